Source: an optimization exercise on an open RTL-to-GDS flow (aim: small area and few clock cycles). Production flows keep margins and buffers that such runs may drop.
RTL that was checked went through simulation tests only; none was proved equivalent to the original.
Order is by start time. A run may have started before the one above it ended, and the first run may already hold edits.
Some runs may be left out. An edit can pass the tests and still lose a function that they never use.
For runs 3 to 7 and 10, only the layout was checked, not whether the RTL still works.

**design/flow/config.mk**
```make
export PLATFORM = sky130hd
export DESIGN_NAME = accel_top
export DESIGN_NICKNAME = accel_top
export VERILOG_FILES = /design/flow/design.v
export SDC_FILE = /design/flow/constraint.sdc
export NUM_CORES = 4
export LEC_CHECK = 0
export CAP_MARGIN = 20
export CORE_MARGIN = 2
export CORE_UTILIZATION = 40
export SLEW_MARGIN = 20
```
**design/flow/constraint.sdc**
```tcl
create_clock -name core_clock -period 10.0 [get_ports {clk}]
set_input_delay 2.0000 -clock core_clock [delete_from_list [all_inputs] [get_ports {clk}]]
set_output_delay 2.0000 -clock core_clock [all_outputs]
set_load 0.01 [all_outputs]
```
**design/flow/design.v**
```verilog
package accel_pkg;
    localparam int DATA_W = 8;
    localparam int ACC_W  = 32;
    localparam int N_ROWS = 4;
    localparam int N_COLS = 4;
    localparam int BUF_DEPTH = 16;
    localparam int BUF_AW    = $clog2(BUF_DEPTH);
    localparam int TX_CREDITS_INIT = 4;
    localparam logic [7:0] CSR_K_LEN     = 8'h00;
    localparam logic [7:0] CSR_RUN_COUNT = 8'h01;
    typedef enum logic [3:0] {
        CMD_CSR_WR   = 4'h0,
        CMD_CSR_RD   = 4'h1,
        CMD_BUF_WR_A = 4'h2,
        CMD_BUF_WR_B = 4'h3,
        CMD_RD_OUT   = 4'h4,
        CMD_START    = 4'h5,
        CMD_ABORT    = 4'h6,
        CMD_STATUS   = 4'h7
    } cmd_e;
    typedef enum logic [2:0] {
        RX_CMD,
        RX_ADDR_L,
        RX_ADDR_H,
        RX_DATA0,
        RX_DATA1,
        RX_DATA2,
        RX_DATA3
    } rx_state_e;
    typedef enum logic [1:0] {
        MAC_IDLE,
        MAC_RUN,
        MAC_DRAIN
    } mac_state_e;
endpackage
import accel_pkg::*;
module packet_rx (
    input  logic        clk,
    input  logic        rst_n,
    input  logic        i_rx_valid,
    input  logic [7:0]  i_rx_data,
    output logic [7:0]  o_cmd_byte,
    output logic [7:0]  o_addr,
    output logic [31:0] o_data,
    output logic        o_csr_wr,
    output logic        o_csr_rd,
    output logic        o_buf_wr_a,
    output logic        o_buf_wr_b,
    output logic        o_rd_out,
    output logic        o_start,
    output logic        o_abort,
    output logic        o_status
);
    accel_pkg::rx_state_e r_state;
    always_ff @(posedge clk) begin
        if (!rst_n) begin
            r_state    <= RX_CMD;
            o_csr_wr   <= 1'b0;
            o_csr_rd   <= 1'b0;
            o_buf_wr_a <= 1'b0;
            o_buf_wr_b <= 1'b0;
            o_rd_out   <= 1'b0;
            o_start    <= 1'b0;
            o_abort    <= 1'b0;
            o_status   <= 1'b0;
        end else begin
            o_csr_wr   <= 1'b0;
            o_csr_rd   <= 1'b0;
            o_buf_wr_a <= 1'b0;
            o_buf_wr_b <= 1'b0;
            o_rd_out   <= 1'b0;
            o_start    <= 1'b0;
            o_abort    <= 1'b0;
            o_status   <= 1'b0;
            if (i_rx_valid) begin
                case (r_state)
                    RX_CMD:    r_state <= RX_ADDR_L;
                    RX_ADDR_L: r_state <= RX_ADDR_H;
                    RX_ADDR_H: r_state <= RX_DATA0;
                    RX_DATA0:  r_state <= RX_DATA1;
                    RX_DATA1:  r_state <= RX_DATA2;
                    RX_DATA2:  r_state <= RX_DATA3;
                    RX_DATA3: begin
                        r_state <= RX_CMD;
                        case (o_cmd_byte[7:4])
                            CMD_CSR_WR:   o_csr_wr   <= 1'b1;
                            CMD_CSR_RD:   o_csr_rd   <= 1'b1;
                            CMD_BUF_WR_A: o_buf_wr_a <= 1'b1;
                            CMD_BUF_WR_B: o_buf_wr_b <= 1'b1;
                            CMD_RD_OUT:   o_rd_out   <= 1'b1;
                            CMD_START:    o_start    <= 1'b1;
                            CMD_ABORT:    o_abort    <= 1'b1;
                            CMD_STATUS:   o_status   <= 1'b1;
                            default:      ;
                        endcase
                    end
                    default: r_state <= RX_CMD;
                endcase
            end
        end
    end
    always_ff @(posedge clk) begin
        if (i_rx_valid) begin
            case (r_state)
                RX_CMD:    o_cmd_byte    <= i_rx_data;
                RX_ADDR_L: o_addr        <= i_rx_data;
                RX_DATA0:  o_data[7:0]   <= i_rx_data;
                RX_DATA1:  o_data[15:8]  <= i_rx_data;
                RX_DATA2:  o_data[23:16] <= i_rx_data;
                RX_DATA3:  o_data[31:24] <= i_rx_data;
                default:   ;
            endcase
        end
    end
endmodule
import accel_pkg::*;
module csr_regs #(
    parameter int BUF_AW = accel_pkg::BUF_AW
) (
    input  logic                          clk,
    input  logic                          rst_n,
    input  logic                          i_wr,
    input  logic                          i_rd,
    input  logic [7:0]                    i_addr,
    input  logic [accel_pkg::ACC_W-1:0]   i_wdata,
    input  logic                          i_run_done,
    output logic [accel_pkg::ACC_W-1:0]   o_rdata,
    output logic [BUF_AW:0]               o_k_len
);
    localparam int K_MAX = 2 ** BUF_AW;
    logic [ACC_W-1:0] r_run_count;
    always_ff @(posedge clk) begin
        if (!rst_n) begin
            o_k_len     <= (BUF_AW+1)'(1);
            r_run_count <= '0;
        end else begin
            if (i_wr && (i_addr == CSR_K_LEN)) begin
                if (i_wdata > ACC_W'(K_MAX)) begin
                    o_k_len <= (BUF_AW+1)'(K_MAX);
                end else begin
                    o_k_len <= i_wdata[BUF_AW:0];
                end
            end
            if (i_run_done) begin
                r_run_count <= r_run_count + 1'b1;
            end
        end
    end
    always_ff @(posedge clk) begin
        if (i_rd) begin
            case (i_addr)
                CSR_K_LEN:     o_rdata <= ACC_W'(o_k_len);
                CSR_RUN_COUNT: o_rdata <= r_run_count;
                default:       o_rdata <= '0;
            endcase
        end
    end
endmodule
import accel_pkg::*;
module operand_buffer #(
    parameter int N_ROWS = accel_pkg::N_ROWS,
    parameter int N_COLS = accel_pkg::N_COLS,
    parameter int BUF_AW = accel_pkg::BUF_AW
) (
    input  logic                                   clk,
    input  logic                                   i_we_a,
    input  logic                                   i_we_b,
    input  logic [BUF_AW-1:0]                      i_waddr,
    input  logic [accel_pkg::ACC_W-1:0]            i_wdata,
    input  logic [BUF_AW-1:0]                      i_raddr,
    output logic [N_ROWS*accel_pkg::DATA_W-1:0]    o_a_row,
    output logic [N_COLS*accel_pkg::DATA_W-1:0]    o_b_row
);
    localparam int MEM_DEPTH = 2 ** BUF_AW;
    localparam int A_W       = N_ROWS * DATA_W;
    localparam int B_W       = N_COLS * DATA_W;
    logic [A_W-1:0] mem_a [MEM_DEPTH];
    logic [B_W-1:0] mem_b [MEM_DEPTH];
    always_ff @(posedge clk) begin
        if (i_we_a) begin
            mem_a[i_waddr] <= i_wdata[A_W-1:0];
        end
        if (i_we_b) begin
            mem_b[i_waddr] <= i_wdata[B_W-1:0];
        end
    end
    always_ff @(posedge clk) begin
        o_a_row <= mem_a[i_raddr];
        o_b_row <= mem_b[i_raddr];
    end
endmodule
import accel_pkg::*;
module mac_engine #(
    parameter int N_ROWS = accel_pkg::N_ROWS,
    parameter int N_COLS = accel_pkg::N_COLS,
    parameter int BUF_AW = accel_pkg::BUF_AW
) (
    input  logic                                   clk,
    input  logic                                   rst_n,
    input  logic                                   i_start,
    input  logic                                   i_abort,
    input  logic [BUF_AW:0]                        i_k_len,
    input  logic [N_ROWS*accel_pkg::DATA_W-1:0]    i_a_row,
    input  logic [N_COLS*accel_pkg::DATA_W-1:0]    i_b_row,
    input  logic [$clog2(N_ROWS*N_COLS)-1:0]       i_sel,
    output logic [BUF_AW-1:0]                      o_raddr,
    output logic [accel_pkg::ACC_W-1:0]            o_acc,
    output logic                                   o_busy,
    output logic                                   o_done
);
    localparam int N_ACC  = N_ROWS * N_COLS;
    localparam int PROD_W = 2 * DATA_W;
    accel_pkg::mac_state_e             r_state;
    logic                     r_valid;
    logic                     r_drain;
    logic [BUF_AW:0]          w_k_eff;
    logic                     w_last;
    logic signed [PROD_W-1:0] w_prod [N_ACC];
    logic signed [ACC_W-1:0]  r_acc  [N_ACC];
    assign w_k_eff = (i_k_len == '0) ? (BUF_AW+1)'(1) : i_k_len;
    assign w_last  = ({1'b0, o_raddr} == (w_k_eff - 1'b1));
    always_comb begin
        for (int r = 0; r < N_ROWS; r++) begin
            for (int c = 0; c < N_COLS; c++) begin
                w_prod[r*N_COLS+c] = $signed(i_a_row[r*DATA_W +: DATA_W]) *
                                     $signed(i_b_row[c*DATA_W +: DATA_W]);
            end
        end
    end
    always_ff @(posedge clk) begin
        if (!rst_n) begin
            r_state <= MAC_IDLE;
            r_valid <= 1'b0;
            r_drain <= 1'b0;
            o_raddr <= '0;
            o_done  <= 1'b0;
            for (int p = 0; p < N_ACC; p++) begin
                r_acc[p] <= '0;
            end
        end else begin
            o_done <= 1'b0;
            r_valid <= (r_state == MAC_RUN);
            if (r_valid) begin
                for (int p = 0; p < N_ACC; p++) begin
                    r_acc[p] <= r_acc[p] +
                        {{(ACC_W-PROD_W){w_prod[p][PROD_W-1]}}, w_prod[p]};
                end
            end
            if (i_abort) begin
                r_state <= MAC_IDLE;
                r_valid <= 1'b0;
                for (int p = 0; p < N_ACC; p++) begin
                    r_acc[p] <= '0;
                end
            end else begin
                case (r_state)
                    MAC_IDLE: begin
                        if (i_start) begin
                            r_state <= MAC_RUN;
                            o_raddr <= '0;
                            for (int p = 0; p < N_ACC; p++) begin
                                r_acc[p] <= '0;
                            end
                        end
                    end
                    MAC_RUN: begin
                        if (w_last) begin
                            r_state <= MAC_DRAIN;
                            r_drain <= 1'b0;
                        end else begin
                            o_raddr <= o_raddr + 1'b1;
                        end
                    end
                    MAC_DRAIN: begin
                        r_drain <= 1'b1;
                        if (r_drain) begin
                            r_state <= MAC_IDLE;
                            o_done  <= 1'b1;
                        end
                    end
                    default: r_state <= MAC_IDLE;
                endcase
            end
        end
    end
    assign o_busy = (r_state != MAC_IDLE);
    assign o_acc  = r_acc[i_sel];
endmodule
import accel_pkg::*;
module resp_tx #(
    parameter int TX_CREDITS_INIT = accel_pkg::TX_CREDITS_INIT
) (
    input  logic                          clk,
    input  logic                          rst_n,
    input  logic                          i_csr_rd,
    input  logic                          i_rd_out,
    input  logic                          i_status,
    input  logic [7:0]                    i_cmd_byte,
    input  logic [accel_pkg::ACC_W-1:0]   i_csr_rdata,
    input  logic [accel_pkg::ACC_W-1:0]   i_acc,
    input  logic                          i_busy,
    input  logic                          i_tx_credit,
    output logic                          o_tx_valid,
    output logic [7:0]                    o_tx_data
);
    logic             r_active;
    logic             r_load;
    logic [2:0]       r_idx;
    logic [7:0]       r_credits;
    logic [7:0]       r_cmd;
    logic [ACC_W-1:0] r_word;
    logic             r_is_rd_out;
    logic             r_is_status;
    logic             w_req;
    logic             w_send;
    logic [ACC_W-1:0] w_word;
    assign w_req = i_csr_rd | i_rd_out | i_status;
    assign w_word = r_is_status ? {{(ACC_W-1){1'b0}}, i_busy} :
                    r_is_rd_out ? i_acc : i_csr_rdata;
    assign o_tx_valid = r_active && (r_credits != '0);
    assign w_send     = o_tx_valid;
    always_comb begin
        case (r_idx)
            3'd0:    o_tx_data = r_cmd;
            3'd1:    o_tx_data = r_word[7:0];
            3'd2:    o_tx_data = r_word[15:8];
            3'd3:    o_tx_data = r_word[23:16];
            default: o_tx_data = r_word[31:24];
        endcase
    end
    always_ff @(posedge clk) begin
        if (!rst_n) begin
            r_active  <= 1'b0;
            r_load    <= 1'b0;
            r_idx     <= '0;
            r_credits <= 8'(TX_CREDITS_INIT);
        end else begin
            r_load <= 1'b0;
            if (!r_active && w_req) begin
                r_active <= 1'b1;
                r_load   <= 1'b1;
                r_idx    <= '0;
            end else if (w_send) begin
                r_idx <= r_idx + 1'b1;
                if (r_idx == 3'd4) begin
                    r_active <= 1'b0;
                end
            end
            case ({i_tx_credit, w_send})
                2'b10:   r_credits <= r_credits + 1'b1;
                2'b01:   r_credits <= r_credits - 1'b1;
                default: ;
            endcase
        end
    end
    always_ff @(posedge clk) begin
        if (!r_active && w_req) begin
            r_cmd       <= i_cmd_byte;
            r_is_rd_out <= i_rd_out;
            r_is_status <= i_status;
        end
        if (r_load) begin
            r_word <= w_word;
        end
    end
endmodule
import accel_pkg::*;
module accel_top #(
    parameter int N_ROWS          = accel_pkg::N_ROWS,
    parameter int N_COLS          = accel_pkg::N_COLS,
    parameter int BUF_AW          = accel_pkg::BUF_AW,
    parameter int TX_CREDITS_INIT = accel_pkg::TX_CREDITS_INIT
) (
    input  logic       clk,
    input  logic       rst_n,
    input  logic       i_rx_valid,
    input  logic [7:0] i_rx_data,
    output logic       o_tx_valid,
    output logic [7:0] o_tx_data,
    input  logic       i_tx_credit,
    output logic       o_busy,
    output logic       o_done
);
    logic [7:0]              cmd_byte;
    logic [7:0]              addr;
    logic [ACC_W-1:0]        data;
    logic                    csr_wr;
    logic                    csr_rd;
    logic                    buf_wr_a;
    logic                    buf_wr_b;
    logic                    rd_out;
    logic                    start;
    logic                    abort;
    logic                    status;
    logic [ACC_W-1:0]        csr_rdata;
    logic [BUF_AW:0]         k_len;
    logic [BUF_AW-1:0]       raddr;
    logic [N_ROWS*DATA_W-1:0] a_row;
    logic [N_COLS*DATA_W-1:0] b_row;
    logic [ACC_W-1:0]        acc;
    packet_rx u_rx (
        .clk(clk), .rst_n(rst_n),
        .i_rx_valid(i_rx_valid), .i_rx_data(i_rx_data),
        .o_cmd_byte(cmd_byte), .o_addr(addr), .o_data(data),
        .o_csr_wr(csr_wr), .o_csr_rd(csr_rd),
        .o_buf_wr_a(buf_wr_a), .o_buf_wr_b(buf_wr_b),
        .o_rd_out(rd_out), .o_start(start),
        .o_abort(abort), .o_status(status)
    );
    csr_regs #(.BUF_AW(BUF_AW)) u_csr (
        .clk(clk), .rst_n(rst_n),
        .i_wr(csr_wr), .i_rd(csr_rd), .i_addr(addr), .i_wdata(data),
        .i_run_done(o_done), .o_rdata(csr_rdata), .o_k_len(k_len)
    );
    operand_buffer #(.N_ROWS(N_ROWS), .N_COLS(N_COLS), .BUF_AW(BUF_AW)) u_buf (
        .clk(clk), .i_we_a(buf_wr_a), .i_we_b(buf_wr_b),
        .i_waddr(addr[BUF_AW-1:0]), .i_wdata(data),
        .i_raddr(raddr), .o_a_row(a_row), .o_b_row(b_row)
    );
    mac_engine #(.N_ROWS(N_ROWS), .N_COLS(N_COLS), .BUF_AW(BUF_AW)) u_mac (
        .clk(clk), .rst_n(rst_n),
        .i_start(start), .i_abort(abort), .i_k_len(k_len),
        .i_a_row(a_row), .i_b_row(b_row), .i_sel(addr[$clog2(N_ROWS*N_COLS)-1:0]),
        .o_raddr(raddr), .o_acc(acc), .o_busy(o_busy), .o_done(o_done)
    );
    resp_tx #(.TX_CREDITS_INIT(TX_CREDITS_INIT)) u_tx (
        .clk(clk), .rst_n(rst_n),
        .i_csr_rd(csr_rd), .i_rd_out(rd_out), .i_status(status),
        .i_cmd_byte(cmd_byte), .i_csr_rdata(csr_rdata), .i_acc(acc),
        .i_busy(o_busy), .i_tx_credit(i_tx_credit),
        .o_tx_valid(o_tx_valid), .o_tx_data(o_tx_data)
    );
endmodule
```
**design/flow/run.sh**
```bash
#!/bin/bash
# synth_recipe.tcl (not shown) runs the flow's synth.tcl, then flattens the netlist and writes it again
# the make line also repeats each setting of config.mk as NAME=value (left out here)
make -C /OpenROAD-flow-scripts/flow DESIGN_CONFIG=/design/flow/config.mk WORK_HOME=/design/flow/orfs CLKGATE_MAP_FILE= SYNTH_SCRIPT=/design/flow/synth_recipe.tcl finish
```
==> summary.md, run 1 <==
| Metric | Value |
|---|---|
| Overflow after GRT | 0 |
| Largest family of logic cells by synthesized area | adder cells |
| CP Data Arrival Time | 9300 ps |
| Max Cap Viol | 0 |
| Synth area leader | edfxtp_1 |
| Starting Density | 40.2% |
| Post-route ant nets | 0 |
| Worst path slowest cell | dfxtp_1 |
| RSZ-0062 raised after global routing | no |
| Worst R2R Start | u_buf.o_b_row[6] |
| CP top delay family | compound AO/OA/AOI/OAI gates |
| Die area | 331000 µm² |
| H-tree depth | 4 |
| Post-CTS Setup Bufs | 0 |
| P&R area growth vs syn | 9.32% |
| Buffers on Ports | 22 |
| Register area share after synthesis | 36.3% |
| CP Depth | 30 |
| Post-synth top area share | 26.4% |
| Post-synthesis compound-gate area fraction | 10.7% |
| Final Cell Area | 143000 µm² |
| Cts bufs inserted | 196 |
| Commonest cells post-synth | inv_1 (1536), edfxtp_1 (1146), ha_1 (978), fa_1 (897), and2_1 (800) |
| Synth top area cells | edfxtp_1 (26%), fa_1 (14%), dfxtp_1 (9.9%), ha_1 (9.4%), mux4_2 (5.5%) |
| Period minus WS final | 8570 ps |
| Nets@finish | 13.9k |
| #FFs+latches synth | 1792 |
| Core box area | 324000 µm² |
| Max Buffers Root-to-Sink | 4 |
| Post-Syn Nets | 14.0k |
| Top-count cell post-synth | inv_1 |
| Asr flop ratio synth | 0% |
| Post-Syn Area | 130000 µm² |
| Largest net degree at the start of global routing | 139 |
| DP Wirelength | 282000 µm |
| CP Capture Type | register |
| Routability cong. | 0.944 |
| Crit Path Max Fanout | 27 |
| Final setup viols | 0 |
| Cell count after synthesis | 12.1k |
| Worst skew pair latency | 930 ps |
| Placed cell areas | 136000 µm² |
| Row count | 209 |
| First-pass GRT wire length | 578000 µm |
| Mux cell area share after synthesis | 7.69% |
| Worst Path Buf+Inv | 5 |
| Hold Crit Class | register to register |
| Post_cts resized | 0 |
| Max transition margin | 20.4% |
| R2R Path End | u_mac.r_acc[12][30] |
| Critical Path Max Stage Delay | 950 ps |
| Routed length per instance | 23.9 µm |
| FILL cells | 30.6k |
| Syn_area_per_cell | 10.8 µm² |
| Routed WL | 395000 µm |
| Area of the multi-input gates | 75800 µm² |
| Gr usage total | 23.5% |
| Vias in the first global route | 88.1k |
| Sum Neg Setup Slack | 0 ps |
| Reg2reg setup slack | 1430 ps |
| Yosys cell types | 93 |
| Crit Path Class | register to register |
| Die Width | 575 µm |
| Via count | 90.8k |
| CTS tree | built |
| Crit path launch type | register |
| Worst hold margin | 417 ps |
| Die H | 575 µm |
| Vias per cell | 5.49 |
| Post-CTS Hold Buffers | 0 |
| CTS clk-pin slew, worst paths | 60 ps |
| Synth warnings | 7 |
| Number of flops mapped to enable cells by yosys | 1146 |
| Ys flop type | edfxtp_1 |
| XOR/XNOR Fraction of Synth Area | 4.77% |
| Register area | 47400 µm² |
| Simple-gate share of the synthesized area | 11.6% |
| Setup crit end | u_mac.r_acc[12][30] |
| Detailed Route Iter0 Violations | 7773 |
| Post-synthesis adder-cell area fraction | 23.1% |
| Worst Reg-to-Reg Cells | 30 |
| Hold Fails Final Rpt | 0 |
| # IOs | 23 |
| Antenna violations before repair | 33 |
| DR DRC count | 0 |
| Clk Tree Root Cell | clkbuf_16 |
| Critical path origin | u_buf.o_b_row[6] |
| Fin. max-slew vios | 0 |
| Clk sinks | 1792 |
| Required @ worst endpoint | 10730 ps |
| Maximum clock frequency | 117 MHz |
| Share of post-route cells with drive strength above 1 | 8.02% |
| Clock skew | 106 ps |
| Status | complete, no violations |
| First-pass detailed-route iteration total | 8 |
| Final worst-path cycle share | 85.7% |
| Worst-Margin Slew | 1190 ps |
-- layer usage --
| layer | GRT usage (%) | wire length (µm) | vias up |
|---|---|---|---|
| met3 | 3.94 | 31600 | 488 |
| met5 | 0 | 35 | - |
| met2 | 37.5 | 181000 | 2932 |
| met1 | 31.8 | 165000 | 45700 |
| met4 | 9.18 | 17700 | 6 |
| li1 | - | - | 41600 |
-- per-stage QoR --
step                      util [%]  instances  setup slack [ps]
after floorplan                  -      12100              2680
after global placement        42.0      16200              1370
after detailed placement      42.0      16200              1470
after CTS                     43.9      16500              1460
after global routing          44.0      16500               859
final                         44.0      16500              1430
-- cell type report --
cell class | count | share of cell area (%)
Antenna cell | 17 | 0.0298
Clock buffer | 255 | 3.76
Timing Repair Buffer | 221 | 1.27
Tap cell | 4325 | 3.80
Multi-Input combinational cell | 8290 | 53.1
Clock inverter | 97 | 0.737
Sequential cell | 1792 | 33.2
Inverter | 1537 | 4.05
-- cell families (layout without fill, tap and decap cells) --
logic type                 Yosys count  after routing
and+or+nand+nor                   2960           2960
AOI/OAI and AO/OA                 2144           2144
buffers and inverters             2029           2110
adders and majority gates         1875           1875
DFF                               1792           1792
xor gates and xnor gates           711            711
muxes                              600            600
other                                0             17
-- how the worst min path moves through the flow --
stage	depth (start not counted)	startpoint	slack (ps)	end
6_report	0	u_rx.o_cmd_byte[3]	420	u_tx.r_cmd[3]
5_1_grt	0	u_rx.o_cmd_byte[1]	440	u_tx.r_cmd[1]
4_1_cts	0	u_rx.o_cmd_byte[3]	440	u_tx.r_cmd[3]
3_5_place_dp	0	u_rx.o_cmd_byte[3]	410	u_tx.r_cmd[3]
3_3_place_gp	0	u_rx.o_cmd_byte[3]	410	u_tx.r_cmd[3]
2_1_floorplan	0	u_rx.o_cmd_byte[0]	400	u_tx.r_cmd[0]
-- layout by cell type (no fill, tap or decap), types with 320 or more instances in the layout --
master	instances
xnor2_1	524
dfxtp_1	634
nand2_1	592
edfxtp_1	1146
ha_1	978
nor2_1	693
a21oi_1	681
mux4_2	320
and2_1	768
fa_1	897
inv_1	1536
-- flip-flops by register name, indices dropped and copies added, names as in the netlist, 2 cells and up --
| name | flops |
|---|---|
| u_csr.o_rdata | 32 |
| u_buf.mem_a | 512 |
| u_rx.o_cmd_byte | 8 |
| u_mac.o_raddr | 4 |
| u_tx.r_credits | 8 |
| u_tx.r_cmd | 8 |
| u_tx.r_idx | 3 |
| u_tx.r_word | 32 |
| u_buf.o_a_row | 32 |
| u_mac.r_state | 2 |
| u_csr.o_k_len | 5 |
| u_mac.r_acc | 512 |
| u_csr.r_run_count | 32 |
| u_rx.o_addr | 8 |
| u_buf.mem_b | 512 |
| u_buf.o_b_row | 32 |
| u_rx.r_state | 3 |
| u_rx.o_data | 32 |
-- worst register-to-register path: cells and delay by family (launching register included) --
| family | cells | cell delay, ps |
|---|---|---|
| compound gates | 14 | 3300 |
| fa+ha+maj | 6 | 2630 |
| flops | 1 | 950 |
| buf+inv | 5 | 830 |
| simple gates | 3 | 390 |
| xor+xnor | 2 | 340 |
Testbench counts, summed over its fixed seeds: cycles 39,799.
Power of run 1 is not shown: the default activity estimate is doubtful for this run.
==> inputs of run 2 (changes only) <==
==> design/flow/design.v (replaced) <==
package accel_pkg;
    localparam int DATA_W = 8;
    localparam int ACC_W  = 32;
    localparam int N_ROWS = 4;
    localparam int N_COLS = 4;
    localparam int BUF_DEPTH = 16;
    localparam int BUF_AW    = $clog2(BUF_DEPTH);
    localparam int TX_CREDITS_INIT = 4;
    localparam int RING_LEN = BUF_DEPTH + 1;
    localparam int SUM_W = 20;
    localparam int RUN_LEN = RING_LEN * N_COLS;
    localparam logic [3:0] CMD_CSR_WR   = 4'h0;
    localparam logic [3:0] CMD_CSR_RD   = 4'h1;
    localparam logic [3:0] CMD_BUF_WR_A = 4'h2;
    localparam logic [3:0] CMD_BUF_WR_B = 4'h3;
    localparam logic [3:0] CMD_RD_OUT   = 4'h4;
    localparam logic [3:0] CMD_START    = 4'h5;
    localparam logic [3:0] CMD_ABORT    = 4'h6;
    localparam logic [3:0] CMD_STATUS   = 4'h7;
endpackage
import accel_pkg::*;
module packet_rx (
    input  logic        clk,
    input  logic        rst_n,
    input  logic        i_rx_valid,
    input  logic [7:0]  i_rx_data,
    output logic [7:0]  o_cmd,         
    output logic [3:0]  o_addr,        
    output logic        o_addr_hi0,    
    output logic        o_last,        
    output logic        o_first_start, 
    output logic [31:0] o_word         
);
    logic [2:0]  r_pos;
    logic [23:0] r_stage;
    assign o_last        = i_rx_valid && (r_pos == 3'd6);
    assign o_first_start = i_rx_valid && (r_pos == 3'd0) && (i_rx_data[7:4] == CMD_START);
    assign o_word        = {i_rx_data, r_stage};
    always_ff @(posedge clk) begin
        if (!rst_n) begin
            r_pos <= 3'd0;
        end else if (i_rx_valid) begin
            r_pos <= (r_pos == 3'd6) ? 3'd0 : r_pos + 3'd1;
        end
    end
    always_ff @(posedge clk) begin
        if (i_rx_valid && (r_pos == 3'd0)) o_cmd <= i_rx_data;
        if (i_rx_valid && (r_pos == 3'd1)) begin
            o_addr     <= i_rx_data[3:0];
            o_addr_hi0 <= (i_rx_data[7:4] == 4'd0);
        end
        if (i_rx_valid && (r_pos >= 3'd3) && (r_pos <= 3'd5)) begin
            r_stage <= {i_rx_data, r_stage[23:8]};
        end
    end
endmodule
import accel_pkg::*;
module csr_regs (
    input  logic        clk,
    input  logic        rst_n,
    input  logic        i_wr,         
    input  logic [3:0]  i_addr,
    input  logic        i_addr_hi0,
    input  logic [31:0] i_wdata,
    input  logic        i_run_done,   
    output logic [4:0]  o_k_len,
    output logic [31:0] o_run_count,
    output logic [31:0] o_rdata       
);
    logic w_is_k;
    logic w_is_cnt;
    logic w_big;
    assign w_is_k   = i_addr_hi0 && (i_addr == 4'h0);
    assign w_is_cnt = i_addr_hi0 && (i_addr == 4'h1);
    assign w_big    = (|i_wdata[31:5]) || (i_wdata[4] && (|i_wdata[3:0]));
    always_ff @(posedge clk) begin
        if (!rst_n) begin
            o_k_len     <= 5'd1;
            o_run_count <= '0;
        end else begin
            if (i_wr && w_is_k) begin
                o_k_len <= w_big ? 5'd16 : i_wdata[4:0];
            end
            o_run_count <= o_run_count + {31'd0, i_run_done};
        end
    end
    always_comb begin
        o_rdata = '0;
        if (w_is_k)   o_rdata = {27'd0, o_k_len};
        if (w_is_cnt) o_rdata = o_run_count;
    end
endmodule
import accel_pkg::*;
module operand_buffer (
    input  logic        clk,
    input  logic        rst_n,
    input  logic        i_wr,         
    input  logic        i_wr_b,       
    input  logic [3:0]  i_waddr,
    input  logic [31:0] i_wdata,
    output logic [4:0]  o_phase,      
    output logic        o_pending,    
    output logic [31:0] o_a_row,
    output logic [31:0] o_b_row
);
    localparam int L = RING_LEN;
    logic [31:0] r_a [L];
    logic [31:0] r_b [L];
    logic        r_pend;
    logic        r_pend_b;
    logic [3:0]  r_waddr;
    logic [31:0] r_wdata;
    logic [4:0]  r_phase;
    logic [5:0] w_s0, w_s6, w_s12;
    logic [4:0] w_r0, w_r6, w_r12;
    assign w_s0  = {1'b0, r_phase} + 6'd1;
    assign w_s6  = {1'b0, r_phase} + 6'd7;
    assign w_s12 = {1'b0, r_phase} + 6'd13;
    assign w_r0  = (w_s0  >= 6'd17) ? 5'(w_s0  - 6'd17) : w_s0[4:0];
    assign w_r6  = (w_s6  >= 6'd17) ? 5'(w_s6  - 6'd17) : w_s6[4:0];
    assign w_r12 = (w_s12 >= 6'd17) ? 5'(w_s12 - 6'd17) : w_s12[4:0];
    logic w_ins0, w_ins6, w_ins12;
    assign w_ins0  = r_pend && (w_r0  == {1'b0, r_waddr});
    assign w_ins6  = r_pend && (w_r6  == {1'b0, r_waddr});
    assign w_ins12 = r_pend && (w_r12 == {1'b0, r_waddr});
    always_ff @(posedge clk) begin
        if (!rst_n) begin
            r_phase <= '0;
            r_pend  <= 1'b0;
        end else begin
            r_phase <= (r_phase == 5'(L - 1)) ? 5'd0 : r_phase + 5'd1;
            if (i_wr) begin
                r_pend <= 1'b1;
            end else if (w_ins0 || w_ins6 || w_ins12) begin
                r_pend <= 1'b0;
            end
        end
    end
    always_ff @(posedge clk) begin
        if (i_wr) begin
            r_pend_b <= i_wr_b;
            r_waddr  <= i_waddr;
            r_wdata  <= i_wdata;
        end
    end
    always_ff @(posedge clk) begin
        for (int j = 0; j < L; j++) begin
            if ((j == 0 && w_ins0) || (j == 6 && w_ins6) || (j == 12 && w_ins12)) begin
                r_a[j] <= r_pend_b ? r_a[(j + 1) % L] : r_wdata;
                r_b[j] <= r_pend_b ? r_wdata : r_b[(j + 1) % L];
            end else begin
                r_a[j] <= r_a[(j + 1) % L];
                r_b[j] <= r_b[(j + 1) % L];
            end
        end
    end
    assign o_phase   = r_phase;
    assign o_pending = r_pend;
    assign o_a_row   = r_a[0];
    assign o_b_row   = r_b[0];
endmodule
import accel_pkg::*;
module mac_engine (
    input  logic        clk,
    input  logic        rst_n,
    input  logic        i_start_req,   
    input  logic        i_start,       
    input  logic        i_abort,       
    input  logic        i_wr_pending,  
    input  logic [4:0]  i_k_len,
    input  logic [4:0]  i_phase,       
    input  logic [31:0] i_a_row,
    input  logic [31:0] i_b_row,
    input  logic [3:0]  i_sel,         
    output logic        o_cap,         
    output logic [31:0] o_result,      
    output logic        o_busy,
    output logic        o_done,
    output logic        o_done_set     
);
    localparam int W = SUM_W;
    logic          r_run;       
    logic          r_sent;      
    logic          r_req;       
    logic [6:0]    r_cnt;
    logic [2:0]    r_clr;       
    logic [1:0]    r_col;       
    logic [W-1:0]  r_acc [4][4];   
    logic          w_start;
    logic          w_last;
    logic          w_row_en;
    logic [7:0]    w_b;
    logic [W-1:0]  w_sum [4];
    assign w_start  = (r_req || i_start_req) && !r_run && !i_wr_pending;
    assign w_last   = r_run && (r_cnt == 7'(RUN_LEN - 1));
    assign w_row_en = r_run && ((i_phase < i_k_len) || (i_phase == 5'd0));
    assign w_b      = w_row_en ? i_b_row[8*r_col +: 8] : 8'd0;
    always_comb begin
        for (int r = 0; r < 4; r++) begin
            logic signed [15:0] p;
            p = $signed(i_a_row[8*r +: 8]) * $signed(w_b);
            w_sum[r] = ((r_clr != 3'd0) ? W'(0) : r_acc[r][3]) + W'(p);
        end
    end
    always_ff @(posedge clk) begin
        if (!rst_n) begin
            r_run  <= 1'b0;
            r_sent <= 1'b0;
            r_req  <= 1'b0;
            r_cnt  <= '0;
            r_clr  <= 3'd4;
            r_col  <= '0;
            o_done <= 1'b0;
        end else begin
            r_col  <= r_col + 2'd1;
            o_done <= 1'b0;
            if (r_clr != 3'd0) r_clr <= r_clr - 3'd1;
            if (r_run) r_cnt <= r_cnt + 7'd1;
            if (i_start) r_sent <= 1'b1;
            if (i_abort) begin
                r_run  <= 1'b0;
                r_sent <= 1'b0;
                r_req  <= 1'b0;
                r_clr  <= 3'd4;
            end else begin
                if (i_start_req) r_req <= 1'b1;
                if (w_start) begin
                    r_req <= 1'b0;
                    r_run <= 1'b1;
                    r_cnt <= '0;
                    r_clr <= 3'd4;
                end else if (w_last) begin
                    r_run  <= 1'b0;
                    r_sent <= 1'b0;
                    o_done <= 1'b1;
                end
            end
        end
    end
    always_ff @(posedge clk) begin
        for (int r = 0; r < 4; r++) begin
            r_acc[r][0] <= w_sum[r];
            r_acc[r][1] <= r_acc[r][0];
            r_acc[r][2] <= r_acc[r][1];
            r_acc[r][3] <= r_acc[r][2];
        end
    end
    assign o_done_set = w_last && !i_abort;
    assign o_busy     = r_sent;
    assign o_cap      = (r_col == i_sel[1:0]);
    assign o_result   = {{(32-W){r_acc[i_sel[3:2]][3][W-1]}}, r_acc[i_sel[3:2]][3]};
endmodule
import accel_pkg::*;
module resp_tx (
    input  logic        clk,
    input  logic        rst_n,
    input  logic        i_req,        
    input  logic        i_req_rd,     
    input  logic [7:0]  i_cmd,
    input  logic [3:0]  i_sel,        
    input  logic [31:0] i_word,       
    input  logic        i_cap,        
    input  logic [31:0] i_result,
    input  logic        i_tx_credit,
    output logic [3:0]  o_sel,        
    output logic        o_tx_valid,
    output logic [7:0]  o_tx_data
);
    logic        r_active;
    logic        r_wait;      
    logic [2:0]  r_idx;
    logic [3:0]  r_credits;
    logic [7:0]  r_cmd;
    logic [3:0]  r_sel;
    logic [31:0] r_word;
    logic        w_send;
    logic        w_take;
    assign o_sel      = i_req ? i_sel : r_sel;
    assign w_take     = (i_req && i_req_rd) || r_wait;
    assign o_tx_valid = r_active && (r_credits != 4'd0) && ((r_idx == 3'd0) || !r_wait);
    assign w_send     = o_tx_valid;
    always_comb begin
        case (r_idx)
            3'd0:    o_tx_data = r_cmd;
            3'd1:    o_tx_data = r_word[7:0];
            3'd2:    o_tx_data = r_word[15:8];
            3'd3:    o_tx_data = r_word[23:16];
            default: o_tx_data = r_word[31:24];
        endcase
    end
    always_ff @(posedge clk) begin
        if (!rst_n) begin
            r_active  <= 1'b0;
            r_wait    <= 1'b0;
            r_idx     <= '0;
            r_credits <= 4'(TX_CREDITS_INIT);
        end else begin
            if (i_req) begin
                r_active <= 1'b1;
                r_idx    <= '0;
                r_wait   <= i_req_rd && !i_cap;
            end else begin
                if (r_wait && i_cap) r_wait <= 1'b0;
                if (w_send) begin
                    r_idx <= r_idx + 3'd1;
                    if (r_idx == 3'd4) r_active <= 1'b0;
                end
            end
            r_credits <= r_credits + {3'd0, i_tx_credit} - {3'd0, w_send};
        end
    end
    always_ff @(posedge clk) begin
        if (i_req) begin
            r_cmd <= i_cmd;
            r_sel <= i_sel;
        end
        if (i_req && !i_req_rd) begin
            r_word <= i_word;
        end else if (w_take && i_cap) begin
            r_word <= i_result;
        end
    end
endmodule
import accel_pkg::*;
module accel_top #(
    parameter int N_ROWS          = accel_pkg::N_ROWS,
    parameter int N_COLS          = accel_pkg::N_COLS,
    parameter int BUF_AW          = accel_pkg::BUF_AW,
    parameter int TX_CREDITS_INIT = accel_pkg::TX_CREDITS_INIT
) (
    input  logic       clk,
    input  logic       rst_n,
    input  logic       i_rx_valid,
    input  logic [7:0] i_rx_data,
    output logic       o_tx_valid,
    output logic [7:0] o_tx_data,
    input  logic       i_tx_credit,
    output logic       o_busy,
    output logic       o_done
);
    logic [7:0]  cmd;
    logic [3:0]  addr;
    logic        addr_hi0;
    logic        last;
    logic        first_start;
    logic [31:0] word;
    logic [3:0]  typ;
    logic [4:0]  k_len;
    logic [31:0] run_count;
    logic [31:0] csr_rdata;
    logic [4:0]  phase;
    logic        wr_pending;
    logic [31:0] a_row;
    logic [31:0] b_row;
    logic [3:0]  sel;
    logic        cap;
    logic [31:0] result;
    logic        done_set;
    logic        req;
    logic        req_rd;
    logic [31:0] req_word;
    assign typ = cmd[7:4];
    packet_rx u_rx (
        .clk(clk), .rst_n(rst_n),
        .i_rx_valid(i_rx_valid), .i_rx_data(i_rx_data),
        .o_cmd(cmd), .o_addr(addr), .o_addr_hi0(addr_hi0),
        .o_last(last), .o_first_start(first_start), .o_word(word)
    );
    csr_regs u_csr (
        .clk(clk), .rst_n(rst_n),
        .i_wr(last && (typ == CMD_CSR_WR)), .i_addr(addr), .i_addr_hi0(addr_hi0),
        .i_wdata(word), .i_run_done(done_set),
        .o_k_len(k_len), .o_run_count(run_count), .o_rdata(csr_rdata)
    );
    operand_buffer u_buf (
        .clk(clk), .rst_n(rst_n),
        .i_wr(last && ((typ == CMD_BUF_WR_A) || (typ == CMD_BUF_WR_B))),
        .i_wr_b(typ[0]), .i_waddr(addr), .i_wdata(word),
        .o_phase(phase), .o_pending(wr_pending),
        .o_a_row(a_row), .o_b_row(b_row)
    );
    mac_engine u_mac (
        .clk(clk), .rst_n(rst_n),
        .i_start_req(first_start),
        .i_start(last && (typ == CMD_START)),
        .i_abort(last && (typ == CMD_ABORT)),
        .i_wr_pending(wr_pending), .i_k_len(k_len), .i_phase(phase),
        .i_a_row(a_row), .i_b_row(b_row), .i_sel(sel),
        .o_cap(cap), .o_result(result),
        .o_busy(o_busy), .o_done(o_done), .o_done_set(done_set)
    );
    assign req      = last && ((typ == CMD_CSR_RD) || (typ == CMD_RD_OUT) || (typ == CMD_STATUS));
    assign req_rd   = (typ == CMD_RD_OUT);
    assign req_word = (typ == CMD_STATUS) ? {31'd0, o_busy} : csr_rdata;
    resp_tx u_tx (
        .clk(clk), .rst_n(rst_n),
        .i_req(req), .i_req_rd(req_rd), .i_cmd(cmd), .i_sel(addr),
        .i_word(req_word), .i_cap(cap), .i_result(result),
        .i_tx_credit(i_tx_credit), .o_sel(sel),
        .o_tx_valid(o_tx_valid), .o_tx_data(o_tx_data)
    );
endmodule
==> summary.md, run 2 <==
| Metric | Value |
|---|---|
| Row count | 134 (-36%) |
| Antenna violations before repair | 3 (-91%) |
| Commonest cells post-synth | dfxtp_1 (1483), inv_1 (390), and2_1 (247), fa_1 (225), ha_1 (221) |
| Vias per cell | 4.53 (-17%) |
| Final worst-path cycle share | 93.0% (+7.3 points) |
| Die Width | 371 µm (-36%) |
| Core box area | 133000 µm² (-59%) |
| Crit path launch type | register |
| Yosys cell types | 83 (-11%) |
| Commonest non-fill, non-tap cells in the layout | dfxtp_1 (1483), inv_1 (390), and2_1 (245) |
| DR DRC count | 0 (unchanged) |
| Post-CTS Setup Bufs | 0 (unchanged) |
| Ys flop type | dfxtp_1 |
| Final setup viols | 0 (unchanged) |
| Nets@finish | 4701 (-66%) |
| Period minus WS final | 9300 ps (+730 ps) |
| Commonest non-fill, non-tap cell in the layout | dfxtp_1 |
| Clk Tree Root Cell | clkbuf_16 |
| H-tree depth | 4 (unchanged) |
| Largest net degree at the start of global routing | 53 (-62%) |
| Post-CTS Hold Buffers | 0 (unchanged) |
| Crit Path Max Fanout | 35 (+30%) |
| Detailed Route Iter0 Violations | 1485 (-81%) |
| Syn_area_per_cell | 13.0 µm² (+20%) |
| Post-route ant nets | 0 (unchanged) |
| Hold Fails Final Rpt | 0 (unchanged) |
| Crit Path Class | register to register |
| Post-Syn Nets | 4602 (-67%) |
| Max Buffers Root-to-Sink | 3 (-1) |
| Buffers on Ports | 22 (unchanged) |
| CP Data Arrival Time | 10000 ps (+700 ps) |
| Post_cts resized | 0 (unchanged) |
| Regs by FF count | u_buf.r_a: 544 flops, u_buf.r_b: 544 flops, u_mac.r_acc: 320 flops |
| Critical Path Max Stage Delay | 740 ps (-210 ps) |
| Die area | 137000 µm² (-58%) |
| P&R area growth vs syn | 13.3% |
| DP Wirelength | 70300 µm (-75%) |
| Routed WL | 103000 µm (-74%) |
| CP Capture Type | register |
| Fin. max-slew vios | 0 (unchanged) |
| Cts bufs inserted | 145 (-26%) |
| Overflow after GRT | 0 (unchanged) |
| Clk sinks | 1597 (-11%) |
| Worst-Margin Slew | 1100 ps (-81.3 ps) |
| Top-count cell post-synth | dfxtp_1 |
| Starting Density | 40.3% (+0.066 points) |
| Share of post-route cells with drive strength above 1 | 11.9% (+3.8 points) |
| Routed length per instance | 16.8 µm (-30%) |
| Via count | 27.8k (-69%) |
| Maximum clock frequency | 108 MHz (-7.9%) |
| Register area share after synthesis | 61.6% (+25 points) |
| # IOs | 23 (unchanged) |
| Max Cap Viol | 0 (unchanged) |
| Asr flop ratio synth | 0% (unchanged) |
| #FFs+latches synth | 1597 (-11%) |
| Post-synth top area share | 55.2% (+29 points) |
| Routability cong. | 0.821 (-13%) |
| FILL cells | 12.1k (-61%) |
| Post-Syn Area | 53800 µm² (-59%) |
| Clock skew | 28.5 ps (-77.8 ps) |
| Required @ worst endpoint | 10700 ps (-30 ps) |
| Pre-CTS setup slack | 776 ps (-696 ps) |
| Synth top area cells | dfxtp_1 (55%), fa_1 (8.4%), edfxtp_1 (6.4%), ha_1 (5.1%), mux2_2 (4.0%) |
| Worst path slowest cell | o21ai_1 |
| CTS clk-pin slew, worst paths | 70 ps (about the same) |
| Top cell by count, worst path | inv_1 |
| Worst skew pair latency | 770 ps (-160 ps) |
| Synth warnings | 9 (+2) |
| RSZ-0062 raised after global routing | no |
| Die H | 371 µm (-36%) |
| Number of flops mapped to enable cells by yosys | 114 (-90%) |
| First-pass detailed-route iteration total | 6 (-2) |
| Gr usage total | 15.4% (-8.1 points) |
| First-pass GRT wire length | 162000 µm (-72%) |
| Synth area leader | dfxtp_1 |
| Vias in the first global route | 28.0k (-68%) |
| Final WS setup | 700 ps (-730 ps) |
| Status | complete, no violations |
| Cell count after synthesis | 4144 (-66%) |
| Hold Crit Class | register to register |
| Max transition margin | 26.3% (+5.9 points) |
| CTS tree | built |
| Sum Neg Setup Slack | 0 ps (unchanged) |
-- run 2: cell count changes after synthesis, sizes merged, moves of 434 or more --
| cell | delta |
|---|---|
| fa | -672 |
| edfxtp | -1032 |
| and2 | -553 |
| inv | -1147 |
| a21oi | -570 |
| dfxtp | +837 |
| ha | -757 |
| nand2 | -434 |
| nor2 | -516 |
-- run 2: stage by stage --
step / utilization, % / cell area [µm²] / instances / hold WS [ps]
after CTS: 45.6 / 60900 / 6124 / 312
after global routing: 45.6 / 60900 / 6124 / 317
after global placement: 42.0 / 56000 / 5863 / 310
final: 45.6 / 60900 / 6126 / 314
after floorplan: - / 53800 / 4144 / 310
after detailed placement: 42.0 / 56000 / 5864 / 312
-- run 2: worst paths after layout --
| kind | end | cells past startpoint | slack, ps | from |
|---|---|---|---|---|
| setup / recovery | u_mac.r_acc[8][17] | 31 | 700 | u_buf.r_phase[0] |
| setup reg to reg | u_mac.r_acc[8][17] | 31 | 700 | u_buf.r_phase[0] |
| hold reg to reg | u_buf.r_b[15][22] | 0 | 310 | u_buf.r_b[16][22] |
| hold / removal | u_buf.r_b[15][22] | 0 | 310 | u_buf.r_b[16][22] |
-- run 2: layout make-up --
class,instances,area [µm²],area share (%)
flip-flops and latches,1597,33100,54.4
multi-input cells,2058,18800,30.8
clock buffers,203,4170,6.85
well taps,1768,2210,3.63
inverters,390,1460,2.40
clock inverters,57,732,1.20
repair buffers,51,435,0.715
diodes,2,5.00,0.00822
-- run 2: cell families (layout without fill, tap and decap cells) --
logic type      after synthesis  after routing  share of synthesized area [%]
mux                         248            248                           5.65
compound gates              377            377                           4.71
other cells                   0              2                              0
buf+inv                     489            701                           3.64
fa+ha+maj                   446            446                           13.5
xor+xnor                    198            198                           3.39
flops                      1597           1597                           61.6
simple gates                789            789                           7.52
-- run 2: worst max-delay path, delay by kind of cell, from the launching register on --
kind	cells	cell delay, ps
buffers and inverters	6	1010
XOR/XNOR	2	500
flip-flops	1	730
AO/OA/AOI/OAI	11	3110
adder cells (fa/ha/maj)	7	3090
AND/OR/NAND/NOR	5	800
-- run 2: layer usage --
layer / vias up / routed length (µm) / GRT usage [%]
met5: - / 0 / 0
met4: 0 / 2620 / 5.02
met3: 153 / 4200 / 2.86
met2: 427 / 44400 / 23.0
met1: 13500 / 51800 / 22.3
li1: 13700 / - / -
Testbench counts for the RTL of run 2, summed over its fixed seeds: cycles 45,792.
Power of run 2 is not shown: the default activity estimate is doubtful for this run.
==> inputs of run 3 (changes only) <==
--- a/design/flow/design.v
+++ b/design/flow/design.v
@@ -72,2 +72,9 @@
     logic w_big;
+    logic [32:0] w_carry;
+    logic [31:0] w_count_next;
+    assign w_carry[0] = i_run_done;
+    for (genvar i = 0; i < 32; i++) begin : g_inc
+        assign w_count_next[i] = o_run_count[i] ^ w_carry[i];
+        assign w_carry[i+1]    = o_run_count[i] & w_carry[i];
+    end
     assign w_is_k   = i_addr_hi0 && (i_addr == 4'h0);
@@ -83,3 +90,3 @@
             end
-            o_run_count <= o_run_count + {31'd0, i_run_done};
+            o_run_count <= w_count_next;
         end
@@ -197,8 +204,8 @@
     assign w_b      = w_row_en ? i_b_row[8*r_col +: 8] : 8'd0;
-    always_comb begin
-        for (int r = 0; r < 4; r++) begin
-            logic signed [15:0] p;
-            p = $signed(i_a_row[8*r +: 8]) * $signed(w_b);
-            w_sum[r] = ((r_clr != 3'd0) ? W'(0) : r_acc[r][3]) + W'(p);
-        end
+    for (genvar r = 0; r < 4; r++) begin : g_mac
+        mac_unit u_mac (
+            .a(i_a_row[8*r +: 8]), .b(w_b),
+            .c((r_clr != 3'd0) ? W'(0) : r_acc[r][3]),
+            .y(w_sum[r])
+        );
     end
@@ -252,2 +259,255 @@
 endmodule
+module mac_unit (
+    input  logic [7:0]   a,
+    input  logic [7:0]   b,
+    input  logic [19:0]  c,
+    output logic [19:0]  y
+);
+    wire n1 = (a[0] & b[0]);
+    wire n2 = (a[0] & b[1]);
+    wire n3 = (a[1] & b[0]);
+    wire n4 = (a[0] & b[2]);
+    wire n5 = (a[1] & b[1]);
+    wire n6 = (a[2] & b[0]);
+    wire n7 = (a[0] & b[3]);
+    wire n8 = (a[1] & b[2]);
+    wire n9 = (a[2] & b[1]);
+    wire n10 = (a[3] & b[0]);
+    wire n11 = (a[0] & b[4]);
+    wire n12 = (a[1] & b[3]);
+    wire n13 = (a[2] & b[2]);
+    wire n14 = (a[3] & b[1]);
+    wire n15 = (a[4] & b[0]);
+    wire n16 = (a[0] & b[5]);
+    wire n17 = (a[1] & b[4]);
+    wire n18 = (a[2] & b[3]);
+    wire n19 = (a[3] & b[2]);
+    wire n20 = (a[4] & b[1]);
+    wire n21 = (a[5] & b[0]);
+    wire n22 = (a[0] & b[6]);
+    wire n23 = (a[1] & b[5]);
+    wire n24 = (a[2] & b[4]);
+    wire n25 = (a[3] & b[3]);
+    wire n26 = (a[4] & b[2]);
+    wire n27 = (a[5] & b[1]);
+    wire n28 = (a[6] & b[0]);
+    wire n29 = ~(a[0] & b[7]);
+    wire n30 = (a[1] & b[6]);
+    wire n31 = (a[2] & b[5]);
+    wire n32 = (a[3] & b[4]);
+    wire n33 = (a[4] & b[3]);
+    wire n34 = (a[5] & b[2]);
+    wire n35 = (a[6] & b[1]);
+    wire n36 = ~(a[7] & b[0]);
+    wire n37 = ~(a[1] & b[7]);
+    wire n38 = (a[2] & b[6]);
+    wire n39 = (a[3] & b[5]);
+    wire n40 = (a[4] & b[4]);
+    wire n41 = (a[5] & b[3]);
+    wire n42 = (a[6] & b[2]);
+    wire n43 = ~(a[7] & b[1]);
+    wire n44 = ~(a[2] & b[7]);
+    wire n45 = (a[3] & b[6]);
+    wire n46 = (a[4] & b[5]);
+    wire n47 = (a[5] & b[4]);
+    wire n48 = (a[6] & b[3]);
+    wire n49 = ~(a[7] & b[2]);
+    wire n50 = ~(a[3] & b[7]);
+    wire n51 = (a[4] & b[6]);
+    wire n52 = (a[5] & b[5]);
+    wire n53 = (a[6] & b[4]);
+    wire n54 = ~(a[7] & b[3]);
+    wire n55 = ~(a[4] & b[7]);
+    wire n56 = (a[5] & b[6]);
+    wire n57 = (a[6] & b[5]);
+    wire n58 = ~(a[7] & b[4]);
+    wire n59 = ~(a[5] & b[7]);
+    wire n60 = (a[6] & b[6]);
+    wire n61 = ~(a[7] & b[5]);
+    wire n62 = ~(a[6] & b[7]);
+    wire n63 = ~(a[7] & b[6]);
+    wire n64 = (a[7] & b[7]);
+    wire n65 = n16 ^ n17;
+    wire n66 = n16 & n17;
+    wire n67 = n22 ^ n23 ^ n24;
+    wire n68 = (n22 & n23) | (n22 & n24) | (n23 & n24);
+    wire n69 = n25 ^ n26;
+    wire n70 = n25 & n26;
+    wire n71 = n29 ^ n30 ^ n31;
+    wire n72 = (n29 & n30) | (n29 & n31) | (n30 & n31);
+    wire n73 = n32 ^ n33 ^ n34;
+    wire n74 = (n32 & n33) | (n32 & n34) | (n33 & n34);
+    wire n75 = n35 ^ n36;
+    wire n76 = n35 & n36;
+    wire n77 = n37 ^ n38 ^ n39;
+    wire n78 = (n37 & n38) | (n37 & n39) | (n38 & n39);
+    wire n79 = n40 ^ n41 ^ n42;
+    wire n80 = (n40 & n41) | (n40 & n42) | (n41 & n42);
+    wire n81 = n43 ^ 1'b1 ^ c[8];
+    wire n82 = (n43 & 1'b1) | (n43 & c[8]) | (1'b1 & c[8]);
+    wire n83 = n44 ^ n45 ^ n46;
+    wire n84 = (n44 & n45) | (n44 & n46) | (n45 & n46);
+    wire n85 = n47 ^ n48 ^ n49;
+    wire n86 = (n47 & n48) | (n47 & n49) | (n48 & n49);
+    wire n87 = n50 ^ n51 ^ n52;
+    wire n88 = (n50 & n51) | (n50 & n52) | (n51 & n52);
+    wire n89 = n7 ^ n8;
+    wire n90 = n7 & n8;
+    wire n91 = n11 ^ n12 ^ n13;
+    wire n92 = (n11 & n12) | (n11 & n13) | (n12 & n13);
+    wire n93 = n14 ^ n15;
+    wire n94 = n14 & n15;
+    wire n95 = n65 ^ n18 ^ n19;
+    wire n96 = (n65 & n18) | (n65 & n19) | (n18 & n19);
+    wire n97 = n20 ^ n21 ^ c[5];
+    wire n98 = (n20 & n21) | (n20 & c[5]) | (n21 & c[5]);
+    wire n99 = n66 ^ n67 ^ n69;
+    wire n100 = (n66 & n67) | (n66 & n69) | (n67 & n69);
+    wire n101 = n27 ^ n28 ^ c[6];
+    wire n102 = (n27 & n28) | (n27 & c[6]) | (n28 & c[6]);
+    wire n103 = n68 ^ n70 ^ n71;
+    wire n104 = (n68 & n70) | (n68 & n71) | (n70 & n71);
+    wire n105 = n73 ^ n75 ^ c[7];
+    wire n106 = (n73 & n75) | (n73 & c[7]) | (n75 & c[7]);
+    wire n107 = n72 ^ n74 ^ n76;
+    wire n108 = (n72 & n74) | (n72 & n76) | (n74 & n76);
+    wire n109 = n77 ^ n79 ^ n81;
+    wire n110 = (n77 & n79) | (n77 & n81) | (n79 & n81);
+    wire n111 = n78 ^ n80 ^ n82;
+    wire n112 = (n78 & n80) | (n78 & n82) | (n80 & n82);
+    wire n113 = n83 ^ n85 ^ c[9];
+    wire n114 = (n83 & n85) | (n83 & c[9]) | (n85 & c[9]);
+    wire n115 = n84 ^ n86 ^ n87;
+    wire n116 = (n84 & n86) | (n84 & n87) | (n86 & n87);
+    wire n117 = n53 ^ n54 ^ c[10];
+    wire n118 = (n53 & n54) | (n53 & c[10]) | (n54 & c[10]);
+    wire n119 = n88 ^ n55 ^ n56;
+    wire n120 = (n88 & n55) | (n88 & n56) | (n55 & n56);
+    wire n121 = n57 ^ n58 ^ c[11];
+    wire n122 = (n57 & n58) | (n57 & c[11]) | (n58 & c[11]);
+    wire n123 = n59 ^ n60 ^ n61;
+    wire n124 = (n59 & n60) | (n59 & n61) | (n60 & n61);
+    wire n125 = n4 ^ n5;
+    wire n126 = n4 & n5;
+    wire n127 = n89 ^ n9 ^ n10;
+    wire n128 = (n89 & n9) | (n89 & n10) | (n9 & n10);
+    wire n129 = n90 ^ n91 ^ n93;
+    wire n130 = (n90 & n91) | (n90 & n93) | (n91 & n93);
+    wire n131 = n92 ^ n94 ^ n95;
+    wire n132 = (n92 & n94) | (n92 & n95) | (n94 & n95);
+    wire n133 = n96 ^ n98 ^ n99;
+    wire n134 = (n96 & n98) | (n96 & n99) | (n98 & n99);
+    wire n135 = n100 ^ n102 ^ n103;
+    wire n136 = (n100 & n102) | (n100 & n103) | (n102 & n103);
+    wire n137 = n104 ^ n106 ^ n107;
+    wire n138 = (n104 & n106) | (n104 & n107) | (n106 & n107);
+    wire n139 = n108 ^ n110 ^ n111;
+    wire n140 = (n108 & n110) | (n108 & n111) | (n110 & n111);
+    wire n141 = n112 ^ n114 ^ n115;
+    wire n142 = (n112 & n114) | (n112 & n115) | (n114 & n115);
+    wire n143 = n116 ^ n118 ^ n119;
+    wire n144 = (n116 & n118) | (n116 & n119) | (n118 & n119);
+    wire n145 = n120 ^ n122 ^ n123;
+    wire n146 = (n120 & n122) | (n120 & n123) | (n122 & n123);
+    wire n147 = n124 ^ n62 ^ n63;
+    wire n148 = (n124 & n62) | (n124 & n63) | (n62 & n63);
+    wire n149 = n2 ^ n3;
+    wire n150 = n2 & n3;
+    wire n151 = n125 ^ n6 ^ c[2];
+    wire n152 = (n125 & n6) | (n125 & c[2]) | (n6 & c[2]);
+    wire n153 = n126 ^ n127 ^ c[3];
+    wire n154 = (n126 & n127) | (n126 & c[3]) | (n127 & c[3]);
+    wire n155 = n128 ^ n129 ^ c[4];
+    wire n156 = (n128 & n129) | (n128 & c[4]) | (n129 & c[4]);
+    wire n157 = n130 ^ n131 ^ n97;
+    wire n158 = (n130 & n131) | (n130 & n97) | (n131 & n97);
+    wire n159 = n132 ^ n133 ^ n101;
+    wire n160 = (n132 & n133) | (n132 & n101) | (n133 & n101);
+    wire n161 = n134 ^ n135 ^ n105;
+    wire n162 = (n134 & n135) | (n134 & n105) | (n135 & n105);
+    wire n163 = n136 ^ n137 ^ n109;
+    wire n164 = (n136 & n137) | (n136 & n109) | (n137 & n109);
+    wire n165 = n138 ^ n139 ^ n113;
+    wire n166 = (n138 & n139) | (n138 & n113) | (n139 & n113);
+    wire n167 = n140 ^ n141 ^ n117;
+    wire n168 = (n140 & n141) | (n140 & n117) | (n141 & n117);
+    wire n169 = n142 ^ n143 ^ n121;
+    wire n170 = (n142 & n143) | (n142 & n121) | (n143 & n121);
+    wire n171 = n144 ^ n145 ^ c[12];
+    wire n172 = (n144 & n145) | (n144 & c[12]) | (n145 & c[12]);
+    wire n173 = n146 ^ n147 ^ c[13];
+    wire n174 = (n146 & n147) | (n146 & c[13]) | (n147 & c[13]);
+    wire n175 = n148 ^ n64 ^ c[14];
+    wire n176 = (n148 & n64) | (n148 & c[14]) | (n64 & c[14]);
+    wire n177 = 1'b1 ^ c[15];
+    wire n178 = 1'b1 & c[15];
+    wire n179 = 1'b1 ^ c[16];
+    wire n180 = 1'b1 & c[16];
+    wire n181 = 1'b1 ^ c[17];
+    wire n182 = 1'b1 & c[17];
+    wire n183 = 1'b1 ^ c[18];
+    wire n184 = 1'b1 & c[18];
+    wire n185 = 1'b1 ^ c[19];
+    wire n186 = 1'b1 & c[19];
+    wire n187 = n1 ^ c[0];
+    wire n188 = n1 & c[0];
+    wire n189 = n149 ^ c[1] ^ n188;
+    wire n190 = (n149 & c[1]) | (n149 & n188) | (c[1] & n188);
+    wire n191 = n150 ^ n151 ^ n190;
+    wire n192 = (n150 & n151) | (n150 & n190) | (n151 & n190);
+    wire n193 = n152 ^ n153 ^ n192;
+    wire n194 = (n152 & n153) | (n152 & n192) | (n153 & n192);
+    wire n195 = n154 ^ n155 ^ n194;
+    wire n196 = (n154 & n155) | (n154 & n194) | (n155 & n194);
+    wire n197 = n156 ^ n157 ^ n196;
+    wire n198 = (n156 & n157) | (n156 & n196) | (n157 & n196);
+    wire n199 = n158 ^ n159 ^ n198;
+    wire n200 = (n158 & n159) | (n158 & n198) | (n159 & n198);
+    wire n201 = n160 ^ n161 ^ n200;
+    wire n202 = (n160 & n161) | (n160 & n200) | (n161 & n200);
+    wire n203 = n162 ^ n163 ^ n202;
+    wire n204 = (n162 & n163) | (n162 & n202) | (n163 & n202);
+    wire n205 = n164 ^ n165 ^ n204;
+    wire n206 = (n164 & n165) | (n164 & n204) | (n165 & n204);
+    wire n207 = n166 ^ n167 ^ n206;
+    wire n208 = (n166 & n167) | (n166 & n206) | (n167 & n206);
+    wire n209 = n168 ^ n169 ^ n208;
+    wire n210 = (n168 & n169) | (n168 & n208) | (n169 & n208);
+    wire n211 = n170 ^ n171 ^ n210;
+    wire n212 = (n170 & n171) | (n170 & n210) | (n171 & n210);
+    wire n213 = n172 ^ n173 ^ n212;
+    wire n214 = (n172 & n173) | (n172 & n212) | (n173 & n212);
+    wire n215 = n174 ^ n175 ^ n214;
+    wire n216 = (n174 & n175) | (n174 & n214) | (n175 & n214);
+    wire n217 = n176 ^ n177 ^ n216;
+    wire n218 = (n176 & n177) | (n176 & n216) | (n177 & n216);
+    wire n219 = n178 ^ n179 ^ n218;
+    wire n220 = (n178 & n179) | (n178 & n218) | (n179 & n218);
+    wire n221 = n180 ^ n181 ^ n220;
+    wire n222 = (n180 & n181) | (n180 & n220) | (n181 & n220);
+    wire n223 = n182 ^ n183 ^ n222;
+    wire n224 = (n182 & n183) | (n182 & n222) | (n183 & n222);
+    wire n225 = n184 ^ n185 ^ n224;
+    wire n226 = (n184 & n185) | (n184 & n224) | (n185 & n224);
+    assign y[0] = n187;
+    assign y[1] = n189;
+    assign y[2] = n191;
+    assign y[3] = n193;
+    assign y[4] = n195;
+    assign y[5] = n197;
+    assign y[6] = n199;
+    assign y[7] = n201;
+    assign y[8] = n203;
+    assign y[9] = n205;
+    assign y[10] = n207;
+    assign y[11] = n209;
+    assign y[12] = n211;
+    assign y[13] = n213;
+    assign y[14] = n215;
+    assign y[15] = n217;
+    assign y[16] = n219;
+    assign y[17] = n221;
+    assign y[18] = n223;
+    assign y[19] = n225;
+endmodule
 import accel_pkg::*;
--- a/design/flow/config.mk
+++ b/design/flow/config.mk
@@ -10,2 +10,3 @@
 export CORE_UTILIZATION = 40
+export CTS_BUF_LIST = sky130_fd_sc_hd__clkbuf_8
 export SLEW_MARGIN = 20
==> summary.md, run 3 <==
| Metric | Value |
|---|---|
| Post-CTS Hold Buffers | 0 (unchanged) |
| # IOs | 23 (unchanged) |
| Required @ worst endpoint | 10810 ps (+110 ps) |
| Top-count cell post-synth | dfxtp_1 |
| Hold_sp | u_buf.r_a[6][30] |
| Share of post-route cells with drive strength above 1 | 16.3% (+4.4 points) |
| Syn_area_per_cell | 14.4 µm² (+11%) |
| Crit Path Max Fanout | 14 (-60%) |
| Regs by FF count | u_buf.r_a: 544 flops, u_buf.r_b: 544 flops, u_mac.r_acc: 320 flops |
| Commonest cells post-synth | dfxtp_1 (1483), inv_1 (324), fa_1 (265), and2_1 (250), nand2_1 (184) |
| Largest net degree at the start of global routing | 64 (+21%) |
| Commonest non-fill, non-tap cells in the layout | dfxtp_1 (1483), inv_1 (408), clkbuf_8 (291) |
| Commonest non-fill, non-tap cell in the layout | dfxtp_1 |
| Asr flop ratio synth | 0% (unchanged) |
| Worst R2R Start | u_csr.o_k_len[1] |
| Fin. max-slew vios | 0 (unchanged) |
| Crit Path Class | register to register |
| Worst path slowest cell | a211oi_4 |
| Die Width | 353 µm (-4.8%) |
| Hold path depth | 0 (unchanged) |
| CP Data Arrival Time | 10380 ps (+380 ps) |
| Cell count after synthesis | 3393 (-18%) |
| H-tree depth | 4 (unchanged) |
| Final worst-path cycle share | 95.8% (+2.7 points) |
| Reg2reg setup slack | 420 ps (-270 ps) |
| Worst skew pair latency | 880 ps (+110 ps) |
| Critical path origin | u_csr.o_k_len[1] |
| P&R area growth vs syn | 15.1% |
| Clk sinks | 1597 (unchanged) |
| Routed WL | 88700 µm (-14%) |
| Row count | 128 (-4.5%) |
| Register area share after synthesis | 68.0% (+6.4 points) |
| Post-route ant nets | 0 (unchanged) |
| Max transition margin | 28.9% (+2.6 points) |
| WHS Endpoint | u_buf.r_a[5][30] |
| Max Buffers Root-to-Sink | 3 (unchanged) |
| Max Cap Viol | 0 (unchanged) |
| First-pass detailed-route iteration total | 5 (-1) |
| #FFs+latches synth | 1597 (unchanged) |
| Number of flops mapped to enable cells by yosys | 114 (unchanged) |
| Clk Tree Root Cell | clkbuf_8 |
| DR DRC count | 0 (unchanged) |
| Critical Path Max Stage Delay | 620 ps (-120 ps) |
| Sum Neg Setup Slack | 0 ps (unchanged) |
| Status | complete, no violations |
| Die H | 353 µm (-4.8%) |
| Post-synth top area share | 61.0% (+5.8 points) |
| Routed length per instance | 16.4 µm (-2.8%) |
| Ys flop type | dfxtp_1 |
| Buffers on Ports | 22 (unchanged) |
| Die area | 125000 µm² (-9.3%) |
| Via count | 23.5k (-15%) |
| Period minus WS final | 9580 ps (+275 ps) |
| Worst-Margin Slew | 1070 ps (-38.2 ps) |
| Antenna violations before repair | 5 (+2) |
| Post_cts resized | 0 (unchanged) |
| Routability cong. | 0.799 (-2.6%) |
| Synth top area cells | dfxtp_1 (61%), fa_1 (11%), edfxtp_1 (7.0%), and2_1 (3.2%), mux2_2 (3.0%) |
| Final setup viols | 0 (unchanged) |
| RSZ-0062 raised after global routing | no |
| Hold Crit Class | register to register |
| DP Wirelength | 57500 µm (-18%) |
| Synth warnings | 10 (+1) |
| Synth area leader | dfxtp_1 |
| Gr usage total | 14.6% (-0.80 points) |
| Post-Syn Nets | 3760 (-18%) |
| Vias in the first global route | 24.4k (-13%) |
| Core box area | 121000 µm² (-9.2%) |
| R2R Path End | u_mac.r_acc[4][18] |
| Vias per cell | 4.33 (-4.5%) |
| First-pass GRT wire length | 140000 µm (-14%) |
| Overflow after GRT | 0 (unchanged) |
| Worst Reg-to-Reg Cells | 32 (+3.2%) |
| Post-Syn Area | 48700 µm² (-9.4%) |
| Post-CTS Setup Bufs | 0 (unchanged) |
| Starting Density | 40.2% (-0.13 points) |
| Maximum clock frequency | 104 MHz (-2.9%) |
| Hold Fails Final Rpt | 0 (unchanged) |
| CTS tree | built |
| CTS clk-pin slew, worst paths | 60 ps (about the same) |
| Clock skew | 47.9 ps (+19.4 ps) |
| Top cell by count, worst path | fa_1 |
| Yosys cell types | 76 (-8.4%) |
| Detailed Route Iter0 Violations | 1267 (-15%) |
| Crit path launch type | register |
| Cts bufs inserted | 232 (+60%) |
| Nets@finish | 3964 (-16%) |
| CP Capture Type | register |
-- run 3: cell types whose count changed after synthesis, sizes merged, moves of 18 or more --
cell and change:
ha -131, nor2 -130, xnor2 -117, a21oi -86, inv -66, xor2 -41
fa +40, o21bai -27, nand2 +24, nor3 -22, o21ai -20, mux2i -18
nand3 -18
-- run 3: cell families (layout without fill, tap and decap cells) --
logic type / count (synthesis) / in the layout / synth area share, %
fa+ha+maj: 355 / 355 / 13.2
simple gates: 582 / 582 / 6.30
compound gates: 191 / 192 / 2.91
mux: 212 / 212 / 5.53
flops: 1597 / 1597 / 68.0
buf+inv: 421 / 822 / 3.41
other cells: 0 / 2 / 0
xor+xnor: 35 / 35 / 0.630
-- run 3: layout make-up --
class | instances | area [µm²]
clock buffers | 291 | 4010
clock inverters | 141 | 962
flip-flops and latches | 1597 | 33100
well taps | 1625 | 2030
multi-input cells | 1376 | 14100
fillers | 10800 | 65200
inverters | 324 | 1220
repair buffers | 66 | 603
diodes | 2 | 5.00
-- run 3: routing by layer --
metal,GRT usage [%],vias up,wire length [µm]
met5,0,-,0
met4,5.89,0,2720
met3,3.18,158,3600
met2,21.8,435,38900
met1,20.6,11600,43400
li1,-,11300,-
-- run 3: worst max path at each step --
stage | slack [ps] | end
final | 420 | u_mac.r_acc[4][18]
after global routing | 2 | u_mac.r_acc[8][18]
after CTS | 220 | u_mac.r_acc[12][18]
after detailed placement | 160 | u_mac.r_acc[12][18]
after global placement | 360 | u_mac.r_acc[12][18]
after floorplan | 930 | u_mac.r_acc[0][18]
-- run 3: per-stage QoR --
stage	area, µm²	util, %	cells	hold WS [ps]	setup slack, ps
final	56000	46.2	5422	279	425
after global routing	56000	46.2	5422	284	1.70
after CTS	56000	46.2	5418	269	215
after detailed placement	51000	42.1	4986	312	158
after global placement	51000	42.1	4986	310	356
after floorplan	48700	-	3393	310	934
-- run 3: worst max-delay path, delay by kind of cell, from the launching register on --
kind / cells / cell delay, ps
buf+inv: 7 / 870
flops: 1 / 330
compound gates: 5 / 1400
simple gates: 1 / 140
fa+ha+maj: 19 / 6750
Power of run 3 is not shown: the default activity estimate is doubtful for this run.
==> inputs of run 4 (changes only) <==
--- a/design/flow/config.mk
+++ b/design/flow/config.mk
@@ -10,3 +10,3 @@
 export CORE_UTILIZATION = 40
-export CTS_BUF_LIST = sky130_fd_sc_hd__clkbuf_8
+export CTS_BUF_LIST = sky130_fd_sc_hd__clkbuf_4
 export SLEW_MARGIN = 20
==> summary.md, run 4 <==
| Metric | Value |
|---|---|
| Dpl cells | 4986 (unchanged) |
| Status | complete, no violations |
| CP Capture Type | register |
| Synth warnings | 10 (unchanged) |
| Asr flop ratio synth | 0% (unchanged) |
| CTS clk-pin slew, worst paths | 70 ps (about the same) |
| Row count | 128 (unchanged) |
| Post_cts resized | 0 (unchanged) |
| Starting Density | 40.2% (unchanged) |
| Crit Path Max Fanout | 14 (unchanged) |
| #FFs+latches synth | 1597 (unchanged) |
| Routed length per instance | 15.8 µm (-3.4%) |
| Hold path depth | 0 (unchanged) |
| Final Util | 46.1% (-0.15 points) |
| Worst Reg-to-Reg Cells | 32 (unchanged) |
| Hold Fails Final Rpt | 0 (unchanged) |
| Vias per cell | 4.30 (-0.66%) |
| Commonest non-fill, non-tap cell in the layout | dfxtp_1 |
| Post-synth top area share | 61.0% (unchanged) |
| Max Buffers Root-to-Sink | 4 (+1) |
| # IOs | 23 (unchanged) |
| Worst R2R Start | u_csr.o_k_len[1] |
| Detailed Route Iter0 Violations | 1039 (-18%) |
| Hold Crit Class | register to register |
| Reg2reg setup slack | 450 ps (+20 ps) |
| R2R Path End | u_mac.r_acc[4][18] |
| Yosys cell types | 76 (unchanged) |
| Overflow after GRT | 0 (unchanged) |
| Synth area leader | dfxtp_1 |
| First-pass detailed-route iteration total | 7 (+2) |
| Routability cong. | 0.799 (unchanged) |
| Final std cells w/o fill | 5670 (+4.6%) |
| Clk Tree Root Cell | clkbuf_4 |
| Cell count after synthesis | 3393 (unchanged) |
| Ys flop type | dfxtp_1 |
| Sum Neg Setup Slack | 0 ps (unchanged) |
| Share of post-route cells with drive strength above 1 | 21.6% (+5.3 points) |
| Number of flops mapped to enable cells by yosys | 114 (unchanged) |
| Top cell by count, worst path | fa_1 |
| Commonest cells post-synth | dfxtp_1 (1483), inv_1 (324), fa_1 (265), and2_1 (250), nand2_1 (184) |
| Regs by FF count | u_buf.r_a: 544 flops, u_buf.r_b: 544 flops, u_mac.r_acc: 320 flops |
| Crit path launch type | register |
| Hold_sp | u_mac.r_acc[4][4] |
| Post-Syn Area | 48700 µm² (unchanged) |
| Core box area | 121000 µm² (unchanged) |
| DR DRC count | 0 (unchanged) |
| Final worst-path cycle share | 95.5% (-0.24 points) |
| Cts bufs inserted | 392 (+69%) |
| DP Wirelength | 57500 µm (unchanged) |
| Worst hold margin | 227 ps (-52.1 ps) |
| RSZ-0062 raised after global routing | no |
| CP Data Arrival Time | 10640 ps (+260 ps) |
| Routed WL | 89500 µm (+0.98%) |
| Commonest non-fill, non-tap cells in the layout | dfxtp_1 (1483), clkbuf_4 (573), inv_1 (324) |
| Die area | 125000 µm² (unchanged) |
| P&R area growth vs syn | 14.7% |
| Register area share after synthesis | 68.0% (unchanged) |
| Antenna violations before repair | 5 (unchanged) |
| Via count | 24.4k (+3.9%) |
| Top-count cell post-synth | dfxtp_1 |
| Clock skew | 106 ps (+57.7 ps) |
| Nets@finish | 4124 (+4.0%) |
| CTS tree | built |
| Vias in the first global route | 25.6k (+5.1%) |
| First-pass GRT wire length | 142000 µm (+1.8%) |
| Maximum clock frequency | 105 MHz (+0.25%) |
| Largest net degree at the start of global routing | 64 (unchanged) |
| Synth top area cells | dfxtp_1 (61%), fa_1 (11%), edfxtp_1 (7.0%), and2_1 (3.2%), mux2_2 (3.0%) |
| Crit Path Class | register to register |
| Max transition margin | 28.0% (-0.92 points) |
| Worst-Margin Slew | 1080 ps (+13.7 ps) |
| Post-Syn Nets | 3760 (unchanged) |
| Worst path slowest cell | a211oi_4 |
| Required @ worst endpoint | 11090 ps (+280 ps) |
| Gr usage total | 14.8% (+0.19 points) |
| Critical path origin | u_csr.o_k_len[1] |
| H-tree depth | 5 (+1) |
| Max Cap Viol | 0 (unchanged) |
| Clk sinks | 1597 (unchanged) |
| Syn_area_per_cell | 14.4 µm² (unchanged) |
| Post-route ant nets | 0 (unchanged) |
| Critical Path Max Stage Delay | 620 ps (about the same) |
| Period minus WS final | 9550 ps (-23.5 ps) |
| Final setup viols | 0 (unchanged) |
| Fin. max-slew vios | 0 (unchanged) |
| Worst skew pair latency | 1180 ps (+300 ps) |
| Buffers on Ports | 22 (unchanged) |
| Setup crit end | u_mac.r_acc[4][18] |
| Die H | 353 µm (unchanged) |
| Die Width | 353 µm (unchanged) |
## run 4: per-stage QoR
step | instance area [µm²] | setup WS [ps]
2_1_floorplan | 48700 | 934
3_3_place_gp | 51000 | 356
3_5_place_dp | 51000 | 158
4_1_cts | 55800 | 215
5_1_grt | 55800 | 8.28
6_report | 55800 | 448
## run 4: worst min-delay path by stage
| stage | to |
|---|---|
| 2_1_floorplan | u_buf.r_a[10][0] |
| 3_3_place_gp | u_mac.r_acc[1][2] |
| 3_5_place_dp | u_buf.r_a[1][10] |
| 4_1_cts | u_mac.r_acc[5][4] |
| 5_1_grt | u_mac.r_acc[5][4] |
| 6_report | u_mac.r_acc[5][4] |
## run 4: kinds of logic (layout without fill, tap and decap cells)
group	count (synthesis)	after routing	synth area share, %
flops	1597	1597	68.0
simple gates	582	582	6.30
buf+inv	421	1062	3.41
fa+ha+maj	355	355	13.2
mux	212	212	5.53
compound gates	191	192	2.91
xor+xnor	35	35	0.630
other cells	0	10	0
## run 4: repair_timing
action / in CTS / in global routing
setup buffers: 0 / 0
endpoints found under the setup margin: 0 / 1
hold buffers: 0 / 0
## run 4: area by class of cell
type	instances	area, µm²
clock inverters	99	458
clock buffers	573	4300
fillers	11000	65400
well taps	1625	2030
repair buffers	66	603
inverters	324	1220
flip-flops and latches	1597	33100
diodes	10	25.0
multi-input cells	1376	14100
## run 4: metal layers
layer  track usage [%]  up-vias  share of wire [%]
li1                  -    11800                  -
met1              20.3    12000                 48
met2              22.1      463                 45
met3              3.48      155                4.1
met4              6.74        0                2.8
met5                 0        -                  0
## run 4: worst max-delay path, delay by kind of cell, from the launching register on
kind                       cells  cell delay, ps
adders and majority gates     19            6740
buffers and inverters          7             870
AOI/OAI and AO/OA              5            1400
DFF                            1             330
and+or+nand+nor                1             140
Power of run 4 is not shown: the default activity estimate is doubtful for this run.
==> inputs of run 5 (changes only) <==
--- a/design/flow/config.mk
+++ b/design/flow/config.mk
@@ -10,3 +10,5 @@
 export CORE_UTILIZATION = 40
-export CTS_BUF_LIST = sky130_fd_sc_hd__clkbuf_4
+export CTS_BUF_LIST = sky130_fd_sc_hd__clkbuf_16
+export CTS_CLUSTER_DIAMETER = 60
+export CTS_CLUSTER_SIZE = 40
 export SLEW_MARGIN = 20
==> summary.md, run 5 <==
| Metric | Value |
|---|---|
| Vias per cell | 4.38 (+1.7%) |
| Row count | 128 (unchanged) |
| Clk sinks | 1597 (unchanged) |
| Status | complete, no violations |
| FILL cells | 10.8k (-1.6%) |
| Commonest non-fill, non-tap cell in the layout | dfxtp_1 |
| Commonest cells post-synth | dfxtp_1 (1483), inv_1 (324), fa_1 (265), and2_1 (250), nand2_1 (184) |
| Max transition margin | 28.6% (+0.58 points) |
| Number of flops mapped to enable cells by yosys | 114 (unchanged) |
| Routability cong. | 0.799 (unchanged) |
| Worst R2R Start | u_csr.o_k_len[1] |
| First-pass GRT wire length | 135000 µm (-5.0%) |
| R2R Path End | u_mac.r_acc[4][18] |
| Top cell by count, worst path | fa_1 |
| Worst Reg-to-Reg Cells | 32 (unchanged) |
| Post_cts resized | 0 (unchanged) |
| Crit path launch type | register |
| Post-route ant nets | 0 (unchanged) |
| Hold Fails Final Rpt | 0 (unchanged) |
| Clock skew | 52.6 ps (-53.0 ps) |
| Detailed Route Iter0 Violations | 1333 (+28%) |
| Worst path slowest cell | a211oi_4 |
| DR DRC count | 0 (unchanged) |
| Max Buffers Root-to-Sink | 3 (-1) |
| Worst skew pair latency | 700 ps (-480 ps) |
| Largest net degree at the start of global routing | 64 (unchanged) |
| Fin. max-slew vios | 0 (unchanged) |
| ANT cells | 0 (-10) |
| Via count | 22.6k (-7.4%) |
| #FFs+latches synth | 1597 (unchanged) |
| Period minus WS final | 9460 ps (-93.3 ps) |
| Post-Syn Nets | 3760 (unchanged) |
| Buffers on Ports | 22 (unchanged) |
| Regs by FF count | u_buf.r_a: 544 flops, u_buf.r_b: 544 flops, u_mac.r_acc: 320 flops |
| Antenna violations before repair | 2 (-3) |
| Final setup viols | 0 (unchanged) |
| Routed length per instance | 16.6 µm (+5.0%) |
| # IOs | 23 (unchanged) |
| Final worst-path cycle share | 94.6% (-0.93 points) |
| Yosys cell types | 76 (unchanged) |
| Worst-Margin Slew | 1070 ps (-8.76 ps) |
| Asr flop ratio synth | 0% (unchanged) |
| RSZ-0062 raised after global routing | no |
| Hold_sp | u_buf.r_a[6][30] |
| Required @ worst endpoint | 10620 ps (-470 ps) |
| Max Cap Viol | 0 (unchanged) |
| Starting Density | 40.2% (unchanged) |
| Cts bufs inserted | 91 (-77%) |
| P&R area growth vs syn | 12.3% |
| CTS clk-pin slew, worst paths | 120 ps (+50 ps) |
| Synth warnings | 10 (unchanged) |
| Hold path depth | 0 (unchanged) |
| Commonest non-fill, non-tap cells in the layout | dfxtp_1 (1483), inv_1 (327), fa_1 (265) |
| Register area share after synthesis | 68.0% (unchanged) |
| Clk Tree Root Cell | clkbuf_16 |
| Vias in the first global route | 22.8k (-11%) |
| CTS tree | built |
| Nets@finish | 3823 (-7.3%) |
| First-pass detailed-route iteration total | 6 (-1) |
| Post-CTS Setup Bufs | 0 (unchanged) |
| Syn_area_per_cell | 14.4 µm² (unchanged) |
| Die Width | 353 µm (unchanged) |
| CP top delay family | adder cells |
| H-tree depth | 3 (-2) |
| Routed WL | 85600 µm (-4.4%) |
| Critical Path Max Stage Delay | 610 ps (about the same) |
| Crit Path Class | register to register |
| WHS Endpoint | u_buf.r_a[5][30] |
| Synth top area cells | dfxtp_1 (61%), fa_1 (11%), edfxtp_1 (7.0%), and2_1 (3.2%), mux2_2 (3.0%) |
| Cell count after synthesis | 3393 (unchanged) |
| Overflow after GRT | 0 (unchanged) |
| CP Depth | 32 (unchanged) |
| CP Data Arrival Time | 10080 ps (-560 ps) |
| CP Capture Type | register |
| Die area | 125000 µm² (unchanged) |
| Top-count cell post-synth | dfxtp_1 |
| Post-Syn Area | 48700 µm² (unchanged) |
| Synth area leader | dfxtp_1 |
| Core box area | 121000 µm² (unchanged) |
| Post-synth top area share | 61.0% (unchanged) |
| Post-CTS Hold Buffers | 0 (unchanged) |
| Gr usage total | 14.0% (-0.72 points) |
| DP Wirelength | 57500 µm (unchanged) |
| Maximum clock frequency | 106 MHz (+0.99%) |
| Crit Path Max Fanout | 14 (unchanged) |
| Worst Path Buf+Inv | 7 (unchanged) |
| Hold Crit Class | register to register |
| Die H | 353 µm (unchanged) |
| Share of post-route cells with drive strength above 1 | 12.5% (-9.1 points) |
| Reg2reg setup slack | 540 ps (+90 ps) |
| Ys flop type | dfxtp_1 |
| Sum Neg Setup Slack | 0 ps (unchanged) |
[run 5: cell counts after synthesis]
Identical to the previous run, type by type.
[run 5: layout make-up]
type                    count  area [µm²]  area share (%)
multi-input cells        1375       14100            25.7
well taps                1625        2030            3.72
inverters                 324        1220            2.22
clock inverters            77        1280            2.34
clock buffers              94        2350            4.30
repair buffers             67         614            1.12
flip-flops and latches   1597       33100            60.6
[run 5: how the worst max path moves through the flow]
| stage | start | end | slack [ps] |
|---|---|---|---|
| after floorplan | u_buf.r_phase[0] | u_mac.r_acc[0][18] | 930 |
| after global placement | u_csr.o_k_len[1] | u_mac.r_acc[12][18] | 360 |
| after detailed placement | u_csr.o_k_len[1] | u_mac.r_acc[12][18] | 160 |
| after CTS | u_csr.o_k_len[1] | u_mac.r_acc[12][18] | 200 |
| after global routing | u_csr.o_k_len[1] | u_mac.r_acc[8][18] | 140 |
| final | u_csr.o_k_len[1] | u_mac.r_acc[4][18] | 540 |
[run 5: through the flow]
step | util [%] | cells | setup slack [ps] | instance area (µm²) | hold WS, ps
after floorplan | - | 3393 | 934 | 48700 | 310
after global routing | 45.1 | 5159 | 143 | 54700 | 287
after global placement | 42.1 | 4986 | 356 | 51000 | 310
after detailed placement | 42.1 | 4986 | 158 | 51000 | 312
after CTS | 45.1 | 5157 | 197 | 54600 | 275
final | 45.1 | 5159 | 542 | 54700 | 274
[run 5: worst register-to-register path, delay by kind of cell, from the launching register on]
kind                     cells  cell delay (ps)
AND/OR/NAND/NOR              1              150
buffers and inverters        7              850
adder cells (fa/ha/maj)     19             6750
flip-flops                   1              340
AO/OA/AOI/OAI                5             1330
[run 5: cells by family after synthesis]
kind of cell	share of synthesized area (%)
mux	5.53
xor+xnor	0.630
flops	68.0
compound gates	2.91
buf+inv	3.41
simple gates	6.30
fa+ha+maj	13.2
[run 5: metal layers]
metal	GRT usage, %	share of wire [%]	vias up
li1	-	-	10900
met1	20.7	50	11300
met2	21.5	44	287
met3	2.28	3.3	122
met4	3.79	2.5	0
met5	0	0	-
Power of run 5 is not shown: the default activity estimate is doubtful for this run.
==> inputs of run 6 (changes only) <==
==> design/flow/flow/run.sh (new file) <==
#!/bin/bash
set -euo pipefail
export CTS_ARGS="-sink_clustering_enable -repair_clock_nets -dont_use_dummy_load -buf_list sky130_fd_sc_hd__clkbuf_8 -sink_clustering_size 20 -sink_clustering_max_diameter 50"
bash standard.sh > standard.log 2>&1
==> design/flow/standard.sh (new file) <==
#!/bin/bash
# synth_recipe.tcl (not shown) runs the flow's synth.tcl, then flattens the netlist and writes it again
# the make line also repeats each setting of config.mk as NAME=value (left out here)
make -C /OpenROAD-flow-scripts/flow DESIGN_CONFIG=/design/flow/config.mk WORK_HOME=/design/flow/orfs CLKGATE_MAP_FILE= SYNTH_SCRIPT=/design/flow/synth_recipe.tcl "${@:-finish}"
--- a/design/flow/config.mk
+++ b/design/flow/config.mk
@@ -10,5 +10,2 @@
 export CORE_UTILIZATION = 40
-export CTS_BUF_LIST = sky130_fd_sc_hd__clkbuf_16
-export CTS_CLUSTER_DIAMETER = 60
-export CTS_CLUSTER_SIZE = 40
 export SLEW_MARGIN = 20
removed: design/flow/run.sh
==> summary.md, run 6 <==
| Metric | Value |
|---|---|
| Required @ worst endpoint | 10740 ps (+120 ps) |
| Hold Fails Final Rpt | 0 (unchanged) |
| GR Util met1 | 20.5% (-0.20 points) |
| Post-Syn Area | 48700 µm² (unchanged) |
| Dpl cells | 4986 (unchanged) |
| Fin. max-slew vios | 0 (unchanged) |
| GR Util met2 | 20.9% (-0.51 points) |
| Crit Path Class | register to register |
| Die Width | 353 µm (unchanged) |
| Pre-CTS setup slack | 158 ps (unchanged) |
| Ys flop type | dfxtp_1 |
| Worst path slowest cell | fa_1 |
| Largest net degree at the start of global routing | 64 (unchanged) |
| Top-count cell post-synth | dfxtp_1 |
| Post-CTS Setup Bufs | 0 (unchanged) |
| Die H | 353 µm (unchanged) |
| Cts bufs inserted | 117 (+29%) |
| Post-Syn Nets | 3760 (unchanged) |
| Routed length per instance | 16.8 µm (+1.2%) |
| Commonest cells post-synth | dfxtp_1 (1483), inv_1 (324), fa_1 (265), and2_1 (250), nand2_1 (184) |
| First-pass detailed-route iteration total | 5 (-1) |
| Commonest non-fill, non-tap cells in the layout | dfxtp_1 (1483), inv_1 (324), fa_1 (265) |
| Register area share after synthesis | 68.0% (unchanged) |
| Starting Density | 40.2% (unchanged) |
| Period minus WS final | 9510 ps (+54.8 ps) |
| Max Cap Viol | 0 (unchanged) |
| Vias in the first global route | 22.8k (+0.14%) |
| H-tree depth | 3 (unchanged) |
| Final WS setup | 487 ps (-54.8 ps) |
| Sum Neg Setup Slack | 0 ps (unchanged) |
| Regs by FF count | u_buf.r_a: 544 flops, u_buf.r_b: 544 flops, u_mac.r_acc: 320 flops |
| Routed WL | 85800 µm (+0.27%) |
| Final worst-path cycle share | 95.1% (+0.55 points) |
| Status | complete, no violations |
| Worst skew pair latency | 810 ps (+110 ps) |
| Post-CTS Hold Buffers | 0 (unchanged) |
| Post_cts resized | 0 (unchanged) |
| Grt met3 use | 2.54% (+0.26 points) |
| Yosys cell types | 76 (unchanged) |
| CTS clk-pin slew, worst paths | 110 ps (about the same) |
| Post-synth top area share | 61.0% (unchanged) |
| Hold Crit Class | register to register |
| CTS tree | built |
| Worst-Margin Slew | 1080 ps (+4.31 ps) |
| Die area | 125000 µm² (unchanged) |
| Clock skew | 124 ps (+71.1 ps) |
| Synth top area cells | dfxtp_1 (61%), fa_1 (11%), edfxtp_1 (7.0%), and2_1 (3.2%), mux2_2 (3.0%) |
| Cell count after synthesis | 3393 (unchanged) |
| Grt peak-use layer | met2 |
| Crit Path Max Fanout | 13 (-1) |
| RSZ-0062 raised after global routing | no |
| Max transition margin | 28.3% (-0.29 points) |
| Share of post-route cells with drive strength above 1 | 11.2% (-1.2 points) |
| Buffers on Ports | 22 (unchanged) |
| Clk Tree Root Cell | clkbuf_8 |
| Gr usage total | 14.0% (-0.027 points) |
| Number of flops mapped to enable cells by yosys | 114 (unchanged) |
| Syn_area_per_cell | 14.4 µm² (unchanged) |
| Synth area leader | dfxtp_1 |
| Antenna violations before repair | 5 (+3) |
| Nets@finish | 3849 (+0.68%) |
| Overflow after GRT | 0 (unchanged) |
| Crit path launch type | register |
| DR DRC count | 0 (unchanged) |
| CP Capture Type | register |
| Top cell by count, worst path | fa_1 |
| Critical Path Max Stage Delay | 550 ps (-60 ps) |
| Synth warnings | 10 (unchanged) |
| Final setup viols | 0 (unchanged) |
| Maximum clock frequency | 105 MHz (-0.58%) |
| Detailed Route Iter0 Violations | 1268 (-4.9%) |
| CP Data Arrival Time | 10250 ps (+170 ps) |
| Worst Path Buf+Inv | 6 (-1) |
| P&R area growth vs syn | 8.18% |
| Final std cells w/o fill | 5110 (-0.95%) |
| #FFs+latches synth | 1597 (unchanged) |
| Row count | 128 (unchanged) |
| CP top delay family | adder cells |
| Vias per cell | 4.40 (+0.60%) |
| Commonest non-fill, non-tap cell in the layout | dfxtp_1 |
| # IOs | 23 (unchanged) |
| Routability cong. | 0.799 (unchanged) |
| Clk sinks | 1597 (unchanged) |
| Worst hold margin | 221 ps (-53.3 ps) |
| Max Buffers Root-to-Sink | 3 (unchanged) |
| Via count | 22.5k (-0.35%) |
| Asr flop ratio synth | 0% (unchanged) |
| Post-route ant nets | 0 (unchanged) |
| First-pass GRT wire length | 135000 µm (-0.42%) |
| Core box area | 121000 µm² (unchanged) |
| DP Wirelength | 57500 µm (unchanged) |
[run 6: routing by layer]
metal,part of all wire (%),wire length [µm]
met5,0,0
met4,3.4,2940
met3,4.0,3460
met2,43,36900
met1,50,42500
[run 6: logic make-up (layout without fill, tap and decap cells)]
family	Yosys count	in the layout	synth area share, %
compound gates	191	192	2.91
xor+xnor	35	35	0.630
fa+ha+maj	355	355	13.2
buf+inv	421	507	3.41
flops	1597	1597	68.0
mux	212	212	5.53
other cells	0	5	0
simple gates	582	582	6.30
[run 6: cell type report]
type	instances	area (µm²)
multi-input combinational	1376	14100
inverter	324	1220
clock buffer	117	1610
sequential	1597	33100
tap	1625	2030
antenna	5	12.5
fill	11000	68600
timing repair buffer	66	603
[run 6: final timing paths]
path	from	to	slack, ps	depth (start not counted)
min	u_buf.r_a[9][31]	u_buf.r_a[8][31]	220	0
min reg2reg	u_buf.r_a[9][31]	u_buf.r_a[8][31]	220	0
max reg2reg	u_csr.o_k_len[1]	u_mac.r_acc[4][18]	490	30
max	u_csr.o_k_len[1]	u_mac.r_acc[4][18]	490	30
[run 6: per-stage QoR]
step	util (%)	instance area (µm²)
3_3_place_gp	42.1	51000
3_5_place_dp	42.1	51000
5_1_grt	43.4	52700
4_1_cts	43.4	52600
6_report	43.4	52700
2_1_floorplan	-	48700
[run 6: worst reg2reg max path, delay by kind of cell (launching register included)]
| family | cells | cell delay (ps) |
|---|---|---|
| AOI/OAI and AO/OA | 5 | 1270 |
| adders and majority gates | 18 | 6990 |
| buffers and inverters | 6 | 800 |
| DFF | 1 | 330 |
| and+or+nand+nor | 1 | 100 |
Power of run 6 is not shown: the default activity estimate is doubtful for this run.
==> inputs of run 7 (changes only) <==
==> design/flow/flow/run.sh (replaced) <==
#!/bin/bash
set -euo pipefail
export CTS_ARGS="-sink_clustering_enable -repair_clock_nets -dont_use_dummy_load -buf_list sky130_fd_sc_hd__clkbuf_16 -sink_clustering_size 40 -sink_clustering_max_diameter 60"
bash standard.sh > standard.log 2>&1
==> summary.md, run 7 <==
| Metric | Value |
|---|---|
| Crit Path Max Fanout | 14 (+1) |
| Period minus WS final | 9430 ps (-83.4 ps) |
| Post-Syn Nets | 3760 (unchanged) |
| Maximum clock frequency | 106 MHz (+0.88%) |
| Antenna violations before repair | 2 (-3) |
| Row count | 128 (unchanged) |
| Detailed Route Iter0 Violations | 1403 (+11%) |
| DP Wirelength | 57500 µm (unchanged) |
| Top cell by count, worst path | fa_1 |
| CTS clk-pin slew, worst paths | 120 ps (about the same) |
| Worst Path Buf+Inv | 7 (+1) |
| Met2 WL | 37400 µm (+1.2%) |
| Nets@finish | 3823 (-0.68%) |
| Commonest non-fill, non-tap cell in the layout | dfxtp_1 |
| Reg2reg setup slack | 570 ps (+80 ps) |
| Mux cell area share after synthesis | 5.53% (unchanged) |
| Clk Tree Root Cell | clkbuf_16 |
| Gr usage total | 14.0% (-0.017 points) |
| P&R area growth vs syn | 9.52% |
| Register area share after synthesis | 68.0% (unchanged) |
| Fin. max-slew vios | 0 (unchanged) |
| Post-Syn Area | 48700 µm² (unchanged) |
| Max Buffers Root-to-Sink | 3 (unchanged) |
| First-pass GRT wire length | 135000 µm (about the same) |
| Die H | 353 µm (unchanged) |
| Crit path launch type | register |
| Commonest non-fill, non-tap cells in the layout | dfxtp_1 (1483), inv_1 (324), fa_1 (265) |
| Area of the multi-input gates | 14100 µm² (about the same) |
| DR top layer | met4 |
| Asr flop ratio synth | 0% (unchanged) |
| Vias in the first global route | 22.7k (-0.55%) |
| Worst skew pair latency | 700 ps (-110 ps) |
| Final worst-path cycle share | 94.3% (-0.83 points) |
| Synth top area cells | dfxtp_1 (61%), fa_1 (11%), edfxtp_1 (7.0%), and2_1 (3.2%), mux2_2 (3.0%) |
| Sum Neg Setup Slack | 0 ps (unchanged) |
| Worst path slowest cell | a211oi_4 |
| Yosys cell types | 76 (unchanged) |
| Status | complete, no violations |
| Hold Fails Final Rpt | 0 (unchanged) |
| ANT cells | 0 (-5) |
| Final setup viols | 0 (unchanged) |
| Overflow after GRT | 0 (unchanged) |
| Critical Path Max Stage Delay | 610 ps (+60 ps) |
| Buffers on Ports | 22 (unchanged) |
| Core box area | 121000 µm² (unchanged) |
| Post-CTS Setup Bufs | 0 (unchanged) |
| XOR/XNOR Fraction of Synth Area | 0.630% (unchanged) |
| DR DRC count | 0 (unchanged) |
| #FFs+latches synth | 1597 (unchanged) |
| Post-route ant nets | 0 (unchanged) |
| Starting Density | 40.2% (unchanged) |
| Die Width | 353 µm (unchanged) |
| Largest family of logic cells by synthesized area | adder cells |
| Routed WL | 85300 µm (-0.62%) |
| Cts bufs inserted | 91 (-22%) |
| Clk sinks | 1597 (unchanged) |
| Vias per cell | 4.41 (+0.11%) |
| CTS tree | built |
| Largest net degree at the start of global routing | 64 (unchanged) |
| Simple-gate share of the synthesized area | 6.30% (unchanged) |
| Met3 routed WL | 2880 µm (-17%) |
| Clock skew | 102 ps (-21.9 ps) |
| Max transition margin | 28.4% (+0.14 points) |
| Post-synth top area share | 61.0% (unchanged) |
| Commonest cells post-synth | dfxtp_1 (1483), inv_1 (324), fa_1 (265), and2_1 (250), nand2_1 (184) |
| First-pass detailed-route iteration total | 5 (unchanged) |
| Post_cts resized | 0 (unchanged) |
| Regs by FF count | u_buf.r_a: 544 flops, u_buf.r_b: 544 flops, u_mac.r_acc: 320 flops |
| Number of flops mapped to enable cells by yosys | 114 (unchanged) |
| H-tree depth | 3 (unchanged) |
| CP Capture Type | register |
| Ys flop type | dfxtp_1 |
| Max Cap Viol | 0 (unchanged) |
| CP top delay family | adder cells |
| Worst-Margin Slew | 1070 ps (-2.11 ps) |
| Hold Crit Class | register to register |
| Via count | 22.4k (-0.49%) |
| Die area | 125000 µm² (unchanged) |
| Post-CTS Hold Buffers | 0 (unchanged) |
| Syn_area_per_cell | 14.4 µm² (unchanged) |
| Share of post-route cells with drive strength above 1 | 10.5% (-0.67 points) |
| RSZ-0062 raised after global routing | no |
| Post-synthesis adder-cell area fraction | 13.2% (unchanged) |
| Cell count after synthesis | 3393 (unchanged) |
| # IOs | 23 (unchanged) |
| Synth warnings | 10 (unchanged) |
| CP Data Arrival Time | 10040 ps (-210 ps) |
| Synth area leader | dfxtp_1 |
| Metal-1 WL | 43000 µm (+1.1%) |
| Routed length per instance | 16.8 µm (about the same) |
| Post-synthesis compound-gate area fraction | 2.91% (unchanged) |
| FILL cells | 10.9k (-0.79%) |
| Required @ worst endpoint | 10610 ps (-130 ps) |
| Routability cong. | 0.799 (unchanged) |
| Register area | 33100 µm² (unchanged) |
| Crit Path Class | register to register |
| Top-count cell post-synth | dfxtp_1 |
-- run 7: final timing paths --
kind | startpoint | end | cells after the start
hold reg to reg | u_buf.r_a[6][30] | u_buf.r_a[5][30] | 0
setup reg to reg | u_csr.o_k_len[1] | u_mac.r_acc[12][18] | 32
setup / recovery | u_csr.o_k_len[1] | u_mac.r_acc[12][18] | 32
hold / removal | u_buf.r_a[6][30] | u_buf.r_a[5][30] | 0
-- run 7: layout make-up --
| type | count | share of cell area (%) |
|---|---|---|
| sequential | 1597 | 62.1 |
| multi-input combinational | 1375 | 26.4 |
| clock buffer | 91 | 4.27 |
| tap | 1625 | 3.81 |
| inverter | 324 | 2.28 |
| timing repair buffer | 67 | 1.15 |
-- run 7: metrics by stage --
stage	hold slack [ps]	area [µm²]	setup slack (ps)	util [%]	std cells
after global placement	310	51000	356	42.1	4986
after floorplan	310	48700	934	-	3393
after global routing	253	53300	144	44.0	5079
after detailed placement	312	51000	158	42.1	4986
final	242	53300	570	44.0	5079
after CTS	242	53300	230	44.0	5077
-- run 7: cells by family (layout without fill, tap and decap cells) --
family,after synthesis,in the layout
compound gates,191,191
xor+xnor,35,35
fa+ha+maj,355,355
buf+inv,421,482
flops,1597,1597
mux,212,212
simple gates,582,582
-- run 7: per-layer routing --
metal,vias to the layer above,track usage [%]
met2,307,21.4
li1,10800,-
met4,0,3.71
met3,134,2.21
met1,11100,20.6
met5,-,0
Power of run 7 is not shown: the default activity estimate is doubtful for this run.
==> inputs of run 8 (changes only) <==
--- a/design/flow/design.v
+++ b/design/flow/design.v
@@ -197,2 +197,5 @@
     logic          w_last;
+    logic          w_below;
+    logic [4:0]    w_k_top;
+    logic          r_fwd;       
     logic          w_row_en;
@@ -201,4 +204,7 @@
     assign w_start  = (r_req || i_start_req) && !r_run && !i_wr_pending;
-    assign w_last   = r_run && (r_cnt == 7'(RUN_LEN - 1));
-    assign w_row_en = r_run && ((i_phase < i_k_len) || (i_phase == 5'd0));
+    assign w_below  = (i_phase < i_k_len) || (i_phase == 5'd0);
+    assign w_row_en = r_run && w_below;
+    assign w_k_top  = (i_k_len == 5'd0) ? 5'd0 : i_k_len - 5'd1;
+    assign w_last   = r_run && ((r_cnt == 7'(RUN_LEN - 1)) ||
+                                (r_fwd && (r_cnt >= 7'(RUN_LEN - RING_LEN)) && (i_phase == w_k_top)));
     assign w_b      = w_row_en ? i_b_row[8*r_col +: 8] : 8'd0;
@@ -217,2 +223,3 @@
             r_cnt  <= '0;
+            r_fwd  <= 1'b0;
             r_clr  <= 3'd4;
@@ -225,2 +232,3 @@
             if (r_run) r_cnt <= r_cnt + 7'd1;
+            if (r_run && (r_cnt == 7'd0)) r_fwd <= (i_phase == 5'd0) || !w_below;
             if (i_start) r_sent <= 1'b1;
==> design/flow/flow/run.sh (replaced) <==
#!/bin/bash
set -euo pipefail
export CTS_ARGS="-sink_clustering_enable -repair_clock_nets -dont_use_dummy_load -buf_list sky130_fd_sc_hd__clkbuf_8 -sink_clustering_size 20 -sink_clustering_max_diameter 50"
bash standard.sh > standard.log 2>&1
==> summary.md, run 8 <==
| Metric | Value |
|---|---|
| Regs by FF count | u_buf.r_a: 544 flops, u_buf.r_b: 544 flops, u_mac.r_acc: 320 flops |
| Critical Path Max Stage Delay | 560 ps (-50 ps) |
| FILL cells | 10.9k (+0.12%) |
| Mux cell area share after synthesis | 6.42% (+0.89 points) |
| Post-synthesis adder-cell area fraction | 13.2% (-0.023 points) |
| Syn_area_per_cell | 14.5 µm² (+0.74%) |
| Vias per cell | 4.41 (about the same) |
| First-pass detailed-route iteration total | 7 (+2) |
| Largest net degree at the start of global routing | 61 (-4.7%) |
| Cell count after synthesis | 3387 (-0.18%) |
| Clock skew | 142 ps (+40.6 ps) |
| Nets@finish | 3874 (+1.3%) |
| Via count | 22.6k (+1.1%) |
| Crit Path Class | register to register |
| Simple-gate share of the synthesized area | 6.25% (-0.053 points) |
| Post-Syn Area | 49000 µm² (+0.56%) |
| CTS clk-pin slew, worst paths | 110 ps (about the same) |
| Synth top area cells | dfxtp_1 (61%), fa_1 (11%), edfxtp_1 (7.0%), and2_1 (3.2%), mux2_2 (3.0%) |
| Cts bufs inserted | 130 (+43%) |
| Period minus WS final | 9590 ps (+161 ps) |
| P&R area growth vs syn | 8.61% |
| Final Util | 43.8% (-0.24 points) |
| Ys flop type | dfxtp_1 |
| CP Capture Type | register |
| XOR/XNOR Fraction of Synth Area | 0.680% (+0.050 points) |
| Yosys cell types | 73 (-3.9%) |
| Reg2reg setup slack | 410 ps (-160 ps) |
| Overflow after GRT | 0 (unchanged) |
| Gr usage total | 14.5% (+0.47 points) |
| Final worst-path cycle share | 95.9% (+1.6 points) |
| Worst path slowest cell | fa_1 |
| Routed WL | 87900 µm (+3.1%) |
| Row count | 128 (unchanged) |
| Hold Fails Final Rpt | 0 (unchanged) |
| Crit path launch type | register |
| Clk sinks | 1598 (+0.063%) |
| Hold Crit Class | register to register |
| Core box area | 122000 µm² (+0.26%) |
| Detailed Route Iter0 Violations | 1243 (-11%) |
| Routability cong. | 0.820 (+2.6%) |
| Final setup viols | 0 (unchanged) |
| Antenna violations before repair | 6 (+4) |
| Share of post-route cells with drive strength above 1 | 12.3% (+1.8 points) |
| DR DRC count | 0 (unchanged) |
| Clk Tree Root Cell | clkbuf_8 |
| Routed length per instance | 17.1 µm (+2.1%) |
| Commonest cells post-synth | dfxtp_1 (1484), inv_1 (328), fa_1 (265), and2_1 (251), nand2_1 (167) |
| Post-CTS Hold Buffers | 0 (unchanged) |
| Die H | 354 µm (+0.28%) |
| Largest family of logic cells by synthesized area | adder cells |
| Synth area leader | dfxtp_1 |
| Maximum clock frequency | 104 MHz (-1.7%) |
| Fin. max-slew vios | 0 (unchanged) |
| Post-synth top area share | 60.7% (-0.30 points) |
| Max transition margin | 34.4% (+6.0 points) |
| Post-route ant nets | 0 (unchanged) |
| Synth warnings | 10 (unchanged) |
| Worst-Margin Slew | 984 ps (-89.7 ps) |
| Die Width | 354 µm (+0.28%) |
| Critical path origin | u_csr.o_k_len[1] |
| Worst Reg-to-Reg Cells | 30 (-6.3%) |
| # IOs | 23 (unchanged) |
| CTS tree | built |
| Worst skew pair latency | 850 ps (+150 ps) |
| Setup crit end | u_mac.r_acc[0][18] |
| First-pass GRT wire length | 139000 µm (+2.8%) |
| Commonest non-fill, non-tap cell in the layout | dfxtp_1 |
| Max Cap Viol | 0 (unchanged) |
| DP Wirelength | 60100 µm (+4.4%) |
| Commonest non-fill, non-tap cells in the layout | dfxtp_1 (1484), inv_1 (328), fa_1 (265) |
| Dpl cells | 4994 (+0.16%) |
| Crit Path Max Fanout | 9 (-5) |
| #FFs+latches synth | 1598 (+0.063%) |
| H-tree depth | 4 (+1) |
| Required @ worst endpoint | 10730 ps (+120 ps) |
| RSZ-0062 raised after global routing | no |
| R2R Path End | u_mac.r_acc[0][18] |
| Post-synthesis compound-gate area fraction | 2.42% (-0.49 points) |
| Buffers on Ports | 22 (unchanged) |
| Post-Syn Nets | 3756 (-0.11%) |
| Top-count cell post-synth | dfxtp_1 |
| Top cell by count, worst path | fa_1 |
| Vias in the first global route | 23.2k (+2.3%) |
| Status | complete, no violations |
| Worst R2R Start | u_csr.o_k_len[1] |
| Sum Neg Setup Slack | 0 ps (unchanged) |
| Max Buffers Root-to-Sink | 3 (unchanged) |
| Number of flops mapped to enable cells by yosys | 114 (unchanged) |
| Starting Density | 40.3% (+0.12 points) |
| Die area | 125000 µm² (+0.56%) |
| Register area share after synthesis | 67.7% (-0.34 points) |
| Final std cells w/o fill | 5132 (+1.0%) |
| Asr flop ratio synth | 0% (unchanged) |
| CP Data Arrival Time | 10320 ps (+280 ps) |
-- run 8: metal layers --
layer | track usage (%) | vias to the layer above | wire length (µm)
met4 | 4.64 | 0 | 2070
met3 | 2.52 | 128 | 3340
met2 | 22.3 | 351 | 39100
met1 | 20.7 | 11300 | 43400
li1 | - | 10900 | -
met5 | 0 | - | 0
-- run 8: cell type report --
| type | instances | area, µm² | area share (%) |
|---|---|---|---|
| sequential | 1598 | 33100 | 62.3 |
| multi-input combinational | 1367 | 14300 | 26.9 |
| tap | 1625 | 2030 | 3.82 |
| clock buffer | 130 | 1790 | 3.36 |
| inverter | 329 | 1230 | 2.32 |
| timing repair buffer | 79 | 681 | 1.28 |
| antenna | 4 | 10.0 | 0.0188 |
-- run 8: cell families after synthesis --
group	count (synthesis)
compound gates	164
xor+xnor	38
fa+ha+maj	357
buf+inv	422
flops	1598
mux	236
simple gates	572
-- run 8: critical path: cells and delay by family, from the launching register on --
family                     cells  cell delay [ps]
adders and majority gates     19             7110
buffers and inverters          5              700
and+or+nand+nor                1              140
AOI/OAI and AO/OA              5             1190
DFF                            1              380
-- run 8: worst min-delay path by stage --
stage | start | end | slack (ps) | cells past startpoint
6_report | u_buf.r_a[5][25] | u_buf.r_a[4][25] | 240 | 0
5_1_grt | u_mac.r_acc[8][5] | u_mac.r_acc[9][5] | 230 | 0
4_1_cts | u_buf.r_a[5][25] | u_buf.r_a[4][25] | 230 | 0
3_5_place_dp | u_buf.r_a[6][26] | u_buf.r_a[5][26] | 310 | 0
3_3_place_gp | u_buf.r_b[16][0] | u_buf.r_b[15][0] | 310 | 0
2_1_floorplan | u_buf.r_a[11][0] | u_buf.r_a[10][0] | 310 | 0
-- run 8: repair_timing --
item,4_1_cts,5_1_grt
resized for setup,0,0
setup buffers,0,4
setup endpoints to repair,0,3
-- run 8: stage by stage --
step                      hold slack (ps)  worst slack, ps  cell area (µm²)
after floorplan                       310              991            49000
after global placement                310              417            51300
after detailed placement              312              217            51300
after CTS                             226              233            53100
after global routing                  233             30.2            53200
final                                 237              409            53200
Testbench counts for the RTL of run 8, summed over its fixed seeds: cycles 45,586.
Power of run 8 is not shown: the default activity estimate is doubtful for this run.
==> inputs of run 9 (changes only) <==
--- a/design/flow/config.mk
+++ b/design/flow/config.mk
@@ -9,3 +9,3 @@
 export CORE_MARGIN = 2
-export CORE_UTILIZATION = 40
+export CORE_UTILIZATION = 65
 export SLEW_MARGIN = 20
==> summary.md, run 9 <==
| Metric | Value |
|---|---|
| Synth warnings | 10 (unchanged) |
| Cts bufs inserted | 111 (-15%) |
| Mux cell area share after synthesis | 6.42% (unchanged) |
| Required @ worst endpoint | 10670 ps (-60 ps) |
| Top-count cell post-synth | dfxtp_1 |
| Detailed Route Iter0 Violations | 1226 (-1.4%) |
| Maximum clock frequency | 104 MHz (-0.13%) |
| Max Buffers Root-to-Sink | 3 (unchanged) |
| Register area share after synthesis | 67.7% (unchanged) |
| Gr usage total | 23.7% (+9.2 points) |
| DR top layer | met4 |
| Commonest cells post-synth | dfxtp_1 (1484), inv_1 (328), fa_1 (265), and2_1 (251), nand2_1 (167) |
| Period minus WS final | 9600 ps (+12.9 ps) |
| Clk Tree Root Cell | clkbuf_8 |
| Nets@finish | 3850 (-0.62%) |
| Clock skew | 121 ps (-21.2 ps) |
| Via count | 22.9k (+0.99%) |
| Buffers on Ports | 22 (unchanged) |
| Cell count after synthesis | 3387 (unchanged) |
| Post-synthesis compound-gate area fraction | 2.42% (unchanged) |
| Share of post-route cells with drive strength above 1 | 11.7% (-0.63 points) |
| Area of the multi-input gates | 14300 µm² (about the same) |
| Largest net degree at the start of global routing | 61 (unchanged) |
| Antenna violations before repair | 2 (-4) |
| Syn_area_per_cell | 14.5 µm² (unchanged) |
| First-pass detailed-route iteration total | 6 (-1) |
| Yosys cell types | 73 (unchanged) |
| Worst hold margin | 241 ps (+4.88 ps) |
| Vias per cell | 5.14 (+16%) |
| Status | complete, no violations |
| Register area | 33100 µm² (unchanged) |
| CP Data Arrival Time | 10270 ps (-50 ps) |
| Max transition margin | 33.0% (-1.5 points) |
| Post-CTS Hold Buffers | 0 (unchanged) |
| Crit Path Class | register to register |
| Routed WL | 87600 µm (-0.43%) |
| Crit path launch type | register |
| DP Wirelength | 60200 µm (+0.18%) |
| Max Cap Viol | 0 (unchanged) |
| Worst path slowest cell | fa_1 |
| Core box area | 74600 µm² (-39%) |
| Fin. max-slew vios | 0 (unchanged) |
| RSZ-0062 raised after global routing | no |
| Worst-Margin Slew | 1010 ps (+22.0 ps) |
| Simple-gate share of the synthesized area | 6.25% (unchanged) |
| Worst skew pair latency | 760 ps (-90 ps) |
| Critical Path Max Stage Delay | 550 ps (about the same) |
| DR DRC count | 0 (unchanged) |
| Final setup viols | 0 (unchanged) |
| Met2 WL | 40800 µm (+4.4%) |
| Crit Path Max Fanout | 24 (+15) |
| Post-Syn Area | 49000 µm² (unchanged) |
| Post-route ant nets | 0 (unchanged) |
| Clk sinks | 1598 (unchanged) |
| Row count | 100 (-22%) |
| Ys flop type | dfxtp_1 |
| Die H | 278 µm (-21%) |
| Synth top area cells | dfxtp_1 (61%), fa_1 (11%), edfxtp_1 (7.0%), and2_1 (3.2%), mux2_2 (3.0%) |
| Starting Density | 65.7% (+25 points) |
| Top cell by count, worst path | fa_1 |
| H-tree depth | 3 (-1) |
| Sum Neg Setup Slack | 0 ps (unchanged) |
| FILL cells | 5133 (-53%) |
| CTS tree | built |
| Hold Crit Class | register to register |
| Die area | 77500 µm² (-38%) |
| XOR/XNOR Fraction of Synth Area | 0.680% (unchanged) |
| Hold Fails Final Rpt | 0 (unchanged) |
| Post-Syn Nets | 3756 (unchanged) |
| Metal-1 WL | 40900 µm (-5.8%) |
| Commonest non-fill, non-tap cells in the layout | dfxtp_1 (1484), inv_1 (328), fa_1 (265) |
| CP Capture Type | register |
| Synth area leader | dfxtp_1 |
| Post-synthesis adder-cell area fraction | 13.2% (unchanged) |
| Final worst-path cycle share | 96.0% (+0.13 points) |
| Final Util | 69.8% (+26 points) |
| Met3 routed WL | 2970 µm (-11%) |
| Routed length per instance | 19.7 µm (+15%) |
| Number of flops mapped to enable cells by yosys | 114 (unchanged) |
| Largest family of logic cells by synthesized area | adder cells |
| # IOs | 23 (unchanged) |
| Asr flop ratio synth | 0% (unchanged) |
| Routability cong. | 0.873 (+6.5%) |
| Post-synth top area share | 60.7% (unchanged) |
| CTS clk-pin slew, worst paths | 110 ps (about the same) |
| Vias in the first global route | 24.4k (+5.0%) |
| #FFs+latches synth | 1598 (unchanged) |
| P&R area growth vs syn | 6.32% |
| Overflow after GRT | 0 (unchanged) |
| Regs by FF count | u_buf.r_a: 544 flops, u_buf.r_b: 544 flops, u_mac.r_acc: 320 flops |
| Commonest non-fill, non-tap cell in the layout | dfxtp_1 |
| Die Width | 278 µm (-21%) |
| First-pass GRT wire length | 140000 µm (+1.2%) |
## run 9: changes by cell type in the layout (fill, tap and decap cells not counted), sizes merged
| cell | change |
|---|---|
| buf | -5 |
| clkbuf | -19 |
| diode | -2 |
## run 9: cell type report
class	instances	share of cell area, %
Antenna cell	2	0.00961
Clock buffer	111	2.93
Inverter	329	2.37
Multi-Input combinational cell	1367	27.5
Sequential cell	1598	63.6
Tap cell	969	2.33
Timing Repair Buffer	74	1.24
## run 9: through the flow
stage	instances	area [µm²]	worst slack, ps
CTS	4444	52000	237
global route	4449	52100	12.7
detailed placement	4333	50500	162
floorplan	3387	49000	991
finish	4450	52100	396
global placement	4333	50500	318
## run 9: final timing paths
| check | slack, ps | from | depth (start not counted) | to |
|---|---|---|---|---|
| worst max-delay path | 400 | u_csr.o_k_len[1] | 31 | u_mac.r_acc[8][18] |
| worst min-delay path | 240 | u_mac.r_acc[8][8] | 0 | u_mac.r_acc[9][8] |
| worst max register to register | 400 | u_csr.o_k_len[1] | 31 | u_mac.r_acc[8][18] |
| worst min register to register | 240 | u_mac.r_acc[8][8] | 0 | u_mac.r_acc[9][8] |
## run 9: layer usage
metal	track usage, %	vias up
met5	0	-
met4	7.64	0
met3	3.11	141
met2	38.3	401
met1	33.5	11500
li1	-	10800
## run 9: cell families after synthesis
kind of cell	Yosys count
DFF	1598
AOI/OAI and AO/OA	164
xor gates and xnor gates	38
buffers and inverters	422
adders and majority gates	357
muxes	236
and+or+nand+nor	572
## run 9: repair_timing
action	4_1_cts	5_1_grt
setup buffers	0	4
endpoints found under the setup margin	0	2
resized for setup	0	0
## run 9: critical path, delay by kind of cell, from the launching register on
kind                     cells  cell delay (ps)
adder cells (fa/ha/maj)     19             7070
AO/OA/AOI/OAI                5             1270
flip-flops                   1              380
buffers and inverters        6              680
AND/OR/NAND/NOR              1              200
Power of run 9 is not shown: the default activity estimate is doubtful for this run.
==> inputs of run 10 (changes only) <==
--- a/design/flow/design.v
+++ b/design/flow/design.v
@@ -339,112 +339,112 @@
     wire n66 = n16 & n17;
-    wire n67 = n22 ^ n23 ^ n24;
-    wire n68 = (n22 & n23) | (n22 & n24) | (n23 & n24);
+    wire n67, n68;
+    full_add u_n67 (.x(n22), .y(n23), .z(n24), .s(n67), .c(n68));
     wire n69 = n25 ^ n26;
     wire n70 = n25 & n26;
-    wire n71 = n29 ^ n30 ^ n31;
-    wire n72 = (n29 & n30) | (n29 & n31) | (n30 & n31);
-    wire n73 = n32 ^ n33 ^ n34;
-    wire n74 = (n32 & n33) | (n32 & n34) | (n33 & n34);
+    wire n71, n72;
+    full_add u_n71 (.x(n29), .y(n30), .z(n31), .s(n71), .c(n72));
+    wire n73, n74;
+    full_add u_n73 (.x(n32), .y(n33), .z(n34), .s(n73), .c(n74));
     wire n75 = n35 ^ n36;
     wire n76 = n35 & n36;
-    wire n77 = n37 ^ n38 ^ n39;
-    wire n78 = (n37 & n38) | (n37 & n39) | (n38 & n39);
-    wire n79 = n40 ^ n41 ^ n42;
-    wire n80 = (n40 & n41) | (n40 & n42) | (n41 & n42);
+    wire n77, n78;
+    full_add u_n77 (.x(n37), .y(n38), .z(n39), .s(n77), .c(n78));
+    wire n79, n80;
+    full_add u_n79 (.x(n40), .y(n41), .z(n42), .s(n79), .c(n80));
     wire n81 = n43 ^ 1'b1 ^ c[8];
     wire n82 = (n43 & 1'b1) | (n43 & c[8]) | (1'b1 & c[8]);
-    wire n83 = n44 ^ n45 ^ n46;
-    wire n84 = (n44 & n45) | (n44 & n46) | (n45 & n46);
-    wire n85 = n47 ^ n48 ^ n49;
-    wire n86 = (n47 & n48) | (n47 & n49) | (n48 & n49);
-    wire n87 = n50 ^ n51 ^ n52;
-    wire n88 = (n50 & n51) | (n50 & n52) | (n51 & n52);
+    wire n83, n84;
+    full_add u_n83 (.x(n44), .y(n45), .z(n46), .s(n83), .c(n84));
+    wire n85, n86;
+    full_add u_n85 (.x(n47), .y(n48), .z(n49), .s(n85), .c(n86));
+    wire n87, n88;
+    full_add u_n87 (.x(n50), .y(n51), .z(n52), .s(n87), .c(n88));
     wire n89 = n7 ^ n8;
     wire n90 = n7 & n8;
-    wire n91 = n11 ^ n12 ^ n13;
-    wire n92 = (n11 & n12) | (n11 & n13) | (n12 & n13);
+    wire n91, n92;
+    full_add u_n91 (.x(n11), .y(n12), .z(n13), .s(n91), .c(n92));
     wire n93 = n14 ^ n15;
     wire n94 = n14 & n15;
-    wire n95 = n65 ^ n18 ^ n19;
-    wire n96 = (n65 & n18) | (n65 & n19) | (n18 & n19);
-    wire n97 = n20 ^ n21 ^ c[5];
-    wire n98 = (n20 & n21) | (n20 & c[5]) | (n21 & c[5]);
-    wire n99 = n66 ^ n67 ^ n69;
-    wire n100 = (n66 & n67) | (n66 & n69) | (n67 & n69);
-    wire n101 = n27 ^ n28 ^ c[6];
-    wire n102 = (n27 & n28) | (n27 & c[6]) | (n28 & c[6]);
-    wire n103 = n68 ^ n70 ^ n71;
-    wire n104 = (n68 & n70) | (n68 & n71) | (n70 & n71);
-    wire n105 = n73 ^ n75 ^ c[7];
-    wire n106 = (n73 & n75) | (n73 & c[7]) | (n75 & c[7]);
-    wire n107 = n72 ^ n74 ^ n76;
-    wire n108 = (n72 & n74) | (n72 & n76) | (n74 & n76);
-    wire n109 = n77 ^ n79 ^ n81;
-    wire n110 = (n77 & n79) | (n77 & n81) | (n79 & n81);
-    wire n111 = n78 ^ n80 ^ n82;
-    wire n112 = (n78 & n80) | (n78 & n82) | (n80 & n82);
-    wire n113 = n83 ^ n85 ^ c[9];
-    wire n114 = (n83 & n85) | (n83 & c[9]) | (n85 & c[9]);
-    wire n115 = n84 ^ n86 ^ n87;
-    wire n116 = (n84 & n86) | (n84 & n87) | (n86 & n87);
-    wire n117 = n53 ^ n54 ^ c[10];
-    wire n118 = (n53 & n54) | (n53 & c[10]) | (n54 & c[10]);
-    wire n119 = n88 ^ n55 ^ n56;
-    wire n120 = (n88 & n55) | (n88 & n56) | (n55 & n56);
-    wire n121 = n57 ^ n58 ^ c[11];
-    wire n122 = (n57 & n58) | (n57 & c[11]) | (n58 & c[11]);
-    wire n123 = n59 ^ n60 ^ n61;
-    wire n124 = (n59 & n60) | (n59 & n61) | (n60 & n61);
+    wire n95, n96;
+    full_add u_n95 (.x(n65), .y(n18), .z(n19), .s(n95), .c(n96));
+    wire n97, n98;
+    full_add u_n97 (.x(n20), .y(n21), .z(c[5]), .s(n97), .c(n98));
+    wire n99, n100;
+    full_add u_n99 (.x(n66), .y(n67), .z(n69), .s(n99), .c(n100));
+    wire n101, n102;
+    full_add u_n101 (.x(n27), .y(n28), .z(c[6]), .s(n101), .c(n102));
+    wire n103, n104;
+    full_add u_n103 (.x(n68), .y(n70), .z(n71), .s(n103), .c(n104));
+    wire n105, n106;
+    full_add u_n105 (.x(n73), .y(n75), .z(c[7]), .s(n105), .c(n106));
+    wire n107, n108;
+    full_add u_n107 (.x(n72), .y(n74), .z(n76), .s(n107), .c(n108));
+    wire n109, n110;
+    full_add u_n109 (.x(n77), .y(n79), .z(n81), .s(n109), .c(n110));
+    wire n111, n112;
+    full_add u_n111 (.x(n78), .y(n80), .z(n82), .s(n111), .c(n112));
+    wire n113, n114;
+    full_add u_n113 (.x(n83), .y(n85), .z(c[9]), .s(n113), .c(n114));
+    wire n115, n116;
+    full_add u_n115 (.x(n84), .y(n86), .z(n87), .s(n115), .c(n116));
+    wire n117, n118;
+    full_add u_n117 (.x(n53), .y(n54), .z(c[10]), .s(n117), .c(n118));
+    wire n119, n120;
+    full_add u_n119 (.x(n88), .y(n55), .z(n56), .s(n119), .c(n120));
+    wire n121, n122;
+    full_add u_n121 (.x(n57), .y(n58), .z(c[11]), .s(n121), .c(n122));
+    wire n123, n124;
+    full_add u_n123 (.x(n59), .y(n60), .z(n61), .s(n123), .c(n124));
     wire n125 = n4 ^ n5;
     wire n126 = n4 & n5;
-    wire n127 = n89 ^ n9 ^ n10;
-    wire n128 = (n89 & n9) | (n89 & n10) | (n9 & n10);
-    wire n129 = n90 ^ n91 ^ n93;
-    wire n130 = (n90 & n91) | (n90 & n93) | (n91 & n93);
-    wire n131 = n92 ^ n94 ^ n95;
-    wire n132 = (n92 & n94) | (n92 & n95) | (n94 & n95);
-    wire n133 = n96 ^ n98 ^ n99;
-    wire n134 = (n96 & n98) | (n96 & n99) | (n98 & n99);
-    wire n135 = n100 ^ n102 ^ n103;
-    wire n136 = (n100 & n102) | (n100 & n103) | (n102 & n103);
-    wire n137 = n104 ^ n106 ^ n107;
-    wire n138 = (n104 & n106) | (n104 & n107) | (n106 & n107);
-    wire n139 = n108 ^ n110 ^ n111;
-    wire n140 = (n108 & n110) | (n108 & n111) | (n110 & n111);
-    wire n141 = n112 ^ n114 ^ n115;
-    wire n142 = (n112 & n114) | (n112 & n115) | (n114 & n115);
-    wire n143 = n116 ^ n118 ^ n119;
-    wire n144 = (n116 & n118) | (n116 & n119) | (n118 & n119);
-    wire n145 = n120 ^ n122 ^ n123;
-    wire n146 = (n120 & n122) | (n120 & n123) | (n122 & n123);
-    wire n147 = n124 ^ n62 ^ n63;
-    wire n148 = (n124 & n62) | (n124 & n63) | (n62 & n63);
+    wire n127, n128;
+    full_add u_n127 (.x(n89), .y(n9), .z(n10), .s(n127), .c(n128));
+    wire n129, n130;
+    full_add u_n129 (.x(n90), .y(n91), .z(n93), .s(n129), .c(n130));
+    wire n131, n132;
+    full_add u_n131 (.x(n92), .y(n94), .z(n95), .s(n131), .c(n132));
+    wire n133, n134;
+    full_add u_n133 (.x(n96), .y(n98), .z(n99), .s(n133), .c(n134));
+    wire n135, n136;
+    full_add u_n135 (.x(n100), .y(n102), .z(n103), .s(n135), .c(n136));
+    wire n137, n138;
+    full_add u_n137 (.x(n104), .y(n106), .z(n107), .s(n137), .c(n138));
+    wire n139, n140;
+    full_add u_n139 (.x(n108), .y(n110), .z(n111), .s(n139), .c(n140));
+    wire n141, n142;
+    full_add u_n141 (.x(n112), .y(n114), .z(n115), .s(n141), .c(n142));
+    wire n143, n144;
+    full_add u_n143 (.x(n116), .y(n118), .z(n119), .s(n143), .c(n144));
+    wire n145, n146;
+    full_add u_n145 (.x(n120), .y(n122), .z(n123), .s(n145), .c(n146));
+    wire n147, n148;
+    full_add u_n147 (.x(n124), .y(n62), .z(n63), .s(n147), .c(n148));
     wire n149 = n2 ^ n3;
     wire n150 = n2 & n3;
-    wire n151 = n125 ^ n6 ^ c[2];
-    wire n152 = (n125 & n6) | (n125 & c[2]) | (n6 & c[2]);
-    wire n153 = n126 ^ n127 ^ c[3];
-    wire n154 = (n126 & n127) | (n126 & c[3]) | (n127 & c[3]);
-    wire n155 = n128 ^ n129 ^ c[4];
-    wire n156 = (n128 & n129) | (n128 & c[4]) | (n129 & c[4]);
-    wire n157 = n130 ^ n131 ^ n97;
-    wire n158 = (n130 & n131) | (n130 & n97) | (n131 & n97);
-    wire n159 = n132 ^ n133 ^ n101;
-    wire n160 = (n132 & n133) | (n132 & n101) | (n133 & n101);
-    wire n161 = n134 ^ n135 ^ n105;
-    wire n162 = (n134 & n135) | (n134 & n105) | (n135 & n105);
-    wire n163 = n136 ^ n137 ^ n109;
-    wire n164 = (n136 & n137) | (n136 & n109) | (n137 & n109);
-    wire n165 = n138 ^ n139 ^ n113;
-    wire n166 = (n138 & n139) | (n138 & n113) | (n139 & n113);
-    wire n167 = n140 ^ n141 ^ n117;
-    wire n168 = (n140 & n141) | (n140 & n117) | (n141 & n117);
-    wire n169 = n142 ^ n143 ^ n121;
-    wire n170 = (n142 & n143) | (n142 & n121) | (n143 & n121);
-    wire n171 = n144 ^ n145 ^ c[12];
-    wire n172 = (n144 & n145) | (n144 & c[12]) | (n145 & c[12]);
-    wire n173 = n146 ^ n147 ^ c[13];
-    wire n174 = (n146 & n147) | (n146 & c[13]) | (n147 & c[13]);
-    wire n175 = n148 ^ n64 ^ c[14];
-    wire n176 = (n148 & n64) | (n148 & c[14]) | (n64 & c[14]);
+    wire n151, n152;
+    full_add u_n151 (.x(n125), .y(n6), .z(c[2]), .s(n151), .c(n152));
+    wire n153, n154;
+    full_add u_n153 (.x(n126), .y(n127), .z(c[3]), .s(n153), .c(n154));
+    wire n155, n156;
+    full_add u_n155 (.x(n128), .y(n129), .z(c[4]), .s(n155), .c(n156));
+    wire n157, n158;
+    full_add u_n157 (.x(n130), .y(n131), .z(n97), .s(n157), .c(n158));
+    wire n159, n160;
+    full_add u_n159 (.x(n132), .y(n133), .z(n101), .s(n159), .c(n160));
+    wire n161, n162;
+    full_add u_n161 (.x(n134), .y(n135), .z(n105), .s(n161), .c(n162));
+    wire n163, n164;
+    full_add u_n163 (.x(n136), .y(n137), .z(n109), .s(n163), .c(n164));
+    wire n165, n166;
+    full_add u_n165 (.x(n138), .y(n139), .z(n113), .s(n165), .c(n166));
+    wire n167, n168;
+    full_add u_n167 (.x(n140), .y(n141), .z(n117), .s(n167), .c(n168));
+    wire n169, n170;
+    full_add u_n169 (.x(n142), .y(n143), .z(n121), .s(n169), .c(n170));
+    wire n171, n172;
+    full_add u_n171 (.x(n144), .y(n145), .z(c[12]), .s(n171), .c(n172));
+    wire n173, n174;
+    full_add u_n173 (.x(n146), .y(n147), .z(c[13]), .s(n173), .c(n174));
+    wire n175, n176;
+    full_add u_n175 (.x(n148), .y(n64), .z(c[14]), .s(n175), .c(n176));
     wire n177 = 1'b1 ^ c[15];
@@ -461,40 +461,40 @@
     wire n188 = n1 & c[0];
-    wire n189 = n149 ^ c[1] ^ n188;
-    wire n190 = (n149 & c[1]) | (n149 & n188) | (c[1] & n188);
-    wire n191 = n150 ^ n151 ^ n190;
-    wire n192 = (n150 & n151) | (n150 & n190) | (n151 & n190);
-    wire n193 = n152 ^ n153 ^ n192;
-    wire n194 = (n152 & n153) | (n152 & n192) | (n153 & n192);
-    wire n195 = n154 ^ n155 ^ n194;
-    wire n196 = (n154 & n155) | (n154 & n194) | (n155 & n194);
-    wire n197 = n156 ^ n157 ^ n196;
-    wire n198 = (n156 & n157) | (n156 & n196) | (n157 & n196);
-    wire n199 = n158 ^ n159 ^ n198;
-    wire n200 = (n158 & n159) | (n158 & n198) | (n159 & n198);
-    wire n201 = n160 ^ n161 ^ n200;
-    wire n202 = (n160 & n161) | (n160 & n200) | (n161 & n200);
-    wire n203 = n162 ^ n163 ^ n202;
-    wire n204 = (n162 & n163) | (n162 & n202) | (n163 & n202);
-    wire n205 = n164 ^ n165 ^ n204;
-    wire n206 = (n164 & n165) | (n164 & n204) | (n165 & n204);
-    wire n207 = n166 ^ n167 ^ n206;
-    wire n208 = (n166 & n167) | (n166 & n206) | (n167 & n206);
-    wire n209 = n168 ^ n169 ^ n208;
-    wire n210 = (n168 & n169) | (n168 & n208) | (n169 & n208);
-    wire n211 = n170 ^ n171 ^ n210;
-    wire n212 = (n170 & n171) | (n170 & n210) | (n171 & n210);
-    wire n213 = n172 ^ n173 ^ n212;
-    wire n214 = (n172 & n173) | (n172 & n212) | (n173 & n212);
-    wire n215 = n174 ^ n175 ^ n214;
-    wire n216 = (n174 & n175) | (n174 & n214) | (n175 & n214);
-    wire n217 = n176 ^ n177 ^ n216;
-    wire n218 = (n176 & n177) | (n176 & n216) | (n177 & n216);
-    wire n219 = n178 ^ n179 ^ n218;
-    wire n220 = (n178 & n179) | (n178 & n218) | (n179 & n218);
-    wire n221 = n180 ^ n181 ^ n220;
-    wire n222 = (n180 & n181) | (n180 & n220) | (n181 & n220);
-    wire n223 = n182 ^ n183 ^ n222;
-    wire n224 = (n182 & n183) | (n182 & n222) | (n183 & n222);
-    wire n225 = n184 ^ n185 ^ n224;
-    wire n226 = (n184 & n185) | (n184 & n224) | (n185 & n224);
+    wire n189, n190;
+    full_add u_n189 (.x(n149), .y(c[1]), .z(n188), .s(n189), .c(n190));
+    wire n191, n192;
+    full_add u_n191 (.x(n150), .y(n151), .z(n190), .s(n191), .c(n192));
+    wire n193, n194;
+    full_add u_n193 (.x(n152), .y(n153), .z(n192), .s(n193), .c(n194));
+    wire n195, n196;
+    full_add u_n195 (.x(n154), .y(n155), .z(n194), .s(n195), .c(n196));
+    wire n197, n198;
+    full_add u_n197 (.x(n156), .y(n157), .z(n196), .s(n197), .c(n198));
+    wire n199, n200;
+    full_add u_n199 (.x(n158), .y(n159), .z(n198), .s(n199), .c(n200));
+    wire n201, n202;
+    full_add u_n201 (.x(n160), .y(n161), .z(n200), .s(n201), .c(n202));
+    wire n203, n204;
+    full_add u_n203 (.x(n162), .y(n163), .z(n202), .s(n203), .c(n204));
+    wire n205, n206;
+    full_add u_n205 (.x(n164), .y(n165), .z(n204), .s(n205), .c(n206));
+    wire n207, n208;
+    full_add u_n207 (.x(n166), .y(n167), .z(n206), .s(n207), .c(n208));
+    wire n209, n210;
+    full_add u_n209 (.x(n168), .y(n169), .z(n208), .s(n209), .c(n210));
+    wire n211, n212;
+    full_add u_n211 (.x(n170), .y(n171), .z(n210), .s(n211), .c(n212));
+    wire n213, n214;
+    full_add u_n213 (.x(n172), .y(n173), .z(n212), .s(n213), .c(n214));
+    wire n215, n216;
+    full_add u_n215 (.x(n174), .y(n175), .z(n214), .s(n215), .c(n216));
+    wire n217, n218;
+    full_add u_n217 (.x(n176), .y(n177), .z(n216), .s(n217), .c(n218));
+    wire n219, n220;
+    full_add u_n219 (.x(n178), .y(n179), .z(n218), .s(n219), .c(n220));
+    wire n221, n222;
+    full_add u_n221 (.x(n180), .y(n181), .z(n220), .s(n221), .c(n222));
+    wire n223, n224;
+    full_add u_n223 (.x(n182), .y(n183), .z(n222), .s(n223), .c(n224));
+    wire n225, n226;
+    full_add u_n225 (.x(n184), .y(n185), .z(n224), .s(n225), .c(n226));
     assign y[0] = n187;
@@ -520,2 +520,12 @@
 endmodule
+module full_add (
+    input  logic x,
+    input  logic y,
+    input  logic z,
+    output logic s,
+    output logic c
+);
+    assign s = x ^ y ^ z;
+    assign c = (x & y) | (x & z) | (y & z);
+endmodule
 import accel_pkg::*;
--- a/design/flow/config.mk
+++ b/design/flow/config.mk
@@ -9,3 +9,4 @@
 export CORE_MARGIN = 2
-export CORE_UTILIZATION = 65
+export CORE_UTILIZATION = 40
 export SLEW_MARGIN = 20
+export SYNTH_HIERARCHICAL = 1
==> summary.md, run 10 <==
| Metric | Value |
|---|---|
| Detailed Route Iter0 Violations | 1370 (+12%) |
| Post-Syn Area | 49700 µm² (+1.6%) |
| Worst R2R Start | u_csr.o_k_len[1] |
| Syn_area_per_cell | 15.2 µm² (+5.4%) |
| Die Width | 357 µm (+28%) |
| Commonest cells post-synth | dfxtp_1 (1484), and2_1 (362), fa_1 (269), mux2_2 (196), edfxtp_1 (114) |
| Post-synth top area share | 59.7% (-0.93 points) |
| Vias per cell | 4.44 (-14%) |
| Synth area leader | dfxtp_1 |
| H-tree depth | 3 (unchanged) |
| CTS clk-pin slew, worst paths | 100 ps (about the same) |
| Antenna violations before repair | 8 (+6) |
| Top-count cell post-synth | dfxtp_1 |
| Via count | 22.0k (-3.9%) |
| First-pass GRT wire length | 137000 µm (-2.7%) |
| Crit path launch type | register |
| Share of post-route cells with drive strength above 1 | 17.6% (+5.9 points) |
| Hold Fails Final Rpt | 0 (unchanged) |
| Die H | 357 µm (+28%) |
| Cell count after synthesis | 3263 (-3.7%) |
| P&R area growth vs syn | 7.38% |
| Worst path slowest cell | fa_1 |
| Final worst-path cycle share | 96.7% (+0.62 points) |
| Gr usage total | 14.1% (-9.6 points) |
| CTS tree | built |
| Worst Reg-to-Reg Cells | 28 (-9.7%) |
| Reg2reg setup slack | 330 ps (-60 ps) |
| Crit Path Max Fanout | 12 (-50%) |
| DP Wirelength | 59800 µm (-0.62%) |
| Required @ worst endpoint | 10640 ps (-30 ps) |
| Clk Tree Root Cell | clkbuf_8 |
| Worst skew pair latency | 810 ps (+50 ps) |
| DR DRC count | 0 (unchanged) |
| Yosys cell types | 86 (+18%) |
| Worst Path Buf+Inv | 2 (-4) |
| Max Cap Viol | 0 (unchanged) |
| Regs by FF count | u_buf.r_a: 544 flops, u_buf.r_b: 544 flops, u_mac.r_acc: 320 flops |
| R2R Path End | u_mac.r_acc[0][19] |
| Post-Syn Nets | 3640 (-3.1%) |
| Number of flops mapped to enable cells by yosys | 114 (unchanged) |
| Cts bufs inserted | 114 (+2.7%) |
| #FFs+latches synth | 1598 (unchanged) |
| Largest net degree at the start of global routing | 57 (-6.6%) |
| RSZ-0062 raised after global routing | no |
| Max Buffers Root-to-Sink | 3 (unchanged) |
| Max transition margin | 31.9% (-1.1 points) |
| Ys flop type | dfxtp_1 |
| Synth warnings | 16 (+6) |
| Top cell by count, worst path | fa_2 |
| Die area | 127000 µm² (+64%) |
| Routed WL | 87400 µm (-0.24%) |
| CP top delay family | adder cells |
| Hold Crit Class | register to register |
| Starting Density | 40.3% (-25 points) |
| Clk sinks | 1598 (unchanged) |
| Register area share after synthesis | 66.6% (-1.0 points) |
| Asr flop ratio synth | 0% (unchanged) |
| Core box area | 123000 µm² (+66%) |
| Vias in the first global route | 22.8k (-6.6%) |
| Maximum clock frequency | 103 MHz (-0.65%) |
| Routed length per instance | 17.6 µm (-10%) |
| Critical Path Max Stage Delay | 500 ps (-50 ps) |
| Overflow after GRT | 0 (unchanged) |
| Commonest non-fill, non-tap cells in the layout | dfxtp_1 (1483), and2_1 (361), fa_1 (203) |
| Clock skew | 145 ps (+24.1 ps) |
| Fin. max-slew vios | 0 (unchanged) |
| FILL cells | 11.1k (+120%) |
| CP Data Arrival Time | 10300 ps (+30 ps) |
| Final setup viols | 0 (unchanged) |
| Post-route ant nets | 0 (unchanged) |
| Period minus WS final | 9670 ps (+62.4 ps) |
| # IOs | 23 (unchanged) |
| Placed cell areas | 51600 µm² (+2.3%) |
| Row count | 129 (+29%) |
| First-pass detailed-route iteration total | 6 (unchanged) |
| CP Capture Type | register |
| Worst-Margin Slew | 1020 ps (+13.7 ps) |
| CP Depth | 28 (-9.7%) |
| Nets@finish | 3692 (-4.1%) |
| Buffers on Ports | 22 (unchanged) |
| Routability cong. | 0.806 (-7.6%) |
| Critical path origin | u_csr.o_k_len[1] |
| Register area | 33100 µm² (about the same) |
| Setup crit end | u_mac.r_acc[0][19] |
| Post-CTS Hold Buffers | 0 (unchanged) |
| Commonest non-fill, non-tap cell in the layout | dfxtp_1 |
| Status | complete, no violations |
| Crit Path Class | register to register |
| Final Cell Area | 53400 µm² (+2.6%) |
| Synth top area cells | dfxtp_1 (60%), fa_1 (11%), edfxtp_1 (6.9%), and2_1 (4.6%), mux2_2 (4.4%) |
| Area of the multi-input gates | 15400 µm² (+7.8%) |
==> run 10: cell types whose count changed after synthesis, sizes merged, moves of 19 or more <==
cell	delta
and2	+130
a21o	-19
clkbuf	-41
mux2	+43
inv	-264
nand2	-73
buf	+122
==> run 10: area by class of cell <==
type	count	share of cell area (%)
inverters	65	0.457
diodes	3	0.0141
repair buffers	109	1.84
clock buffers	114	2.94
multi-input cells	1427	28.9
well taps	1637	3.84
flip-flops and latches	1598	62.0
==> run 10: how the worst min path moves through the flow <==
stage / start / to / depth (start not counted)
floorplan: u_buf.r_a[11][0] / u_buf.r_a[10][0] / 0
global placement: u_buf.r_b[14][17] / u_buf.r_b[13][17] / 0
detailed placement: u_buf.r_a[2][11] / u_buf.r_a[1][11] / 0
CTS: u_mac.r_acc[2][5] / u_mac.r_acc[3][5] / 0
global route: u_mac.r_acc[2][5] / u_mac.r_acc[3][5] / 0
finish: u_mac.r_acc[2][5] / u_mac.r_acc[3][5] / 0
==> run 10: kinds of logic (layout without fill, tap and decap cells) <==
family	after synthesis	count (layout)	synth area share, %
flip-flops	1598	1598	66.6
buffers and inverters	239	288	3.06
other	0	3	0
multiplexers	280	280	7.13
XOR/XNOR	29	29	0.511
adder cells (fa/ha/maj)	365	365	13.2
AO/OA/AOI/OAI	113	114	1.65
AND/OR/NAND/NOR	639	639	7.78
==> run 10: what timing repair did <==
action | in CTS | in global routing
cloned | 0 | 1
endpoints found under the setup margin | 4 | 4
setup buffers | 2 | 2
pin swaps | 6 | 12
resized for setup | 20 | 21
==> run 10: metrics by stage <==
step	TNS (ps)	instances	utilization [%]	hold WS, ps	setup WS, ps
CTS	0	4946	43.2	178	5.74
finish	0	4953	43.2	179	334
global route	0	4951	43.2	172	11.8
detailed placement	-1030	4830	41.8	312	-290
floorplan	0	3263	-	310	16.7
global placement	-475	4830	41.8	310	-138
==> run 10: per-layer routing <==
layer  part of all wire, %  global-route usage [%]
met1                    49                    20.4
met3                   3.5                    2.35
met5                     0                       0
met4                   2.6                    3.86
met2                    45                    21.9
==> run 10: per-module statistics from Yosys (local to each module, per instance) <==
| module | area [µm²] | flip-flops and latches |
|---|---|---|
| accel_top | 390 | 0 |
| csr_regs | 1820 | 37 |
| full_add | 20.0 | 0 |
| mac_engine | 8860 | 337 |
| mac_unit | 666 | 0 |
| operand_buffer | 26600 | 1131 |
| packet_rx | 1390 | 40 |
| resp_tx | 2640 | 53 |
Power of run 10 is not shown: the default activity estimate is doubtful for this run.
==> inputs of run 11 (changes only) <==
==> design/flow/design.v: back to that of run 8 <==
--- a/design/flow/config.mk
+++ b/design/flow/config.mk
@@ -7,2 +7,3 @@
 export LEC_CHECK = 0
+export ABC_AREA = 1
 export CAP_MARGIN = 20
@@ -11,2 +12 @@
 export SLEW_MARGIN = 20
-export SYNTH_HIERARCHICAL = 1
==> summary.md, run 11 <==
| Metric | Value |
|---|---|
| Worst R2R Start | u_csr.o_k_len[2] |
| R2R Path End | u_mac.r_acc[8][18] |
| Hold Crit Class | register to register |
| Max transition margin | 26.7% (-5.2 points) |
| Worst-Margin Slew | 1100 ps (+79.6 ps) |
| Synth top area cells | dfxtp_1 (61%), fa_1 (11%), edfxtp_1 (7.0%), nand2_1 (3.9%), inv_1 (3.9%) |
| Top-count cell post-synth | dfxtp_1 |
| Post-CTS Setup Bufs | 0 (-2) |
| Max Cap Viol | 0 (unchanged) |
| Hold path depth | 0 (unchanged) |
| Maximum clock frequency | 104 MHz (+0.90%) |
| CTS tree | built |
| Synth area leader | dfxtp_1 |
| Grt peak-use layer | met2 |
| Ys flop type | dfxtp_1 |
| Register area share after synthesis | 68.2% (+1.6 points) |
| Routed WL | 96600 µm (+11%) |
| Number of flops mapped to enable cells by yosys | 114 (unchanged) |
| Sum Neg Setup Slack | 0 ps (unchanged) |
| Vias in the first global route | 25.7k (+13%) |
| # IOs | 23 (unchanged) |
| GR Util met1 | 22.6% (+2.3 points) |
| Grt met3 use | 2.20% (-0.15 points) |
| Crit path launch type | register |
| Regs by FF count | u_buf.r_a: 544 flops, u_buf.r_b: 544 flops, u_mac.r_acc: 320 flops |
| Post-Syn Area | 48600 µm² (-2.3%) |
| Worst Reg-to-Reg Cells | 30 (+7.1%) |
| Post-CTS Hold Buffers | 0 (unchanged) |
| DP Wirelength | 66300 µm (+11%) |
| FILL cells | 11.3k (+2.4%) |
| Overflow after GRT | 0 (unchanged) |
| Top cell by count, worst path | fa_1 |
| Crit Path Class | register to register |
| Clock skew | 141 ps (-4.11 ps) |
| Commonest non-fill, non-tap cell in the layout | dfxtp_1 |
| Post-synth top area share | 61.2% (+1.4 points) |
| Fin. max-slew vios | 0 (unchanged) |
| Max Buffers Root-to-Sink | 3 (unchanged) |
| Synth warnings | 10 (-6) |
| Commonest non-fill, non-tap cells in the layout | dfxtp_1 (1484), nand2_1 (509), inv_1 (500) |
| Hold_sp | u_buf.r_b[8][4] |
| Detailed Route Iter0 Violations | 1872 (+37%) |
| Final worst-path cycle share | 95.8% (-0.86 points) |
| First-pass GRT wire length | 151000 µm (+10%) |
| Asr flop ratio synth | 0% (unchanged) |
| CTS clk-pin slew, worst paths | 110 ps (about the same) |
| Starting Density | 40.4% (+0.16 points) |
| Crit Path Max Fanout | 21 (+9) |
| Hold Fails Final Rpt | 0 (unchanged) |
| WHS Endpoint | u_buf.r_b[7][4] |
| Antenna violations before repair | 3 (-5) |
| Status | complete, no violations |
| Syn_area_per_cell | 12.1 µm² (-20%) |
| RSZ-0062 raised after global routing | no |
| Reg2reg setup slack | 420 ps (+90 ps) |
| Die Width | 352 µm (-1.2%) |
| Row count | 127 (-1.6%) |
| Routability cong. | 0.900 (+12%) |
| Routed length per instance | 17.0 µm (-3.6%) |
| CP Capture Type | register |
| Final setup viols | 0 (unchanged) |
| Cts bufs inserted | 111 (-2.6%) |
| Register area | 33100 µm² (about the same) |
| Largest net degree at the start of global routing | 75 (+32%) |
| Vias per cell | 4.54 (+2.3%) |
| Area of the multi-input gates | 13000 µm² (-16%) |
| Die H | 352 µm (-1.2%) |
| Period minus WS final | 9580 ps (-86.1 ps) |
| Die area | 124000 µm² (-2.3%) |
| Commonest cells post-synth | dfxtp_1 (1484), nand2_1 (511), inv_1 (502), o21ai_1 (298), nor2_1 (278) |
| Clk Tree Root Cell | clkbuf_8 |
| Nets@finish | 4437 (+20%) |
| Post-route ant nets | 0 (unchanged) |
| Worst path slowest cell | fa_1 |
| Share of post-route cells with drive strength above 1 | 5.31% (-12 points) |
| H-tree depth | 3 (unchanged) |
| First-pass detailed-route iteration total | 5 (-1) |
| Critical Path Max Stage Delay | 530 ps (+30 ps) |
| Yosys cell types | 50 (-42%) |
| #FFs+latches synth | 1598 (unchanged) |
| Buffers on Ports | 22 (unchanged) |
| Gr usage total | 15.6% (+1.5 points) |
| P&R area growth vs syn | 7.52% |
| CP Data Arrival Time | 10290 ps (about the same) |
| Via count | 25.8k (+17%) |
| Worst skew pair latency | 810 ps (about the same) |
| Core box area | 120000 µm² (-2.7%) |
| DR DRC count | 0 (unchanged) |
| Post-Syn Nets | 4374 (+20%) |
| Required @ worst endpoint | 10710 ps (+70 ps) |
| Clk sinks | 1598 (unchanged) |
| Cell count after synthesis | 4005 (+23%) |
| Worst hold margin | 224 ps (+44.6 ps) |
| GR Util met2 | 23.6% (+1.7 points) |
-- run 11: timing repair --
action / CTS / global route
endpoints found under the hold margin: 0 / 0
endpoints found under the setup margin: 0 / 1
resized for setup: 0 / 1
-- run 11: cells by family after synthesis --
family,share of synthesized area [%]
simple gates,7.64
buf+inv,5.20
xor+xnor,0.340
compound gates,5.33
fa+ha+maj,13.3
flops,68.2
-- run 11: layer usage --
layer	vias up	wire (µm)
li1	12500	-
met1	12600	46800
met2	519	42000
met3	165	4230
met4	0	3500
met5	-	0
-- run 11: how the worst max path moves through the flow --
stage                           from                  to  cells past startpoint
floorplan           u_csr.o_k_len[2]  u_mac.r_acc[0][18]                     32
global placement    u_csr.o_k_len[2]  u_mac.r_acc[8][18]                     29
detailed placement  u_csr.o_k_len[2]  u_mac.r_acc[8][18]                     29
CTS                 u_csr.o_k_len[2]  u_mac.r_acc[8][18]                     29
global route        u_csr.o_k_len[2]  u_mac.r_acc[8][18]                     33
finish              u_csr.o_k_len[2]  u_mac.r_acc[8][18]                     30
-- run 11: final cells by class --
type,count,share of cell area [%]
antenna,4,0.0192
clock buffer,111,2.93
inverter,518,3.73
multi-input combinational,1769,24.8
sequential,1598,63.4
tap,1612,3.86
timing repair buffer,70,1.21
-- run 11: worst max-delay path: cells and delay by family (launching register included) --
kind / cells / cell delay, ps
and+or+nand+nor: 2 / 280
adders and majority gates: 18 / 7040
AOI/OAI and AO/OA: 3 / 870
buffers and inverters: 7 / 940
DFF: 1 / 420
-- run 11: stage by stage --
step | std cells | util, % | instance area [µm²] | worst slack, ps
detailed placement | 5567 | 42.2 | 50700 | 204
finish | 5682 | 43.5 | 52200 | 420
global route | 5680 | 43.5 | 52200 | 101
global placement | 5567 | 42.2 | 50700 | 319
CTS | 5678 | 43.5 | 52200 | 300
floorplan | 4005 | - | 48600 | 1160
Testbench counts for the RTL of run 11, summed over its fixed seeds: cycles 45,586.
Power of run 11 is not shown: the default activity estimate is doubtful for this run.
==> inputs of run 12 (changes only) <==
==> design/flow/flow/run.sh (replaced) <==
#!/bin/bash
set -euo pipefail
export CTS_ARGS="-sink_clustering_enable -repair_clock_nets -dont_use_dummy_load -buf_list sky130_fd_sc_hd__clkbuf_16 -sink_clustering_size 30 -sink_clustering_max_diameter 40"
bash standard.sh > standard.log 2>&1
--- a/design/flow/config.mk
+++ b/design/flow/config.mk
@@ -7,3 +7,2 @@
 export LEC_CHECK = 0
-export ABC_AREA = 1
 export CAP_MARGIN = 20
==> summary.md, run 12 <==
| Metric | Value |
|---|---|
| Post-route ant nets | 0 (unchanged) |
| Final worst-path cycle share | 96.1% (+0.29 points) |
| Placed cell areas | 51300 µm² (+1.3%) |
| Vias in the first global route | 23.6k (-8.2%) |
| Die Width | 354 µm (+0.40%) |
| P&R area growth vs syn | 12.4% |
| XOR/XNOR Fraction of Synth Area | 0.680% (+0.34 points) |
| DR DRC count | 0 (unchanged) |
| Routed length per instance | 17.3 µm (+1.9%) |
| Top cell by count, worst path | fa_1 |
| Core box area | 122000 µm² (+1.2%) |
| Cts bufs inserted | 145 (+31%) |
| Crit Path Class | register to register |
| Ys flop type | dfxtp_1 |
| Max transition margin | 33.8% (+7.1 points) |
| Buffers on Ports | 22 (unchanged) |
| CP Capture Type | register |
| CP top delay family | adder cells |
| Overflow after GRT | 0 (unchanged) |
| Maximum clock frequency | 104 MHz (-0.30%) |
| Reg2reg setup slack | 390 ps (-30 ps) |
| Status | complete, no violations |
| Sum Neg Setup Slack | 0 ps (unchanged) |
| Regs by FF count | u_buf.r_a: 544 flops, u_buf.r_b: 544 flops, u_mac.r_acc: 320 flops |
| First-pass GRT wire length | 140000 µm (-7.1%) |
| Worst Path Buf+Inv | 5 (-2) |
| Final Util | 45.3% (+1.8 points) |
| Worst-Margin Slew | 992 ps (-107 ps) |
| Routability cong. | 0.820 (-8.9%) |
| Hold Crit Class | register to register |
| Max Cap Viol | 0 (unchanged) |
| #FFs+latches synth | 1598 (unchanged) |
| Gr usage total | 14.7% (-0.95 points) |
| CP Data Arrival Time | 10230 ps (-60 ps) |
| Commonest non-fill, non-tap cell in the layout | dfxtp_1 |
| Clk sinks | 1598 (unchanged) |
| Worst skew pair latency | 760 ps (-50 ps) |
| RSZ-0062 raised after global routing | no |
| Post_cts resized | 0 (unchanged) |
| First-pass detailed-route iteration total | 5 (unchanged) |
| Largest net degree at the start of global routing | 61 (-19%) |
| Commonest non-fill, non-tap cells in the layout | dfxtp_1 (1484), inv_1 (328), fa_1 (265) |
| CTS tree | built |
| Cell count after synthesis | 3387 (-15%) |
| Detailed Route Iter0 Violations | 1246 (-33%) |
| Register area share after synthesis | 67.7% (-0.55 points) |
| Die area | 125000 µm² (+0.80%) |
| Area of the multi-input gates | 14300 µm² (+10%) |
| Max Buffers Root-to-Sink | 3 (unchanged) |
| Post-CTS Hold Buffers | 0 (unchanged) |
| Crit Path Max Fanout | 9 (-57%) |
| Syn_area_per_cell | 14.5 µm² (+19%) |
| Row count | 128 (+0.79%) |
| # IOs | 23 (unchanged) |
| Fin. max-slew vios | 0 (unchanged) |
| Hold Fails Final Rpt | 0 (unchanged) |
| Synth warnings | 10 (unchanged) |
| Yosys cell types | 73 (+46%) |
| Clk Tree Root Cell | clkbuf_16 |
| FILL cells | 10.7k (-5.4%) |
| Post-synthesis compound-gate area fraction | 2.42% (-2.9 points) |
| Required @ worst endpoint | 10620 ps (-90 ps) |
| Share of post-route cells with drive strength above 1 | 12.7% (+7.4 points) |
| DP Wirelength | 60100 µm (-9.5%) |
| Post-synthesis adder-cell area fraction | 13.2% (-0.11 points) |
| Post-Syn Nets | 3756 (-14%) |
| Routed WL | 89100 µm (-7.8%) |
| Post-Syn Area | 49000 µm² (+0.81%) |
| Asr flop ratio synth | 0% (unchanged) |
| Largest family of logic cells by synthesized area | adder cells |
| Final Cell Area | 55000 µm² (+5.4%) |
| Die H | 354 µm (+0.40%) |
| Worst path slowest cell | fa_1 |
| Nets@finish | 3890 (-12%) |
| Post-synth top area share | 60.7% (-0.49 points) |
| Antenna violations before repair | 4 (+1) |
| Starting Density | 40.3% (-0.15 points) |
| Register area | 33100 µm² (unchanged) |
| Mux cell area share after synthesis | 6.42% (+6.4 points) |
| Critical Path Max Stage Delay | 560 ps (+30 ps) |
| Via count | 22.7k (-12%) |
| Period minus WS final | 9610 ps (+29.1 ps) |
| Synth top area cells | dfxtp_1 (61%), fa_1 (11%), edfxtp_1 (7.0%), and2_1 (3.2%), mux2_2 (3.0%) |
| Final setup viols | 0 (unchanged) |
| CTS clk-pin slew, worst paths | 80 ps (-30 ps) |
| Clock skew | 131 ps (-10.2 ps) |
| H-tree depth | 4 (+1) |
| Crit path launch type | register |
| Post-CTS Setup Bufs | 0 (unchanged) |
| Number of flops mapped to enable cells by yosys | 114 (unchanged) |
| Vias per cell | 4.42 (-2.5%) |
| Simple-gate share of the synthesized area | 6.25% (-1.4 points) |
| Synth area leader | dfxtp_1 |
| Commonest cells post-synth | dfxtp_1 (1484), inv_1 (328), fa_1 (265), and2_1 (251), nand2_1 (167) |
| Top-count cell post-synth | dfxtp_1 |
run 12: kinds of logic (layout without fill, tap and decap cells):
family / count (synthesis) / after routing
AO/OA/AOI/OAI: 164 / 164
XOR/XNOR: 38 / 38
adder cells (fa/ha/maj): 357 / 357
buffers and inverters: 422 / 554
flip-flops: 1598 / 1598
multiplexers: 236 / 236
other: 0 / 1
AND/OR/NAND/NOR: 572 / 572
run 12: worst paths after layout:
path                                       start                 end  depth (start not counted)
worst max register to register  u_csr.o_k_len[1]  u_mac.r_acc[0][18]                         30
worst max-delay path            u_csr.o_k_len[1]  u_mac.r_acc[0][18]                         30
worst min register to register  u_buf.r_a[15][6]    u_buf.r_a[14][6]                          0
worst min-delay path            u_buf.r_a[15][6]    u_buf.r_a[14][6]                          0
run 12: area by class of cell:
class | count | share of cell area [%]
Tap cell | 1625 | 3.70
Clock buffer | 145 | 6.59
Inverter | 329 | 2.24
Timing Repair Buffer | 80 | 1.25
Sequential cell | 1598 | 60.2
Multi-Input combinational cell | 1367 | 26.0
Antenna cell | 1 | 0.00455
run 12: routing by layer:
layer	vias to the layer above	share of wire [%]	track usage (%)
met3	155	4.0	2.97
met5	-	0	0
li1	10900	-	-
met2	368	44	22.3
met4	0	3.4	5.80
met1	11300	49	20.7
run 12: worst register-to-register path, delay by kind of cell (launching register included):
family	cells	cell delay [ps]
AND/OR/NAND/NOR	1	140
buffers and inverters	5	690
AO/OA/AOI/OAI	5	1190
flip-flops	1	370
adder cells (fa/ha/maj)	19	7110
run 12: through the flow:
step | worst slack (ps) | hold slack, ps | std cells
2_1_floorplan | 991 | 310 | 3387
3_3_place_gp | 417 | 310 | 4994
3_5_place_dp | 217 | 312 | 4994
4_1_cts | 226 | 252 | 5139
5_1_grt | 8.78 | 254 | 5144
6_report | 391 | 253 | 5145
Power of run 12 is not shown: the default activity estimate is doubtful for this run.
==> inputs of run 13 (changes only) <==
--- a/design/flow/design.v
+++ b/design/flow/design.v
@@ -67,3 +67,4 @@
     output logic [31:0] o_run_count,
-    output logic [31:0] o_rdata       
+    output logic [4:0]  o_rdata,      
+    output logic        o_rd_cnt      
 );
@@ -93,7 +94,4 @@
     end
-    always_comb begin
-        o_rdata = '0;
-        if (w_is_k)   o_rdata = {27'd0, o_k_len};
-        if (w_is_cnt) o_rdata = o_run_count;
-    end
+    assign o_rdata  = w_is_k ? o_k_len : 5'd0;
+    assign o_rd_cnt = w_is_cnt;
 endmodule
@@ -176,2 +174,3 @@
     input  logic        i_wr_pending,  
+    input  logic        i_hold_done,   
     input  logic [4:0]  i_k_len,
@@ -182,3 +181,3 @@
     output logic        o_cap,         
-    output logic [31:0] o_result,      
+    output logic [19:0] o_result,      
     output logic        o_busy,
@@ -191,2 +190,3 @@
     logic          r_req;       
+    logic          r_end;       
     logic [6:0]    r_cnt;
@@ -203,3 +203,3 @@
     logic [W-1:0]  w_sum [4];
-    assign w_start  = (r_req || i_start_req) && !r_run && !i_wr_pending;
+    assign w_start  = (r_req || i_start_req) && !r_run && !r_end && !i_wr_pending;
     assign w_below  = (i_phase < i_k_len) || (i_phase == 5'd0);
@@ -222,2 +222,3 @@
             r_req  <= 1'b0;
+            r_end  <= 1'b0;
             r_cnt  <= '0;
@@ -236,2 +237,3 @@
                 r_run  <= 1'b0;
+                r_end  <= 1'b0;
                 r_sent <= 1'b0;
@@ -246,6 +248,11 @@
                     r_clr <= 3'd4;
-                end else if (w_last) begin
-                    r_run  <= 1'b0;
-                    r_sent <= 1'b0;
-                    o_done <= 1'b1;
+                end else if (w_last || r_end) begin
+                    r_run <= 1'b0;
+                    if (i_hold_done) begin
+                        r_end <= 1'b1;
+                    end else begin
+                        r_end  <= 1'b0;
+                        r_sent <= 1'b0;
+                        o_done <= 1'b1;
+                    end
                 end
@@ -262,6 +269,6 @@
     end
-    assign o_done_set = w_last && !i_abort;
+    assign o_done_set = (w_last || r_end) && !i_abort && !i_hold_done;
     assign o_busy     = r_sent;
     assign o_cap      = (r_col == i_sel[1:0]);
-    assign o_result   = {{(32-W){r_acc[i_sel[3:2]][3][W-1]}}, r_acc[i_sel[3:2]][3]};
+    assign o_result   = r_acc[i_sel[3:2]][3];
 endmodule
@@ -528,7 +535,10 @@
     input  logic [3:0]  i_sel,        
-    input  logic [31:0] i_word,       
+    input  logic [4:0]  i_word,       
+    input  logic        i_word_cnt,   
+    input  logic [31:0] i_count,
     input  logic        i_cap,        
-    input  logic [31:0] i_result,
+    input  logic [19:0] i_result,
     input  logic        i_tx_credit,
     output logic [3:0]  o_sel,        
+    output logic        o_hold_count,
     output logic        o_tx_valid,
@@ -542,3 +552,4 @@
     logic [3:0]  r_sel;
-    logic [31:0] r_word;
+    logic [19:0] r_word;
+    logic        r_cnt;       
     logic        w_send;
@@ -549,2 +560,3 @@
     assign w_send     = o_tx_valid;
+    assign o_hold_count = r_active && r_cnt;
     always_comb begin
@@ -552,6 +564,6 @@
             3'd0:    o_tx_data = r_cmd;
-            3'd1:    o_tx_data = r_word[7:0];
-            3'd2:    o_tx_data = r_word[15:8];
-            3'd3:    o_tx_data = r_word[23:16];
-            default: o_tx_data = r_word[31:24];
+            3'd1:    o_tx_data = r_cnt ? i_count[7:0]   : r_word[7:0];
+            3'd2:    o_tx_data = r_cnt ? i_count[15:8]  : r_word[15:8];
+            3'd3:    o_tx_data = r_cnt ? i_count[23:16] : {{4{r_word[19]}}, r_word[19:16]};
+            default: o_tx_data = r_cnt ? i_count[31:24] : {8{r_word[19]}};
         endcase
@@ -561,2 +573,3 @@
             r_active  <= 1'b0;
+            r_cnt     <= 1'b0;
             r_wait    <= 1'b0;
@@ -568,2 +581,3 @@
                 r_idx    <= '0;
+                r_cnt    <= !i_req_rd && i_word_cnt;
                 r_wait   <= i_req_rd && !i_cap;
@@ -585,3 +599,3 @@
         if (i_req && !i_req_rd) begin
-            r_word <= i_word;
+            r_word <= {15'd0, i_word};
         end else if (w_take && i_cap) begin
@@ -617,3 +631,5 @@
     logic [31:0] run_count;
-    logic [31:0] csr_rdata;
+    logic [4:0]  csr_rdata;
+    logic        csr_rd_cnt;
+    logic        hold_count;
     logic [4:0]  phase;
@@ -624,3 +640,3 @@
     logic        cap;
-    logic [31:0] result;
+    logic [19:0] result;
     logic        done_set;
@@ -628,3 +644,4 @@
     logic        req_rd;
-    logic [31:0] req_word;
+    logic [4:0]  req_word;
+    logic        req_cnt;
     assign typ = cmd[7:4];
@@ -640,3 +657,4 @@
         .i_wdata(word), .i_run_done(done_set),
-        .o_k_len(k_len), .o_run_count(run_count), .o_rdata(csr_rdata)
+        .o_k_len(k_len), .o_run_count(run_count), .o_rdata(csr_rdata),
+        .o_rd_cnt(csr_rd_cnt)
     );
@@ -654,3 +672,3 @@
         .i_abort(last && (typ == CMD_ABORT)),
-        .i_wr_pending(wr_pending), .i_k_len(k_len), .i_phase(phase),
+        .i_wr_pending(wr_pending), .i_hold_done(hold_count), .i_k_len(k_len), .i_phase(phase),
         .i_a_row(a_row), .i_b_row(b_row), .i_sel(sel),
@@ -661,3 +679,4 @@
     assign req_rd   = (typ == CMD_RD_OUT);
-    assign req_word = (typ == CMD_STATUS) ? {31'd0, o_busy} : csr_rdata;
+    assign req_word = (typ == CMD_STATUS) ? {4'd0, o_busy} : csr_rdata;
+    assign req_cnt  = (typ == CMD_CSR_RD) && csr_rd_cnt;
     resp_tx u_tx (
@@ -665,3 +684,4 @@
         .i_req(req), .i_req_rd(req_rd), .i_cmd(cmd), .i_sel(addr),
-        .i_word(req_word), .i_cap(cap), .i_result(result),
+        .i_word(req_word), .i_word_cnt(req_cnt), .i_count(run_count),
+        .i_cap(cap), .i_result(result), .o_hold_count(hold_count),
         .i_tx_credit(i_tx_credit), .o_sel(sel),
==> design/flow/flow/run.sh (replaced) <==
#!/bin/bash
set -euo pipefail
export CTS_ARGS="-sink_clustering_enable -repair_clock_nets -dont_use_dummy_load -buf_list sky130_fd_sc_hd__clkbuf_8 -sink_clustering_size 20 -sink_clustering_max_diameter 50"
bash standard.sh > standard.log 2>&1
--- a/design/flow/config.mk
+++ b/design/flow/config.mk
@@ -7,2 +7,3 @@
 export LEC_CHECK = 0
+export ABC_AREA = 1
 export CAP_MARGIN = 20
==> summary.md, run 13 <==
| Metric | Value |
|---|---|
| Crit Path Class | register to register |
| Post-synthesis compound-gate area fraction | 5.59% (+3.2 points) |
| Hold Fails Final Rpt | 0 (unchanged) |
| Maximum clock frequency | 105 MHz (+1.2%) |
| Asr flop ratio synth | 0% (unchanged) |
| CTS tree | built |
| H-tree depth | 3 (-1) |
| Final worst-path cycle share | 94.9% (-1.1 points) |
| Crit path launch type | register |
| Worst skew pair latency | 830 ps (+70 ps) |
| Routed WL | 96100 µm (+7.9%) |
| Max transition margin | 31.9% (-1.9 points) |
| Nets@finish | 4494 (+16%) |
| CP Data Arrival Time | 10170 ps (-60 ps) |
| Regs by FF count | u_buf.r_a: 544 flops, u_buf.r_b: 544 flops, u_mac.r_acc: 320 flops |
| Routed length per instance | 16.8 µm (-3.1%) |
| Core box area | 120000 µm² (-1.2%) |
| Post-Syn Nets | 4444 (+18%) |
| Post-synthesis adder-cell area fraction | 13.5% (+0.31 points) |
| Simple-gate share of the synthesized area | 8.04% (+1.8 points) |
| Critical Path Max Stage Delay | 560 ps (about the same) |
| Share of post-route cells with drive strength above 1 | 4.76% (-8.0 points) |
| Cell count after synthesis | 4067 (+20%) |
| Die H | 352 µm (-0.40%) |
| Grt peak-use layer | met2 |
| First-pass detailed-route iteration total | 8 (+3) |
| DP Wirelength | 66500 µm (+11%) |
| Commonest non-fill, non-tap cells in the layout | dfxtp_1 (1501), nand2_1 (529), inv_1 (503) |
| Commonest cells post-synth | dfxtp_1 (1501), nand2_1 (531), inv_1 (504), nor2_1 (320), fa_1 (265) |
| # IOs | 23 (unchanged) |
| Mux cell area share after synthesis | 0% (-6.4 points) |
| Synth area leader | dfxtp_1 |
| Worst-Margin Slew | 1020 ps (+28.6 ps) |
| XOR/XNOR Fraction of Synth Area | 0.325% (-0.36 points) |
| Sum Neg Setup Slack | 0 ps (unchanged) |
| Top-count cell post-synth | dfxtp_1 |
| Worst Reg-to-Reg Cells | 31 (+3.3%) |
| Syn_area_per_cell | 11.9 µm² (-17%) |
| Post-synth top area share | 61.9% (+1.2 points) |
| Via count | 25.8k (+14%) |
| Ys flop type | dfxtp_1 |
| RSZ-0062 raised after global routing | no |
| Post-route ant nets | 0 (unchanged) |
| Top cell by count, worst path | fa_1 |
| Largest net degree at the start of global routing | 87 (+43%) |
| Overflow after GRT | 0 (unchanged) |
| Clk sinks | 1588 (-0.63%) |
| Clk Tree Root Cell | clkbuf_8 |
| Routability cong. | 0.854 (+4.2%) |
| Yosys cell types | 46 (-37%) |
| Post-Syn Area | 48600 µm² (-0.82%) |
| #FFs+latches synth | 1588 (-0.63%) |
| Register area share after synthesis | 67.3% (-0.41 points) |
| Worst path slowest cell | fa_1 |
| Vias in the first global route | 25.9k (+9.9%) |
| Hold path depth | 0 (unchanged) |
| Detailed Route Iter0 Violations | 1924 (+54%) |
| Post-CTS Hold Buffers | 0 (unchanged) |
| Commonest non-fill, non-tap cell in the layout | dfxtp_1 |
| CTS clk-pin slew, worst paths | 110 ps (+30 ps) |
| Synth top area cells | dfxtp_1 (62%), fa_1 (11%), edfxtp_1 (5.4%), nand2_1 (4.1%), inv_1 (3.9%) |
| P&R area growth vs syn | 7.16% |
| Fin. max-slew vios | 0 (unchanged) |
| Antenna violations before repair | 3 (-1) |
| Starting Density | 40.4% (+0.15 points) |
| Post-CTS Setup Bufs | 0 (unchanged) |
| Grt met3 use | 2.69% (-0.28 points) |
| Largest family of logic cells by synthesized area | adder cells |
| Die Width | 352 µm (-0.40%) |
| GR Util met1 | 22.8% (+2.1 points) |
| Status | complete, no violations |
| Number of flops mapped to enable cells by yosys | 87 (-24%) |
| Required @ worst endpoint | 10680 ps (+60 ps) |
| CP Capture Type | register |
| Buffers on Ports | 22 (unchanged) |
| Cts bufs inserted | 108 (-26%) |
| Post_cts resized | 0 (unchanged) |
| First-pass GRT wire length | 152000 µm (+8.6%) |
| Crit Path Max Fanout | 10 (+1) |
| Synth warnings | 10 (unchanged) |
| Hold Crit Class | register to register |
| Vias per cell | 4.51 (+2.0%) |
| Period minus WS final | 9490 ps (-115 ps) |
| Max Cap Viol | 0 (unchanged) |
| Die area | 124000 µm² (-0.81%) |
| Row count | 127 (-0.78%) |
| Final setup viols | 0 (unchanged) |
| Clock skew | 155 ps (+23.5 ps) |
| Gr usage total | 15.7% (+1.0 points) |
| GR Util met2 | 24.6% (+2.3 points) |
| Max Buffers Root-to-Sink | 3 (unchanged) |
| DR DRC count | 0 (unchanged) |
-- run 13: cell count changes after synthesis, moves of 25 or more --
| cell | delta |
|---|---|
| nand2_1 | +364 |
| nor2_1 | +264 |
| and2_1 | -251 |
| o21ai_0 | +182 |
| inv_1 | +176 |
| mux2_2 | -131 |
| o21ai_1 | +116 |
| mux2_4 | -60 |
| o31ai_1 | +59 |
| nand3_1 | +39 |
| edfxtp_1 | -27 |
| a21oi_1 | +25 |
-- run 13: layer usage --
layer	vias up	wire (µm)
li1	12600	-
met1	12600	46900
met2	510	42900
met3	144	4270
met4	2	2050
met5	-	11
-- run 13: worst max-delay path: cells and delay by family, from the launching register on --
| family | cells | cell delay [ps] |
|---|---|---|
| fa+ha+maj | 19 | 7140 |
| buf+inv | 5 | 760 |
| simple gates | 4 | 580 |
| compound gates | 3 | 430 |
| flops | 1 | 420 |
-- run 13: path summary, 6_finish.rpt --
path | slack [ps] | start | endpoint
setup / recovery | 510 | u_csr.o_k_len[4] | u_mac.r_acc[0][18]
hold / removal | 250 | u_mac.r_acc[9][5] | u_mac.r_acc[10][5]
setup reg to reg | 510 | u_csr.o_k_len[4] | u_mac.r_acc[0][18]
hold reg to reg | 250 | u_mac.r_acc[9][5] | u_mac.r_acc[10][5]
-- run 13: logic make-up (layout without fill, tap and decap cells) --
logic type,Yosys count,in the layout
buffers and inverters,643,691
DFF,1588,1588
and+or+nand+nor,969,969
AOI/OAI and AO/OA,484,484
xor gates and xnor gates,18,18
adders and majority gates,365,365
other,0,2
-- run 13: area by class of cell --
class                      instances  area (µm²)
inverter                         513        1930
antenna                            2        5.00
timing repair buffer              70         581
sequential                      1588       32700
clock buffer                     108        1490
tap                             1612        2020
fill                           11200       68100
multi-input combinational       1836       13400
-- run 13: stage by stage --
stage	setup WS, ps	cells	cell area (µm²)	utilization (%)	hold slack, ps
final	506	5729	52000	43.3	247
after global routing	121	5729	52000	43.3	258
after CTS	449	5727	52000	43.3	251
after detailed placement	447	5619	50600	42.1	312
after global placement	623	5619	50600	42.1	310
after floorplan	1240	4067	48600	-	310
Testbench counts for the RTL of run 13, summed over its fixed seeds: cycles 45,586.
Power of run 13 is not shown: the default activity estimate is doubtful for this run.
==> inputs of run 14 (changes only) <==
--- a/design/flow/config.mk
+++ b/design/flow/config.mk
@@ -8,5 +8,5 @@
 export ABC_AREA = 1
-export CAP_MARGIN = 20
+export CAP_MARGIN = 5
 export CORE_MARGIN = 2
 export CORE_UTILIZATION = 40
-export SLEW_MARGIN = 20
+export SLEW_MARGIN = 5
==> summary.md, run 14 <==
| Metric | Value |
|---|---|
| Status | complete, no violations |
| Cell count after synthesis | 4067 (unchanged) |
| Hold Fails Final Rpt | 0 (unchanged) |
| Synth warnings | 10 (unchanged) |
| Post-route ant nets | 0 (unchanged) |
| First-pass GRT wire length | 152000 µm (unchanged) |
| # IOs | 23 (unchanged) |
| Dpl cells | 5619 (unchanged) |
| Clk Tree Root Cell | clkbuf_8 |
| Gr usage total | 15.7% (unchanged) |
| Top cell by count, worst path | fa_1 |
| Final worst-path cycle share | 94.9% (unchanged) |
| CTS tree | built |
| Synth area leader | dfxtp_1 |
| Detailed Route Iter0 Violations | 1924 (unchanged) |
| Crit path launch type | register |
| Worst Path Buf+Inv | 5 (unchanged) |
| Vias per cell | 4.51 (unchanged) |
| Buffers on Ports | 22 (unchanged) |
| Vias in the first global route | 25.9k (unchanged) |
| Max transition margin | 31.9% (unchanged) |
| P&R area growth vs syn | 7.16% (unchanged) |
| FILL cells | 11.2k (unchanged) |
| Final WS setup | 506 ps (unchanged) |
| Fin. max-slew vios | 0 (unchanged) |
| Register area share after synthesis | 67.3% (unchanged) |
| Final std cells w/o fill | 5729 (unchanged) |
| Clk sinks | 1588 (unchanged) |
| Nets@finish | 4494 (unchanged) |
| Clock skew | 155 ps (unchanged) |
| Core box area | 120000 µm² (unchanged) |
| Crit Path Class | register to register |
| Ys flop type | dfxtp_1 |
| CTS clk-pin slew, worst paths | 110 ps (about the same) |
| Cts bufs inserted | 108 (unchanged) |
| Top-count cell post-synth | dfxtp_1 |
| CP Capture Type | register |
| Worst-Margin Slew | 1020 ps (unchanged) |
| Commonest cells post-synth | dfxtp_1 (1501), nand2_1 (531), inv_1 (504), nor2_1 (320), fa_1 (265) |
| Via count | 25.8k (unchanged) |
| Die Width | 352 µm (unchanged) |
| Antenna violations before repair | 3 (unchanged) |
| Largest net degree at the start of global routing | 87 (unchanged) |
| Post_cts resized | 0 (unchanged) |
| First-pass detailed-route iteration total | 8 (unchanged) |
| Syn_area_per_cell | 11.9 µm² (unchanged) |
| Post-CTS Hold Buffers | 0 (unchanged) |
| Commonest non-fill, non-tap cell in the layout | dfxtp_1 |
| Synth top area cells | dfxtp_1 (62%), fa_1 (11%), edfxtp_1 (5.4%), nand2_1 (4.1%), inv_1 (3.9%) |
| Post-Syn Area | 48600 µm² (unchanged) |
| DR DRC count | 0 (unchanged) |
| Max Cap Viol | 0 (unchanged) |
| Post-synth top area share | 61.9% (unchanged) |
| Final Util | 43.3% (unchanged) |
| Number of flops mapped to enable cells by yosys | 87 (unchanged) |
| Critical Path Max Stage Delay | 560 ps (about the same) |
| Routability cong. | 0.854 (unchanged) |
| Share of post-route cells with drive strength above 1 | 4.76% (unchanged) |
| Regs by FF count | u_buf.r_a: 544 flops, u_buf.r_b: 544 flops, u_mac.r_acc: 320 flops |
| Routed WL | 96100 µm (unchanged) |
| Overflow after GRT | 0 (unchanged) |
| Maximum clock frequency | 105 MHz (unchanged) |
| Required @ worst endpoint | 10680 ps (about the same) |
| CP top delay family | adder cells |
| Hold Crit Class | register to register |
| Crit Path Max Fanout | 10 (unchanged) |
| Max Buffers Root-to-Sink | 3 (unchanged) |
| Period minus WS final | 9490 ps (unchanged) |
| Worst path slowest cell | fa_1 |
| Asr flop ratio synth | 0% (unchanged) |
| Starting Density | 40.4% (unchanged) |
| Worst skew pair latency | 830 ps (about the same) |
| Sum Neg Setup Slack | 0 ps (unchanged) |
| H-tree depth | 3 (unchanged) |
| Post-CTS Setup Bufs | 0 (unchanged) |
| Routed length per instance | 16.8 µm (unchanged) |
| Yosys cell types | 46 (unchanged) |
| Post-Syn Nets | 4444 (unchanged) |
| Pre-CTS setup slack | 447 ps (unchanged) |
| Die H | 352 µm (unchanged) |
| Final setup viols | 0 (unchanged) |
| Row count | 127 (unchanged) |
| Commonest non-fill, non-tap cells in the layout | dfxtp_1 (1501), nand2_1 (529), inv_1 (503) |
| DP Wirelength | 66500 µm (unchanged) |
| Die area | 124000 µm² (unchanged) |
| RSZ-0062 raised after global routing | no |
| #FFs+latches synth | 1588 (unchanged) |
| CP Data Arrival Time | 10170 ps (about the same) |
run 14: cell counts in the layout (fill, tap and decap cells not counted):
No cell type changed its count.
run 14: worst paths after layout:
kind	start	endpoint	slack, ps	cells past startpoint
hold / removal	u_mac.r_acc[9][5]	u_mac.r_acc[10][5]	250	0
hold reg to reg	u_mac.r_acc[9][5]	u_mac.r_acc[10][5]	250	0
setup / recovery	u_csr.o_k_len[4]	u_mac.r_acc[0][18]	510	31
setup reg to reg	u_csr.o_k_len[4]	u_mac.r_acc[0][18]	510	31
run 14: layout make-up:
| class | count | area [µm²] | area share, % |
|---|---|---|---|
| timing repair buffer | 70 | 581 | 1.12 |
| tap | 1612 | 2020 | 3.88 |
| inverter | 513 | 1930 | 3.70 |
| multi-input combinational | 1836 | 13400 | 25.7 |
| sequential | 1588 | 32700 | 62.8 |
| antenna | 2 | 5.00 | 0.00962 |
| clock buffer | 108 | 1490 | 2.86 |
run 14: kinds of logic after synthesis:
| kind of cell | share of synthesized area, % |
|---|---|
| flip-flops | 67.3 |
| buffers and inverters | 5.30 |
| XOR/XNOR | 0.325 |
| AND/OR/NAND/NOR | 8.04 |
| AO/OA/AOI/OAI | 5.59 |
| adder cells (fa/ha/maj) | 13.5 |
run 14: metrics by stage:
step	hold slack [ps]	area, µm²
final	247	52000
after global routing	258	52000
after CTS	251	52000
after detailed placement	312	50600
after global placement	310	50600
after floorplan	310	48600
run 14: layer usage:
layer  global-route usage, %  up-vias  part of all wire (%)
met5                       0        -                 0.011
met4                    3.75        2                   2.1
met3                    2.69      144                   4.4
met2                    24.6      510                    45
met1                    22.8    12600                    49
li1                        -    12600                     -
Power of run 14 is not shown: the default activity estimate is doubtful for this run.
==> inputs of run 15 (changes only) <==
==> design/flow/flow/run.sh (replaced) <==
#!/bin/bash
set -euo pipefail
export CTS_ARGS="-sink_clustering_enable -repair_clock_nets -dont_use_dummy_load -buf_list sky130_fd_sc_hd__clkbuf_4 -sink_clustering_size 12 -sink_clustering_max_diameter 30"
bash standard.sh > standard.log 2>&1
--- a/design/flow/config.mk
+++ b/design/flow/config.mk
@@ -8,5 +8,5 @@
 export ABC_AREA = 1
-export CAP_MARGIN = 5
+export CAP_MARGIN = 20
 export CORE_MARGIN = 2
 export CORE_UTILIZATION = 40
-export SLEW_MARGIN = 5
+export SLEW_MARGIN = 20
==> summary.md, run 15 <==
| Metric | Value |
|---|---|
| Period minus WS final | 9450 ps (-46.4 ps) |
| Post-CTS Setup Bufs | 0 (unchanged) |
| Syn_area_per_cell | 11.9 µm² (unchanged) |
| CTS tree | built |
| CTS clk-pin slew, worst paths | 110 ps (about the same) |
| Top cell by count, worst path | fa_1 |
| Regs by FF count | u_buf.r_a: 544 flops, u_buf.r_b: 544 flops, u_mac.r_acc: 320 flops |
| Top-count cell post-synth | dfxtp_1 |
| Crit path launch type | register |
| Final worst-path cycle share | 94.5% (-0.46 points) |
| Sum Neg Setup Slack | 0 ps (unchanged) |
| Post-CTS Hold Buffers | 0 (unchanged) |
| # IOs | 23 (unchanged) |
| Die H | 352 µm (unchanged) |
| Synth warnings | 10 (unchanged) |
| Final setup viols | 0 (unchanged) |
| Detailed Route Iter0 Violations | 1772 (-7.9%) |
| Row count | 127 (unchanged) |
| Clk Tree Root Cell | clkbuf_4 |
| CP Capture Type | register |
| Die area | 124000 µm² (unchanged) |
| Critical Path Max Stage Delay | 560 ps (about the same) |
| Commonest non-fill, non-tap cells in the layout | dfxtp_1 (1501), nand2_1 (529), inv_1 (503) |
| Post_cts resized | 0 (unchanged) |
| Share of post-route cells with drive strength above 1 | 7.07% (+2.3 points) |
| Worst path slowest cell | fa_1 |
| Required @ worst endpoint | 11050 ps (+370 ps) |
| Yosys cell types | 46 (unchanged) |
| Max Buffers Root-to-Sink | 3 (unchanged) |
| Status | complete, no violations |
| CP Data Arrival Time | 10500 ps (+330 ps) |
| Via count | 26.5k (+2.6%) |
| Worst skew pair latency | 1180 ps (+350 ps) |
| P&R area growth vs syn | 7.39% |
| Post-route ant nets | 0 (unchanged) |
| Commonest non-fill, non-tap cell in the layout | dfxtp_1 |
| Routability cong. | 0.854 (unchanged) |
| Buffers on Ports | 22 (unchanged) |
| H-tree depth | 4 (+1) |
| Routed WL | 97000 µm (+0.88%) |
| Cts bufs inserted | 210 (+94%) |
| DR DRC count | 0 (unchanged) |
| Clk sinks | 1588 (unchanged) |
| Register area share after synthesis | 67.3% (unchanged) |
| Largest net degree at the start of global routing | 87 (unchanged) |
| DP Wirelength | 66500 µm (unchanged) |
| Synth top area cells | dfxtp_1 (62%), fa_1 (11%), edfxtp_1 (5.4%), nand2_1 (4.1%), inv_1 (3.9%) |
| Crit Path Max Fanout | 10 (unchanged) |
| Hold Crit Class | register to register |
| Post-Syn Nets | 4444 (unchanged) |
| Die Width | 352 µm (unchanged) |
| Fin. max-slew vios | 0 (unchanged) |
| Commonest cells post-synth | dfxtp_1 (1501), nand2_1 (531), inv_1 (504), nor2_1 (320), fa_1 (265) |
| First-pass detailed-route iteration total | 6 (-2) |
| Ys flop type | dfxtp_1 |
| Vias per cell | 4.54 (+0.65%) |
| Synth area leader | dfxtp_1 |
| Number of flops mapped to enable cells by yosys | 87 (unchanged) |
| Overflow after GRT | 0 (unchanged) |
| Maximum clock frequency | 106 MHz (+0.49%) |
| Core box area | 120000 µm² (unchanged) |
| Max transition margin | 31.1% (-0.88 points) |
| Antenna violations before repair | 3 (unchanged) |
| Cell count after synthesis | 4067 (unchanged) |
| RSZ-0062 raised after global routing | no |
| Worst-Margin Slew | 1030 ps (+13.3 ps) |
| Post-Syn Area | 48600 µm² (unchanged) |
| First-pass GRT wire length | 154000 µm (+1.2%) |
| Asr flop ratio synth | 0% (unchanged) |
| Gr usage total | 16.0% (+0.29 points) |
| Crit Path Class | register to register |
| Routed length per instance | 16.6 µm (-1.0%) |
| #FFs+latches synth | 1588 (unchanged) |
| Post-synth top area share | 61.9% (unchanged) |
| Hold Fails Final Rpt | 0 (unchanged) |
| Clock skew | 212 ps (+57.8 ps) |
| Max Cap Viol | 0 (unchanged) |
| Nets@finish | 4596 (+2.3%) |
| Vias in the first global route | 26.7k (+3.1%) |
| Starting Density | 40.4% (unchanged) |
-- run 15: cell count changes in the layout (fill, tap and decap cells not counted) --
| cell | delta |
|---|---|
| clkbuf_4 | +210 |
| clkbuf_8 | -108 |
| diode_2 | +9 |
-- run 15: cell type report --
type,instances,area (µm²)
clock buffer,210,1580
inverter,513,1930
multi-input combinational,1836,13400
antenna,11,27.5
fill,11300,68000
sequential,1588,32700
timing repair buffer,70,581
tap,1612,2020
-- run 15: metal layers --
metal	up-vias	global-route usage, %	wire (µm)
met2	647	24.6	43400
met5	-	0	13
met4	2	4.85	1780
met1	12800	22.8	46300
met3	152	3.27	5430
li1	12900	-	-
-- run 15: stage by stage --
step | setup WS [ps] | hold slack (ps) | utilization, % | instances | cell area, µm²
2_1_floorplan | 1240 | 310 | - | 4067 | 48600
3_3_place_gp | 623 | 310 | 42.1 | 5619 | 50600
3_5_place_dp | 447 | 312 | 42.1 | 5619 | 50600
4_1_cts | 496 | 159 | 43.4 | 5829 | 52100
5_1_grt | 123 | 171 | 43.4 | 5838 | 52200
6_report | 552 | 174 | 43.4 | 5840 | 52200
-- run 15: cell families (layout without fill, tap and decap cells) --
family                   after synthesis  after routing  synth area share, %
flip-flops                          1588           1588                 67.3
AND/OR/NAND/NOR                      969            969                 8.04
adder cells (fa/ha/maj)              365            365                 13.5
other                                  0             11                    0
buffers and inverters                643            793                 5.30
AO/OA/AOI/OAI                        484            484                 5.59
XOR/XNOR                              18             18                0.325
-- run 15: path summary, 6_finish.rpt --
check	startpoint	end	slack, ps	cells after the start
setup / recovery	u_buf.r_phase[2]	u_mac.r_acc[0][18]	550	30
setup reg to reg	u_buf.r_phase[2]	u_mac.r_acc[0][18]	550	30
hold reg to reg	u_buf.r_a[10][12]	u_buf.r_a[9][12]	170	0
hold / removal	u_buf.r_a[10][12]	u_buf.r_a[9][12]	170	0
-- run 15: worst max-delay path: cells and delay by family (launching register included) --
family	cells	cell delay (ps)
simple gates	4	560
flops	1	550
compound gates	3	440
buf+inv	4	670
fa+ha+maj	19	7150
Power of run 15 is not shown: the default activity estimate is doubtful for this run.
==> inputs of run 16 (changes only) <==
--- a/design/flow/design.v
+++ b/design/flow/design.v
@@ -175,2 +175,3 @@
     input  logic        i_hold_done,   
+    input  logic        i_cap_wait,    
     input  logic [4:0]  i_k_len,
@@ -197,2 +198,4 @@
     logic          w_last;
+    logic          w_pre;
+    logic [4:0]    w_k_pre;
     logic          w_below;
@@ -203,3 +206,3 @@
     logic [W-1:0]  w_sum [4];
-    assign w_start  = (r_req || i_start_req) && !r_run && !r_end && !i_wr_pending;
+    assign w_start  = (r_req || i_start_req) && !r_run && !r_end && !i_wr_pending && !i_cap_wait;
     assign w_below  = (i_phase < i_k_len) || (i_phase == 5'd0);
@@ -209,2 +212,6 @@
                                 (r_fwd && (r_cnt >= 7'(RUN_LEN - RING_LEN)) && (i_phase == w_k_top)));
+    assign w_k_pre  = (w_k_top == 5'd0) ? 5'(RING_LEN - 1) : w_k_top - 5'd1;
+    assign w_pre    = r_run && !w_last &&
+                      ((r_cnt == 7'(RUN_LEN - 2)) ||
+                       (r_fwd && (r_cnt >= 7'(RUN_LEN - RING_LEN - 1)) && (i_phase == w_k_pre)));
     assign w_b      = w_row_en ? i_b_row[8*r_col +: 8] : 8'd0;
@@ -244,3 +251,3 @@
                 if (w_start) begin
-                    r_req <= 1'b0;
+                    r_req <= r_req && i_start_req;
                     r_run <= 1'b1;
@@ -248,10 +255,12 @@
                     r_clr <= 3'd4;
-                end else if (w_last || r_end) begin
-                    r_run <= 1'b0;
-                    if (i_hold_done) begin
-                        r_end <= 1'b1;
-                    end else begin
-                        r_end  <= 1'b0;
-                        r_sent <= 1'b0;
-                        o_done <= 1'b1;
+                end else begin
+                    if (w_last) r_run <= 1'b0;
+                    if (w_pre || r_end) begin
+                        if (i_hold_done) begin
+                            r_end <= 1'b1;
+                        end else begin
+                            r_end  <= 1'b0;
+                            r_sent <= 1'b0;
+                            o_done <= 1'b1;
+                        end
                     end
@@ -269,6 +278,6 @@
     end
-    assign o_done_set = (w_last || r_end) && !i_abort && !i_hold_done;
+    assign o_done_set = (w_pre || r_end) && !i_abort && !i_hold_done;
     assign o_busy     = r_sent;
-    assign o_cap      = (r_col == i_sel[1:0]);
-    assign o_result   = r_acc[i_sel[3:2]][3];
+    assign o_cap      = (r_col == i_sel[1:0] + 2'd1);
+    assign o_result   = r_acc[i_sel[3:2]][0];
 endmodule
@@ -543,2 +552,3 @@
     output logic        o_hold_count,
+    output logic        o_cap_wait,   
     output logic        o_tx_valid,
@@ -561,2 +571,3 @@
     assign o_hold_count = r_active && r_cnt;
+    assign o_cap_wait   = r_wait;
     always_comb begin
@@ -634,2 +645,3 @@
     logic        hold_count;
+    logic        cap_wait;
     logic [4:0]  phase;
@@ -672,3 +684,3 @@
         .i_abort(last && (typ == CMD_ABORT)),
-        .i_wr_pending(wr_pending), .i_hold_done(hold_count), .i_k_len(k_len), .i_phase(phase),
+        .i_wr_pending(wr_pending), .i_hold_done(hold_count), .i_cap_wait(cap_wait), .i_k_len(k_len), .i_phase(phase),
         .i_a_row(a_row), .i_b_row(b_row), .i_sel(sel),
@@ -685,3 +697,3 @@
         .i_word(req_word), .i_word_cnt(req_cnt), .i_count(run_count),
-        .i_cap(cap), .i_result(result), .o_hold_count(hold_count),
+        .i_cap(cap), .i_result(result), .o_hold_count(hold_count), .o_cap_wait(cap_wait),
         .i_tx_credit(i_tx_credit), .o_sel(sel),
==> design/flow/flow/run.sh (replaced) <==
#!/bin/bash
set -euo pipefail
export CTS_ARGS="-sink_clustering_enable -repair_clock_nets -dont_use_dummy_load -buf_list sky130_fd_sc_hd__clkbuf_8 -sink_clustering_size 20 -sink_clustering_max_diameter 50"
bash standard.sh > standard.log 2>&1
==> summary.md, run 16 <==
| Metric | Value |
|---|---|
| Status | complete, no violations |
| Clock skew | 135 ps (-77.6 ps) |
| Worst Reg-to-Reg Cells | 31 (+3.3%) |
| Max Cap Viol | 0 (unchanged) |
| Sum Neg Setup Slack | 0 ps (unchanged) |
| Die Width | 352 µm (about the same) |
| # IOs | 23 (unchanged) |
| R2R Path End | u_mac.r_acc[4][18] |
| Die area | 124000 µm² (-0.18%) |
| Row count | 127 (unchanged) |
| Maximum clock frequency | 106 MHz (+0.12%) |
| CP Data Arrival Time | 10090 ps (-410 ps) |
| Post-synth top area share | 62.0% (+0.11 points) |
| Syn_area_per_cell | 11.9 µm² (-0.32%) |
| Area of the multi-input gates | 13400 µm² (about the same) |
| P&R area growth vs syn | 7.44% (about the same) |
| Nets@finish | 4505 (-2.0%) |
| Routability cong. | 0.905 (+6.0%) |
| Ys flop type | dfxtp_1 |
| Core box area | 120000 µm² (unchanged) |
| H-tree depth | 3 (-1) |
| FILL cells | 11.3k (-0.42%) |
| Reg2reg setup slack | 560 ps (about the same) |
| DP Wirelength | 69300 µm (+4.2%) |
| Post-Syn Nets | 4444 (unchanged) |
| Final worst-path cycle share | 94.4% (-0.12 points) |
| Worst R2R Start | u_csr.o_k_len[2] |
| Hold path depth | 0 (unchanged) |
| Routed WL | 100000 µm (+3.3%) |
| CP Capture Type | register |
| Top-count cell post-synth | dfxtp_1 |
| Crit Path Class | register to register |
| Synth top area cells | dfxtp_1 (62%), fa_1 (11%), edfxtp_1 (5.4%), nand2_1 (4.1%), inv_1 (3.8%) |
| Max Buffers Root-to-Sink | 3 (unchanged) |
| Gr usage total | 16.3% (+0.25 points) |
| Hold Crit Class | register to register |
| #FFs+latches synth | 1588 (unchanged) |
| CTS clk-pin slew, worst paths | 100 ps (about the same) |
| Synth warnings | 10 (unchanged) |
| Commonest cells post-synth | dfxtp_1 (1501), nand2_1 (529), inv_1 (485), nor2_1 (291), fa_1 (265) |
| Commonest non-fill, non-tap cells in the layout | dfxtp_1 (1501), nand2_1 (527), inv_1 (483) |
| Die H | 352 µm (about the same) |
| Max transition margin | 30.0% (-1.0 points) |
| Cts bufs inserted | 118 (-44%) |
| Post-route ant nets | 0 (unchanged) |
| Via count | 26.3k (-0.81%) |
| Vias per cell | 4.57 (+0.76%) |
| Worst path slowest cell | fa_1 |
| Top cell by count, worst path | fa_1 |
| Synth area leader | dfxtp_1 |
| DR DRC count | 0 (unchanged) |
| First-pass detailed-route iteration total | 5 (-1) |
| Vias in the first global route | 26.5k (-0.79%) |
| Final setup viols | 0 (unchanged) |
| Crit path launch type | register |
| Buffers on Ports | 22 (unchanged) |
| Largest net degree at the start of global routing | 85 (-2.3%) |
| Worst-Margin Slew | 1050 ps (+15.2 ps) |
| GR Util met1 | 22.5% (-0.30 points) |
| Yosys cell types | 46 (unchanged) |
| Post-CTS Setup Bufs | 0 (unchanged) |
| Hold_sp | u_mac.r_acc[1][7] |
| Commonest non-fill, non-tap cell in the layout | dfxtp_1 |
| Detailed Route Iter0 Violations | 1860 (+5.0%) |
| CTS tree | built |
| Crit Path Max Fanout | 10 (unchanged) |
| Hold Fails Final Rpt | 0 (unchanged) |
| Grt met3 use | 3.52% (+0.25 points) |
| Clk Tree Root Cell | clkbuf_8 |
| Overflow after GRT | 0 (unchanged) |
| GR Util met2 | 25.0% (+0.42 points) |
| Routed length per instance | 17.4 µm (+4.9%) |
| Share of post-route cells with drive strength above 1 | 4.99% (-2.1 points) |
| Period minus WS final | 9440 ps (-11.8 ps) |
| Grt peak-use layer | met2 |
| Register area share after synthesis | 67.4% (+0.12 points) |
| Clk sinks | 1588 (unchanged) |
| Number of flops mapped to enable cells by yosys | 87 (unchanged) |
| First-pass GRT wire length | 155000 µm (+0.91%) |
| Starting Density | 40.4% (-0.072 points) |
| WHS Endpoint | u_mac.r_acc[2][7] |
| Required @ worst endpoint | 10650 ps (-400 ps) |
| Antenna violations before repair | 7 (+4) |
| Worst skew pair latency | 820 ps (-360 ps) |
| Cell count after synthesis | 4073 (+0.15%) |
| Post-Syn Area | 48500 µm² (-0.18%) |
| RSZ-0062 raised after global routing | no |
| Register area | 32700 µm² (unchanged) |
| Regs by FF count | u_buf.r_a: 544 flops, u_buf.r_b: 544 flops, u_mac.r_acc: 320 flops |
| Asr flop ratio synth | 0% (unchanged) |
| Fin. max-slew vios | 0 (unchanged) |
| Post-CTS Hold Buffers | 0 (unchanged) |
| Critical Path Max Stage Delay | 560 ps (about the same) |
==> run 16: changes by cell type after synthesis, moves of 7 or more <==
cell / delta
a31oi_1: +19
nand3_1: +24
o31ai_1: -64
nand4_1: -12
o2111ai_1: -10
o21ai_1: +87
nor2_2: +7
nor2_1: -29
o22ai_1: +7
inv_1: -19
o21ai_0: +9
==> run 16: how the worst max path moves through the flow <==
stage / from / end
floorplan: u_csr.o_k_len[4] / u_mac.r_acc[4][18]
CTS: u_csr.o_k_len[2] / u_mac.r_acc[4][18]
finish: u_csr.o_k_len[2] / u_mac.r_acc[4][18]
global placement: u_csr.o_k_len[2] / u_mac.r_acc[4][18]
detailed placement: u_csr.o_k_len[4] / u_mac.r_acc[4][18]
global route: u_csr.o_k_len[2] / u_mac.r_acc[4][18]
==> run 16: cell type report <==
class / count / area share, %
Tap cell: 1612 / 3.87
Multi-Input combinational cell: 1866 / 25.6
Clock buffer: 118 / 3.12
Timing Repair Buffer: 65 / 1.04
Sequential cell: 1588 / 62.7
Antenna cell: 5 / 0.0240
Inverter: 495 / 3.59
==> run 16: stage by stage <==
step	hold slack [ps]	worst slack, ps	utilization, %	instance area [µm²]	cells
2_1_floorplan	310	1190	-	48500	4073
3_3_place_gp	310	651	42.0	50400	5626
3_5_place_dp	312	529	42.0	50400	5626
4_1_cts	229	459	43.3	52100	5744
5_1_grt	234	61.2	43.4	52100	5749
6_report	232	564	43.4	52100	5749
==> run 16: what timing repair did <==
item,in CTS,in global routing
resized for setup,0,1
endpoints found under the setup margin,0,1
hold endpoints to repair,0,0
==> run 16: critical path: cells and delay by family (launching register included) <==
| family | cells | cell delay, ps |
|---|---|---|
| compound gates | 3 | 320 |
| fa+ha+maj | 19 | 7250 |
| buf+inv | 4 | 530 |
| flops | 1 | 420 |
| simple gates | 5 | 800 |
==> run 16: logic make-up after synthesis <==
logic type	after synthesis	share of synthesized area [%]
adder cells (fa/ha/maj)	359	13.4
flip-flops	1588	67.4
buffers and inverters	619	5.15
XOR/XNOR	20	0.361
AO/OA/AOI/OAI	527	5.70
AND/OR/NAND/NOR	960	8.04
==> run 16: per-layer routing <==
| layer | share of wire, % | vias up | wire, µm |
|---|---|---|---|
| li1 | - | 12700 | - |
| met1 | 47 | 12800 | 47300 |
| met2 | 44 | 620 | 43700 |
| met3 | 5.7 | 205 | 5720 |
| met5 | 0 | - | 0 |
| met4 | 3.5 | 0 | 3540 |
Testbench counts for the RTL of run 16, summed over its fixed seeds: cycles 45,483.
Power of run 16 is not shown: the default activity estimate is doubtful for this run.
==> inputs of run 17 (changes only) <==
--- a/design/flow/config.mk
+++ b/design/flow/config.mk
@@ -11,2 +11,3 @@
 export CORE_UTILIZATION = 40
+export GPL_TIMING_DRIVEN = 0
 export SLEW_MARGIN = 20
==> summary.md, run 17 <==
| Metric | Value |
|---|---|
| Buffers on Ports | 21 (-4.5%) |
| Die H | 352 µm (unchanged) |
| Hold Fails Final Rpt | 0 (unchanged) |
| Vias per cell | 4.59 (+0.39%) |
| Worst skew pair latency | 820 ps (about the same) |
| Nets@finish | 4582 (+1.7%) |
| Post-Syn Area | 48500 µm² (unchanged) |
| Starting Density | 40.4% (unchanged) |
| Syn_area_per_cell | 11.9 µm² (unchanged) |
| Number of flops mapped to enable cells by yosys | 87 (unchanged) |
| Pre-CTS setup slack | -347 ps (-877 ps) |
| Commonest non-fill, non-tap cell in the layout | dfxtp_1 |
| Final setup viols | 0 (unchanged) |
| Die Width | 352 µm (unchanged) |
| First-pass detailed-route iteration total | 5 (unchanged) |
| Row count | 127 (unchanged) |
| Worst hold margin | 253 ps (+20.8 ps) |
| Synth warnings | 10 (unchanged) |
| Top cell by count, worst path | fa_1 |
| Top-count cell post-synth | dfxtp_1 |
| # IOs | 23 (unchanged) |
| Commonest non-fill, non-tap cells in the layout | dfxtp_1 (1500), nand2_1 (526), inv_1 (483) |
| Synth top area cells | dfxtp_1 (62%), fa_1 (11%), edfxtp_1 (5.4%), nand2_1 (4.1%), inv_1 (3.8%) |
| Overflow after GRT | 0 (unchanged) |
| Hold Crit Class | register to register |
| Die area | 124000 µm² (unchanged) |
| Commonest cells post-synth | dfxtp_1 (1501), nand2_1 (529), inv_1 (485), nor2_1 (291), fa_1 (265) |
| H-tree depth | 3 (unchanged) |
| Yosys cell types | 46 (unchanged) |
| Crit Path Class | register to register |
| Routability cong. | 0.864 (-4.5%) |
| P&R area growth vs syn | 8.10% |
| CP Capture Type | register |
| DP Wirelength | 79500 µm (+15%) |
| Synth area leader | dfxtp_1 |
| Max transition margin | 31.1% (+1.1 points) |
| Period minus WS final | 9710 ps (+272 ps) |
| Routed length per instance | 18.5 µm (+6.4%) |
| Clk Tree Root Cell | clkbuf_8 |
| Detailed Route Iter0 Violations | 2079 (+12%) |
| Share of post-route cells with drive strength above 1 | 5.37% (+0.38 points) |
| Ys flop type | dfxtp_1 |
| First-pass GRT wire length | 164000 µm (+5.3%) |
| Via count | 26.7k (+1.7%) |
| Final worst-path cycle share | 97.1% (+2.7 points) |
| Worst path slowest cell | inv_1 |
| Post-Syn Nets | 4444 (unchanged) |
| Cts bufs inserted | 112 (-5.1%) |
| Post-synth top area share | 62.0% (unchanged) |
| Asr flop ratio synth | 0% (unchanged) |
| Crit Path Max Fanout | 12 (+2) |
| Critical Path Max Stage Delay | 560 ps (about the same) |
| CP Data Arrival Time | 10460 ps (+370 ps) |
| Clk sinks | 1588 (unchanged) |
| Fin. max-slew vios | 0 (unchanged) |
| Register area share after synthesis | 67.4% (unchanged) |
| Reg2reg setup slack | 290 ps (-270 ps) |
| Regs by FF count | u_buf.r_a: 544 flops, u_buf.r_b: 544 flops, u_mac.r_acc: 320 flops |
| Final std cells w/o fill | 5826 (+1.3%) |
| Crit path launch type | register |
| Worst-Margin Slew | 1030 ps (-16.0 ps) |
| Required @ worst endpoint | 10750 ps (+100 ps) |
| #FFs+latches synth | 1588 (unchanged) |
| Largest net degree at the start of global routing | 25 (-71%) |
| Vias in the first global route | 26.9k (+1.5%) |
| Routed WL | 108000 µm (+7.8%) |
| FILL cells | 11.3k (-0.053%) |
| Maximum clock frequency | 103 MHz (-2.8%) |
| Antenna violations before repair | 9 (+2) |
| CTS tree | built |
| Post-route ant nets | 0 (unchanged) |
| Final WS setup | 292 ps (-272 ps) |
| RSZ-0062 raised after global routing | no |
| DR DRC count | 0 (unchanged) |
| Post-CTS Hold Buffers | 0 (unchanged) |
| Max Cap Viol | 0 (unchanged) |
| Clock skew | 105 ps (-30.0 ps) |
| Max Buffers Root-to-Sink | 3 (unchanged) |
| Gr usage total | 17.5% (+1.2 points) |
| Core box area | 120000 µm² (unchanged) |
| Cell count after synthesis | 4073 (unchanged) |
| Dpl cells | 5711 (+1.5%) |
| CTS clk-pin slew, worst paths | 110 ps (about the same) |
| Status | complete, no violations |
run 17: cell counts after synthesis:
No cell type changed its count.
run 17: per-layer routing:
metal  vias up  global-route usage (%)  wire [µm]
met3       229                    3.01       5240
li1      12800                       -          -
met5         -                       0         77
met1     13000                    23.8      49700
met2       625                    27.4      47800
met4        12                    7.72       5190
run 17: logic make-up (layout without fill, tap and decap cells):
family / Yosys count / after routing / share of synthesized area, %
AO/OA/AOI/OAI: 527 / 527 / 5.70
adder cells (fa/ha/maj): 359 / 359 / 13.4
flip-flops: 1588 / 1588 / 67.4
XOR/XNOR: 20 / 20 / 0.361
other: 0 / 5 / 0
AND/OR/NAND/NOR: 960 / 960 / 8.04
buffers and inverters: 619 / 755 / 5.15
run 17: critical path: cells and delay by family (launching register included):
kind                     cells  cell delay, ps
AND/OR/NAND/NOR              2             390
adder cells (fa/ha/maj)     17            6920
flip-flops                   1             300
buffers and inverters        7            1500
AO/OA/AOI/OAI                2             560
run 17: path summary, 6_finish.rpt:
check / start / end / depth (start not counted)
min reg2reg: u_buf.r_a[5][29] / u_buf.r_a[4][29] / 0
min: u_buf.r_a[5][29] / u_buf.r_a[4][29] / 0
max reg2reg: u_mac.r_col[0] / u_mac.r_acc[12][18] / 28
max: u_mac.r_col[0] / u_mac.r_acc[12][18] / 28
run 17: final cells by class:
cell class,instances,area (µm²),area share [%]
diodes,5,12.5,0.0239
repair buffers,27,292,0.556
flip-flops and latches,1588,32700,62.3
well taps,1612,2020,3.85
inverters,495,1870,3.57
clock buffers,112,1540,2.94
plain buffers,121,662,1.26
multi-input cells,1866,13300,25.5
run 17: stage by stage:
step / utilization (%) / setup TNS, ps / area, µm²
final: 43.6 / 0 / 52400
after global routing: 43.6 / 0 / 52400
after CTS: 43.6 / 0 / 52300
after detailed placement: 42.3 / -2250 / 50800
after global placement: 42.2 / -2000 / 50700
after floorplan: - / 0 / 48500
run 17: what timing repair did:
item / in CTS / in global routing
setup buffers: 0 / 1
endpoints found under the setup margin: 12 / 11
resized for setup: 14 / 32
pin swaps: 0 / 1
hold endpoints to repair: 0 / 0
Power of run 17 is not shown: the default activity estimate is doubtful for this run.
==> inputs of run 18 (changes only) <==
--- a/design/flow/config.mk
+++ b/design/flow/config.mk
@@ -11,3 +11,3 @@
 export CORE_UTILIZATION = 40
-export GPL_TIMING_DRIVEN = 0
+export PLACE_DENSITY = 0.75
 export SLEW_MARGIN = 20
==> summary.md, run 18 <==
| Metric | Value |
|---|---|
| Status | complete, no violations |
| Row count | 127 (unchanged) |
| Crit Path Max Fanout | 20 (+8) |
| Gr usage total | 15.6% (-1.8 points) |
| Buffers on Ports | 22 (+4.8%) |
| Commonest non-fill, non-tap cell in the layout | dfxtp_1 |
| Crit Path Class | register to register |
| Via count | 26.5k (-0.79%) |
| Post-Syn Nets | 4444 (unchanged) |
| RSZ-0062 raised after global routing | no |
| Crit path launch type | register |
| Antenna violations before repair | 6 (-3) |
| Post-Syn Area | 48500 µm² (unchanged) |
| Post-route ant nets | 0 (unchanged) |
| Metal-1 WL | 44600 µm (-10%) |
| Period minus WS final | 9440 ps (-268 ps) |
| Regs by FF count | u_buf.r_a: 544 flops, u_buf.r_b: 544 flops, u_mac.r_acc: 320 flops |
| Worst path slowest cell | dfxtp_1 |
| R2R Path End | u_mac.r_acc[4][18] |
| First-pass detailed-route iteration total | 6 (+1) |
| Max Cap Viol | 0 (unchanged) |
| Fin. max-slew vios | 0 (unchanged) |
| WHS Endpoint | u_buf.r_a[8][29] |
| Synth top area cells | dfxtp_1 (62%), fa_1 (11%), edfxtp_1 (5.4%), nand2_1 (4.1%), inv_1 (3.8%) |
| Worst Reg-to-Reg Cells | 30 (+7.1%) |
| Die area | 124000 µm² (unchanged) |
| Area of the multi-input gates | 13400 µm² (about the same) |
| Die H | 352 µm (unchanged) |
| Asr flop ratio synth | 0% (unchanged) |
| Largest net degree at the start of global routing | 97 (+290%) |
| Commonest non-fill, non-tap cells in the layout | dfxtp_1 (1501), nand2_1 (527), inv_1 (484) |
| Die Width | 352 µm (unchanged) |
| # IOs | 23 (unchanged) |
| Register area share after synthesis | 67.4% (unchanged) |
| Ys flop type | dfxtp_1 |
| Core box area | 120000 µm² (unchanged) |
| Final setup viols | 0 (unchanged) |
| Max Buffers Root-to-Sink | 3 (unchanged) |
| Hold Fails Final Rpt | 0 (unchanged) |
| Commonest cells post-synth | dfxtp_1 (1501), nand2_1 (529), inv_1 (485), nor2_1 (291), fa_1 (265) |
| Routability cong. | 0.900 (+4.1%) |
| DR top layer | met5 |
| Cts bufs inserted | 106 (-5.4%) |
| Met2 WL | 43200 µm (-9.7%) |
| Nets@finish | 4484 (-2.1%) |
| Maximum clock frequency | 106 MHz (+2.8%) |
| First-pass GRT wire length | 152000 µm (-7.1%) |
| Post-CTS Setup Bufs | 0 (unchanged) |
| Sum Neg Setup Slack | 0 ps (unchanged) |
| DR DRC count | 0 (unchanged) |
| Hold path depth | 0 (unchanged) |
| #FFs+latches synth | 1588 (unchanged) |
| Max transition margin | 27.4% (-3.7 points) |
| Clk Tree Root Cell | clkbuf_8 |
| Syn_area_per_cell | 11.9 µm² (unchanged) |
| Reg2reg setup slack | 560 ps (+270 ps) |
| H-tree depth | 3 (unchanged) |
| Vias per cell | 4.64 (+0.98%) |
| Vias in the first global route | 26.9k (-0.082%) |
| Share of post-route cells with drive strength above 1 | 4.48% (-0.89 points) |
| Register area | 32700 µm² (about the same) |
| Cell count after synthesis | 4073 (unchanged) |
| Worst skew pair latency | 810 ps (about the same) |
| Synth area leader | dfxtp_1 |
| CP Data Arrival Time | 10090 ps (-370 ps) |
| Required @ worst endpoint | 10650 ps (-100 ps) |
| CTS tree | built |
| Number of flops mapped to enable cells by yosys | 87 (unchanged) |
| Overflow after GRT | 0 (unchanged) |
| FILL cells | 10.9k (-3.3%) |
| Starting Density | 40.4% (unchanged) |
| Clk sinks | 1588 (unchanged) |
| Hold_sp | u_buf.r_a[9][29] |
| CTS clk-pin slew, worst paths | 110 ps (about the same) |
| CP Capture Type | register |
| Met3 routed WL | 5120 µm (-2.3%) |
| Clock skew | 196 ps (+91.1 ps) |
| Final worst-path cycle share | 94.4% (-2.7 points) |
| Worst R2R Start | u_buf.r_phase[3] |
| Synth warnings | 10 (unchanged) |
| Hold Crit Class | register to register |
| Post-CTS Hold Buffers | 0 (unchanged) |
| DP Wirelength | 67800 µm (-15%) |
| Critical Path Max Stage Delay | 570 ps (about the same) |
| Routed length per instance | 16.9 µm (-9.1%) |
| Top cell by count, worst path | fa_1 |
| Yosys cell types | 46 (unchanged) |
| Top-count cell post-synth | dfxtp_1 |
| Post-synth top area share | 62.0% (unchanged) |
| Worst-Margin Slew | 1090 ps (+53.4 ps) |
| P&R area growth vs syn | 6.98% |
| Detailed Route Iter0 Violations | 2288 (+10%) |
| Post_cts resized | 0 (-14) |
| Routed WL | 96500 µm (-11%) |
-- run 18: how the worst max path moves through the flow --
| stage | startpoint | slack [ps] | cells past startpoint | endpoint |
|---|---|---|---|---|
| after CTS | u_buf.r_phase[3] | 570 | 30 | u_mac.r_acc[4][18] |
| after detailed placement | i_rx_valid | 500 | 39 | u_csr.o_run_count[31] |
| after global routing | u_buf.r_phase[3] | 80 | 30 | u_mac.r_acc[4][18] |
| after global placement | u_buf.r_phase[3] | 630 | 30 | u_mac.r_acc[4][18] |
| after floorplan | u_csr.o_k_len[4] | 1190 | 34 | u_mac.r_acc[4][18] |
| final | u_buf.r_phase[3] | 560 | 30 | u_mac.r_acc[4][18] |
-- run 18: cell type report --
class | count | area share, %
inverter | 495 | 3.59
timing repair buffer | 56 | 0.972
tap | 1612 | 3.89
multi-input combinational | 1866 | 25.8
sequential | 1588 | 63.0
antenna | 1 | 0.00482
clock buffer | 106 | 2.81
-- run 18: layer usage --
layer  vias up  track usage, %
met1     13000            21.7
met2       665            24.8
met5         -               0
met4         2            5.83
met3       188            2.33
li1      12600               -
-- run 18: cell families (layout without fill, tap and decap cells) --
family / Yosys count / in the layout / share of synthesized area [%]
compound gates: 527 / 527 / 5.70
simple gates: 960 / 960 / 8.04
other cells: 0 / 1 / 0
fa+ha+maj: 359 / 359 / 13.4
xor+xnor: 20 / 20 / 0.361
buf+inv: 619 / 657 / 5.15
flops: 1588 / 1588 / 67.4
-- run 18: metrics by stage --
step	hold slack [ps]	util, %	area, µm²	setup WS (ps)	instances
after floorplan	310	-	48500	1190	4073
after global placement	310	42.0	50400	630	5617
after detailed placement	312	42.0	50400	497	5617
after CTS	208	43.2	51900	568	5723
after global routing	210	43.2	51900	82.0	5724
final	215	43.2	51900	560	5724
-- run 18: worst max-delay path: cells and delay by family, from the launching register on --
kind                     cells  cell delay (ps)
flip-flops                   1              570
AND/OR/NAND/NOR              5              780
AO/OA/AOI/OAI                3              320
adder cells (fa/ha/maj)     19             7290
buffers and inverters        3              410
Power of run 18 is not shown: the default activity estimate is doubtful for this run.
==> inputs of run 19 (changes only) <==
--- a/design/flow/design.v
+++ b/design/flow/design.v
@@ -9,3 +9,3 @@
     localparam int RING_LEN = BUF_DEPTH + 1;
-    localparam int SUM_W = 20;
+    localparam int SUM_W = 19;
     localparam int RUN_LEN = RING_LEN * N_COLS;
@@ -182,3 +182,3 @@
     output logic        o_cap,         
-    output logic [19:0] o_result,      
+    output logic [SUM_W-1:0] o_result,  
     output logic        o_busy,
@@ -286,4 +286,4 @@
     input  logic [7:0]   b,
-    input  logic [19:0]  c,
-    output logic [19:0]  y
+    input  logic [18:0]  c,
+    output logic [18:0]  y
 );
@@ -473,64 +473,59 @@
     wire n184 = 1'b1 & c[18];
-    wire n185 = 1'b1 ^ c[19];
-    wire n186 = 1'b1 & c[19];
-    wire n187 = n1 ^ c[0];
-    wire n188 = n1 & c[0];
-    wire n189 = n149 ^ c[1] ^ n188;
-    wire n190 = (n149 & c[1]) | (n149 & n188) | (c[1] & n188);
-    wire n191 = n150 ^ n151 ^ n190;
-    wire n192 = (n150 & n151) | (n150 & n190) | (n151 & n190);
-    wire n193 = n152 ^ n153 ^ n192;
-    wire n194 = (n152 & n153) | (n152 & n192) | (n153 & n192);
-    wire n195 = n154 ^ n155 ^ n194;
-    wire n196 = (n154 & n155) | (n154 & n194) | (n155 & n194);
-    wire n197 = n156 ^ n157 ^ n196;
-    wire n198 = (n156 & n157) | (n156 & n196) | (n157 & n196);
-    wire n199 = n158 ^ n159 ^ n198;
-    wire n200 = (n158 & n159) | (n158 & n198) | (n159 & n198);
-    wire n201 = n160 ^ n161 ^ n200;
-    wire n202 = (n160 & n161) | (n160 & n200) | (n161 & n200);
-    wire n203 = n162 ^ n163 ^ n202;
-    wire n204 = (n162 & n163) | (n162 & n202) | (n163 & n202);
-    wire n205 = n164 ^ n165 ^ n204;
-    wire n206 = (n164 & n165) | (n164 & n204) | (n165 & n204);
-    wire n207 = n166 ^ n167 ^ n206;
-    wire n208 = (n166 & n167) | (n166 & n206) | (n167 & n206);
-    wire n209 = n168 ^ n169 ^ n208;
-    wire n210 = (n168 & n169) | (n168 & n208) | (n169 & n208);
-    wire n211 = n170 ^ n171 ^ n210;
-    wire n212 = (n170 & n171) | (n170 & n210) | (n171 & n210);
-    wire n213 = n172 ^ n173 ^ n212;
-    wire n214 = (n172 & n173) | (n172 & n212) | (n173 & n212);
-    wire n215 = n174 ^ n175 ^ n214;
-    wire n216 = (n174 & n175) | (n174 & n214) | (n175 & n214);
-    wire n217 = n176 ^ n177 ^ n216;
-    wire n218 = (n176 & n177) | (n176 & n216) | (n177 & n216);
-    wire n219 = n178 ^ n179 ^ n218;
-    wire n220 = (n178 & n179) | (n178 & n218) | (n179 & n218);
-    wire n221 = n180 ^ n181 ^ n220;
-    wire n222 = (n180 & n181) | (n180 & n220) | (n181 & n220);
-    wire n223 = n182 ^ n183 ^ n222;
-    wire n224 = (n182 & n183) | (n182 & n222) | (n183 & n222);
-    wire n225 = n184 ^ n185 ^ n224;
-    wire n226 = (n184 & n185) | (n184 & n224) | (n185 & n224);
-    assign y[0] = n187;
-    assign y[1] = n189;
-    assign y[2] = n191;
-    assign y[3] = n193;
-    assign y[4] = n195;
-    assign y[5] = n197;
-    assign y[6] = n199;
-    assign y[7] = n201;
-    assign y[8] = n203;
-    assign y[9] = n205;
-    assign y[10] = n207;
-    assign y[11] = n209;
-    assign y[12] = n211;
-    assign y[13] = n213;
-    assign y[14] = n215;
-    assign y[15] = n217;
-    assign y[16] = n219;
-    assign y[17] = n221;
-    assign y[18] = n223;
-    assign y[19] = n225;
+    wire n185 = n1 ^ c[0];
+    wire n186 = n1 & c[0];
+    wire n187 = n149 ^ c[1] ^ n186;
+    wire n188 = (n149 & c[1]) | (n149 & n186) | (c[1] & n186);
+    wire n189 = n150 ^ n151 ^ n188;
+    wire n190 = (n150 & n151) | (n150 & n188) | (n151 & n188);
+    wire n191 = n152 ^ n153 ^ n190;
+    wire n192 = (n152 & n153) | (n152 & n190) | (n153 & n190);
+    wire n193 = n154 ^ n155 ^ n192;
+    wire n194 = (n154 & n155) | (n154 & n192) | (n155 & n192);
+    wire n195 = n156 ^ n157 ^ n194;
+    wire n196 = (n156 & n157) | (n156 & n194) | (n157 & n194);
+    wire n197 = n158 ^ n159 ^ n196;
+    wire n198 = (n158 & n159) | (n158 & n196) | (n159 & n196);
+    wire n199 = n160 ^ n161 ^ n198;
+    wire n200 = (n160 & n161) | (n160 & n198) | (n161 & n198);
+    wire n201 = n162 ^ n163 ^ n200;
+    wire n202 = (n162 & n163) | (n162 & n200) | (n163 & n200);
+    wire n203 = n164 ^ n165 ^ n202;
+    wire n204 = (n164 & n165) | (n164 & n202) | (n165 & n202);
+    wire n205 = n166 ^ n167 ^ n204;
+    wire n206 = (n166 & n167) | (n166 & n204) | (n167 & n204);
+    wire n207 = n168 ^ n169 ^ n206;
+    wire n208 = (n168 & n169) | (n168 & n206) | (n169 & n206);
+    wire n209 = n170 ^ n171 ^ n208;
+    wire n210 = (n170 & n171) | (n170 & n208) | (n171 & n208);
+    wire n211 = n172 ^ n173 ^ n210;
+    wire n212 = (n172 & n173) | (n172 & n210) | (n173 & n210);
+    wire n213 = n174 ^ n175 ^ n212;
+    wire n214 = (n174 & n175) | (n174 & n212) | (n175 & n212);
+    wire n215 = n176 ^ n177 ^ n214;
+    wire n216 = (n176 & n177) | (n176 & n214) | (n177 & n214);
+    wire n217 = n178 ^ n179 ^ n216;
+    wire n218 = (n178 & n179) | (n178 & n216) | (n179 & n216);
+    wire n219 = n180 ^ n181 ^ n218;
+    wire n220 = (n180 & n181) | (n180 & n218) | (n181 & n218);
+    wire n221 = n182 ^ n183 ^ n220;
+    wire n222 = (n182 & n183) | (n182 & n220) | (n183 & n220);
+    assign y[0] = n185;
+    assign y[1] = n187;
+    assign y[2] = n189;
+    assign y[3] = n191;
+    assign y[4] = n193;
+    assign y[5] = n195;
+    assign y[6] = n197;
+    assign y[7] = n199;
+    assign y[8] = n201;
+    assign y[9] = n203;
+    assign y[10] = n205;
+    assign y[11] = n207;
+    assign y[12] = n209;
+    assign y[13] = n211;
+    assign y[14] = n213;
+    assign y[15] = n215;
+    assign y[16] = n217;
+    assign y[17] = n219;
+    assign y[18] = n221;
 endmodule
@@ -548,3 +543,3 @@
     input  logic        i_cap,        
-    input  logic [19:0] i_result,
+    input  logic [18:0] i_result,
     input  logic        i_tx_credit,
@@ -562,3 +557,4 @@
     logic [3:0]  r_sel;
-    logic [19:0] r_word;
+    logic [18:0] r_word;
+    logic        w_sx;        
     logic        r_cnt;       
@@ -571,2 +567,3 @@
     assign o_hold_count = r_active && r_cnt;
+    assign w_sx         = r_word[18] && (r_word[17:0] != 18'd0);
     assign o_cap_wait   = r_wait;
@@ -577,4 +574,4 @@
             3'd2:    o_tx_data = r_cnt ? i_count[15:8]  : r_word[15:8];
-            3'd3:    o_tx_data = r_cnt ? i_count[23:16] : {{4{r_word[19]}}, r_word[19:16]};
-            default: o_tx_data = r_cnt ? i_count[31:24] : {8{r_word[19]}};
+            3'd3:    o_tx_data = r_cnt ? i_count[23:16] : {{5{w_sx}}, r_word[18:16]};
+            default: o_tx_data = r_cnt ? i_count[31:24] : {8{w_sx}};
         endcase
@@ -610,3 +607,3 @@
         if (i_req && !i_req_rd) begin
-            r_word <= {15'd0, i_word};
+            r_word <= {14'd0, i_word};
         end else if (w_take && i_cap) begin
@@ -652,3 +649,3 @@
     logic        cap;
-    logic [19:0] result;
+    logic [18:0] result;
     logic        done_set;
==> summary.md, run 19 <==
| Metric | Value |
|---|---|
| CP Data Arrival Time | 10140 ps (+50 ps) |
| Worst path slowest cell | dfxtp_1 |
| RSZ-0062 raised after global routing | no |
| Hold Fails Final Rpt | 0 (unchanged) |
| First-pass GRT wire length | 147000 µm (-3.2%) |
| DP Wirelength | 64300 µm (-5.2%) |
| Crit Path Max Fanout | 13 (-35%) |
| Placed cell areas | 50100 µm² (-0.58%) |
| Commonest non-fill, non-tap cells in the layout | dfxtp_1 (1484), inv_1 (476), nand2_1 (466) |
| DR DRC count | 0 (unchanged) |
| CTS tree | built |
| Post-synth top area share | 61.7% (-0.27 points) |
| Post-CTS Hold Buffers | 0 (unchanged) |
| Core box area | 120000 µm² (-0.40%) |
| CP Capture Type | register |
| Final Cell Area | 51500 µm² (-0.61%) |
| Routability cong. | 0.930 (+3.4%) |
| Asr flop ratio synth | 0% (unchanged) |
| Crit Path Class | register to register |
| Dpl cells | 5600 (-0.30%) |
| Maximum clock frequency | 106 MHz (about the same) |
| Regs by FF count | u_buf.r_a: 544 flops, u_buf.r_b: 544 flops, u_mac.r_acc: 304 flops |
| Post_cts resized | 0 (unchanged) |
| Cts bufs inserted | 104 (-1.9%) |
| Critical Path Max Stage Delay | 640 ps (+70 ps) |
| Antenna violations before repair | 4 (-2) |
| Worst Path Buf+Inv | 5 (+2) |
| Fin. max-slew vios | 0 (unchanged) |
| Synth warnings | 10 (unchanged) |
| Final setup viols | 0 (unchanged) |
| Largest family of logic cells by synthesized area | adder cells |
| Vias in the first global route | 26.6k (-1.1%) |
| Final worst-path cycle share | 94.5% (about the same) |
| Largest net degree at the start of global routing | 109 (+12%) |
| Syn_area_per_cell | 11.9 µm² (-0.43%) |
| Die H | 351 µm (-0.34%) |
| Post-route ant nets | 0 (unchanged) |
| Number of flops mapped to enable cells by yosys | 87 (unchanged) |
| Starting Density | 40.2% (-0.12 points) |
| Worst skew pair latency | 800 ps (about the same) |
| Via count | 26.6k (+0.12%) |
| Post-Syn Nets | 4435 (-0.20%) |
| Final std cells w/o fill | 5705 (-0.33%) |
| Period minus WS final | 9450 ps (+8.18 ps) |
| Simple-gate share of the synthesized area | 7.65% (-0.40 points) |
| Max Buffers Root-to-Sink | 3 (unchanged) |
| Required @ worst endpoint | 10690 ps (+40 ps) |
| Clock skew | 119 ps (-77.4 ps) |
| Routed WL | 93300 µm (-3.3%) |
| Overflow after GRT | 0 (unchanged) |
| Detailed Route Iter0 Violations | 1893 (-17%) |
| Post-synthesis adder-cell area fraction | 13.5% (+0.083 points) |
| Status | complete, no violations |
| Crit path launch type | register |
| Post-Syn Area | 48100 µm² (-0.69%) |
| Max Cap Viol | 0 (unchanged) |
| Commonest cells post-synth | dfxtp_1 (1484), inv_1 (477), nand2_1 (468), o21ai_0 (444), nor2_1 (305) |
| Worst-Margin Slew | 1060 ps (-25.7 ps) |
| Gr usage total | 15.3% (-0.32 points) |
| CTS clk-pin slew, worst paths | 110 ps (about the same) |
| Clk Tree Root Cell | clkbuf_8 |
| Ys flop type | dfxtp_1 |
| Commonest non-fill, non-tap cell in the layout | dfxtp_1 |
| Hold Crit Class | register to register |
| Nets@finish | 4467 (-0.38%) |
| Yosys cell types | 50 (+8.7%) |
| P&R area growth vs syn | 7.07% (about the same) |
| Register area share after synthesis | 67.1% (-0.24 points) |
| XOR/XNOR Fraction of Synth Area | 0.382% (+0.021 points) |
| Mux cell area share after synthesis | 0% (unchanged) |
| First-pass detailed-route iteration total | 8 (+2) |
| Max transition margin | 29.2% (+1.8 points) |
| Die Width | 351 µm (-0.34%) |
| # IOs | 23 (unchanged) |
| Top cell by count, worst path | fa_1 |
| Vias per cell | 4.66 (+0.45%) |
| Post-CTS Setup Bufs | 0 (unchanged) |
| Share of post-route cells with drive strength above 1 | 4.57% (+0.094 points) |
| Die area | 123000 µm² (-0.69%) |
| Synth top area cells | dfxtp_1 (62%), fa_1 (11%), edfxtp_1 (5.4%), o21ai_0 (4.6%), inv_1 (3.7%) |
| Synth area leader | dfxtp_1 |
| Cell count after synthesis | 4062 (-0.27%) |
| Routed length per instance | 16.4 µm (-2.9%) |
| Post-synthesis compound-gate area fraction | 6.35% (+0.65 points) |
| H-tree depth | 3 (unchanged) |
| Buffers on Ports | 22 (unchanged) |
| Clk sinks | 1571 (-1.1%) |
| CP top delay family | adder cells |
| Top-count cell post-synth | dfxtp_1 |
| Sum Neg Setup Slack | 0 ps (unchanged) |
| #FFs+latches synth | 1571 (-1.1%) |
| Row count | 127 (unchanged) |
run 19: cell count changes after synthesis, moves of 5 or more:
| cell | delta |
|---|---|
| o21ai_0 | +232 |
| o21ai_1 | -177 |
| nand2_1 | -61 |
| clkbuf_1 | +46 |
| buf_2 | -21 |
| dfxtp_1 | -17 |
| nor2_1 | +14 |
| buf_1 | -10 |
| inv_1 | -8 |
| buf_6 | -7 |
| ha_1 | +6 |
| nor2_2 | -5 |
run 19: cells by family after synthesis:
| logic type | after synthesis |
|---|---|
| adder cells (fa/ha/maj) | 361 |
| XOR/XNOR | 21 |
| flip-flops | 1571 |
| AND/OR/NAND/NOR | 907 |
| buffers and inverters | 621 |
| AO/OA/AOI/OAI | 581 |
run 19: final timing paths:
check,startpoint,to,slack (ps),cells after the start
setup / recovery,u_buf.r_phase[2],u_mac.r_acc[8][17],550,30
hold / removal,u_buf.r_a[16][5],u_buf.r_a[15][5],260,0
setup reg to reg,u_buf.r_phase[2],u_mac.r_acc[8][17],550,30
hold reg to reg,u_buf.r_a[16][5],u_buf.r_a[15][5],260,0
run 19: cell type report:
class,instances,area (µm²)
timing repair buffer,60,509
sequential,1571,32300
tap,1612,2020
multi-input combinational,1870,13400
fill,10800,68100
clock buffer,104,1430
inverter,487,1830
antenna,1,2.50
run 19: worst register-to-register path, delay by kind of cell (launching register included):
kind	cells	cell delay, ps
AND/OR/NAND/NOR	5	610
buffers and inverters	5	890
flip-flops	1	640
AO/OA/AOI/OAI	3	340
adder cells (fa/ha/maj)	17	6970
run 19: stage by stage:
| stage | setup WS [ps] | util (%) | hold WS (ps) |
|---|---|---|---|
| after global routing | 198 | 43.1 | 251 |
| after global placement | 735 | 41.9 | 310 |
| final | 552 | 43.1 | 257 |
| after detailed placement | 549 | 41.9 | 312 |
| after floorplan | 1390 | - | 310 |
| after CTS | 608 | 43.1 | 256 |
run 19: routing by layer:
| metal | global-route usage [%] | up-vias | wire [µm] |
|---|---|---|---|
| li1 | - | 12600 | - |
| met1 | 21.0 | 13000 | 42400 |
| met2 | 23.8 | 743 | 41900 |
| met3 | 2.88 | 167 | 5690 |
| met4 | 6.34 | 0 | 3400 |
| met5 | 0 | - | 0 |
Testbench counts for the RTL of run 19, summed over its fixed seeds: cycles 45,483.
Power of run 19 is not shown: the default activity estimate is doubtful for this run.
==> inputs of run 20 (changes only) <==
--- a/design/flow/design.v
+++ b/design/flow/design.v
@@ -118,14 +118,9 @@
     logic [4:0]  r_phase;
-    logic [5:0] w_s0, w_s6, w_s12;
-    logic [4:0] w_r0, w_r6, w_r12;
-    assign w_s0  = {1'b0, r_phase} + 6'd1;
-    assign w_s6  = {1'b0, r_phase} + 6'd7;
-    assign w_s12 = {1'b0, r_phase} + 6'd13;
-    assign w_r0  = (w_s0  >= 6'd17) ? 5'(w_s0  - 6'd17) : w_s0[4:0];
-    assign w_r6  = (w_s6  >= 6'd17) ? 5'(w_s6  - 6'd17) : w_s6[4:0];
-    assign w_r12 = (w_s12 >= 6'd17) ? 5'(w_s12 - 6'd17) : w_s12[4:0];
-    logic w_ins0, w_ins6, w_ins12;
-    assign w_ins0  = r_pend && (w_r0  == {1'b0, r_waddr});
-    assign w_ins6  = r_pend && (w_r6  == {1'b0, r_waddr});
-    assign w_ins12 = r_pend && (w_r12 == {1'b0, r_waddr});
+    logic [4:0] w_t10, w_t4;
+    assign w_t10 = (r_waddr >= 4'd11) ? 5'(r_waddr - 4'd11) : 5'(r_waddr) + 5'd6;
+    assign w_t4  = (r_waddr >= 4'd5)  ? 5'(r_waddr - 4'd5)  : 5'(r_waddr) + 5'd12;
+    logic w_ins16, w_ins10, w_ins4;
+    assign w_ins16 = r_pend && (r_phase == {1'b0, r_waddr});
+    assign w_ins10 = r_pend && (r_phase == w_t10);
+    assign w_ins4  = r_pend && (r_phase == w_t4);
     always_ff @(posedge clk) begin
@@ -138,3 +133,3 @@
                 r_pend <= 1'b1;
-            end else if (w_ins0 || w_ins6 || w_ins12) begin
+            end else if (w_ins16 || w_ins10 || w_ins4) begin
                 r_pend <= 1'b0;
@@ -152,3 +147,3 @@
         for (int j = 0; j < L; j++) begin
-            if ((j == 0 && w_ins0) || (j == 6 && w_ins6) || (j == 12 && w_ins12)) begin
+            if ((j == 16 && w_ins16) || (j == 10 && w_ins10) || (j == 4 && w_ins4)) begin
                 r_a[j] <= r_pend_b ? r_a[(j + 1) % L] : r_wdata;
==> summary.md, run 20 <==
| Metric | Value |
|---|---|
| Vias in the first global route | 26.1k (-1.6%) |
| Max transition margin | 38.1% (+8.9 points) |
| Die Width | 349 µm (-0.50%) |
| Clk Tree Root Cell | clkbuf_8 |
| Maximum clock frequency | 104 MHz (-1.6%) |
| Sum Neg Setup Slack | 0 ps (unchanged) |
| Starting Density | 40.4% (+0.13 points) |
| Yosys cell types | 57 (+14%) |
| Hold Fails Final Rpt | 0 (unchanged) |
| Gr usage total | 15.1% (-0.20 points) |
| #FFs+latches synth | 1571 (unchanged) |
| Crit Path Max Fanout | 13 (unchanged) |
| Synth area leader | dfxtp_1 |
| Final setup viols | 0 (unchanged) |
| Vias per cell | 4.68 (+0.47%) |
| Status | complete, no violations |
| Top cell by count, worst path | fa_1 |
| Crit Path Class | register to register |
| Ys flop type | dfxtp_1 |
| Overflow after GRT | 0 (unchanged) |
| Largest family of logic cells by synthesized area | adder cells |
| Post-route ant nets | 0 (unchanged) |
| Post-synth top area share | 62.3% (+0.63 points) |
| Post-synthesis compound-gate area fraction | 5.94% (-0.41 points) |
| P&R area growth vs syn | 7.33% |
| Share of post-route cells with drive strength above 1 | 4.66% (+0.090 points) |
| First-pass detailed-route iteration total | 7 (-1) |
| Post-Syn Area | 47700 µm² (-1.0%) |
| Row count | 126 (-0.79%) |
| Worst Path Buf+Inv | 3 (-2) |
| CTS clk-pin slew, worst paths | 110 ps (about the same) |
| Number of flops mapped to enable cells by yosys | 87 (unchanged) |
| ANT cells | 0 (-1) |
| Simple-gate share of the synthesized area | 7.05% (-0.60 points) |
| Cell count after synthesis | 3922 (-3.4%) |
| CP top delay family | adder cells |
| Synth warnings | 10 (unchanged) |
| Largest net degree at the start of global routing | 75 (-31%) |
| Worst path slowest cell | fa_1 |
| Core box area | 118000 µm² (-1.3%) |
| Worst-Margin Slew | 927 ps (-134 ps) |
| Via count | 25.8k (-3.0%) |
| Register area share after synthesis | 67.8% (+0.68 points) |
| Die area | 122000 µm² (-0.99%) |
| Crit path launch type | register |
| Required @ worst endpoint | 10680 ps (about the same) |
| Clk sinks | 1571 (unchanged) |
| XOR/XNOR Fraction of Synth Area | 0.475% (+0.093 points) |
| DP Wirelength | 65500 µm (+2.0%) |
| Post-synthesis adder-cell area fraction | 13.7% (+0.22 points) |
| Reg2reg setup slack | 390 ps (-160 ps) |
| H-tree depth | 3 (unchanged) |
| CP Capture Type | register |
| Final worst-path cycle share | 96.1% (+1.6 points) |
| Period minus WS final | 9610 ps (+157 ps) |
| Clock skew | 120 ps (+1.58 ps) |
| Post-CTS Setup Bufs | 0 (unchanged) |
| Post-Syn Nets | 4298 (-3.1%) |
| Buffers on Ports | 22 (unchanged) |
| Hold Crit Class | register to register |
| Worst skew pair latency | 770 ps (-30 ps) |
| Die H | 349 µm (-0.50%) |
| Nets@finish | 4348 (-2.7%) |
| Top-count cell post-synth | dfxtp_1 |
| Max Buffers Root-to-Sink | 3 (unchanged) |
| Mux cell area share after synthesis | 0.0210% (+0.021 points) |
| CTS tree | built |
| DR DRC count | 0 (unchanged) |
| CP Data Arrival Time | 10290 ps (+150 ps) |
| Regs by FF count | u_buf.r_a: 544 flops, u_buf.r_b: 544 flops, u_mac.r_acc: 304 flops |
| Asr flop ratio synth | 0% (unchanged) |
| Cts bufs inserted | 110 (+5.8%) |
| Antenna violations before repair | 1 (-3) |
| # IOs | 23 (unchanged) |
| Fin. max-slew vios | 0 (unchanged) |
| Commonest non-fill, non-tap cell in the layout | dfxtp_1 |
| Routability cong. | 0.889 (-4.4%) |
| Synth top area cells | dfxtp_1 (62%), fa_1 (11%), edfxtp_1 (5.5%), inv_1 (4.0%), nand2_1 (3.5%) |
| Commonest cells post-synth | dfxtp_1 (1484), inv_1 (503), nand2_1 (441), o21ai_0 (314), nor2_1 (274) |
| First-pass GRT wire length | 144000 µm (-1.9%) |
| Critical Path Max Stage Delay | 560 ps (-80 ps) |
| RSZ-0062 raised after global routing | no |
| Routed WL | 92100 µm (-1.3%) |
| Commonest non-fill, non-tap cells in the layout | dfxtp_1 (1483), inv_1 (502), nand2_1 (441) |
| Post-CTS Hold Buffers | 0 (unchanged) |
| Syn_area_per_cell | 12.2 µm² (+2.5%) |
| Max Cap Viol | 0 (unchanged) |
| Routed length per instance | 16.7 µm (+2.2%) |
| Detailed Route Iter0 Violations | 1829 (-3.4%) |
| Post_cts resized | 0 (unchanged) |
-- run 20: worst paths after layout --
check / startpoint / endpoint / cells after the start
worst max-delay path: u_buf.r_phase[3] / u_mac.r_acc[4][17] / 28
worst min register to register: u_buf.r_a[7][10] / u_buf.r_a[6][10] / 0
worst min-delay path: u_buf.r_a[7][10] / u_buf.r_a[6][10] / 0
worst max register to register: u_buf.r_phase[3] / u_mac.r_acc[4][17] / 28
-- run 20: final cells by class --
class	count	area [µm²]
multi-input combinational	1725	13000
inverter	507	1910
sequential	1571	32300
fill	10500	66900
timing repair buffer	57	483
tap	1536	1920
clock buffer	110	1510
-- run 20: logic make-up after synthesis --
family / after synthesis
AOI/OAI and AO/OA: 513
muxes: 1
DFF: 1571
and+or+nand+nor: 822
xor gates and xnor gates: 25
buffers and inverters: 626
adders and majority gates: 364
-- run 20: routing by layer --
| layer | global-route usage [%] | wire length, µm | up-vias |
|---|---|---|---|
| li1 | - | - | 12200 |
| met1 | 20.6 | 41600 | 12600 |
| met2 | 24.2 | 41800 | 742 |
| met3 | 2.77 | 5780 | 167 |
| met4 | 5.15 | 2870 | 0 |
| met5 | 0 | 0 | - |
-- run 20: stage by stage --
| step | util, % | hold slack [ps] | setup slack (ps) | std cells | area, µm² |
|---|---|---|---|---|---|
| 2_1_floorplan | - | 310 | 1470 | 3922 | 47700 |
| 3_3_place_gp | 42.0 | 309 | 642 | 5396 | 49600 |
| 3_5_place_dp | 42.0 | 312 | 491 | 5396 | 49600 |
| 4_1_cts | 43.3 | 241 | 455 | 5506 | 51200 |
| 5_1_grt | 43.3 | 254 | 0.683 | 5506 | 51200 |
| 6_report | 43.3 | 247 | 394 | 5506 | 51200 |
Testbench counts for the RTL of run 20, summed over its fixed seeds: cycles 45,483.
Power of run 20 is not shown: the default activity estimate is doubtful for this run.
==> inputs of run 21 (changes only) <==
--- a/design/flow/design.v
+++ b/design/flow/design.v
@@ -188,3 +188,3 @@
     logic [6:0]    r_cnt;
-    logic [2:0]    r_clr;       
+    logic [3:0]    r_clr;       
     logic [1:0]    r_col;       
@@ -215,3 +215,3 @@
             .a(i_a_row[8*r +: 8]), .b(w_b),
-            .c((r_clr != 3'd0) ? W'(0) : r_acc[r][3]),
+            .c(r_acc[r][3] & {W{!r_clr[0]}}),
             .y(w_sum[r])
@@ -227,3 +227,3 @@
             r_fwd  <= 1'b0;
-            r_clr  <= 3'd4;
+            r_clr  <= 4'hf;
             r_col  <= '0;
@@ -233,3 +233,3 @@
             o_done <= 1'b0;
-            if (r_clr != 3'd0) r_clr <= r_clr - 3'd1;
+            r_clr  <= {1'b0, r_clr[3:1]};
             if (r_run) r_cnt <= r_cnt + 7'd1;
@@ -242,3 +242,3 @@
                 r_req  <= 1'b0;
-                r_clr  <= 3'd4;
+                r_clr  <= 4'hf;
             end else begin
@@ -249,3 +249,3 @@
                     r_cnt <= '0;
-                    r_clr <= 3'd4;
+                    r_clr <= 4'hf;
                 end else begin
==> summary.md, run 21 <==
| Metric | Value |
|---|---|
| Status | complete, no violations |
| P&R area growth vs syn | 7.23% (about the same) |
| Regs by FF count | u_buf.r_a: 544 flops, u_buf.r_b: 544 flops, u_mac.r_acc: 304 flops |
| #FFs+latches synth | 1572 (+0.064%) |
| Max transition margin | 29.2% (-8.9 points) |
| Starting Density | 40.3% (-0.074 points) |
| Row count | 126 (unchanged) |
| Critical path origin | u_csr.o_k_len[2] |
| Post-route ant nets | 0 (unchanged) |
| Top-count cell post-synth | dfxtp_1 |
| Final WS setup | 430 ps (+35.8 ps) |
| First-pass detailed-route iteration total | 6 (-1) |
| Reg2reg setup slack | 430 ps (+40 ps) |
| Routed WL | 93000 µm (+0.99%) |
| Cts bufs inserted | 107 (-2.7%) |
| Period minus WS final | 9570 ps (-35.8 ps) |
| Final worst-path cycle share | 95.7% (-0.36 points) |
| Routability cong. | 0.885 (-0.40%) |
| Die area | 122000 µm² (-0.31%) |
| ANT cells | 0 (unchanged) |
| Hold Fails Final Rpt | 0 (unchanged) |
| Top cell by count, worst path | fa_1 |
| Post-Syn Nets | 4283 (-0.35%) |
| CTS tree | built |
| Core box area | 118000 µm² (-0.13%) |
| Buffers on Ports | 22 (unchanged) |
| DR DRC count | 0 (unchanged) |
| WHS Endpoint | u_buf.r_a[7][17] |
| Asr flop ratio synth | 0% (unchanged) |
| Hold Crit Class | register to register |
| Clock skew | 101 ps (-19.2 ps) |
| CP Capture Type | register |
| CTS clk-pin slew, worst paths | 120 ps (about the same) |
| Largest net degree at the start of global routing | 99 (+32%) |
| CP top delay family | adder cells |
| Overflow after GRT | 0 (unchanged) |
| Die Width | 349 µm (-0.16%) |
| GR Util met1 | 21.1% (+0.50 points) |
| Final setup viols | 0 (unchanged) |
| Nets@finish | 4324 (-0.55%) |
| DP Wirelength | 65800 µm (+0.40%) |
| Crit Path Class | register to register |
| Worst Path Buf+Inv | 5 (+2) |
| Number of flops mapped to enable cells by yosys | 87 (unchanged) |
| RSZ-0062 raised after global routing | no |
| CP Data Arrival Time | 10240 ps (-50 ps) |
| Post-synth top area share | 62.6% (+0.24 points) |
| Register area share after synthesis | 68.1% (+0.26 points) |
| Maximum clock frequency | 104 MHz (+0.37%) |
| Post-CTS Hold Buffers | 0 (unchanged) |
| Post-CTS Setup Bufs | 0 (unchanged) |
| Synth top area cells | dfxtp_1 (63%), fa_1 (11%), edfxtp_1 (5.5%), inv_1 (3.9%), nand2_1 (3.4%) |
| Sum Neg Setup Slack | 0 ps (unchanged) |
| Synth area leader | dfxtp_1 |
| Routed length per instance | 17.0 µm (+1.4%) |
| Die H | 349 µm (-0.16%) |
| Ys flop type | dfxtp_1 |
| Via count | 25.9k (+0.60%) |
| Worst Reg-to-Reg Cells | 30 (+7.1%) |
| Fin. max-slew vios | 0 (unchanged) |
| Clk sinks | 1572 (+0.064%) |
| Worst-Margin Slew | 1060 ps (+134 ps) |
| Worst hold margin | 233 ps (-14.2 ps) |
| Pre-CTS setup slack | 564 ps (+73.0 ps) |
| Critical Path Max Stage Delay | 610 ps (+50 ps) |
| Max Cap Viol | 0 (unchanged) |
| Syn_area_per_cell | 12.2 µm² (about the same) |
| Worst R2R Start | u_csr.o_k_len[2] |
| Hold_sp | u_buf.r_a[8][17] |
| GR Util met2 | 24.3% (+0.12 points) |
| Grt met3 use | 2.19% (-0.58 points) |
| Clk Tree Root Cell | clkbuf_8 |
| Detailed Route Iter0 Violations | 1998 (+9.2%) |
| Worst skew pair latency | 770 ps (about the same) |
| Vias in the first global route | 26.2k (+0.42%) |
| Crit path launch type | register |
| Vias per cell | 4.72 (+0.98%) |
| FILL cells | 10.5k (-0.19%) |
| Required @ worst endpoint | 10670 ps (about the same) |
| Yosys cell types | 50 (-12%) |
| Crit Path Max Fanout | 12 (-1) |
| Grt peak-use layer | met2 |
| Commonest non-fill, non-tap cells in the layout | dfxtp_1 (1485), inv_1 (488), nand2_1 (435) |
| R2R Path End | u_mac.r_acc[8][17] |
| Antenna violations before repair | 1 (unchanged) |
| Max Buffers Root-to-Sink | 3 (unchanged) |
| Commonest cells post-synth | dfxtp_1 (1485), inv_1 (489), nand2_1 (435), o21ai_0 (318), nor2_1 (283) |
| Hold path depth | 0 (unchanged) |
| Commonest non-fill, non-tap cell in the layout | dfxtp_1 |
| Post-Syn Area | 47500 µm² (-0.32%) |
| Cell count after synthesis | 3910 (-0.31%) |
| Gr usage total | 15.3% (+0.16 points) |
| Share of post-route cells with drive strength above 1 | 4.25% (-0.41 points) |
| # IOs | 23 (unchanged) |
| First-pass GRT wire length | 146000 µm (+0.84%) |
| Synth warnings | 10 (unchanged) |
| Post_cts resized | 0 (unchanged) |
| H-tree depth | 3 (unchanged) |
| Worst path slowest cell | fa_1 |
[run 21: layout make-up]
class	count	area, µm²	share of cell area, %
sequential	1572	32300	63.5
inverter	495	1860	3.65
tap	1536	1920	3.77
clock buffer	107	1470	2.89
timing repair buffer	53	465	0.914
multi-input combinational	1722	12900	25.3
[run 21: worst max path at each step]
stage / end / slack (ps) / cells after the start
6_report: u_mac.r_acc[8][17] / 430 / 30
5_1_grt: u_mac.r_acc[4][17] / 150 / 30
4_1_cts: u_mac.r_acc[8][17] / 530 / 30
3_5_place_dp: u_mac.r_acc[8][17] / 560 / 29
3_3_place_gp: u_mac.r_acc[4][17] / 740 / 29
2_1_floorplan: u_mac.r_acc[4][17] / 1400 / 33
[run 21: stage by stage]
step	utilization (%)	std cells	area, µm²
3_3_place_gp	42.0	5378	49500
6_report	43.2	5485	50900
4_1_cts	43.2	5485	50900
2_1_floorplan	-	3910	47500
5_1_grt	43.2	5485	50900
3_5_place_dp	42.0	5378	49500
[run 21: kinds of logic (layout without fill, tap and decap cells)]
logic type | count (synthesis) | count (layout) | synth area share, %
buf+inv | 616 | 655 | 4.95
flops | 1572 | 1572 | 68.1
compound gates | 518 | 518 | 6.00
fa+ha+maj | 361 | 361 | 13.6
xor+xnor | 26 | 26 | 0.479
simple gates | 817 | 817 | 6.86
[run 21: routing by layer]
| layer | routed length, µm | share of wire (%) |
|---|---|---|
| met5 | 11 | 0.012 |
| met4 | 3320 | 3.6 |
| met3 | 5780 | 6.2 |
| met2 | 41800 | 45 |
| met1 | 42100 | 45 |
[run 21: worst register-to-register path, delay by kind of cell (launching register included)]
kind | cells | cell delay (ps)
DFF | 1 | 440
and+or+nand+nor | 5 | 880
buffers and inverters | 5 | 740
AOI/OAI and AO/OA | 3 | 360
adders and majority gates | 17 | 7090
Testbench counts for the RTL of run 21, summed over its fixed seeds: cycles 45,483.
Power of run 21 is not shown: the default activity estimate is doubtful for this run.

## what the ideal ports hide
The flow's constraints put no driver on any port. The routed layouts listed below were extracted and timed again, unchanged, in two steps. Step 1 (the two cells are an assumption about what drives the block):
set clk [get_ports {clk}]
set_driving_cell -lib_cell sky130_fd_sc_hd__clkbuf_16 $clk
set_driving_cell -lib_cell sky130_fd_sc_hd__buf_2 [delete_from_list [all_inputs] $clk]
Step 2 also shifts input and output timing later by t, the mid clock arrival at the registers, as if the neighbouring blocks saw the same clock. a / b / c = ideal / step 1 / step 2; a / b = the first two.
run | t (ns) | slack for setup (ns) | worst setup path at the end | latest minus earliest clock arrival (ns)
run 1 | 0.969 | 1.430 / 1.430 / 1.430 | register to register | 0.113 / 0.114
run 2 | 0.828 | 0.700 / 0.700 / 0.700 | register to register | 0.031 / 0.030
run 3 | 0.915 | 0.425 / 0.425 / 0.249 | input to register | 0.058 / 0.058
run 4 | 1.179 | 0.448 / 0.448 / 0.220 | input to register | 0.131 / 0.131
run 5 | 0.745 | 0.542 / 0.542 / 0.212 | input to register | 0.054 / 0.054
run 6 | 0.810 | 0.487 / 0.487 / 0.256 | input to register | 0.129 / 0.130
run 7 | 0.713 | 0.570 / 0.570 / 0.249 | input to register | 0.105 / 0.104
run 8 | 0.847 | 0.409 / 0.409 / 0.233 | input to register | 0.143 / 0.143
run 9 | 0.760 | 0.396 / 0.396 / 0.322 | input to register | 0.123 / 0.124
run 10 | 0.801 | 0.334 / 0.334 / 0.233 | input to register | 0.161 / 0.161
run 11 | 0.801 | 0.420 / 0.420 / 0.420 | register to register | 0.142 / 0.143
run 12 | 0.771 | 0.391 / 0.391 / 0.278 | input to register | 0.145 / 0.145
run 13 | 0.821 | 0.506 / 0.506 / 0.506 | register to register | 0.155 / 0.155
run 14 | 0.821 | 0.506 / 0.506 / 0.506 | register to register | 0.155 / 0.155
run 15 | 1.149 | 0.552 / 0.552 / 0.552 | register to register | 0.234 / 0.234
run 16 | 0.817 | 0.564 / 0.564 / 0.564 | register to register | 0.136 / 0.136
run 17 | 0.842 | 0.292 / 0.292 / 0.291 | input to register | 0.129 / 0.129
run 18 | 0.789 | 0.560 / 0.560 / 0.496 | input to register | 0.197 / 0.198
run 19 | 0.812 | 0.552 / 0.552 / 0.552 | register to register | 0.124 / 0.124
run 20 | 0.765 | 0.394 / 0.394 / 0.394 | register to register | 0.123 / 0.123
run 21 | 0.772 | 0.430 / 0.430 / 0.430 | register to register | 0.105 / 0.105
After both steps every run listed still meets setup and hold. For run 5, which loses most, drivers alone change the setup slack by 0.000 ns; drivers and shift together by -0.330 ns.
